Background: an optimization exercise with open tools, aiming at small area and a short achievable clock period. Do not read the settings as production practice. Where RTL was checked, it was by simulation tests only, not by an equivalence proof against the original. The runs stand in the order in which they began. Some may have run side by side, so a run need not build on the results above it, and the first need not be the original design. Some runs may be left out. An edit can pass the tests and still lose a function that they never use. No functional check of the RTL was part of runs 2, 3, 5 and 6. Power figures rest on the tool's default switching activity, not on a simulated workload.

--- config.mk ---
export PLATFORM = sky130hd
export DESIGN_NAME = hpm_counters
export DESIGN_NICKNAME = hpm_counters
export VERILOG_FILES = /design/flow/design.v
export SDC_FILE = /design/flow/constraint.sdc
export NUM_CORES = 4
export LEC_CHECK = 0
export CAP_MARGIN = 20
export CORE_MARGIN = 2
export CORE_UTILIZATION = 30
export SLEW_MARGIN = 20
--- constraint.sdc ---
create_clock -name core_clock -period 10.0 [get_ports {clk}]
set_input_delay 2.0000 -clock core_clock [delete_from_list [all_inputs] [get_ports {clk}]]
set_output_delay 2.0000 -clock core_clock [all_outputs]
set_load 0.01 [all_outputs]
--- design.v ---
module hpm_counters #(
  parameter int XLEN         = 32,
  parameter int CNT_LEN      = 64,
  parameter int N_HPM        = 4,
  parameter int N_EVENTS     = 8,
  parameter int CSR_CMD_LEN  = 3,
  parameter int CSR_ADDR_LEN = 12
) (
  input  logic                    clk,
  input  logic                    reset,
  input  logic [CSR_CMD_LEN-1:0]  cmd,
  input  logic [CSR_ADDR_LEN-1:0] addr,
  input  logic [XLEN-1:0]         wdata,
  input  logic                    retire,
  input  logic [N_EVENTS-1:0]     events,
  output logic [XLEN-1:0]         rdata,
  output logic                    illegal,
  output logic                    ovf_irq
);
  localparam logic [CSR_CMD_LEN-1:0] CSR_IDLE  = CSR_CMD_LEN'(0);
  localparam logic [CSR_CMD_LEN-1:0] CSR_WRITE = CSR_CMD_LEN'(2);
  localparam logic [CSR_CMD_LEN-1:0] CSR_SET   = CSR_CMD_LEN'(3);
  localparam logic [CSR_CMD_LEN-1:0] CSR_CLEAR = CSR_CMD_LEN'(4);
  localparam int NC = 3 + N_HPM;
  localparam int HW = CNT_LEN - XLEN;
  localparam int EW = $clog2(N_EVENTS + 1);
  localparam logic [NC-1:0] IMPL = ~(NC'(2));
  logic [CNT_LEN-1:0] cnt [NC];
  logic [NC-1:0]      inhibit;
  logic [NC-1:0]      ovf;
  logic [EW-1:0]      evsel [N_HPM];
  logic [XLEN-1:0]  cur;
  logic [XLEN-1:0]  nv;
  logic             hit;
  logic             ro;
  logic             is_wr;
  logic             we;
  logic             sel_inh;
  logic             sel_ovf;
  logic [NC-1:0]    sel_lo;
  logic [NC-1:0]    sel_hi;
  logic [N_HPM-1:0] sel_ev;
  logic [N_HPM-1:0] ev_hit;
  logic [NC-1:0]    inc;
  logic [NC-1:0]    wrap;
  always_comb begin
    hit     = 1'b0;
    ro      = 1'b0;
    cur     = '0;
    sel_lo  = '0;
    sel_hi  = '0;
    sel_ev  = '0;
    sel_inh = 1'b0;
    sel_ovf = 1'b0;
    for (int unsigned i = 0; i < NC; i++) begin
      if (addr == CSR_ADDR_LEN'(32'hB00 + i)) begin
        hit = 1'b1;
        cur = cnt[i][XLEN-1:0];
        sel_lo[i] = 1'b1;
      end
      if (addr == CSR_ADDR_LEN'(32'hB80 + i)) begin
        hit = 1'b1;
        cur = XLEN'(cnt[i][CNT_LEN-1:XLEN]);
        sel_hi[i] = 1'b1;
      end
      if (addr == CSR_ADDR_LEN'(32'hC00 + i)) begin
        hit = 1'b1;
        ro  = 1'b1;
        cur = cnt[i][XLEN-1:0];
      end
      if (addr == CSR_ADDR_LEN'(32'hC80 + i)) begin
        hit = 1'b1;
        ro  = 1'b1;
        cur = XLEN'(cnt[i][CNT_LEN-1:XLEN]);
      end
    end
    for (int unsigned j = 0; j < N_HPM; j++) begin
      if (addr == CSR_ADDR_LEN'(32'h323 + j)) begin
        hit       = 1'b1;
        cur       = XLEN'(evsel[j]);
        sel_ev[j] = 1'b1;
      end
    end
    if (addr == CSR_ADDR_LEN'(32'h320)) begin
      hit     = 1'b1;
      cur     = XLEN'(inhibit);
      sel_inh = 1'b1;
    end
    if (addr == CSR_ADDR_LEN'(32'h7C0)) begin
      hit     = 1'b1;
      cur     = XLEN'(ovf);
      sel_ovf = 1'b1;
    end
    is_wr   = (cmd == CSR_WRITE) || (cmd == CSR_SET) || (cmd == CSR_CLEAR);
    illegal = (cmd != CSR_IDLE) && (!hit || (ro && is_wr));
    rdata   = illegal ? '0 : cur;
    we      = is_wr && !illegal;
    case (cmd)
      CSR_WRITE: nv = wdata;
      CSR_SET:   nv = cur | wdata;
      CSR_CLEAR: nv = cur & ~wdata;
      default:   nv = cur;
    endcase
  end
  always_comb begin
    ev_hit = '0;
    for (int unsigned j = 0; j < N_HPM; j++) begin
      for (int unsigned k = 0; k < N_EVENTS; k++) begin
        if (evsel[j] == EW'(k + 1) && events[k]) ev_hit[j] = 1'b1;
      end
    end
    inc    = '0;
    inc[0] = ~inhibit[0];
    inc[1] = 1'b1;
    inc[2] = ~inhibit[2] & retire;
    for (int unsigned j = 0; j < N_HPM; j++) begin
      inc[3+j] = ~inhibit[3+j] & ev_hit[j];
    end
    wrap = '0;
    for (int unsigned i = 0; i < NC; i++) begin
      wrap[i] = inc[i] && (&cnt[i]) && !(we && (sel_lo[i] || sel_hi[i]));
    end
  end
  always_ff @(posedge clk or negedge reset) begin
    if (!reset) begin
      for (int unsigned i = 0; i < NC; i++) cnt[i] <= '0;
      for (int unsigned j = 0; j < N_HPM; j++) evsel[j] <= '0;
      inhibit <= '0;
      ovf     <= '0;
    end else begin
      for (int unsigned i = 0; i < NC; i++) begin
        if (we && sel_lo[i])      cnt[i][XLEN-1:0]       <= nv;
        else if (we && sel_hi[i]) cnt[i][CNT_LEN-1:XLEN] <= nv[HW-1:0];
        else if (inc[i])          cnt[i]                 <= cnt[i] + CNT_LEN'(1);
      end
      for (int unsigned j = 0; j < N_HPM; j++) begin
        if (we && sel_ev[j]) evsel[j] <= nv[EW-1:0];
      end
      if (we && sel_inh) inhibit <= nv[NC-1:0] & IMPL;
      ovf <= (((we && sel_ovf) ? nv[NC-1:0] : ovf) | wrap) & IMPL;
    end
  end
  assign ovf_irq = |ovf;
endmodule
--- run.sh ---
#!/bin/bash
# synth_recipe.tcl (not shown) runs the flow's synth.tcl, then flattens the netlist and writes it again
# the make line also repeats each setting of config.mk as NAME=value (left out here)
make -C /OpenROAD-flow-scripts/flow DESIGN_CONFIG=/design/flow/config.mk WORK_HOME=/design/flow/orfs CLKGATE_MAP_FILE= SYNTH_SCRIPT=/design/flow/synth_recipe.tcl finish
==> notes.md, run 1 <==
* RSZ-0062 raised after global routing: false
* Final period util at 0.955
* Wire per inst at ~38 um
* Hold Crit Class: reg2reg
* Drt via density at 6.83
* Worst Hold Path EP: cnt[6][46]$_DFFE_PN0P_
* DP Worst Slack at 893 ps
* Fill count at around 13,000
* Tot GR Track Use at 0.384
* Number of buffers created by CTS at 60
* Clock power share at 0.483
* Reg2reg end: cnt[6][18]$_DFFE_PN0P_
* CP Launch Type: input pin
* Final WS setup at ~450 ps
* Top_reg_cell synth: dfrtp_1
* Die Area at roughly 0.13 sq mm
* FF+latch count, synth at between 400 and 500
* Vias in the first global route at 41,400
* Critical Path End Type: output pin
* Final setup skew at 31.2 ps
* Post-CTS setup buffers at 0
* Setup CP Type: in2out
* Initial DRC count at between 7,000 and 8,000
* CTS tree: done
* Pre-antenna DRT Iters at 6
* Initial core utilization at 0.303
* Leak Pwr at about 16 nW
* DR DRC count at 0
* Antenna-violating nets left at 0
* Die X at approximately 360 um
* Post-Route WL at around 260,000 um
* Reg area at roughly 0.012 sq mm
* Crit Reg-Reg Startpoint: evsel[3][0]$_DFFE_PN0P_
* I/O Buffers at between 90 and 100
* Die Span Y at between 300 and 400 um
* Worst skew pair latency at roughly 700 ps
* Hold-fix buffers, CTS at 0
* Ys Warns at 3
* CTS root buf: clkbuf_16
* Fmax at 0.105 GHz
* Hold path cells at 1
* Peak supply drop at around 150 uV
* First-pass GRT wire length at 352,000 um
* Synth unique cells at roughly 110
* Signal arrival time at the worst endpoint at 7550 ps
* Layout net count at between 5,000 and 6,000
* RD Place Congestion at ~1.1
* Met3 Usage GRT at 0.108
* Area of the multi-input gates at between 0.02 and 0.025 sq mm
* Max cap viols at 0
* P_sw at between 1 and 1.5 mW
* Cell area after synthesis at roughly 0.038 sq mm
* Via count at about 46,000
* Sequential share of power at 0.406
* Pint at about 3.6 mW
* Final hold violations at 0
* Number of flops mapped to enable cells by yosys at 0
* Met2 usage at 0.536
* Mapped Cells at between 5,000 and 6,000
* Pin count of the biggest net entering global routing at 149
* Core Rows at 130
* Final TNS setup at 0 ps
* Initial antenna violation count at 40
* Sw frac at 0.292
* Worst Path Max Fanout at 27
* Status: timing/DRC/antenna clean
* Cts repair resizes at 0
* I/O pins at between 90 and 100
* Relative slew slack at 0.0907
* Core ar. at 0.126 sq mm
* Comb power frac at 0.111
* Final HPWL DP at slightly below 200,000 um
* R2R depth at 11
* Final count of pins violating max slew at 0
* Clock-pin slew on the worst setup and hold paths at 60 ps
* R2r setup slk at about 5300 ps
* CTS Sinks at around 480
* Worst slew pin tran at between 1000 and 1500 ps
* Async set or reset register ratio after synthesis at 1.00
* Layout cell share with drive strength beyond 1 at 0.106
* Setup-failing EPs final at 0
* Met1 GRT Util at 0.534
* Register area share after synthesis at 0.312
* Area grow syn2layout at 14.9%
* Tmin final at roughly 9600 ps
* Power per cell area at 116 mW/mm^2
* Syn_area_per_cell at between 7 and 8 sq um
* GRT Max-Usage Layer: met2
* Congestion Overflow GR at 0
* CP Data Required Time at approximately 8000 ps
* Clk buf depth at 3
* HP Start: cnt[6][46]$_DFFE_PN0P_
* H-tree depth at 2
## cell families (layout without fill, tap and decap cells)
| kind of cell | after synthesis | after routing | synth area share |
|---|---|---|---|
| AO/OA/AOI/OAI | 1721 | 1721 | 0.285 |
| adder cells (fa/ha/maj) | 7 | 7 | 0.00230 |
| flip-flops | 476 | 476 | 0.312 |
| XOR/XNOR | 195 | 195 | 0.0448 |
| other | 0 | 20 | 0 |
| buffers and inverters | 453 | 499 | 0.0514 |
| multiplexers | 138 | 138 | 0.0388 |
| AND/OR/NAND/NOR | 2058 | 2058 | 0.266 |
## Yosys cell counts (all sizes together), types with 22 or more instances
library cell | instances | area share
o22ai | 94 | 0.015
buf | 165 | 0.023
and3 | 108 | 0.018
a221oi | 45 | 0.011
nor4 | 66 | 0.012
clkbuf | 235 | 0.023
and2 | 37 | 0.0061
o21ai | 566 | 0.074
or3 | 34 | 0.0056
a211oi | 60 | 0.013
nor3 | 165 | 0.025
mux2i | 96 | 0.025
xnor2 | 113 | 0.026
nand4 | 107 | 0.018
and4 | 31 | 0.0071
a31oi | 75 | 0.013
mux2 | 38 | 0.011
nand3 | 308 | 0.041
o31ai | 30 | 0.0059
xor2 | 82 | 0.019
a22oi | 41 | 0.0085
inv | 52 | 0.0051
nor2b | 22 | 0.0036
a21oi | 428 | 0.056
dfrtp | 476 | 0.31
o221ai | 59 | 0.014
nand2 | 605 | 0.060
a221o | 25 | 0.0066
nor2 | 461 | 0.046
o211ai | 56 | 0.011
## worst max path at each step
stage / startpoint / endpoint / slack (ps) / cells after the start
after global placement: addr[0] / rdata[23] / 960 / 11
final: addr[0] / rdata[23] / 450 / 11
after CTS: addr[0] / rdata[23] / 900 / 11
after detailed placement: addr[0] / rdata[23] / 890 / 11
after floorplan: addr[4] / rdata[0] / 3530 / 13
after global routing: addr[0] / rdata[23] / 620 / 11
## placed cells by master, fill, tap and decap left out, drive strengths merged, types with 56 or more instances in the layout
cell and instances:
xor2 82, and3 108, a211oi 60, o21ai 566
clkbuf 82, o22ai 94, nor3 165, a31oi 75
o211ai 56, xnor2 113, nand4 107, nand3 308
o221ai 59, buf 246, dfrtp 476, nand2 605
mux2i 96, clkdlybuf4s50 89, nor4 66, nor2 461
a21oi 428
## flip-flops by register name, indices dropped and copies added (netlist names)
| signal | count |
|---|---|
| ovf | 6 |
| inhibit | 6 |
| evsel | 16 |
| cnt | 448 |
## power by group through the flow
| stage | logic, mW | registers [mW] | clock network, mW |
|---|---|---|---|
| floorplan | 0.243 | 2.05 | 0 |
| global placement | 0.533 | 2.09 | 0 |
| detailed placement | 0.534 | 2.09 | 0 |
| CTS | 0.537 | 2.06 | 2.46 |
| global route | 0.577 | 2.06 | 2.53 |
| finish | 0.562 | 2.06 | 2.45 |
## per-stage QoR
stage	total power, mW	hold slack, ps	std cells	util	cell area, sq um
2_1_floorplan	2.29	471	5048	-	38200
3_5_place_dp	2.62	523	6631	0.330	41600
4_1_cts	5.06	535	6742	0.347	43700
5_1_grt	5.17	542	6746	0.348	43800
3_3_place_gp	2.62	509	6631	0.330	41500
6_report	5.07	534	6764	0.348	43800
## worst max-delay path: stages
cell	delay (ps)
clkdlybuf4s50_1	980
buf_4	330
and4bb_2	820
nand4_1	620
o221ai_1	410
nor2_1	120
a2111oi_0	1140
o31ai_1	110
o221ai_1	300
nor2_1	140
clkdlybuf4s50_1	530
## layout make-up
class,count,area share
Multi-Input combinational cell,4119,0.560
Sequential cell,476,0.272
Timing Repair Buffer,335,0.0657
Tap cell,1650,0.0471
Clock buffer,82,0.0398
Clock inverter,29,0.00968
Inverter,53,0.00454
Antenna cell,20,0.00114
## per-layer routing
metal / up-vias / part of all wire
met4: 18 / 0.059
met5: - / 0.00056
met2: 3591 / 0.40
li1: 18900 / -
met3: 640 / 0.13
met1: 23000 / 0.41
==> run 2, diff against run 1 <==
==> design.v (replaced) <==
module hpm_counters #(
  parameter int XLEN         = 32,
  parameter int CNT_LEN      = 64,
  parameter int N_HPM        = 4,
  parameter int N_EVENTS     = 8,
  parameter int CSR_CMD_LEN  = 3,
  parameter int CSR_ADDR_LEN = 12
) (
  input  logic                    clk,
  input  logic                    reset,
  input  logic [CSR_CMD_LEN-1:0]  cmd,
  input  logic [CSR_ADDR_LEN-1:0] addr,
  input  logic [XLEN-1:0]         wdata,
  input  logic                    retire,
  input  logic [N_EVENTS-1:0]     events,
  output logic [XLEN-1:0]         rdata,
  output logic                    illegal,
  output logic                    ovf_irq
);
  localparam int NC = 3 + N_HPM;    
  localparam int EW = 4;            
  logic [31:0] cnt_lo [NC];
  logic [31:0] cnt_hi [NC];
  logic [NC-1:0] inhibit;
  logic [NC-1:0] ovf;
  logic [EW-1:0] evsel [N_HPM];
  logic is_wr, is_w, is_s, is_c, cmd_nz;
  assign cmd_nz = |cmd;
  assign is_w   = (cmd == 3'd2);
  assign is_s   = (cmd == 3'd3);
  assign is_c   = (cmd == 3'd4);
  assign is_wr  = is_w | is_s | is_c;
  logic a_b, a_c, a_cnt, a_lo, a_hi;
  logic [7:0] a_idx;
  assign a_b   = (addr[11:8] == 4'hB);
  assign a_c   = (addr[11:8] == 4'hC);
  assign a_cnt = (addr[6:3] == 4'h0);
  assign a_lo  = ~addr[7];
  assign a_hi  = addr[7];
  always_comb begin
    for (int k = 0; k < 8; k++) a_idx[k] = (addr[2:0] == 3'(k));
  end
  logic [NC-1:0] rs_lo, rs_hi, ws_lo, ws_hi;
  logic [N_HPM-1:0] s_ev;
  logic s_inh, s_ovf, s_cntb, s_cntc;
  assign s_cntb = a_b & a_cnt & ~a_idx[7];
  assign s_cntc = a_c & a_cnt & ~a_idx[7];
  always_comb begin
    for (int i = 0; i < NC; i++) begin
      rs_lo[i] = (a_b | (a_c & ~is_wr)) & a_cnt & a_lo & a_idx[i];
      rs_hi[i] = (a_b | (a_c & ~is_wr)) & a_cnt & a_hi & a_idx[i];
      ws_lo[i] = is_wr & a_b & a_cnt & a_lo & a_idx[i];
      ws_hi[i] = is_wr & a_b & a_cnt & a_hi & a_idx[i];
    end
  end
  logic a_3xx;
  assign a_3xx = (addr[11:3] == 9'h064);    
  assign s_inh = a_3xx & a_idx[0];
  always_comb begin
    for (int j = 0; j < N_HPM; j++) s_ev[j] = a_3xx & a_idx[3+j];
  end
  assign s_ovf = (addr == 12'h7C0);
  logic hit;
  assign hit = s_cntb | s_cntc | s_inh | (|s_ev) | s_ovf;
  assign illegal = cmd_nz & (~hit | (s_cntc & is_wr));
  logic [31:0] cur;
  always_comb begin
    cur = '0;
    for (int i = 0; i < NC; i++) begin
      cur = cur | ({32{rs_lo[i]}} & cnt_lo[i]) | ({32{rs_hi[i]}} & cnt_hi[i]);
    end
    for (int j = 0; j < N_HPM; j++) cur[EW-1:0] = cur[EW-1:0] | ({EW{s_ev[j]}} & evsel[j]);
    cur[NC-1:0] = cur[NC-1:0] | ({NC{s_inh}} & inhibit) | ({NC{s_ovf}} & ovf);
  end
  assign rdata = cur;
  logic [31:0] nv;
  assign nv = ({32{is_w}} & wdata) | ({32{is_s}} & (cur | wdata)) |
              ({32{is_c}} & cur & ~wdata);
  logic [NC-1:0] w_any;
  assign w_any = ws_lo | ws_hi;
  logic [N_HPM-1:0] ev_hit;
  always_comb begin
    for (int j = 0; j < N_HPM; j++) begin
      ev_hit[j] = 1'b0;
      for (int k = 0; k < N_EVENTS; k++)
        if (evsel[j] == EW'(k + 1)) ev_hit[j] = events[k];
    end
  end
  logic [NC-1:0] inc;
  always_comb begin
    inc[0] = ~inhibit[0];
    inc[1] = 1'b1;
    inc[2] = ~inhibit[2] & retire;
    for (int j = 0; j < N_HPM; j++) inc[3+j] = ~inhibit[3+j] & ev_hit[j];
  end
  logic [NC-1:0] wrap;
  localparam int G  = 8;
  localparam int NG = 64 / G;
  for (genvar i = 0; i < NC; i++) begin : g_cnt
    logic [63:0] q, d;
    logic [NG:0] p;           
    logic [NG-1:0] all1;
    logic [NG-1:0] cin;
    assign q = {cnt_hi[i], cnt_lo[i]};
    assign p[0] = inc[i];
    for (genvar g = 0; g < NG; g++) begin : g_grp
      logic [G:0] c;
      assign all1[g] = &q[g*G +: G];
      assign p[g+1]  = p[g] & all1[g];
      assign cin[g]  = p[g] & ~w_any[i];
      assign c[0] = cin[g];
      for (genvar b = 0; b < G; b++) begin : g_b
        assign c[b+1] = c[b] & q[g*G+b];
      end
      assign d[g*G +: G] = q[g*G +: G] ^ c[G-1:0];
    end
    assign wrap[i] = p[NG] & ~w_any[i];
    always_ff @(posedge clk or negedge reset) begin
      if (!reset) begin
        cnt_lo[i] <= '0;
        cnt_hi[i] <= '0;
      end else begin
        cnt_lo[i] <= ws_lo[i] ? nv : d[31:0];
        cnt_hi[i] <= ws_hi[i] ? nv : d[63:32];
      end
    end
  end
  logic we_ovf;
  assign we_ovf = is_wr & s_ovf;
  always_ff @(posedge clk or negedge reset) begin
    if (!reset) begin
      inhibit <= '0;
      ovf     <= '0;
      for (int j = 0; j < N_HPM; j++) evsel[j] <= '0;
    end else begin
      if (is_wr & s_inh) inhibit <= nv[NC-1:0] & 7'b1111101;
      for (int j = 0; j < N_HPM; j++)
        if (is_wr & s_ev[j]) evsel[j] <= nv[EW-1:0];
      ovf <= ((we_ovf ? nv[NC-1:0] : ovf) | wrap) & 7'b1111101;
    end
  end
  assign ovf_irq = |ovf;
endmodule
==> run 2 against run 1 <==
Compared with the run above:
- still clean on timing, DRC and antenna
- core utilization about the same
- total power down 11%
- sequential power about the same
- critical endpoint is now rdata[12]
- largest power group unchanged
==> notes.md, run 2 <==
* Hold-fix buffers, CTS at 0 (unchanged)
* I/O Buffers at 91 (unchanged)
* Status: timing/DRC/antenna clean (unchanged)
* Fmax at 0.118 GHz (was 0.105 GHz)
* H-tree depth at 2 (unchanged)
* Top_reg_cell synth: dfrtp_1 (unchanged)
* CTS tree: done (unchanged)
* Drt via density at 5.89 (was 6.83)
* Area grow syn2layout at 15.0% (was 14.9%)
* Cell area after synthesis at 0.0292 sq mm (was 0.0382 sq mm)
* Initial DRC count at 3,525 (was 7,931)
* Cell Count, Final, Fillers Out at 4,348 (was 6,764)
* Metal-1 WL at 51,300 um (was 106,000 um)
* CP Launch Type: input pin (unchanged)
* Initial core utilization at 0.303 (about the same)
* Clock-pin slew on the worst setup and hold paths at 60 ps (about the same)
* Cts repair resizes at 0 (unchanged)
* Minimum hold slack at 504 ps (was 534 ps)
* Clk buf depth at 3 (unchanged)
* Initial antenna violation count at 1 (was 40)
* Met2 wire length at 54,100 um (was 104,000 um)
* Worst slew pin tran at 1250 ps (was 1330 ps)
* CP most frequent cell: clkdlybuf4s50_1
* Tot GR Track Use at 0.252 (was 0.384)
* Number of buffers created by CTS at 55 (was 60)
* Final count of pins violating max slew at 0 (unchanged)
* Critical Path End Type: output pin (unchanged)
* Hold Crit Class: reg2reg (unchanged)
* Placed insts at 4,239 (was 6,631)
* Slowest cell on crit path: a21oi_1 (was a2111oi_0)
* Async set or reset register ratio after synthesis at 1.00 (unchanged)
* Layout cell share with drive strength beyond 1 at 0.115 (was 0.106)
* Final HPWL DP at 93,500 um (was 194,000 um)
* Setup-failing EPs final at 0 (unchanged)
* Layout net count at 3,471 (was 5,110)
* Vias in the first global route at 24,300 (was 41,400)
* Cell accounting for the most synthesized area: dfrtp_1 (unchanged)
* CTS root buf: clkbuf_16 (unchanged)
* Pin count of the biggest net entering global routing at 147 (was 149)
* Die X at 316 um (was 361 um)
* Post-CTS setup buffers at 0 (unchanged)
* Core Rows at 114 (was 130)
* Leak Pwr at 16.4 nW (was 16.5 nW)
* Synth unique cells at 94 (was 113)
* DP Worst Slack at 1630 ps (was 893 ps)
* PnR Total Power at 4.51 mW (was 5.07 mW)
* Met3 wire length at 12,200 um (was 33,500 um)
* Hold path cells at 2 (was 1)
* Final TNS setup at 0 ps (unchanged)
* Finished Cell Area at 0.0336 sq mm (was 0.0438 sq mm)
* Highest metal used: met5 (unchanged)
* I/O pins at 92 (unchanged)
* DR DRC count at 0 (unchanged)
* Max cap viols at 0 (unchanged)
* Largest regs: cnt_hi x224, cnt_lo x224, evsel x16 (was cnt x448, evsel x16)
* Tmin final at 8460 ps (was 9550 ps)
* CP peak stage delay at 990 ps (was 1140 ps)
* Die Area at 0.0999 sq mm (was 0.130 sq mm)
* First-pass GRT wire length at 181,000 um (was 352,000 um)
* Power per cell area at 134 mW/mm^2 (was 116 mW/mm^2)
* CTS Sinks at 476 (unchanged)
* Final Util at 0.348 (about the same)
* Antenna-violating nets left at 0 (unchanged)
* Share of the synthesized area in the top cell type at 0.408 (was 0.312)
* Final setup skew at 18.0 ps (was 31.2 ps)
* RSZ-0062 raised after global routing: false (unchanged)
* Post-Route WL at 128,000 um (was 259,000 um)
* Final WS setup at 1540 ps (was 447 ps)
* Peak supply drop at 121 uV (was 146 uV)
* Worst Path Max Fanout at 30 (was 27)
* Critical path, cell by cell: clkdlybuf4s50_1, or3b_4, nand4_1, a21oi_1, buf_4, a32o_1, a311oi_1, nand2_1, clkdlybuf4s50_1 (was clkdlybuf4s50_1, buf_4, and4bb_2, nand4_1, o221ai_1, nor2_1, a2111oi_0, o31ai_1, o221ai_1, nor2_1, clkdlybuf4s50_1)
* FF+latch count, synth at 476 (unchanged)
* CP Data Required Time at 8000 ps (about the same)
* Synth area leaders: dfrtp_1, ha_1, a21oi_1, nor2_1, nand2_1 (was dfrtp_1, o21ai_0, nand2_1, a21oi_1, nor2_1)
* DP Area at 0.0317 sq mm (was 0.0416 sq mm)
* Setup CP Type: in2out (unchanged)
* Mapped Cells at 2,988 (was 5,048)
* Syn_area_per_cell at 9.78 sq um (was 7.56 sq um)
* Count leader, synth: dfrtp_1 (was nand2_1)
* Commonest non-fill, non-tap cells in the layout: dfrtp_1, ha_1, nor2_1, nand2_1, a21oi_1 (was nand2_1, o21ai_0, dfrtp_1, nor2_1, a21oi_1)
* Final period util at 0.846 (was 0.955)
* Congestion Overflow GR at 0 (unchanged)
* Core ar. at 0.0966 sq mm (was 0.126 sq mm)
* Most common cell after layout, fill and taps aside: dfrtp_1 (was nand2_1)
* Register area share after synthesis at 0.408 (was 0.312)
* RD Place Congestion at 1.05 (was 1.09)
* Ys Warns at 4 (was 3)
* Worst skew pair latency at 640 ps (was 700 ps)
* Final hold violations at 0 (unchanged)
* Synth cell count leaders: dfrtp_1, ha_1, nor2_1 (was nand2_1, o21ai_0, dfrtp_1)
* Signal arrival time at the worst endpoint at 6460 ps (was 7550 ps)
* Wire per inst at 29.3 um (was 38.2 um)
* Relative slew slack at 0.161 (was 0.0907)
* Die Span Y at 316 um (was 361 um)
* Via count at 25,600 (was 46,200)
* Pre-antenna DRT Iters at 6 (unchanged)
* R2R depth at 17 (was 11)
* Number of flops mapped to enable cells by yosys at 0 (unchanged)
run 2: cell type report:
type / count / area, sq um
Inverter: 26 / 97.6
Multi-Input combinational cell: 2278 / 16500
Fill cell: 9769 / 63000
Timing Repair Buffer: 184 / 1640
Antenna cell: 6 / 15.0
Clock inverter: 21 / 240
Sequential cell: 476 / 11900
Tap cell: 1276 / 1600
Clock buffer: 81 / 1600
run 2: logic make-up (layout without fill, tap and decap cells):
| family | count (synthesis) | after routing | share of synthesized area |
|---|---|---|---|
| simple gates | 896 | 896 | 0.143 |
| compound gates | 811 | 811 | 0.182 |
| flops | 476 | 476 | 0.408 |
| fa+ha+maj | 392 | 392 | 0.168 |
| buf+inv | 234 | 312 | 0.0348 |
| mux | 123 | 123 | 0.0481 |
| xor+xnor | 56 | 56 | 0.0168 |
| other cells | 0 | 6 | 0 |
run 2: final timing paths:
path	startpoint	to	slack (ps)
hold reg to reg	evsel[2][3]$_DFFE_PN0P_	evsel[2][3]$_DFFE_PN0P_	500
max in group asynchronous	reset	cnt_lo[6][6]$_DFF_PN0_	6550
min in group asynchronous	reset	cnt_hi[6][23]$_DFF_PN0_	1390
setup / recovery	cmd[0]	rdata[12]	1540
hold / removal	evsel[2][3]$_DFFE_PN0P_	evsel[2][3]$_DFFE_PN0P_	500
setup reg to reg	cnt_lo[6][13]$_DFF_PN0_	cnt_hi[6][30]$_DFF_PN0_	4620
run 2: worst max-delay path, delay by kind of cell:
family / cells / cell delay [ps]
buffers and inverters: 3 / 1550
AND/OR/NAND/NOR: 3 / 1650
AO/OA/AOI/OAI: 3 / 1220
run 2: routing by layer:
| layer | vias up | global-route usage |
|---|---|---|
| li1 | 11100 | - |
| met1 | 12600 | 0.329 |
| met2 | 1467 | 0.375 |
| met3 | 440 | 0.0570 |
| met4 | 2 | 0.162 |
| met5 | - | 0.00805 |
run 2: power by group:
group | switching (mW) | total [mW] | leakage, nW | internal [mW]
clock | 0.882 | 2.12 | 0.917 | 1.24
combinational | 0.253 | 0.361 | 8.91 | 0.108
sequential | 0.0577 | 2.03 | 6.58 | 1.97
total | 1.19 | 4.51 | 16.4 | 3.32
==> run 3, diff against run 2 <==
--- a/config.mk
+++ b/config.mk
@@ -8,4 +8,5 @@
 export CAP_MARGIN = 20
 export CORE_MARGIN = 2
 export CORE_UTILIZATION = 30
+export SETUP_SLACK_MARGIN = 4.0
 export SLEW_MARGIN = 20
==> run 3 against run 2 <==
Compared with the run above:
- synthesized area is the same
- global-route usage grew 1.8 points
- sequential share of layout area shrank 3.7 points
- critical path type unchanged
- largest power group unchanged
==> notes.md, run 3 <==
* Status: timing/DRC/antenna clean (unchanged)
* First-pass GRT wire length at 193,000 um (was 181,000 um)
* Final TNS setup at 0 ps (unchanged)
* Mux contribution to synthesized area at 0.0481 (unchanged)
* I/O pins at 92 (unchanged)
* Worst slew pin tran at 1150 ps (was 1250 ps)
* Congestion Overflow GR at 0 (unchanged)
* Layout net count at 3,726 (was 3,471)
* Tot GR Track Use at 0.270 (was 0.252)
* Hold Crit Class: reg2reg (unchanged)
* Die Span Y at 316 um (unchanged)
* Cell accounting for the most synthesized area: dfrtp_1 (unchanged)
* Final period util at 0.632 (was 0.846)
* Largest regs: cnt_hi x224, cnt_lo x224, evsel x16 (unchanged)
* Tmin final at 6320 ps (was 8460 ps)
* FF+latch count, synth at 476 (unchanged)
* Peak supply drop at 116 uV (was 121 uV)
* Critical Path End Type: output pin (unchanged)
* Final setup skew at 26.7 ps (was 18.0 ps)
* Compound-Gate Fraction of Synth Area at 0.182 (unchanged)
* Setup CP Type: in2out (unchanged)
* Worst skew pair latency at 650 ps (was 640 ps)
* Initial core utilization at 0.303 (unchanged)
* Final HPWL DP at 91,800 um (was 93,500 um)
* Via count at 27,500 (was 25,600)
* Die X at 316 um (unchanged)
* CTS Sinks at 476 (unchanged)
* Vias in the first global route at 26,100 (was 24,300)
* Leak Pwr at 18.5 nW (was 16.4 nW)
* Number of buffers created by CTS at 54 (was 55)
* Fmax at 0.158 GHz (was 0.118 GHz)
* Largest family of logic cells by synthesized area: compound AO/OA/AOI/OAI gates (unchanged)
* RD Place Congestion at 1.05 (about the same)
* Hold-fix buffers, CTS at 0 (unchanged)
* Clk buf depth at 3 (unchanged)
* Signal arrival time at the worst endpoint at 4320 ps (was 6460 ps)
* Pin count of the biggest net entering global routing at 73 (was 147)
* Number of flops mapped to enable cells by yosys at 0 (unchanged)
* CP Data Required Time at 8000 ps (about the same)
* Commonest non-fill, non-tap cells in the layout: dfrtp_1, ha_1, nor2_1, a21oi_1, nand2_1 (was dfrtp_1, ha_1, nor2_1, nand2_1, a21oi_1)
* Async set or reset register ratio after synthesis at 1.00 (unchanged)
* Initial DRC count at 3,738 (was 3,525)
* RSZ-0062 raised after global routing: true (was false)
* Pre-antenna DRT Iters at 8 (was 6)
* Cell area after synthesis at 0.0292 sq mm (unchanged)
* Simple-gate portion of the synthesized area at 0.143 (unchanged)
* Share of the synthesized area in the top cell type at 0.408 (unchanged)
* Final count of pins violating max slew at 0 (unchanged)
* Synth area leaders: dfrtp_1, ha_1, a21oi_1, nor2_1, nand2_1 (unchanged)
* I/O Buffers at 91 (unchanged)
* Synth cell count leaders: dfrtp_1, ha_1, nor2_1 (unchanged)
* Core Rows at 114 (unchanged)
* XOR/XNOR Fraction of Synth Area at 0.0168 (unchanged)
* H-tree depth at 2 (unchanged)
* Syn_area_per_cell at 9.78 sq um (unchanged)
* Synth unique cells at 94 (unchanged)
* DP Area at 0.0316 sq mm (was 0.0317 sq mm)
* Drt via density at 5.97 (was 5.89)
* Ys Warns at 4 (unchanged)
* CTS root buf: clkbuf_16 (unchanged)
* Final Util at 0.389 (was 0.348)
* Die Area at 0.0999 sq mm (unchanged)
* CTS tree: done (unchanged)
* Relative slew slack at 0.235 (was 0.161)
* Minimum hold slack at 496 ps (was 504 ps)
* Max cap viols at 0 (unchanged)
* Area grow syn2layout at 28.5% (was 15.0%)
* Initial antenna violation count at 6 (was 1)
* Top_reg_cell synth: dfrtp_1 (unchanged)
* Most common cell after layout, fill and taps aside: dfrtp_1 (unchanged)
* Setup-failing EPs final at 0 (unchanged)
* Register area share after synthesis at 0.408 (unchanged)
* Worst Path Max Fanout at 44 (was 30)
* Finished Cell Area at 0.0375 sq mm (was 0.0336 sq mm)
* DR DRC count at 0 (unchanged)
* Clock-pin slew on the worst setup and hold paths at 60 ps (about the same)
* Power per cell area at 122 mW/mm^2 (was 134 mW/mm^2)
* Wire per inst at 30.0 um (was 29.3 um)
* Adder-cell area share of the yosys netlist at 0.168 (unchanged)
* Count leader, synth: dfrtp_1 (unchanged)
* Layout cell share with drive strength beyond 1 at 0.240 (was 0.115)
* Post-Route WL at 138,000 um (was 128,000 um)
* Final hold violations at 0 (unchanged)
* Mapped Cells at 2,988 (unchanged)
* CP Launch Type: input pin (unchanged)
* Core ar. at 0.0966 sq mm (unchanged)
* Antenna-violating nets left at 0 (unchanged)
==> run 3: changes by cell type in the layout (fill, tap and decap cells not counted), sizes merged, moves of 3 or more <==
cell	previous run	this run
buf	97	381
clkdlybuf4s50	86	35
bufbuf	0	7
dlymetal6s2s	0	7
clkbuf	82	77
clkinvlp	1	5
diode	6	2
and4	4	7
clkdlybuf4s15	0	3
==> run 3: logic make-up (layout without fill, tap and decap cells) <==
kind of cell / after synthesis / in the layout
AO/OA/AOI/OAI: 811 / 811
XOR/XNOR: 56 / 56
adder cells (fa/ha/maj): 392 / 392
buffers and inverters: 234 / 560
flip-flops: 476 / 476
multiplexers: 123 / 123
other: 0 / 2
AND/OR/NAND/NOR: 896 / 901
==> run 3: area by class of cell <==
type,count,area [sq um]
fillers,9396,59000
inverters,26,114
clock inverters,24,274
repair buffers,435,4430
well taps,1276,1600
clock buffers,75,1580
flip-flops and latches,476,11900
diodes,2,5.00
multi-input cells,2283,17600
==> run 3: final timing paths <==
path	start	end	slack, ps	cells past startpoint
max in group asynchronous	reset	cnt_hi[5][23]$_DFF_PN0_	6490	3
min in group asynchronous	reset	cnt_lo[2][31]$_DFF_PN0_	1320	1
max	addr[1]	rdata[7]	3680	9
min	evsel[0][3]$_DFFE_PN0P_	evsel[0][3]$_DFFE_PN0P_	500	2
min reg2reg	evsel[0][3]$_DFFE_PN0P_	evsel[0][3]$_DFFE_PN0P_	500	2
max reg2reg	cnt_lo[6][14]$_DFF_PN0_	cnt_hi[6][30]$_DFF_PN0_	4750	16
==> run 3: per-layer routing <==
metal / up-vias / part of all wire / global-route usage / wire, um
met5: - / 0.0011 / 0.00710 / 148
li1: 11600 / - / - / -
met4: 8 / 0.095 / 0.196 / 13200
met3: 645 / 0.12 / 0.0920 / 17100
met2: 1892 / 0.40 / 0.386 / 55800
met1: 13300 / 0.38 / 0.338 / 51800
==> run 3: stage by stage <==
step           worst slack (ps)  std cells  total power [mW]
2_1_floorplan              4010       2988              2.21
3_3_place_gp               1760       4231              2.41
3_5_place_dp               1670       4231              2.41
4_1_cts                    3700       4545              4.57
5_1_grt                    3700       4596              4.70
6_report                   3680       4597              4.59
==> run 3: timing repair <==
action,4_1_cts,5_1_grt
cloned,15,2
setup endpoints to repair,146,59
setup buffers,200,48
pin swaps,80,59
gates resized for setup,443,123
==> run 3: critical path: stages <==
cell and delay [ps]:
buf_12 250, nor2b_2 250, buf_4 470, a22o_1 200, nand2_1 60, a221oi_2 410, a211o_1 210, a311o_1 200
buf_2 160
==> run 3: where the power goes <==
part,internal [mW],total [mW],switching (mW)
sequential,1.97,2.03,0.0603
clock,1.23,2.12,0.888
combinational,0.149,0.436,0.287
total,3.35,4.59,1.23
==> run 4, diff against run 3 <==
--- a/design.v
+++ b/design.v
@@ -94,7 +94,7 @@
     for (int j = 0; j < N_HPM; j++) inc[3+j] = ~inhibit[3+j] & ev_hit[j];
   end
   logic [NC-1:0] wrap;
-  localparam int G  = 8;
+  localparam int G  = 4;
   localparam int NG = 64 / G;
   for (genvar i = 0; i < NC; i++) begin : g_cnt
     logic [63:0] q, d;
--- a/config.mk
+++ b/config.mk
@@ -8,5 +8,4 @@
 export CAP_MARGIN = 20
 export CORE_MARGIN = 2
 export CORE_UTILIZATION = 30
-export SETUP_SLACK_MARGIN = 4.0
 export SLEW_MARGIN = 20
==> run 4 against run 3 <==
Compared with the run above:
- critical path depth is 2 lower
- synthesized cell count grew 3.9%
- critical endpoint is now illegal
- sequential power about the same
- largest power group is now sequential cells
- hold slack improved by 65 ps
- cell count shrank 3.7%
- synthesized area decreased by 0.76%
- register-to-register slack got worse by 140 ps
- combinational power fell by 11%
==> notes.md, run 4 <==
* Area grow syn2layout at 14.4% (was 28.5%)
* R2r setup slk at 4610 ps (was 4750 ps)
* Crit Reg-Reg Startpoint: cnt_lo[6][11]$_DFF_PN0_ (was cnt_lo[6][14]$_DFF_PN0_)
* Die Area at 0.0991 sq mm (was 0.0999 sq mm)
* Hold-fix buffers, CTS at 0 (unchanged)
* Pre-antenna DRT Iters at 8 (unchanged)
* Wire per inst at 25.5 um (was 30.0 um)
* Signal arrival time at the worst endpoint at 6010 ps (was 4320 ps)
* CP Data Required Time at 8000 ps (about the same)
* Number of buffers created by CTS at 53 (was 54)
* Final HPWL DP at 80,200 um (was 91,800 um)
* Vias in the first global route at 24,000 (was 26,100)
* Initial core utilization at 0.301 (was 0.303)
* Count leader, synth: dfrtp_1 (unchanged)
* Peak supply drop at 118 uV (was 116 uV)
* RD Place Congestion at 0.954 (was 1.05)
* First-pass GRT wire length at 165,000 um (was 193,000 um)
* Initial antenna violation count at 2 (was 6)
* Final Util at 0.345 (was 0.389)
* Placed insts at 4,334 (was 4,231)
* Mapped Cells at 3,105 (was 2,988)
* Hold path cells at 2 (unchanged)
* Number of flops mapped to enable cells by yosys at 0 (unchanged)
* Final hold violations at 0 (unchanged)
* Layout net count at 3,508 (was 3,726)
* Post-CTS setup buffers at 0 (was 200)
* Clock-pin slew on the worst setup and hold paths at 60 ps (about the same)
* Syn_area_per_cell at 9.34 sq um (was 9.78 sq um)
* FF+latch count, synth at 476 (unchanged)
* Congestion Overflow GR at 0 (unchanged)
* Worst Hold Path EP: inhibit[2]$_DFFE_PN0P_ (was evsel[0][3]$_DFFE_PN0P_)
* Most common cell after layout, fill and taps aside: dfrtp_1 (unchanged)
* Register area share after synthesis at 0.411 (was 0.408)
* Worst Setup SP: cmd[2] (was addr[1])
* Power per cell area at 134 mW/mm^2 (was 122 mW/mm^2)
* Fmax at 0.125 GHz (was 0.158 GHz)
* Largest regs: cnt_hi x224, cnt_lo x224, evsel x16 (unchanged)
* DP Worst Slack at 2150 ps (was 1670 ps)
* Cell accounting for the most synthesized area: dfrtp_1 (unchanged)
* Final period util at 0.801 (was 0.632)
* I/O Buffers at 91 (unchanged)
* Ys Warns at 4 (unchanged)
* Final setup skew at 24.5 ps (was 26.7 ps)
* Post-Route WL at 113,000 um (was 138,000 um)
* Die X at 315 um (was 316 um)
* Worst slew pin tran at 1220 ps (was 1150 ps)
* CTS root buf: clkbuf_16 (unchanged)
* Async set or reset register ratio after synthesis at 1.00 (unchanged)
* Die Span Y at 315 um (was 316 um)
* R2R depth at 11 (was 16)
* Max cap viols at 0 (unchanged)
* Reg area at 0.0119 sq mm (unchanged)
* Commonest non-fill, non-tap cells in the layout: dfrtp_1, nand2_1, o21ai_0, ha_1, nor2_1 (was dfrtp_1, ha_1, nor2_1, a21oi_1, nand2_1)
* Core ar. at 0.0963 sq mm (was 0.0966 sq mm)
* Core Rows at 114 (unchanged)
* Synth unique cells at 84 (was 94)
* Area of the multi-input gates at 0.0162 sq mm (was 0.0176 sq mm)
* RSZ-0062 raised after global routing: false (was true)
* Fill count at 9,831 (was 9,396)
* Synth area leaders: dfrtp_1, ha_1, o21ai_0, nand2_1, nor2_1 (was dfrtp_1, ha_1, a21oi_1, nor2_1, nand2_1)
* Worst skew pair latency at 630 ps (was 650 ps)
* Final count of pins violating max slew at 0 (unchanged)
* Reg2reg end: cnt_hi[6][26]$_DFF_PN0_ (was cnt_hi[6][30]$_DFF_PN0_)
* Via count at 25,200 (was 27,500)
* Final TNS setup at 0 ps (unchanged)
* Cts repair resizes at 0 (was 443)
* Final WS setup at 1990 ps (was 3680 ps)
* HP Start: inhibit[2]$_DFFE_PN0P_ (was evsel[0][3]$_DFFE_PN0P_)
* Hold Crit Class: reg2reg (unchanged)
* Drt via density at 5.69 (was 5.97)
* Cell Count, Final, Fillers Out at 4,428 (was 4,597)
* Critical Path End Type: output pin (unchanged)
* DR DRC count at 0 (unchanged)
* Leak Pwr at 15.7 nW (was 18.5 nW)
* Cell area after synthesis at 0.0290 sq mm (was 0.0292 sq mm)
* Tot GR Track Use at 0.225 (was 0.270)
* CP Launch Type: input pin (unchanged)
* H-tree depth at 2 (unchanged)
* Worst Path Max Fanout at 18 (was 44)
* Layout cell share with drive strength beyond 1 at 0.0946 (was 0.240)
* Setup-failing EPs final at 0 (unchanged)
* CTS Sinks at 476 (unchanged)
* Tmin final at 8010 ps (was 6320 ps)
* I/O pins at 92 (unchanged)
* Setup CP Type: in2out (unchanged)
* CTS tree: done (unchanged)
* Initial DRC count at 2,938 (was 3,738)
* Relative slew slack at 0.189 (was 0.235)
* Synth cell count leaders: dfrtp_1, nand2_1, o21ai_0 (was dfrtp_1, ha_1, nor2_1)
* Antenna-violating nets left at 0 (unchanged)
* Pin count of the biggest net entering global routing at 138 (was 73)
* Clk buf depth at 3 (unchanged)
* Status: timing/DRC/antenna clean (unchanged)
* Share of the synthesized area in the top cell type at 0.411 (was 0.408)
* Top_reg_cell synth: dfrtp_1 (unchanged)
run 4: stage by stage:
stage	power (mW)	instance area, sq um	hold WS, ps
after floorplan	2.25	29000	494
after CTS	4.47	33100	555
after detailed placement	2.46	31400	542
final	4.46	33200	561
after global placement	2.45	31400	533
after global routing	4.59	33200	586
run 4: logic make-up (layout without fill, tap and decap cells):
kind of cell	Yosys count	count (layout)	share of synthesized area
AO/OA/AOI/OAI	827	827	0.171
XOR/XNOR	112	112	0.0338
adder cells (fa/ha/maj)	336	336	0.145
buffers and inverters	254	300	0.0356
flip-flops	476	476	0.411
multiplexers	120	120	0.0488
other	0	1	0
AND/OR/NAND/NOR	980	980	0.155
run 4: critical path: stages:
cell,delay (ps)
clkdlybuf4s50_1,570
nor3b_1,810
or4_1,400
and2_1,990
o21ai_0,310
a211oi_1,320
clkdlybuf4s50_1,600
run 4: worst max path at each step:
stage / slack [ps] / depth (start not counted) / to
6_report: 1990 / 7 / illegal
5_1_grt: 1930 / 8 / rdata[25]
4_1_cts: 2140 / 8 / rdata[25]
3_5_place_dp: 2150 / 7 / illegal
3_3_place_gp: 2150 / 8 / rdata[25]
2_1_floorplan: 4160 / 6 / rdata[6]
run 4: layout make-up:
cell class / instances / share of cell area
inverter: 40 / 0.00452
multi-input combinational: 2375 / 0.489
clock buffer: 81 / 0.0474
sequential: 476 / 0.359
clock inverter: 11 / 0.00498
timing repair buffer: 168 / 0.0467
tap: 1276 / 0.0481
antenna: 1 / 0.0000754
run 4: where the power goes:
part | internal, mW | switching, mW | total (mW) | leakage, nW
Sequential | 1.98 | 0.0624 | 2.04 | 6.55
Combinational | 0.128 | 0.260 | 0.388 | 8.28
Clock | 1.18 | 0.845 | 2.02 | 0.850
Total | 3.29 | 1.17 | 4.46 | 15.7
run 4: per-layer routing:
metal / global-route usage / vias to the layer above / wire length (um)
met5: 0 / - / 16
met4: 0.107 / 2 / 6090
met3: 0.0593 / 291 / 12500
met2: 0.337 / 1413 / 48300
met1: 0.302 / 12300 / 45900
li1: - / 11200 / -
==> run 5, diff against run 4 <==
==> design.v (replaced) <==
module hpm_counters #(
  parameter int XLEN         = 32,
  parameter int CNT_LEN      = 64,
  parameter int N_HPM        = 4,
  parameter int N_EVENTS     = 8,
  parameter int CSR_CMD_LEN  = 3,
  parameter int CSR_ADDR_LEN = 12
) (
  input  logic                    clk,
  input  logic                    reset,
  input  logic [CSR_CMD_LEN-1:0]  cmd,
  input  logic [CSR_ADDR_LEN-1:0] addr,
  input  logic [XLEN-1:0]         wdata,
  input  logic                    retire,
  input  logic [N_EVENTS-1:0]     events,
  output logic [XLEN-1:0]         rdata,
  output logic                    illegal,
  output logic                    ovf_irq
);
  localparam int NC = 3 + N_HPM;    
  localparam int EW = 4;            
  localparam int G  = 4;            
  localparam int NG = 64 / G;
  logic [31:0]   cnt_lo [NC];
  logic [31:0]   cnt_hi [NC];
  logic [NC-1:0] inhibit;
  logic [NC-1:0] ovf;
  logic [EW-1:0] evsel [N_HPM];
  logic is_wr, is_w, is_s, is_c;
  assign is_w  = (cmd == 3'd2);
  assign is_s  = (cmd == 3'd3);
  assign is_c  = (cmd == 3'd4);
  assign is_wr = is_w | is_s | is_c;
  logic [NC-1:0] h_lo, h_hi;
  always_comb begin
    for (int i = 0; i < NC; i++) begin
      h_lo[i] = (addr[2:0] == 3'(i)) & ~addr[7];
      h_hi[i] = (addr[2:0] == 3'(i)) &  addr[7];
    end
  end
  logic a_b, a_c, a_cnt, a_7;
  assign a_b   = (addr[11:8] == 4'hB);
  assign a_c   = (addr[11:8] == 4'hC);
  assign a_cnt = (addr[6:3] == 4'h0);
  assign a_7   = (addr[2:0] == 3'd7);
  logic v_rd;       
  logic v_wr;       
  assign v_rd = (a_b | (a_c & ~is_wr)) & a_cnt;
  assign v_wr = is_wr & a_b & a_cnt;
  logic [N_HPM-1:0] s_ev;
  logic s_inh, s_ovf, a_3xx;
  assign a_3xx = (addr[11:3] == 9'h064);    
  assign s_inh = a_3xx & (addr[2:0] == 3'd0);
  always_comb begin
    for (int j = 0; j < N_HPM; j++) s_ev[j] = a_3xx & (addr[2:0] == 3'(3 + j));
  end
  assign s_ovf = (addr == 12'h7C0);
  logic hit;
  assign hit = ((a_b | a_c) & a_cnt & ~a_7) | s_inh | (|s_ev) | s_ovf;
  assign illegal = (|cmd) & (~hit | (a_c & a_cnt & ~a_7 & is_wr));
  logic [31:0] m_cnt, m_small, cur;
  always_comb begin
    m_cnt = '0;
    for (int i = 0; i < NC; i++)
      m_cnt = m_cnt | ({32{h_lo[i]}} & cnt_lo[i]) | ({32{h_hi[i]}} & cnt_hi[i]);
    m_small = '0;
    for (int j = 0; j < N_HPM; j++)
      m_small[EW-1:0] = m_small[EW-1:0] | ({EW{s_ev[j]}} & evsel[j]);
    m_small[NC-1:0] = m_small[NC-1:0] | ({NC{s_inh}} & inhibit) | ({NC{s_ovf}} & ovf);
    cur = ({32{v_rd}} & m_cnt) | m_small;
  end
  assign rdata = cur;
  logic [31:0] nv;
  assign nv = ({32{is_w}} & wdata) | ({32{is_s}} & (cur | wdata)) |
              ({32{is_c}} & cur & ~wdata);
  logic [NC-1:0] ws_lo, ws_hi, w_any;
  assign ws_lo = {NC{v_wr}} & h_lo;
  assign ws_hi = {NC{v_wr}} & h_hi;
  assign w_any = ws_lo | ws_hi;
  logic [N_HPM-1:0] ev_hit;
  always_comb begin
    for (int j = 0; j < N_HPM; j++) begin
      ev_hit[j] = 1'b0;
      for (int k = 0; k < N_EVENTS; k++)
        if (evsel[j] == EW'(k + 1)) ev_hit[j] = events[k];
    end
  end
  logic [NC-1:0] inc;
  always_comb begin
    inc[0] = ~inhibit[0];
    inc[1] = 1'b1;
    inc[2] = ~inhibit[2] & retire;
    for (int j = 0; j < N_HPM; j++) inc[3+j] = ~inhibit[3+j] & ev_hit[j];
  end
  logic [NC-1:0] wrap;
  for (genvar i = 0; i < NC; i++) begin : g_cnt
    logic [63:0]   q, d;
    logic [NG-1:0] all1;      
    logic [NG:0]   pre;       
    assign q = {cnt_hi[i], cnt_lo[i]};
    for (genvar g = 0; g < NG; g++) begin : g_a
      assign all1[g] = &q[g*G +: G];
    end
    assign pre[0] = 1'b1;
    for (genvar g = 0; g < NG; g++) begin : g_p
      assign pre[g+1] = &all1[g:0];
    end
    for (genvar g = 0; g < NG; g++) begin : g_grp
      logic [G:0] c;
      assign c[0] = inc[i] & pre[g] & ~w_any[i];
      for (genvar b = 0; b < G; b++) begin : g_b
        assign c[b+1] = c[b] & q[g*G+b];
      end
      assign d[g*G +: G] = q[g*G +: G] ^ c[G-1:0];
    end
    assign wrap[i] = inc[i] & pre[NG] & ~w_any[i];
    always_ff @(posedge clk or negedge reset) begin
      if (!reset) begin
        cnt_lo[i] <= '0;
        cnt_hi[i] <= '0;
      end else begin
        cnt_lo[i] <= ws_lo[i] ? nv : d[31:0];
        cnt_hi[i] <= ws_hi[i] ? nv : d[63:32];
      end
    end
  end
  always_ff @(posedge clk or negedge reset) begin
    if (!reset) begin
      inhibit <= '0;
      ovf     <= '0;
      for (int j = 0; j < N_HPM; j++) evsel[j] <= '0;
    end else begin
      if (is_wr & s_inh) inhibit <= nv[NC-1:0] & 7'b1111101;
      for (int j = 0; j < N_HPM; j++)
        if (is_wr & s_ev[j]) evsel[j] <= nv[EW-1:0];
      ovf <= (((is_wr & s_ovf) ? nv[NC-1:0] : ovf) | wrap) & 7'b1111101;
    end
  end
  assign ovf_irq = |ovf;
endmodule
--- a/config.mk
+++ b/config.mk
@@ -8,4 +8,6 @@
 export CAP_MARGIN = 20
 export CORE_MARGIN = 2
 export CORE_UTILIZATION = 30
+export CTS_BUF_LIST = sky130_fd_sc_hd__clkbuf_4 sky130_fd_sc_hd__clkbuf_8
+export SETUP_SLACK_MARGIN = 4.0
 export SLEW_MARGIN = 20
==> run 5 against run 4 <==
Compared with the run above:
- flip-flop and latch count unchanged
- setup slack improved by 2000 ps
- count of clock-buffer cells in the layout increased by 52
- non-clock buffer count increased by 66
==> notes.md, run 5 <==
* Status: timing/DRC/antenna clean (unchanged)
* Antenna-violating nets left at 0 (unchanged)
* Die Area at 0.0970 sq mm (was 0.0991 sq mm)
* Fmax at 0.165 GHz (was 0.125 GHz)
* CTS Sinks at 476 (unchanged)
* Core ar. at 0.0935 sq mm (was 0.0963 sq mm)
* Synth area leaders: dfrtp_1, ha_1, o21ai_0, nand2_1, xor2_1 (was dfrtp_1, ha_1, o21ai_0, nand2_1, nor2_1)
* Minimum hold slack at 507 ps (was 561 ps)
* Cell area after synthesis at 0.0284 sq mm (was 0.0290 sq mm)
* Initial DRC count at 3,303 (was 2,938)
* Final count of pins violating max slew at 0 (unchanged)
* Drt via density at 5.69 (about the same)
* Final HPWL DP at 81,400 um (was 80,200 um)
* Final TNS setup at 0 ps (unchanged)
* CP peak stage delay at 460 ps (was 990 ps)
* Tot GR Track Use at 0.237 (was 0.225)
* Setup CP Type: in2out (unchanged)
* Met3 wire length at 11,000 um (was 12,500 um)
* Core Rows at 112 (was 114)
* Clock-pin slew on the worst setup and hold paths at 60 ps (about the same)
* Die X at 311 um (was 315 um)
* Metal-1 WL at 45,900 um (about the same)
* Finished Cell Area at 0.0339 sq mm (was 0.0332 sq mm)
* DP Area at 0.0308 sq mm (was 0.0314 sq mm)
* Clk buf depth at 3 (unchanged)
* H-tree depth at 3 (was 2)
* Relative slew slack at 0.286 (was 0.189)
* Synth cell count leaders: nand2_1, o21ai_0, dfrtp_1 (was dfrtp_1, nand2_1, o21ai_0)
* Placed insts at 4,248 (was 4,334)
* Post-Route WL at 117,000 um (was 113,000 um)
* Setup-failing EPs final at 0 (unchanged)
* Wire per inst at 26.1 um (was 25.5 um)
* Tmin final at 6060 ps (was 8010 ps)
* Initial core utilization at 0.303 (was 0.301)
* Layout cell share with drive strength beyond 1 at 0.153 (was 0.0946)
* Number of flops mapped to enable cells by yosys at 0 (unchanged)
* Hold-fix buffers, CTS at 0 (unchanged)
* Largest regs: cnt_hi x224, cnt_lo x224, evsel x16 (unchanged)
* Share of the synthesized area in the top cell type at 0.420 (was 0.411)
* Synth unique cells at 83 (was 84)
* Critical path, cell by cell: buf_16, buf_16, buf_4, nor2_1, nand2_1, o21ai_0, a221oi_2, o21ai_2, dlygate4sd2_1 (was clkdlybuf4s50_1, nor3b_1, or4_1, and2_1, o21ai_0, a211oi_1, clkdlybuf4s50_1)
* Leak Pwr at 16.7 nW (was 15.7 nW)
* CP Data Required Time at 8000 ps (about the same)
* Hold Crit Class: reg2reg (unchanged)
* Final Util at 0.363 (was 0.345)
* Critical Path End Type: output pin (unchanged)
* CTS tree: done (unchanged)
* Count leader, synth: nand2_1 (was dfrtp_1)
* Syn_area_per_cell at 9.36 sq um (was 9.34 sq um)
* Signal arrival time at the worst endpoint at 4060 ps (was 6010 ps)
* Max cap viols at 0 (unchanged)
* Cell Count, Final, Fillers Out at 4,467 (was 4,428)
* Pre-antenna DRT Iters at 7 (was 8)
* RD Place Congestion at 0.993 (was 0.954)
* Worst skew pair latency at 720 ps (was 630 ps)
* RSZ-0062 raised after global routing: true (was false)
* Via count at 25,400 (was 25,200)
* PnR Total Power at 4.37 mW (was 4.46 mW)
* CP most frequent cell: buf_16 (was clkdlybuf4s50_1)
* Initial antenna violation count at 5 (was 2)
* Ys Warns at 4 (unchanged)
* Final period util at 0.606 (was 0.801)
* Mapped Cells at 3,030 (was 3,105)
* Slowest cell on crit path: nor2_1 (was and2_1)
* Register area share after synthesis at 0.420 (was 0.411)
* Worst slew pin tran at 1070 ps (was 1220 ps)
* Commonest non-fill, non-tap cells in the layout: nand2_1, o21ai_0, dfrtp_1, ha_1 (was dfrtp_1, nand2_1, o21ai_0, ha_1, nor2_1)
* I/O pins at 92 (unchanged)
* Async set or reset register ratio after synthesis at 1.00 (unchanged)
* DP Worst Slack at 2590 ps (was 2150 ps)
* Die Span Y at 311 um (was 315 um)
* Final WS setup at 3940 ps (was 1990 ps)
* Final setup skew at 32.9 ps (was 24.5 ps)
* Cell accounting for the most synthesized area: dfrtp_1 (unchanged)
* CP Launch Type: input pin (unchanged)
* Top_reg_cell synth: dfrtp_1 (unchanged)
* I/O Buffers at 91 (unchanged)
* Worst Path Max Fanout at 30 (was 18)
* DR DRC count at 0 (unchanged)
* Area grow syn2layout at 19.5% (was 14.4%)
* Pin count of the biggest net entering global routing at 162 (was 138)
* Peak supply drop at 76.0 uV (was 118 uV)
* Final hold violations at 0 (unchanged)
* Met2 wire length at 50,600 um (was 48,300 um)
* CTS root buf: clkbuf_8 (was clkbuf_16)
* Layout net count at 3,542 (was 3,508)
* Number of buffers created by CTS at 84 (was 53)
* Congestion Overflow GR at 0 (unchanged)
* Highest metal used: met5 (unchanged)
* First-pass GRT wire length at 170,000 um (was 165,000 um)
* Vias in the first global route at 24,500 (was 24,000)
* Most common cell after layout, fill and taps aside: nand2_1 (was dfrtp_1)
* FF+latch count, synth at 476 (unchanged)
* Power per cell area at 129 mW/mm^2 (was 134 mW/mm^2)
[run 5: changes by cell type after synthesis, sizes merged, moves of 31 or more]
cell   previous run  this run
a22oi            61       111
xor2             28       112
a21oi           143        46
mux2i            48        17
nand2           469       550
mux2             61        25
xnor2            84         0
o21ai           445       498
nor2            205       120
[run 5: report_power, final]
part           internal [mW]  leakage (nW)  total [mW]  switching, mW
logic                  0.127          9.19       0.349          0.223
clock network           1.10         0.969        1.99          0.889
registers               1.97          6.55        2.03         0.0609
total                   3.20          16.7        4.37           1.17
[run 5: what timing repair did]
action                                  CTS  global route
hold endpoints to repair                  0             0
gates resized for setup                 236            54
cloned                                    9             1
endpoints found under the setup margin   47            47
pin swaps                                24            15
setup buffers                            53             5
[run 5: cell type report]
| type | instances | area [sq um] |
|---|---|---|
| tap | 1254 | 1570 |
| sequential | 476 | 11900 |
| timing repair buffer | 234 | 2380 |
| clock inverter | 15 | 114 |
| clock buffer | 133 | 1700 |
| multi-input combinational | 2315 | 16100 |
| antenna | 3 | 7.51 |
| inverter | 37 | 143 |
| fill | 9524 | 59600 |
[run 5: per-layer routing]
| layer | vias to the layer above | track usage |
|---|---|---|
| met4 | 4 | 0.165 |
| met2 | 1416 | 0.359 |
| met1 | 12300 | 0.303 |
| met5 | - | 0 |
| li1 | 11300 | - |
| met3 | 423 | 0.0457 |
[run 5: worst max-delay path: cells and delay by family]
kind,cells,cell delay (ps)
and+or+nand+nor,2,550
AOI/OAI and AO/OA,3,640
buffers and inverters,4,820
[run 5: logic make-up after synthesis]
| group | Yosys count | synth area share |
|---|---|---|
| AOI/OAI and AO/OA | 829 | 0.178 |
| xor gates and xnor gates | 112 | 0.0346 |
| adders and majority gates | 336 | 0.148 |
| buffers and inverters | 239 | 0.0342 |
| DFF | 476 | 0.420 |
| muxes | 48 | 0.0207 |
| and+or+nand+nor | 990 | 0.164 |
[run 5: worst paths after layout]
kind	start	endpoint	slack [ps]	depth (start not counted)
max	addr[2]	rdata[5]	3940	9
max reg2reg	evsel[3][0]$_DFFE_PN0P_	cnt_hi[6][31]$_DFF_PN0_	5380	14
max in group asynchronous	reset	cnt_hi[6][26]$_DFF_PN0_	7030	2
min	inhibit[2]$_DFFE_PN0P_	inhibit[2]$_DFFE_PN0P_	510	2
min reg2reg	inhibit[2]$_DFFE_PN0P_	inhibit[2]$_DFFE_PN0P_	510	2
min in group asynchronous	reset	cnt_hi[2][17]$_DFF_PN0_	1370	1
==> run 6, diff against run 5 <==
--- a/config.mk
+++ b/config.mk
@@ -9,5 +9,5 @@
 export CORE_MARGIN = 2
 export CORE_UTILIZATION = 30
 export CTS_BUF_LIST = sky130_fd_sc_hd__clkbuf_4 sky130_fd_sc_hd__clkbuf_8
-export SETUP_SLACK_MARGIN = 4.0
+export SETUP_SLACK_MARGIN = 4.5
 export SLEW_MARGIN = 20
==> run 6 against run 5 <==
Compared with the run above:
- register-to-register slack gained 260 ps
- flip-flop and latch count is the same
- clock skew grew 5.5 ps
- maximum frequency grew 2.6%
- first-iteration DRC count grew 0.36%
- core utilization grew 2.2 points
- hold slack gained 18 ps
- non-clock buffer count grew 108
- still clean
- sequential share of layout area shrank 2.0 points
- via count grew 3.6%
- design area grew 6.0%
- critical path depth grew 3
==> notes.md, run 6 <==
* Area of the multi-input gates at 0.0167 sq mm (was 0.0161 sq mm)
* Relative slew slack at 0.214 (was 0.286)
* Final HPWL DP at 78,800 um (was 81,400 um)
* Commonest non-fill, non-tap cells in the layout: nand2_1, o21ai_0, dfrtp_1, ha_1, buf_4 (was nand2_1, o21ai_0, dfrtp_1, ha_1)
* RSZ-0062 raised after global routing: true (unchanged)
* Synth unique cells at 83 (unchanged)
* Setup-failing EPs final at 0 (unchanged)
* Top_reg_cell synth: dfrtp_1 (unchanged)
* Tmin final at 5910 ps (was 6060 ps)
* Finished Cell Area at 0.0359 sq mm (was 0.0339 sq mm)
* Vias in the first global route at 24,700 (was 24,500)
* Wire per inst at 26.5 um (was 26.1 um)
* Leak Pwr at 17.7 nW (was 16.7 nW)
* Peak supply drop at 87.1 uV (was 76.0 uV)
* Final period util at 0.591 (was 0.606)
* CP Data Required Time at 8000 ps (about the same)
* Layout cell share with drive strength beyond 1 at 0.207 (was 0.153)
* PnR Total Power at 4.37 mW (about the same)
* CP Launch Type: input pin (unchanged)
* Final TNS setup at 0 ps (unchanged)
* Worst slew pin tran at 1180 ps (was 1070 ps)
* First-pass GRT wire length at 173,000 um (was 170,000 um)
* Cell Count, Final, Fillers Out at 4,570 (was 4,467)
* Synth cell count leaders: nand2_1, o21ai_0, dfrtp_1 (unchanged)
* Synth area leaders: dfrtp_1, ha_1, o21ai_0, nand2_1, xor2_1 (unchanged)
* Power per cell area at 121 mW/mm^2 (was 129 mW/mm^2)
* Number of buffers created by CTS at 82 (was 84)
* Clk buf depth at 3 (unchanged)
* H-tree depth at 3 (unchanged)
* Final WS setup at 4090 ps (was 3940 ps)
* Die Area at 0.0970 sq mm (unchanged)
* Final count of pins violating max slew at 0 (unchanged)
* Worst Path Max Fanout at 7 (was 30)
* Register area share after synthesis at 0.420 (unchanged)
* DR DRC count at 0 (unchanged)
* Status: timing/DRC/antenna clean (unchanged)
* Area grow syn2layout at 26.7% (was 19.5%)
* Number of flops mapped to enable cells by yosys at 0 (unchanged)
* Slowest cell on crit path: a222oi_1 (was nor2_1)
* Fill count at 9,163 (was 9,524)
* Final setup skew at 38.4 ps (was 32.9 ps)
* Met2 wire length at 51,400 um (was 50,600 um)
* Setup CP Type: in2out (unchanged)
* Die Span Y at 311 um (unchanged)
* Post-Route WL at 121,000 um (was 117,000 um)
* Initial DRC count at 3,315 (was 3,303)
* Share of the synthesized area in the top cell type at 0.420 (unchanged)
* Worst skew pair latency at 740 ps (was 720 ps)
* Cell area after synthesis at 0.0284 sq mm (unchanged)
* CP peak stage delay at 310 ps (was 460 ps)
* Final hold violations at 0 (unchanged)
* Congestion Overflow GR at 0 (unchanged)
* DP Worst Slack at 2430 ps (was 2590 ps)
* Largest regs: cnt_hi x224, cnt_lo x224, evsel x16 (unchanged)
* Core ar. at 0.0935 sq mm (unchanged)
* CTS root buf: clkbuf_8 (unchanged)
* Initial antenna violation count at 2 (was 5)
* Metal-1 WL at 46,800 um (was 45,900 um)
* Clock-pin slew on the worst setup and hold paths at 60 ps (about the same)
* DP Area at 0.0308 sq mm (about the same)
* Cell accounting for the most synthesized area: dfrtp_1 (unchanged)
* Critical Path End Type: output pin (unchanged)
* RD Place Congestion at 0.953 (was 0.993)
* I/O pins at 92 (unchanged)
* Met3 wire length at 13,200 um (was 11,000 um)
* Die X at 311 um (unchanged)
* Placed insts at 4,240 (was 4,248)
* Reg area at 0.0119 sq mm (unchanged)
* Syn_area_per_cell at 9.36 sq um (unchanged)
* Tot GR Track Use at 0.241 (was 0.237)
* Drt via density at 5.76 (was 5.69)
* Initial core utilization at 0.303 (unchanged)
* Critical path, cell by cell: buf_16, buf_12, nor4bb_4, buf_4, buf_12, buf_6, buf_4, a222oi_1, nand3_1, nor2_4, nor2_1, buf_2 (was buf_16, buf_16, buf_4, nor2_1, nand2_1, o21ai_0, a221oi_2, o21ai_2, dlygate4sd2_1)
* Pre-antenna DRT Iters at 9 (was 7)
* Antenna-violating nets left at 0 (unchanged)
* Async set or reset register ratio after synthesis at 1.00 (unchanged)
* I/O Buffers at 91 (unchanged)
* Highest metal used: met5 (unchanged)
* Via count at 26,300 (was 25,400)
* Pin count of the biggest net entering global routing at 133 (was 162)
* Hold Crit Class: reg2reg (unchanged)
* Max cap viols at 0 (unchanged)
* Most common cell after layout, fill and taps aside: nand2_1 (unchanged)
* Mapped Cells at 3,030 (unchanged)
* Fmax at 0.169 GHz (was 0.165 GHz)
* CTS tree: done (unchanged)
* Count leader, synth: nand2_1 (unchanged)
* Signal arrival time at the worst endpoint at 3910 ps (was 4060 ps)
* CTS Sinks at 476 (unchanged)
* Core Rows at 112 (unchanged)
* Ys Warns at 4 (unchanged)
* FF+latch count, synth at 476 (unchanged)
* Layout net count at 3,650 (was 3,542)
## run 6: cell types whose count changed in the layout (fill, tap and decap cells not counted), sizes merged, moves of 2 or more
cell and change:
inv -2, o21ai +2, dlygate4sd2 -6, buf +120, clkdlybuf4s15 -2, clkbuf -5
bufbuf -2
## run 6: area by class of cell
class | count | area share
flip-flops and latches | 476 | 0.331
clock inverters | 12 | 0.00181
inverters | 37 | 0.00404
repair buffers | 342 | 0.107
clock buffers | 129 | 0.0461
well taps | 1254 | 0.0437
diodes | 3 | 0.000209
multi-input cells | 2317 | 0.465
## run 6: worst max-delay path: cells and delay by family
| kind | cells | cell delay, ps |
|---|---|---|
| AO/OA/AOI/OAI | 1 | 310 |
| buffers and inverters | 7 | 930 |
| AND/OR/NAND/NOR | 4 | 650 |
## run 6: cell families after synthesis
logic type | after synthesis | share of synthesized area
buffers and inverters | 239 | 0.0342
XOR/XNOR | 112 | 0.0346
AO/OA/AOI/OAI | 829 | 0.178
flip-flops | 476 | 0.420
adder cells (fa/ha/maj) | 336 | 0.148
AND/OR/NAND/NOR | 990 | 0.164
multiplexers | 48 | 0.0207
## run 6: final timing paths
check	startpoint	to	slack [ps]	cells after the start
max	addr[2]	rdata[30]	4090	12
min	evsel[2][3]$_DFFE_PN0P_	evsel[2][3]$_DFFE_PN0P_	520	2
max reg2reg	cnt_lo[6][0]$_DFF_PN0_	cnt_hi[6][31]$_DFF_PN0_	5640	12
min reg2reg	evsel[2][3]$_DFFE_PN0P_	evsel[2][3]$_DFFE_PN0P_	520	2
max in group asynchronous	reset	cnt_hi[0][29]$_DFF_PN0_	7110	2
min in group asynchronous	reset	cnt_lo[0][18]$_DFF_PN0_	1370	1
## run 6: stage by stage
| stage | util | hold slack (ps) |
|---|---|---|
| after floorplan | - | 463 |
| after global placement | 0.329 | 495 |
| after detailed placement | 0.329 | 505 |
| after CTS | 0.375 | 519 |
| after global routing | 0.384 | 530 |
| final | 0.384 | 525 |
## run 6: layer usage
metal  track usage  vias up
li1              -    11500
met1         0.309    12700
met2         0.362     1687
met3        0.0551      462
met4         0.161        2
met5             0        -
## run 6: what timing repair did
item / CTS / global route
setup buffers: 117 / 47
hold buffers: 0 / 0
resized for setup: 442 / 104
cloned: 17 / 5
setup endpoints to repair: 138 / 63
pin swaps: 113 / 77
## run 6: power breakdown
part           leakage (nW)  internal [mW]  switching, mW
Combinational          10.2          0.166          0.250
Clock                 0.918           1.04          0.880
Sequential             6.55           1.97         0.0530
==> run 7, diff against run 6 <==
--- a/design.v
+++ b/design.v
@@ -32,11 +32,9 @@
   assign is_c  = (cmd == 3'd4);
   assign is_wr = is_w | is_s | is_c;
   logic [NC-1:0] h_lo, h_hi;
-  always_comb begin
-    for (int i = 0; i < NC; i++) begin
-      h_lo[i] = (addr[2:0] == 3'(i)) & ~addr[7];
-      h_hi[i] = (addr[2:0] == 3'(i)) &  addr[7];
-    end
+  for (genvar i = 0; i < NC; i++) begin : g_h
+    assign h_lo[i] = (addr[2:0] == 3'(i)) & ~addr[7];
+    assign h_hi[i] = (addr[2:0] == 3'(i)) &  addr[7];
   end
   logic a_b, a_c, a_cnt, a_7;
   assign a_b   = (addr[11:8] == 4'hB);
@@ -51,24 +49,26 @@
   logic s_inh, s_ovf, a_3xx;
   assign a_3xx = (addr[11:3] == 9'h064);    
   assign s_inh = a_3xx & (addr[2:0] == 3'd0);
-  always_comb begin
-    for (int j = 0; j < N_HPM; j++) s_ev[j] = a_3xx & (addr[2:0] == 3'(3 + j));
+  for (genvar j = 0; j < N_HPM; j++) begin : g_sev
+    assign s_ev[j] = a_3xx & (addr[2:0] == 3'(3 + j));
   end
   assign s_ovf = (addr == 12'h7C0);
   logic hit;
   assign hit = ((a_b | a_c) & a_cnt & ~a_7) | s_inh | (|s_ev) | s_ovf;
   assign illegal = (|cmd) & (~hit | (a_c & a_cnt & ~a_7 & is_wr));
-  logic [31:0] m_cnt, m_small, cur;
+  logic [31:0] m_cnt, cur;
+  logic [EW-1:0] m_ev;
+  logic [NC-1:0] m_small;
   always_comb begin
     m_cnt = '0;
     for (int i = 0; i < NC; i++)
       m_cnt = m_cnt | ({32{h_lo[i]}} & cnt_lo[i]) | ({32{h_hi[i]}} & cnt_hi[i]);
-    m_small = '0;
+    m_ev = '0;
     for (int j = 0; j < N_HPM; j++)
-      m_small[EW-1:0] = m_small[EW-1:0] | ({EW{s_ev[j]}} & evsel[j]);
-    m_small[NC-1:0] = m_small[NC-1:0] | ({NC{s_inh}} & inhibit) | ({NC{s_ovf}} & ovf);
-    cur = ({32{v_rd}} & m_cnt) | m_small;
+      m_ev = m_ev | ({EW{s_ev[j]}} & evsel[j]);
   end
+  assign m_small = ({NC{s_inh}} & inhibit) | ({NC{s_ovf}} & ovf) | NC'(m_ev);
+  assign cur = ({32{v_rd}} & m_cnt) | 32'(m_small);
   assign rdata = cur;
   logic [31:0] nv;
   assign nv = ({32{is_w}} & wdata) | ({32{is_s}} & (cur | wdata)) |
@@ -78,20 +78,20 @@
   assign ws_hi = {NC{v_wr}} & h_hi;
   assign w_any = ws_lo | ws_hi;
   logic [N_HPM-1:0] ev_hit;
-  always_comb begin
-    for (int j = 0; j < N_HPM; j++) begin
-      ev_hit[j] = 1'b0;
-      for (int k = 0; k < N_EVENTS; k++)
-        if (evsel[j] == EW'(k + 1)) ev_hit[j] = events[k];
-    end
+  for (genvar j = 0; j < N_HPM; j++) begin : g_ev
+    logic [15:0] ev_oh;     
+    assign ev_oh = 16'd1 << evsel[j];
+    assign ev_hit[j] = |(ev_oh[N_EVENTS:1] & events);
   end
   logic [NC-1:0] inc;
-  always_comb begin
-    inc[0] = ~inhibit[0];
-    inc[1] = 1'b1;
-    inc[2] = ~inhibit[2] & retire;
-    for (int j = 0; j < N_HPM; j++) inc[3+j] = ~inhibit[3+j] & ev_hit[j];
-  end
+  assign inc[0] = ~inhibit[0];
+  assign inc[1] = 1'b1;
+  assign inc[2] = ~inhibit[2] & retire;
+  assign inc[NC-1:3] = ~inhibit[NC-1:3] & ev_hit;
+  function automatic logic all_below(input logic [NG-1:0] a, input int g);
+    all_below = 1'b1;
+    for (int k = 0; k < NG; k++) if (k <= g) all_below = all_below & a[k];
+  endfunction
   logic [NC-1:0] wrap;
   for (genvar i = 0; i < NC; i++) begin : g_cnt
     logic [63:0]   q, d;
@@ -103,7 +103,7 @@
     end
     assign pre[0] = 1'b1;
     for (genvar g = 0; g < NG; g++) begin : g_p
-      assign pre[g+1] = &all1[g:0];
+      assign pre[g+1] = all_below(all1, g);
     end
     for (genvar g = 0; g < NG; g++) begin : g_grp
       logic [G:0] c;
--- a/config.mk
+++ b/config.mk
@@ -8,6 +8,6 @@
 export CAP_MARGIN = 20
 export CORE_MARGIN = 2
 export CORE_UTILIZATION = 30
-export CTS_BUF_LIST = sky130_fd_sc_hd__clkbuf_4 sky130_fd_sc_hd__clkbuf_8
-export SETUP_SLACK_MARGIN = 4.5
+export CTS_BUF_LIST = sky130_fd_sc_hd__clkbuf_4
+export SETUP_SLACK_MARGIN = 4.0
 export SLEW_MARGIN = 20
==> run 7 against run 6 <==
Compared with the run above:
- via count decreased by 1.6%
- synthesized area increased by 0.49%
- design area decreased by 5.7%
- largest cell class unchanged
- largest power group unchanged
==> notes.md, run 7 <==
* Setup-failing EPs final at 0 (unchanged)
* Async set or reset register ratio after synthesis at 1.00 (unchanged)
* Via count at 25,900 (was 26,300)
* Initial core utilization at 0.301 (was 0.303)
* RD Place Congestion at 0.994 (was 0.953)
* CP peak stage delay at 570 ps (was 310 ps)
* Minimum hold slack at 526 ps (was 525 ps)
* I/O Buffers at 91 (unchanged)
* Commonest non-fill, non-tap cells in the layout: nand2_1, o21ai_0, dfrtp_1, ha_1, clkbuf_4 (was nand2_1, o21ai_0, dfrtp_1, ha_1, buf_4)
* H-tree depth at 4 (was 3)
* Congestion Overflow GR at 0 (unchanged)
* Sw frac at 0.290 (was 0.271)
* FF+latch count, synth at 476 (unchanged)
* Clk buf depth at 3 (unchanged)
* Mapped Cells at 3,059 (was 3,030)
* Core Rows at 113 (was 112)
* Worst Path Max Fanout at 5 (was 7)
* Met1 GRT Util at 0.299 (was 0.309)
* Met2 usage at 0.354 (was 0.362)
* CP Launch Type: input pin (unchanged)
* Synth cell count leaders: nand2_1, o21ai_0, dfrtp_1 (unchanged)
* Signal arrival time at the worst endpoint at 4030 ps (was 3910 ps)
* Status: timing/DRC/antenna clean (unchanged)
* Final WS setup at 3970 ps (was 4090 ps)
* Number of flops mapped to enable cells by yosys at 0 (unchanged)
* I/O pins at 92 (unchanged)
* Relative slew slack at 0.286 (was 0.214)
* Synth area leaders: dfrtp_1, ha_1, o21ai_0, nand2_1, xor2_1 (unchanged)
* Final count of pins violating max slew at 0 (unchanged)
* Clock power share at 0.429 (was 0.441)
* Setup CP Type: in2out (unchanged)
* Worst skew pair latency at 1060 ps (was 740 ps)
* Wire per inst at 25.8 um (was 26.5 um)
* Leak Pwr at 16.6 nW (was 17.7 nW)
* CTS Sinks at 476 (unchanged)
* Final setup skew at 60.2 ps (was 38.4 ps)
* Core ar. at 0.0946 sq mm (was 0.0935 sq mm)
* Die Area at 0.0975 sq mm (was 0.0970 sq mm)
* Fmax at 0.166 GHz (was 0.169 GHz)
* Comb power frac at 0.099 (was 0.095)
* Max cap viols at 0 (unchanged)
* Sequential share of power at 0.472 (was 0.464)
* Post-Route WL at 118,000 um (was 121,000 um)
* DP Worst Slack at 2490 ps (was 2430 ps)
* Syn_area_per_cell at 9.32 sq um (was 9.36 sq um)
* Largest regs: cnt_hi x224, cnt_lo x224, evsel x16 (unchanged)
* Die X at 312 um (was 311 um)
* Clock-pin slew on the worst setup and hold paths at 60 ps (about the same)
* Cell area after synthesis at 0.0285 sq mm (was 0.0284 sq mm)
* First-pass GRT wire length at 170,000 um (was 173,000 um)
* PnR Total Power at 4.49 mW (was 4.37 mW)
* Die Span Y at 312 um (was 311 um)
* Worst slew pin tran at 1070 ps (was 1180 ps)
* Tot GR Track Use at 0.238 (was 0.241)
* Initial antenna violation count at 3 (was 2)
* Drt via density at 5.67 (was 5.76)
* CTS root buf: clkbuf_4 (was clkbuf_8)
* Pint at 3.19 mW (was 3.18 mW)
* Final HPWL DP at 81,200 um (was 78,800 um)
* DP Area at 0.0309 sq mm (was 0.0308 sq mm)
* Pre-antenna DRT Iters at 9 (unchanged)
* Final TNS setup at 0 ps (unchanged)
* Cell accounting for the most synthesized area: dfrtp_1 (unchanged)
* Peak supply drop at 96.9 uV (was 87.1 uV)
* Layout cell share with drive strength beyond 1 at 0.158 (was 0.207)
* Final hold violations at 0 (unchanged)
* P_sw at 1.30 mW (was 1.18 mW)
* Tmin final at 6030 ps (was 5910 ps)
* Top_reg_cell synth: dfrtp_1 (unchanged)
* Vias in the first global route at 24,400 (was 24,700)
* Ys Warns at 4 (unchanged)
* Layout net count at 3,603 (was 3,650)
* Finished Cell Area at 0.0339 sq mm (was 0.0359 sq mm)
* Met3 Usage GRT at 0.0678 (was 0.0551)
* CTS tree: done (unchanged)
* Number of buffers created by CTS at 136 (was 82)
* Fill count at 9,501 (was 9,163)
* Share of the synthesized area in the top cell type at 0.418 (was 0.420)
* DR DRC count at 0 (unchanged)
* Register area share after synthesis at 0.418 (was 0.420)
* Antenna-violating nets left at 0 (unchanged)
* Hold-fix buffers, CTS at 0 (unchanged)
* Final period util at 0.603 (was 0.591)
* CP Data Required Time at 8000 ps (about the same)
* Critical Path End Type: output pin (unchanged)
* Initial DRC count at 3,210 (was 3,315)
* Synth unique cells at 83 (unchanged)
* Pin count of the biggest net entering global routing at 162 (was 133)
* GRT Max-Usage Layer: met2 (unchanged)
* Power per cell area at 132 mW/mm^2 (was 121 mW/mm^2)
* Slowest cell on crit path: or4_4 (was a222oi_1)
* Count leader, synth: nand2_1 (unchanged)
* Area grow syn2layout at 18.9% (was 26.7%)
* Hold Crit Class: reg2reg (unchanged)
* Most common cell after layout, fill and taps aside: nand2_1 (unchanged)
* Critical path, cell by cell: dlygate4sd2_1, or4_4, or2_4, o21a_4, buf_16, buf_12, nor2_1, clkdlybuf4s15_1 (was buf_16, buf_12, nor4bb_4, buf_4, buf_12, buf_6, buf_4, a222oi_1, nand3_1, nor2_4, nor2_1, buf_2)
* RSZ-0062 raised after global routing: true (unchanged)
[run 7: cell families after synthesis]
family	synth area share
AO/OA/AOI/OAI	0.169
XOR/XNOR	0.0344
adder cells (fa/ha/maj)	0.148
buffers and inverters	0.0372
flip-flops	0.418
multiplexers	0.0238
AND/OR/NAND/NOR	0.171
[run 7: power by group through the flow]
| stage | Sequential [mW] | Clock (mW) | Combinational [mW] |
|---|---|---|---|
| floorplan | 2.10 | 0 | 0.217 |
| global placement | 2.15 | 0 | 0.382 |
| detailed placement | 2.15 | 0 | 0.388 |
| CTS | 2.11 | 1.95 | 0.423 |
| global route | 2.12 | 2.06 | 0.491 |
| finish | 2.12 | 1.92 | 0.445 |
[run 7: final timing paths]
path	start	end	slack [ps]	cells past startpoint
max	addr[10]	rdata[17]	3970	8
min	inhibit[3]$_DFFE_PN0P_	inhibit[3]$_DFFE_PN0P_	530	2
max reg2reg	evsel[1][0]$_DFFE_PN0P_	cnt_hi[4][31]$_DFF_PN0_	5150	13
min reg2reg	inhibit[3]$_DFFE_PN0P_	inhibit[3]$_DFFE_PN0P_	530	2
max in group asynchronous	reset	cnt_hi[1][5]$_DFF_PN0_	6910	3
min in group asynchronous	reset	evsel[1][0]$_DFFE_PN0P_	940	1
[run 7: final cells by class]
class	count	area [sq um]	area share
timing repair buffer	218	2300	0.0678
antenna	3	7.51	0.000222
clock inverter	35	283	0.00835
clock buffer	193	1450	0.0428
multi-input combinational	2341	16200	0.479
inverter	36	135	0.00399
tap	1265	1580	0.0467
sequential	476	11900	0.352
[run 7: worst max-delay path, delay by kind of cell]
family | cells | cell delay (ps)
simple gates | 3 | 940
compound gates | 1 | 190
buf+inv | 4 | 870
[run 7: per-stage QoR]
stage	std cells	utilization
after CTS	4542	0.355
after global placement	4277	0.326
after detailed placement	4277	0.326
after global routing	4566	0.358
final	4567	0.358
after floorplan	3059	-
[run 7: what timing repair did]
item                       4_1_cts  5_1_grt
pin swaps                       21       19
cloned                           7        5
setup endpoints to repair       35       31
setup buffers                   30       16
resized for setup              188       55
[run 7: layer usage]
metal / wire [um] / up-vias
met2: 50600 / 1582
li1: - / 11400
met4: 8960 / 0
met5: 0 / -
met1: 46200 / 12400
met3: 12000 / 430
==> run 8, diff against run 7 <==
--- a/config.mk
+++ b/config.mk
@@ -8,6 +8,6 @@
 export CAP_MARGIN = 20
 export CORE_MARGIN = 2
 export CORE_UTILIZATION = 30
-export CTS_BUF_LIST = sky130_fd_sc_hd__clkbuf_4
-export SETUP_SLACK_MARGIN = 4.0
+export CTS_BUF_LIST = sky130_fd_sc_hd__clkbuf_4 sky130_fd_sc_hd__clkbuf_8
+export SETUP_SLACK_MARGIN = 3.5
 export SLEW_MARGIN = 20
==> run 8 against run 7 <==
Compared with the run above:
- still clean on timing, DRC and antenna
- first-iteration DRC count rose by 1.7%
- total power rose by 0.58%
- clock power rose by 4%
- synthesized area did not move
- largest power group unchanged
==> notes.md, run 8 <==
* Status: timing/DRC/antenna clean (unchanged)
* Number of flops mapped to enable cells by yosys at 0 (unchanged)
* Post-Route WL at 113,000 um (was 118,000 um)
* CP most frequent cell: clkdlybuf4s50_1
* Cell area after synthesis at 0.0285 sq mm (unchanged)
* Met2 wire length at 48,800 um (was 50,600 um)
* Power per cell area at 136 mW/mm^2 (was 132 mW/mm^2)
* Met3 wire length at 10,300 um (was 12,000 um)
* Final Util at 0.350 (was 0.358)
* Metal-1 WL at 45,600 um (was 46,200 um)
* Largest regs: cnt_hi x224, cnt_lo x224, evsel x16 (unchanged)
* Synth cell count leaders: nand2_1, o21ai_0, dfrtp_1 (unchanged)
* Top_reg_cell synth: dfrtp_1 (unchanged)
* Layout net count at 3,505 (was 3,603)
* CTS tree: done (unchanged)
* Initial core utilization at 0.301 (unchanged)
* Reg area at 0.0119 sq mm (unchanged)
* Congestion Overflow GR at 0 (unchanged)
* FF+latch count, synth at 476 (unchanged)
* Fill count at 9,523 (was 9,501)
* Signal arrival time at the worst endpoint at 4550 ps (was 4030 ps)
* Finished Cell Area at 0.0332 sq mm (was 0.0339 sq mm)
* Number of buffers created by CTS at 84 (was 136)
* RSZ-0062 raised after global routing: true (unchanged)
* Max cap viols at 0 (unchanged)
* Tmin final at 6550 ps (was 6030 ps)
* RD Place Congestion at 0.994 (unchanged)
* Hold Crit Class: reg2reg (unchanged)
* Via count at 25,100 (was 25,900)
* Async set or reset register ratio after synthesis at 1.00 (unchanged)
* Mapped Cells at 3,059 (unchanged)
* Pre-antenna DRT Iters at 6 (was 9)
* Register area share after synthesis at 0.418 (unchanged)
* Area grow syn2layout at 16.3% (was 18.9%)
* Share of the synthesized area in the top cell type at 0.418 (unchanged)
* Final WS setup at 3450 ps (was 3970 ps)
* CTS root buf: clkbuf_8 (was clkbuf_4)
* Worst Path Max Fanout at 27 (was 5)
* Final TNS setup at 0 ps (unchanged)
* Layout cell share with drive strength beyond 1 at 0.115 (was 0.158)
* Setup CP Type: in2out (unchanged)
* CTS Sinks at 476 (unchanged)
* Synth unique cells at 83 (unchanged)
* Antenna-violating nets left at 0 (unchanged)
* CP Data Required Time at 8000 ps (about the same)
* DP Area at 0.0309 sq mm (unchanged)
* H-tree depth at 3 (was 4)
* Final period util at 0.655 (was 0.603)
* Worst Setup SP: addr[10] (unchanged)
* HP Start: inhibit[3]$_DFFE_PN0P_ (unchanged)
* Leak Pwr at 16.2 nW (was 16.6 nW)
* Tot GR Track Use at 0.228 (was 0.238)
* Cell accounting for the most synthesized area: dfrtp_1 (unchanged)
* Worst slew pin tran at 1140 ps (was 1070 ps)
* Area of the multi-input gates at 0.0160 sq mm (was 0.0162 sq mm)
* Die Span Y at 312 um (unchanged)
* CP peak stage delay at 570 ps (about the same)
* DP Worst Slack at 2490 ps (unchanged)
* I/O Buffers at 91 (unchanged)
* PnR Total Power at 4.51 mW (was 4.49 mW)
* Die X at 312 um (unchanged)
* Commonest non-fill, non-tap cells in the layout: nand2_1, o21ai_0, dfrtp_1, ha_1, nor2_1 (was nand2_1, o21ai_0, dfrtp_1, ha_1, clkbuf_4)
* Wire per inst at 25.4 um (was 25.8 um)
* Vias in the first global route at 23,700 (was 24,400)
* Relative slew slack at 0.239 (was 0.286)
* Slowest cell on crit path: clkdlybuf4s50_1 (was or4_4)
* Cell Count, Final, Fillers Out at 4,445 (was 4,567)
* Worst skew pair latency at 720 ps (was 1060 ps)
* Die Area at 0.0975 sq mm (unchanged)
* Final count of pins violating max slew at 0 (unchanged)
* Placed insts at 4,277 (unchanged)
* Count leader, synth: nand2_1 (unchanged)
* Ys Warns at 4 (unchanged)
* Clock-pin slew on the worst setup and hold paths at 50 ps (was 60 ps)
* CP Launch Type: input pin (unchanged)
* Fmax at 0.153 GHz (was 0.166 GHz)
* Crit Reg-Reg Startpoint: evsel[1][0]$_DFFE_PN0P_ (unchanged)
* Core Rows at 113 (unchanged)
* I/O pins at 92 (unchanged)
* Final HPWL DP at 81,200 um (unchanged)
* Setup-failing EPs final at 0 (unchanged)
* Synth area leaders: dfrtp_1, ha_1, o21ai_0, nand2_1, xor2_1 (unchanged)
* Critical path, cell by cell: clkdlybuf4s50_1, nor3b_2, nand4b_1, o21a_1, buf_12, o21ai_4, clkdlybuf4s50_1 (was dlygate4sd2_1, or4_4, or2_4, o21a_4, buf_16, buf_12, nor2_1, clkdlybuf4s15_1)
* Syn_area_per_cell at 9.32 sq um (unchanged)
* Core ar. at 0.0946 sq mm (unchanged)
* Pin count of the biggest net entering global routing at 162 (unchanged)
* Final setup skew at 36.5 ps (was 60.2 ps)
* Peak supply drop at 92.1 uV (was 96.9 uV)
* Critical Path End Type: output pin (unchanged)
* Highest metal used: met4 (unchanged)
* Final hold violations at 0 (unchanged)
* Minimum hold slack at 519 ps (was 526 ps)
* Initial antenna violation count at 2 (was 3)
* Drt via density at 5.65 (was 5.67)
* First-pass GRT wire length at 164,000 um (was 170,000 um)
* Initial DRC count at 3,266 (was 3,210)
* Most common cell after layout, fill and taps aside: nand2_1 (unchanged)
* Clk buf depth at 3 (unchanged)
* DR DRC count at 0 (unchanged)
run 8: cell families after synthesis:
group	share of synthesized area
compound gates	0.169
xor+xnor	0.0344
fa+ha+maj	0.148
buf+inv	0.0372
flops	0.418
mux	0.0238
simple gates	0.171
run 8: path summary, 6_finish.rpt:
path                                                 to  slack [ps]  cells past startpoint
worst max register to register  cnt_hi[4][31]$_DFF_PN0_        5180                     13
worst min register to register   inhibit[3]$_DFFE_PN0P_         520                      2
min in group asynchronous        cnt_lo[2][2]$_DFF_PN0_        1280                      1
max in group asynchronous        cnt_hi[1][8]$_DFF_PN0_        6620                      3
worst min-delay path             inhibit[3]$_DFFE_PN0P_         520                      2
worst max-delay path                           rdata[0]        3450                      7
run 8: critical path: cells and delay by family:
family / cells / cell delay [ps]
AOI/OAI and AO/OA: 2 / 550
buffers and inverters: 3 / 1290
and+or+nand+nor: 2 / 700
run 8: final cells by class:
| type | count | share of cell area |
|---|---|---|
| tap | 1265 | 0.0477 |
| sequential | 476 | 0.359 |
| clock buffer | 135 | 0.0506 |
| timing repair buffer | 173 | 0.0502 |
| clock inverter | 16 | 0.00438 |
| inverter | 36 | 0.00408 |
| multi-input combinational | 2340 | 0.483 |
| antenna | 4 | 0.000302 |
run 8: layer usage:
metal | vias up | global-route usage
met5 | - | 0
met4 | 0 | 0.142
met3 | 375 | 0.0432
met2 | 1425 | 0.348
met1 | 12100 | 0.298
li1 | 11200 | -
run 8: what timing repair did:
item | CTS | global route
setup buffers | 11 | 2
gates resized for setup | 61 | 33
setup endpoints to repair | 33 | 22
pin swaps | 5 | 5
hold buffers | 0 | 0
gates cloned | 0 | 0
run 8: power by group:
part           leakage, nW  internal (mW)  switching, mW
clock                0.969           1.11          0.874
combinational         8.74          0.144          0.262
sequential            6.51           2.01          0.111
total                 16.2           3.27           1.25
==> run 9, diff against run 8 <==
==> flow/run.sh (new file) <==
#!/bin/bash
set -o pipefail
bash standard.sh MATCH_CELL_FOOTPRINT=0 \
  BUFFER_PORTS_ARGS="-buffer_cell sky130_fd_sc_hd__buf_2" finish > flow_make.log 2>&1
==> standard.sh (new file) <==
#!/bin/bash
# synth_recipe.tcl (not shown) runs the flow's synth.tcl, then flattens the netlist and writes it again
# the make line also repeats each setting of config.mk as NAME=value (left out here)
make -C /OpenROAD-flow-scripts/flow DESIGN_CONFIG=/design/flow/config.mk WORK_HOME=/design/flow/orfs CLKGATE_MAP_FILE= SYNTH_SCRIPT=/design/flow/synth_recipe.tcl "${@:-finish}"
--- a/config.mk
+++ b/config.mk
@@ -8,6 +8,6 @@
 export CAP_MARGIN = 20
 export CORE_MARGIN = 2
 export CORE_UTILIZATION = 30
-export CTS_BUF_LIST = sky130_fd_sc_hd__clkbuf_4 sky130_fd_sc_hd__clkbuf_8
-export SETUP_SLACK_MARGIN = 3.5
+export CTS_BUF_LIST = sky130_fd_sc_hd__clkbuf_4
+export SETUP_SLACK_MARGIN = 4.0
 export SLEW_MARGIN = 20
removed: run.sh
==> run 9 against run 8 <==
Compared with the run above:
- die area is the same
- critical path depth grew 2
- total power shrank 2.3%
- design area shrank 0.29%
- non-clock buffer count grew 24
- first-iteration DRC count shrank 9.0%
- clock power shrank 6%
- setup slack gained 500 ps
- largest cell class unchanged
- largest power group unchanged
- highest routed layer is now met5
==> notes.md, run 9 <==
* I/O Buffers at 91 (unchanged)
* Tot GR Track Use at 0.232 (was 0.228)
* Worst skew pair latency at 1030 ps (was 720 ps)
* Async set or reset register ratio after synthesis at 1.00 (unchanged)
* Final setup skew at 82.0 ps (was 36.5 ps)
* Final Util at 0.349 (was 0.350)
* Fmax at 0.165 GHz (was 0.153 GHz)
* Final count of pins violating max slew at 0 (unchanged)
* Core Rows at 113 (unchanged)
* Via count at 25,700 (was 25,100)
* Largest regs: cnt_hi x224, cnt_lo x224, evsel x16 (unchanged)
* Area of the multi-input gates at 0.0161 sq mm (was 0.0160 sq mm)
* Synth cell count leaders: nand2_1, o21ai_0, dfrtp_1 (unchanged)
* Final period util at 0.606 (was 0.655)
* Power per cell area at 133 mW/mm^2 (was 136 mW/mm^2)
* Status: timing/DRC/antenna clean (unchanged)
* Ys Warns at 4 (unchanged)
* PnR Total Power at 4.41 mW (was 4.51 mW)
* Share of the synthesized area in the top cell type at 0.418 (unchanged)
* Layout cell share with drive strength beyond 1 at 0.166 (was 0.115)
* Sw frac at 0.294 (was 0.276)
* Mapped Cells at 3,059 (unchanged)
* Signal arrival time at the worst endpoint at 4060 ps (was 4550 ps)
* Die Area at 0.0975 sq mm (unchanged)
* Met1 GRT Util at 0.299 (was 0.298)
* Antenna-violating nets left at 0 (unchanged)
* Top_reg_cell synth: dfrtp_1 (unchanged)
* Peak supply drop at 84.1 uV (was 92.1 uV)
* Area grow syn2layout at 16.0% (was 16.3%)
* Pint at 3.11 mW (was 3.27 mW)
* Syn_area_per_cell at 9.32 sq um (unchanged)
* Pin count of the biggest net entering global routing at 74 (was 162)
* Core ar. at 0.0946 sq mm (unchanged)
* H-tree depth at 4 (was 3)
* Setup-failing EPs final at 0 (unchanged)
* Relative slew slack at 0.195 (was 0.239)
* Finished Cell Area at 0.0331 sq mm (was 0.0332 sq mm)
* Placed insts at 4,278 (was 4,277)
* Hold Crit Class: reg2reg (unchanged)
* Tmin final at 6060 ps (was 6550 ps)
* Met3 Usage GRT at 0.0573 (was 0.0432)
* Number of buffers created by CTS at 136 (was 84)
* Hold-fix buffers, CTS at 0 (unchanged)
* Final TNS setup at 0 ps (unchanged)
* Worst slew pin tran at 1200 ps (was 1140 ps)
* Die X at 312 um (unchanged)
* CTS tree: done (unchanged)
* Fill count at 9,682 (was 9,523)
* Setup CP Type: in2out (unchanged)
* Final WS setup at 3940 ps (was 3450 ps)
* CTS Sinks at 476 (unchanged)
* Vias in the first global route at 24,300 (was 23,700)
* Register area share after synthesis at 0.418 (unchanged)
* Initial antenna violation count at 3 (was 2)
* DR DRC count at 0 (unchanged)
* I/O pins at 92 (unchanged)
* RSZ-0062 raised after global routing: true (unchanged)
* Initial DRC count at 2,973 (was 3,266)
* FF+latch count, synth at 476 (unchanged)
* RD Place Congestion at 0.983 (was 0.994)
* Critical Path End Type: output pin (unchanged)
* Cell accounting for the most synthesized area: dfrtp_1 (unchanged)
* First-pass GRT wire length at 166,000 um (was 164,000 um)
* GRT Max-Usage Layer: met2 (unchanged)
* P_sw at 1.30 mW (was 1.25 mW)
* Cell Count, Final, Fillers Out at 4,558 (was 4,445)
* CTS root buf: clkbuf_4 (was clkbuf_8)
* Initial core utilization at 0.301 (unchanged)
* Final hold violations at 0 (unchanged)
* Sequential share of power at 0.478 (was 0.470)
* Congestion Overflow GR at 0 (unchanged)
* Clock power share at 0.425 (was 0.440)
* Post-Route WL at 114,000 um (was 113,000 um)
* Count leader, synth: nand2_1 (unchanged)
* DP Worst Slack at 2640 ps (was 2490 ps)
* Minimum hold slack at 533 ps (was 519 ps)
* Pre-antenna DRT Iters at 8 (was 6)
* DP Area at 0.0304 sq mm (was 0.0309 sq mm)
* Synth unique cells at 83 (unchanged)
* Comb power frac at 0.096 (was 0.090)
* Clock-pin slew on the worst setup and hold paths at 70 ps (was 50 ps)
* Commonest non-fill, non-tap cells in the layout: nand2_1, o21ai_0, dfrtp_1, ha_1, clkbuf_4 (was nand2_1, o21ai_0, dfrtp_1, ha_1, nor2_1)
* Met2 usage at 0.346 (was 0.348)
* Leak Pwr at 16.4 nW (was 16.2 nW)
* Worst Path Max Fanout at 14 (was 27)
* Cell area after synthesis at 0.0285 sq mm (unchanged)
* Wire per inst at 25.0 um (was 25.4 um)
* Clk buf depth at 3 (unchanged)
* Layout net count at 3,581 (was 3,505)
* Number of flops mapped to enable cells by yosys at 0 (unchanged)
* CP Data Required Time at 8000 ps (about the same)
* Final HPWL DP at 80,200 um (was 81,200 um)
* Synth area leaders: dfrtp_1, ha_1, o21ai_0, nand2_1, xor2_1 (unchanged)
* Max cap viols at 0 (unchanged)
* Most common cell after layout, fill and taps aside: nand2_1 (unchanged)
* Reg area at 0.0119 sq mm (unchanged)
* CP Launch Type: input pin (unchanged)
* Drt via density at 5.63 (was 5.65)
* Die Span Y at 312 um (unchanged)
[run 9: changes by cell type in the layout (fill, tap and decap cells not counted), moves of 7 or more]
cell,delta
clkbuf_4,+172
clkbuf_8,-106
buf_2,+86
clkdlybuf4s50_1,-74
clkinv_1,+22
buf_4,+13
dlymetal6s2s_1,-9
clkbuf_16,+7
[run 9: final timing paths]
| kind | startpoint | to | slack, ps | cells after the start |
|---|---|---|---|---|
| hold reg to reg | inhibit[3]$_DFFE_PN0P_ | inhibit[3]$_DFFE_PN0P_ | 530 | 2 |
| hold / removal | inhibit[3]$_DFFE_PN0P_ | inhibit[3]$_DFFE_PN0P_ | 530 | 2 |
| min in group asynchronous | reset | cnt_lo[1][5]$_DFF_PN0_ | 980 | 1 |
| max in group asynchronous | reset | cnt_hi[6][22]$_DFF_PN0_ | 7060 | 3 |
| setup / recovery | addr[7] | rdata[5] | 3940 | 9 |
| setup reg to reg | evsel[1][0]$_DFFE_PN0P_ | cnt_hi[4][31]$_DFF_PN0_ | 5250 | 13 |
[run 9: per-layer routing]
| layer | share of wire | routed length, um |
|---|---|---|
| met3 | 0.097 | 11000 |
| met5 | 0.00017 | 19 |
| met1 | 0.40 | 46000 |
| met2 | 0.43 | 49000 |
| met4 | 0.071 | 8130 |
[run 9: final cells by class]
class,instances,area share
Clock inverter,40,0.00681
Timing Repair Buffer,197,0.0482
Multi-Input combinational cell,2340,0.487
Tap cell,1265,0.0479
Antenna cell,3,0.000227
Clock buffer,201,0.0457
Sequential cell,476,0.360
Inverter,36,0.00409
[run 9: power by group through the flow]
stage / logic, mW / registers (mW) / clock network, mW
2_1_floorplan: 0.217 / 2.10 / 0
3_3_place_gp: 0.375 / 2.14 / 0
3_5_place_dp: 0.382 / 2.14 / 0
4_1_cts: 0.406 / 2.11 / 1.92
5_1_grt: 0.467 / 2.11 / 2.03
6_report: 0.424 / 2.11 / 1.88
[run 9: cell families (layout without fill, tap and decap cells)]
family / Yosys count / after routing / share of synthesized area
AND/OR/NAND/NOR: 1050 / 1050 / 0.171
AO/OA/AOI/OAI: 784 / 784 / 0.169
flip-flops: 476 / 476 / 0.418
adder cells (fa/ha/maj): 336 / 336 / 0.148
buffers and inverters: 243 / 474 / 0.0372
XOR/XNOR: 112 / 112 / 0.0344
multiplexers: 58 / 58 / 0.0238
other: 0 / 3 / 0
[run 9: what timing repair did]
item | in CTS | in global routing
setup endpoints to repair | 33 | 25
resized for setup | 106 | 13
gates cloned | 4 | 3
hold endpoints to repair | 0 | 0
setup buffers | 12 | 17
pin swaps | 16 | 17
[run 9: worst max-delay path, stage by stage]
cell     delay (ps)
buf_16          140
buf_16          170
buf_4           140
nor3_2          640
a32oi_1         140
o22a_1          270
a31o_2          230
nand2_2         140
buf_2           160
==> run 10, diff against run 9 <==
--- a/config.mk
+++ b/config.mk
@@ -7,7 +7,9 @@
 export LEC_CHECK = 0
 export CAP_MARGIN = 20
 export CORE_MARGIN = 2
-export CORE_UTILIZATION = 30
+export CORE_UTILIZATION = 50
 export CTS_BUF_LIST = sky130_fd_sc_hd__clkbuf_4
+export CTS_CLUSTER_DIAMETER = 40
+export CTS_CLUSTER_SIZE = 8
 export SETUP_SLACK_MARGIN = 4.0
 export SLEW_MARGIN = 20
==> run 10 against run 9 <==
Compared with the run above:
- highest routed layer unchanged
- cell count is 13% lower
- maximum frequency shrank 0.16%
- largest cell class unchanged
- via count up 1.6%
- critical path depth decreased by 2
- largest power group unchanged
- flip-flop and latch count stayed put
- sequential share of layout area rose by 1.0 points
- clock power down 11%
- core utilization grew 22 points
- hold slack better by 25 ps
==> notes.md, run 10 <==
* Core ar. at 0.0564 sq mm (was 0.0946 sq mm)
* RD Place Congestion at 1.01 (was 0.983)
* Worst slew pin tran at 1220 ps (was 1200 ps)
* Tot GR Track Use at 0.392 (was 0.232)
* Signal arrival time at the worst endpoint at 4070 ps (was 4060 ps)
* Final TNS setup at 0 ps (unchanged)
* Tmin final at 6070 ps (was 6060 ps)
* Die X at 243 um (was 312 um)
* CTS Sinks at 476 (unchanged)
* Ys Warns at 4 (unchanged)
* XOR/XNOR Fraction of Synth Area at 0.0344 (unchanged)
* Simple-gate portion of the synthesized area at 0.171 (unchanged)
* Count leader, synth: nand2_1 (unchanged)
* Peak supply drop at 80.3 uV (was 84.1 uV)
* Number of flops mapped to enable cells by yosys at 0 (unchanged)
* CP Data Required Time at 8000 ps (about the same)
* Layout cell share with drive strength beyond 1 at 0.151 (was 0.166)
* Post-Route WL at 117,000 um (was 114,000 um)
* Worst skew pair latency at 970 ps (was 1030 ps)
* Power per cell area at 131 mW/mm^2 (was 133 mW/mm^2)
* Setup CP Type: in2out (unchanged)
* Pre-antenna DRT Iters at 9 (was 8)
* Final HPWL DP at 83,000 um (was 80,200 um)
* Final period util at 0.607 (was 0.606)
* First-pass GRT wire length at 168,000 um (was 166,000 um)
* Largest family of logic cells by synthesized area: simple AND/OR/NAND/NOR gates (unchanged)
* Vias in the first global route at 24,400 (was 24,300)
* Critical Path End Type: output pin (unchanged)
* Async set or reset register ratio after synthesis at 1.00 (unchanged)
* I/O Buffers at 91 (unchanged)
* Layout net count at 3,543 (was 3,581)
* Cell area after synthesis at 0.0285 sq mm (unchanged)
* Pin count of the biggest net entering global routing at 167 (was 74)
* Clock-pin slew on the worst setup and hold paths at 80 ps (was 70 ps)
* Synth unique cells at 83 (unchanged)
* Synth cell count leaders: nand2_1, o21ai_0, dfrtp_1 (unchanged)
* Die Span Y at 243 um (was 312 um)
* Die Area at 0.0589 sq mm (was 0.0975 sq mm)
* FF+latch count, synth at 476 (unchanged)
* Initial core utilization at 0.505 (was 0.301)
* Congestion Overflow GR at 0 (unchanged)
* Hold Crit Class: reg2reg (unchanged)
* Max cap viols at 0 (unchanged)
* Most common cell after layout, fill and taps aside: nand2_1 (unchanged)
* Final count of pins violating max slew at 0 (unchanged)
* Largest regs: cnt_hi x224, cnt_lo x224, evsel x16 (unchanged)
* Synth area leaders: dfrtp_1, ha_1, o21ai_0, nand2_1, xor2_1 (unchanged)
* RSZ-0062 raised after global routing: true (unchanged)
* Final Util at 0.570 (was 0.349)
* Status: timing/DRC/antenna clean (unchanged)
* Mapped Cells at 3,059 (unchanged)
* Fmax at 0.165 GHz (about the same)
* Initial antenna violation count at 4 (was 3)
* Wire per inst at 29.4 um (was 25.0 um)
* I/O pins at 92 (unchanged)
* Commonest non-fill, non-tap cells in the layout: nand2_1, o21ai_0, dfrtp_1, ha_1, nor2_1 (was nand2_1, o21ai_0, dfrtp_1, ha_1, clkbuf_4)
* Relative slew slack at 0.187 (was 0.195)
* Final setup skew at 103 ps (was 82.0 ps)
* Clk buf depth at 3 (unchanged)
* CP Launch Type: input pin (unchanged)
* Antenna-violating nets left at 0 (unchanged)
* Compound-Gate Fraction of Synth Area at 0.169 (unchanged)
* DR DRC count at 0 (unchanged)
* CTS root buf: clkbuf_4 (unchanged)
* Drt via density at 6.56 (was 5.63)
* Top_reg_cell synth: dfrtp_1 (unchanged)
* Number of buffers created by CTS at 95 (was 136)
* Minimum hold slack at 558 ps (was 533 ps)
* Adder-cell area share of the yosys netlist at 0.148 (unchanged)
* Share of the synthesized area in the top cell type at 0.418 (unchanged)
* Initial DRC count at 3,382 (was 2,973)
* R2r setup slk at 5070 ps (was 5250 ps)
* Area grow syn2layout at 12.7% (was 16.0%)
* Placed insts at 3,762 (was 4,278)
* Setup-failing EPs final at 0 (unchanged)
* H-tree depth at 3 (was 4)
* Worst Path Max Fanout at 47 (was 14)
* Via count at 26,100 (was 25,700)
* Register area share after synthesis at 0.418 (unchanged)
* Final hold violations at 0 (unchanged)
* CTS tree: done (unchanged)
* Cell Count, Final, Fillers Out at 3,980 (was 4,558)
* Cell accounting for the most synthesized area: dfrtp_1 (unchanged)
* Syn_area_per_cell at 9.32 sq um (unchanged)
* Core Rows at 87 (was 113)
* Mux contribution to synthesized area at 0.0238 (unchanged)
* PnR Total Power at 4.22 mW (was 4.41 mW)
* Leak Pwr at 16.2 nW (was 16.4 nW)
## run 10: cell counts after synthesis
Identical to the previous run, type by type.
## run 10: through the flow
stage | setup WS [ps] | instance area, sq um
finish | 3930 | 32100
global route | 3970 | 32100
CTS | 3940 | 31600
detailed placement | 2720 | 29800
global placement | 2760 | 29700
floorplan | 4240 | 28500
## run 10: per-layer routing
| metal | global-route usage | routed length [um] | part of all wire |
|---|---|---|---|
| met5 | 0 | 27 | 0.00023 |
| met4 | 0.190 | 7040 | 0.060 |
| met3 | 0.107 | 14400 | 0.12 |
| met2 | 0.563 | 48500 | 0.41 |
| met1 | 0.546 | 47200 | 0.40 |
## run 10: kinds of logic after synthesis
group | after synthesis
AND/OR/NAND/NOR | 1050
AO/OA/AOI/OAI | 784
flip-flops | 476
adder cells (fa/ha/maj) | 336
buffers and inverters | 243
XOR/XNOR | 112
multiplexers | 58
## run 10: repair_timing
| item | in CTS | in global routing |
|---|---|---|
| setup buffers | 21 | 18 |
| gates resized for setup | 83 | 33 |
| gates cloned | 1 | 6 |
| pin swaps | 14 | 18 |
| hold buffers | 0 | 0 |
| endpoints found under the setup margin | 33 | 27 |
## run 10: where the power goes
part	switching [mW]	total, mW	internal (mW)
combinational	0.283	0.435	0.151
sequential	0.109	2.11	2.01
clock	0.871	1.68	0.804
total	1.26	4.22	2.96
## run 10: area by class of cell
cell class	count	area (sq um)
Fill cell	5152	24300
Multi-Input combinational cell	2340	16100
Sequential cell	476	11900
Timing Repair Buffer	200	1660
Tap cell	756	946
Clock buffer	110	826
Clock inverter	57	559
Inverter	36	135
Antenna cell	5	12.5
## run 10: critical path, cell delays in order
cell     delay (ps)
buf_12          230
nor2b_2         760
and2_1          230
o21ai_0          80
a41o_1          310
nand2_1         190
buf_2           170
## run 10: path summary, 6_finish.rpt
| path | from | endpoint | depth (start not counted) |
|---|---|---|---|
| max in group asynchronous | reset | cnt_lo[5][31]$_DFF_PN0_ | 2 |
| max reg2reg | cnt_lo[2][20]$_DFF_PN0_ | cnt_hi[2][31]$_DFF_PN0_ | 13 |
| max | addr[7] | rdata[4] | 7 |
| min reg2reg | evsel[0][3]$_DFFE_PN0P_ | evsel[0][3]$_DFFE_PN0P_ | 2 |
| min | evsel[0][3]$_DFFE_PN0P_ | evsel[0][3]$_DFFE_PN0P_ | 2 |
| min in group asynchronous | reset | cnt_lo[2][11]$_DFF_PN0_ | 1 |
==> run 11, diff against run 10 <==
--- a/config.mk
+++ b/config.mk
@@ -7,9 +7,9 @@
 export LEC_CHECK = 0
 export CAP_MARGIN = 20
 export CORE_MARGIN = 2
-export CORE_UTILIZATION = 50
+export CORE_UTILIZATION = 30
 export CTS_BUF_LIST = sky130_fd_sc_hd__clkbuf_4
 export CTS_CLUSTER_DIAMETER = 40
 export CTS_CLUSTER_SIZE = 8
-export SETUP_SLACK_MARGIN = 4.0
+export SETUP_SLACK_MARGIN = 4.3
 export SLEW_MARGIN = 20
==> run 11 against run 10 <==
Compared with the run above:
- still clean on timing, DRC and antenna
- die area is 65% higher
- sequential share of layout area fell by 2.5 points
- sequential power hardly changed
- clock power fell by 4%
- flip-flop and latch count stayed put
==> notes.md, run 11 <==
* DP Area at 0.0304 sq mm (was 0.0298 sq mm)
* HP Start: inhibit[3]$_DFFE_PN0P_ (was evsel[0][3]$_DFFE_PN0P_)
* Placed insts at 4,282 (was 3,762)
* PnR Total Power at 4.20 mW (was 4.22 mW)
* Top_reg_cell synth: dfrtp_1 (unchanged)
* Die Span Y at 312 um (was 243 um)
* Leak Pwr at 17.0 nW (was 16.2 nW)
* RD Place Congestion at 0.955 (was 1.01)
* Status: timing/DRC/antenna clean (unchanged)
* Mapped Cells at 3,059 (unchanged)
* Clock-pin slew on the worst setup and hold paths at 70 ps (was 80 ps)
* DR DRC count at 0 (unchanged)
* Number of buffers created by CTS at 85 (was 95)
* Die X at 312 um (was 243 um)
* Drt via density at 5.72 (was 6.56)
* Register area share after synthesis at 0.418 (unchanged)
* Post-Route WL at 119,000 um (was 117,000 um)
* Synth unique cells at 83 (unchanged)
* CP Launch Type: input pin (unchanged)
* Final hold violations at 0 (unchanged)
* Pre-antenna DRT Iters at 11 (was 9)
* Initial DRC count at 3,523 (was 3,382)
* Congestion Overflow GR at 0 (unchanged)
* Peak supply drop at 70.5 uV (was 80.3 uV)
* Syn_area_per_cell at 9.32 sq um (unchanged)
* Hold-fix buffers, CTS at 0 (unchanged)
* Wire per inst at 26.1 um (was 29.4 um)
* H-tree depth at 3 (unchanged)
* Signal arrival time at the worst endpoint at 3870 ps (was 4070 ps)
* Core ar. at 0.0946 sq mm (was 0.0564 sq mm)
* Core Rows at 113 (was 87)
* R2R depth at 13 (unchanged)
* Crit Reg-Reg Startpoint: cnt_lo[2][23]$_DFF_PN0_ (was cnt_lo[2][20]$_DFF_PN0_)
* CP Data Required Time at 8000 ps (about the same)
* Tmin final at 5870 ps (was 6070 ps)
* Antenna-violating nets left at 0 (unchanged)
* Worst Path Max Fanout at 8 (was 47)
* Via count at 26,200 (was 26,100)
* Hold Crit Class: reg2reg (unchanged)
* Synth cell count leaders: nand2_1, o21ai_0, dfrtp_1 (unchanged)
* CTS root buf: clkbuf_4 (unchanged)
* Share of the synthesized area in the top cell type at 0.418 (unchanged)
* Async set or reset register ratio after synthesis at 1.00 (unchanged)
* CTS tree: done (unchanged)
* Largest regs: cnt_hi x224, cnt_lo x224, evsel x16 (unchanged)
* Final HPWL DP at 78,400 um (was 83,000 um)
* Cell Count, Final, Fillers Out at 4,583 (was 3,980)
* Vias in the first global route at 24,500 (was 24,400)
* Cell accounting for the most synthesized area: dfrtp_1 (unchanged)
* Ys Warns at 4 (unchanged)
* I/O pins at 92 (unchanged)
* Number of flops mapped to enable cells by yosys at 0 (unchanged)
* Layout net count at 3,653 (was 3,543)
* Power per cell area at 122 mW/mm^2 (was 131 mW/mm^2)
* Cell area after synthesis at 0.0285 sq mm (unchanged)
* CTS Sinks at 476 (unchanged)
* Initial core utilization at 0.301 (was 0.505)
* Count leader, synth: nand2_1 (unchanged)
* Fmax at 0.170 GHz (was 0.165 GHz)
* Setup-failing EPs final at 0 (unchanged)
* Clk buf depth at 3 (unchanged)
* Reg2reg end: cnt_hi[2][31]$_DFF_PN0_ (unchanged)
* Synth area leaders: dfrtp_1, ha_1, o21ai_0, nand2_1, xor2_1 (unchanged)
* Worst setup path end: rdata[19] (was rdata[4])
* Max cap viols at 0 (unchanged)
* Relative slew slack at 0.171 (was 0.187)
* Final setup skew at 70.7 ps (was 103 ps)
* Commonest non-fill, non-tap cells in the layout: nand2_1, dfrtp_1, o21ai_0, ha_1, nor2_1 (was nand2_1, o21ai_0, dfrtp_1, ha_1, nor2_1)
* Finished Cell Area at 0.0345 sq mm (was 0.0321 sq mm)
* Initial antenna violation count at 3 (was 4)
* RSZ-0062 raised after global routing: true (unchanged)
* Final count of pins violating max slew at 0 (unchanged)
* Worst Setup SP: addr[0] (was addr[7])
* Critical Path End Type: output pin (unchanged)
* Final TNS setup at 0 ps (unchanged)
* Die Area at 0.0975 sq mm (was 0.0589 sq mm)
* Worst slew pin tran at 1240 ps (was 1220 ps)
* First-pass GRT wire length at 171,000 um (was 168,000 um)
* Tot GR Track Use at 0.239 (was 0.392)
* FF+latch count, synth at 476 (unchanged)
* Layout cell share with drive strength beyond 1 at 0.194 (was 0.151)
* Final period util at 0.587 (was 0.607)
* Setup CP Type: in2out (unchanged)
* Pin count of the biggest net entering global routing at 176 (was 167)
* Most common cell after layout, fill and taps aside: nand2_1 (unchanged)
* R2r setup slk at 5420 ps (was 5070 ps)
* Worst skew pair latency at 920 ps (was 970 ps)
* I/O Buffers at 91 (unchanged)
* Area grow syn2layout at 20.9% (was 12.7%)
==> run 11: logic make-up after synthesis <==
| family | Yosys count | share of synthesized area |
|---|---|---|
| mux | 58 | 0.0238 |
| buf+inv | 243 | 0.0372 |
| flops | 476 | 0.418 |
| compound gates | 784 | 0.169 |
| xor+xnor | 112 | 0.0344 |
| fa+ha+maj | 336 | 0.148 |
| simple gates | 1050 | 0.171 |
==> run 11: per-layer routing <==
layer	wire, um	global-route usage	vias to the layer above
met1	46700	0.311	12600
met3	12700	0.0525	446
li1	-	-	11500
met5	8	0	-
met4	8890	0.153	2
met2	51100	0.358	1653
==> run 11: layout make-up <==
cell class | instances | area, sq um
Multi-Input combinational cell | 2342 | 16400
Sequential cell | 476 | 11900
Inverter | 36 | 135
Tap cell | 1265 | 1580
Timing Repair Buffer | 318 | 3160
Antenna cell | 3 | 7.51
Clock inverter | 39 | 482
Clock buffer | 104 | 781
Fill cell | 9409 | 60100
==> run 11: worst max-delay path: stages <==
cell	delay (ps)
buf_16	130
buf_16	150
buf_4	140
nor4bb_4	340
buf_6	230
buf_12	130
a22o_1	130
a221oi_1	60
and3_2	290
nor2_1	100
buf_2	150
==> run 11: how the worst min path moves through the flow <==
| stage | to | slack (ps) | depth (start not counted) |
|---|---|---|---|
| finish | inhibit[3]$_DFFE_PN0P_ | 540 | 2 |
| global route | inhibit[5]$_DFFE_PN0P_ | 570 | 2 |
| CTS | inhibit[5]$_DFFE_PN0P_ | 540 | 2 |
| floorplan | inhibit[4]$_DFFE_PN0P_ | 470 | 2 |
| detailed placement | inhibit[5]$_DFFE_PN0P_ | 520 | 2 |
| global placement | inhibit[3]$_DFFE_PN0P_ | 510 | 2 |
==> run 11: per-stage QoR <==
stage	utilization	hold WS [ps]	setup slack (ps)
2_1_floorplan	-	473	4320
5_1_grt	0.364	570	4070
3_3_place_gp	0.322	510	2540
3_5_place_dp	0.322	521	2480
4_1_cts	0.355	540	4130
6_report	0.364	538	4130
==> run 11: repair_timing <==
| item | CTS | global route |
|---|---|---|
| resized for setup | 181 | 95 |
| setup buffers | 89 | 41 |
| setup endpoints to repair | 73 | 48 |
| cloned | 19 | 5 |
| pin swaps | 54 | 58 |
==> run 11: where the power goes <==
part | switching, mW | total [mW] | internal (mW)
Clock | 0.825 | 1.61 | 0.786
Sequential | 0.101 | 2.11 | 2.01
Combinational | 0.296 | 0.481 | 0.185
Total | 1.22 | 4.20 | 2.98
==> run 12, diff against run 11 <==
--- a/config.mk
+++ b/config.mk
@@ -11,5 +11,5 @@
 export CTS_BUF_LIST = sky130_fd_sc_hd__clkbuf_4
 export CTS_CLUSTER_DIAMETER = 40
 export CTS_CLUSTER_SIZE = 8
-export SETUP_SLACK_MARGIN = 4.3
+export SETUP_SLACK_MARGIN = 4.0
 export SLEW_MARGIN = 20
==> run 12 against run 11 <==
Compared with the run above:
- wire length is 5.4% lower
- clock skew is 1.1 ps higher
- non-clock buffer count is 126 lower
- highest routed layer unchanged
- sequential power hardly changed
- largest power group unchanged
- register-to-register slack worse by 290 ps
- total power is 4.4% lower
==> notes.md, run 12 <==
* Reg2reg end: cnt_hi[4][31]$_DFF_PN0_ (was cnt_hi[2][31]$_DFF_PN0_)
* Cell area after synthesis at 0.0285 sq mm (unchanged)
* Critical Path End Type: output pin (unchanged)
* CP Data Required Time at 8000 ps (about the same)
* Drt via density at 5.61 (was 5.72)
* Setup CP Type: in2out (unchanged)
* Final Util at 0.343 (was 0.364)
* Die X at 312 um (unchanged)
* Register area share after synthesis at 0.418 (unchanged)
* Crit Reg-Reg Startpoint: evsel[1][0]$_DFFE_PN0P_ (was cnt_lo[2][23]$_DFF_PN0_)
* Minimum hold slack at 526 ps (was 538 ps)
* Max cap viols at 0 (unchanged)
* Vias in the first global route at 23,700 (was 24,500)
* Synth cell count leaders: nand2_1, o21ai_0, dfrtp_1 (unchanged)
* Final HPWL DP at 80,200 um (was 78,400 um)
* Tmin final at 6020 ps (was 5870 ps)
* Status: timing/DRC/antenna clean (unchanged)
* Final period util at 0.602 (was 0.587)
* Commonest non-fill, non-tap cells in the layout: nand2_1, o21ai_0, dfrtp_1, ha_1, nor2_1 (was nand2_1, dfrtp_1, o21ai_0, ha_1, nor2_1)
* Leak Pwr at 16.0 nW (was 17.0 nW)
* CP Launch Type: input pin (unchanged)
* Number of flops mapped to enable cells by yosys at 0 (unchanged)
* Synth unique cells at 83 (unchanged)
* Worst skew pair latency at 920 ps (about the same)
* Signal arrival time at the worst endpoint at 4020 ps (was 3870 ps)
* FF+latch count, synth at 476 (unchanged)
* Hold-fix buffers, CTS at 0 (unchanged)
* R2r setup slk at 5130 ps (was 5420 ps)
* Final TNS setup at 0 ps (unchanged)
* Wire per inst at 25.4 um (was 26.1 um)
* Met2 wire length at 48,400 um (was 51,100 um)
* Relative slew slack at 0.189 (was 0.171)
* XOR/XNOR Fraction of Synth Area at 0.0344 (unchanged)
* Tot GR Track Use at 0.229 (was 0.239)
* Compound-Gate Fraction of Synth Area at 0.169 (unchanged)
* Area of the multi-input gates at 0.0161 sq mm (was 0.0164 sq mm)
* Async set or reset register ratio after synthesis at 1.00 (unchanged)
* I/O pins at 92 (unchanged)
* Pre-antenna DRT Iters at 6 (was 11)
* Die Span Y at 312 um (unchanged)
* Die Area at 0.0975 sq mm (unchanged)
* H-tree depth at 3 (unchanged)
* Pin count of the biggest net entering global routing at 74 (was 176)
* Post-Route WL at 113,000 um (was 119,000 um)
* Fill count at 9,705 (was 9,409)
* Share of the synthesized area in the top cell type at 0.418 (unchanged)
* Cell accounting for the most synthesized area: dfrtp_1 (unchanged)
* Layout net count at 3,528 (was 3,653)
* Congestion Overflow GR at 0 (unchanged)
* PnR Total Power at 4.02 mW (was 4.20 mW)
* Synth area leaders: dfrtp_1, ha_1, o21ai_0, nand2_1, xor2_1 (unchanged)
* Simple-gate portion of the synthesized area at 0.171 (unchanged)
* Hold path cells at 2 (unchanged)
* R2R depth at 13 (unchanged)
* Reg area at 0.0119 sq mm (unchanged)
* Clock-pin slew on the worst setup and hold paths at 90 ps (was 70 ps)
* Clk buf depth at 3 (unchanged)
* Final setup skew at 71.8 ps (was 70.7 ps)
* Top_reg_cell synth: dfrtp_1 (unchanged)
* Worst slew pin tran at 1210 ps (was 1240 ps)
* Most common cell after layout, fill and taps aside: nand2_1 (unchanged)
* Initial core utilization at 0.301 (unchanged)
* Metal-1 WL at 46,100 um (was 46,700 um)
* Core ar. at 0.0946 sq mm (unchanged)
* Met3 wire length at 10,000 um (was 12,700 um)
* Area grow syn2layout at 13.8% (was 20.9%)
* Highest metal used: met5 (unchanged)
* Worst Path Max Fanout at 19 (was 8)
* RD Place Congestion at 0.983 (was 0.955)
* Fmax at 0.166 GHz (was 0.170 GHz)
* HP Start: inhibit[3]$_DFFE_PN0P_ (unchanged)
* DR DRC count at 0 (unchanged)
* Largest regs: cnt_hi x224, cnt_lo x224, evsel x16 (unchanged)
* Antenna-violating nets left at 0 (unchanged)
* Initial DRC count at 3,089 (was 3,523)
* Via count at 25,000 (was 26,200)
* Worst Hold Path EP: inhibit[3]$_DFFE_PN0P_ (unchanged)
* Mux contribution to synthesized area at 0.0238 (unchanged)
* Count leader, synth: nand2_1 (unchanged)
* RSZ-0062 raised after global routing: true (unchanged)
* Power per cell area at 124 mW/mm^2 (was 122 mW/mm^2)
* Layout cell share with drive strength beyond 1 at 0.143 (was 0.194)
* First-pass GRT wire length at 165,000 um (was 171,000 um)
* Setup-failing EPs final at 0 (unchanged)
* CTS Sinks at 476 (unchanged)
* Ys Warns at 4 (unchanged)
* Largest family of logic cells by synthesized area: simple AND/OR/NAND/NOR gates (unchanged)
* Final count of pins violating max slew at 0 (unchanged)
* Number of buffers created by CTS at 88 (was 85)
* Core Rows at 113 (unchanged)
* Initial antenna violation count at 4 (was 3)
* Hold Crit Class: reg2reg (unchanged)
* Adder-cell area share of the yosys netlist at 0.148 (unchanged)
* Peak supply drop at 77.5 uV (was 70.5 uV)
* CTS root buf: clkbuf_4 (unchanged)
* Final hold violations at 0 (unchanged)
* CTS tree: done (unchanged)
* Mapped Cells at 3,059 (unchanged)
* Syn_area_per_cell at 9.32 sq um (unchanged)
* I/O Buffers at 91 (unchanged)
run 12: per-layer routing:
| metal | global-route usage | up-vias |
|---|---|---|
| met4 | 0.152 | 4 |
| met1 | 0.302 | 12100 |
| li1 | - | 11200 |
| met5 | 0 | - |
| met3 | 0.0423 | 387 |
| met2 | 0.344 | 1325 |
run 12: worst max-delay path by stage:
stage | from | end | slack [ps] | cells after the start
2_1_floorplan | addr[7] | rdata[3] | 4240 | 9
3_3_place_gp | addr[1] | rdata[2] | 2780 | 8
3_5_place_dp | addr[1] | rdata[2] | 2640 | 8
4_1_cts | addr[0] | rdata[18] | 4000 | 10
5_1_grt | addr[2] | rdata[19] | 3980 | 11
6_report | addr[0] | rdata[6] | 3980 | 10
run 12: cell families after synthesis:
logic type | Yosys count
and+or+nand+nor | 1050
AOI/OAI and AO/OA | 784
DFF | 476
adders and majority gates | 336
xor gates and xnor gates | 112
muxes | 58
buffers and inverters | 243
run 12: through the flow:
step | std cells | setup WS [ps] | area, sq um
floorplan | 3059 | 4240 | 28500
finish | 4456 | 3980 | 32400
detailed placement | 4278 | 2640 | 30400
global placement | 4278 | 2780 | 30400
global route | 4456 | 3980 | 32400
CTS | 4439 | 4000 | 32200
run 12: what timing repair did:
action / in CTS / in global routing
setup buffers: 11 / 13
resized for setup: 105 / 16
setup endpoints to repair: 38 / 26
gates cloned: 4 / 3
pin swaps: 16 / 17
run 12: critical path: stages:
cell	delay, ps
buf_16	140
buf_16	190
buf_4	150
and4b_4	260
buf_4	210
a222oi_1	310
nand3_1	230
nand2_1	120
nand2_1	150
buf_2	210
run 12: cell type report:
cell class,instances,share of cell area
multi-input cells,2340,0.496
flip-flops and latches,476,0.367
well taps,1265,0.0488
repair buffers,192,0.0477
clock buffers,102,0.0236
clock inverters,44,0.0119
inverters,36,0.00417
diodes,1,0.0000772
run 12: report_power, final:
part / leakage [nW] / switching [mW] / total, mW / internal (mW)
registers: 6.51 / 0.102 / 2.11 / 2.01
logic: 8.83 / 0.271 / 0.420 / 0.148
clock network: 0.655 / 0.832 / 1.49 / 0.655
total: 16.0 / 1.21 / 4.02 / 2.81
==> run 13, diff against run 12 <==
==> flow/run.sh (replaced) <==
#!/bin/bash
set -o pipefail
bash standard.sh MATCH_CELL_FOOTPRINT=0 \
  BUFFER_PORTS_ARGS="-buffer_cell sky130_fd_sc_hd__buf_1" finish > flow_make.log 2>&1
--- a/config.mk
+++ b/config.mk
@@ -5,11 +5,11 @@
 export SDC_FILE = /design/flow/constraint.sdc
 export NUM_CORES = 4
 export LEC_CHECK = 0
-export CAP_MARGIN = 20
+export CAP_MARGIN = 5
 export CORE_MARGIN = 2
 export CORE_UTILIZATION = 30
 export CTS_BUF_LIST = sky130_fd_sc_hd__clkbuf_4
 export CTS_CLUSTER_DIAMETER = 40
 export CTS_CLUSTER_SIZE = 8
-export SETUP_SLACK_MARGIN = 4.0
-export SLEW_MARGIN = 20
+export SETUP_SLACK_MARGIN = 3.8
+export SLEW_MARGIN = 5
==> run 13 against run 12 <==
Compared with the run above:
- maximum frequency decreased by 3.4%
- die area unchanged
- clock skew increased by 77 ps
- highest routed layer unchanged
- critical endpoint is now rdata[5]
- still clean on timing, DRC and antenna
- cell count decreased by 0.56%
- critical path depth decreased by 2
- setup slack got worse by 210 ps
- synthesized cell count unchanged
- core utilization decreased by 0.51 points
- total power decreased by 0.63%
- clock power about the same
- via count decreased by 0.33%
- wire length decreased by 1.4%
==> notes.md, run 13 <==
* Initial DRC count at 2,944 (was 3,089)
* Area grow syn2layout at 12.1% (was 13.8%)
* Comb power frac at 0.100 (was 0.105)
* FF+latch count, synth at 476 (unchanged)
* Pint at 2.81 mW (about the same)
* Sequential share of power at 0.529 (was 0.525)
* Final TNS setup at 0 ps (unchanged)
* Post-Route WL at 111,000 um (was 113,000 um)
* Tmin final at 6230 ps (was 6020 ps)
* Max cap viols at 0 (unchanged)
* Vias in the first global route at 23,700 (about the same)
* Die X at 312 um (unchanged)
* Async set or reset register ratio after synthesis at 1.00 (unchanged)
* Final count of pins violating max slew at 0 (unchanged)
* CP peak stage delay at 590 ps (was 310 ps)
* XOR/XNOR Fraction of Synth Area at 0.0344 (unchanged)
* Die Area at 0.0975 sq mm (unchanged)
* Largest regs: cnt_hi x224, cnt_lo x224, evsel x16 (unchanged)
* Synth unique cells at 83 (unchanged)
* Final HPWL DP at 78,100 um (was 80,200 um)
* Mux contribution to synthesized area at 0.0238 (unchanged)
* RSZ-0062 raised after global routing: true (unchanged)
* Compound-Gate Fraction of Synth Area at 0.169 (unchanged)
* Clock power share at 0.371 (was 0.370)
* Pre-antenna DRT Iters at 6 (unchanged)
* Final setup skew at 148 ps (was 71.8 ps)
* Simple-gate portion of the synthesized area at 0.171 (unchanged)
* Pin count of the biggest net entering global routing at 179 (was 74)
* Adder-cell area share of the yosys netlist at 0.148 (unchanged)
* Syn_area_per_cell at 9.32 sq um (unchanged)
* Via count at 24,900 (was 25,000)
* H-tree depth at 3 (unchanged)
* Final period util at 0.623 (was 0.602)
* Layout cell share with drive strength beyond 1 at 0.105 (was 0.143)
* Antenna-violating nets left at 0 (unchanged)
* Cell area after synthesis at 0.0285 sq mm (unchanged)
* DR DRC count at 0 (unchanged)
* CP Data Required Time at 8000 ps (about the same)
* I/O Buffers at 91 (unchanged)
* Congestion Overflow GR at 0 (unchanged)
* First-pass GRT wire length at 162,000 um (was 165,000 um)
* Final Util at 0.338 (was 0.343)
* Setup-failing EPs final at 0 (unchanged)
* Initial core utilization at 0.301 (unchanged)
* Critical Path End Type: output pin (unchanged)
* Mapped Cells at 3,059 (unchanged)
* Worst Hold Path EP: inhibit[3]$_DFFE_PN0P_ (unchanged)
* Peak supply drop at 68.8 uV (was 77.5 uV)
* Slowest cell on crit path: and4b_2 (was a222oi_1)
* Number of buffers created by CTS at 82 (was 88)
* CTS root buf: clkbuf_4 (unchanged)
* Commonest non-fill, non-tap cells in the layout: nand2_1, o21ai_0, dfrtp_1, ha_1, nor2_1 (unchanged)
* Worst skew pair latency at 980 ps (was 920 ps)
* R2R depth at 13 (unchanged)
* CTS tree: done (unchanged)
* Leak Pwr at 15.5 nW (was 16.0 nW)
* P_sw at 1.18 mW (was 1.21 mW)
* Critical path buffers and inverters at 3 (was 5)
* Setup CP Type: in2out (unchanged)
* Most common cell after layout, fill and taps aside: nand2_1 (unchanged)
* HP Start: inhibit[3]$_DFFE_PN0P_ (unchanged)
* Worst slew pin tran at 1350 ps (was 1210 ps)
* CP Launch Type: input pin (unchanged)
* Top_reg_cell synth: dfrtp_1 (unchanged)
* I/O pins at 92 (unchanged)
* Tot GR Track Use at 0.226 (was 0.229)
* Die Span Y at 312 um (unchanged)
* CTS Sinks at 476 (unchanged)
* Status: timing/DRC/antenna clean (unchanged)
* Register area share after synthesis at 0.418 (unchanged)
* DP Area at 0.0303 sq mm (was 0.0304 sq mm)
* R2r setup slk at 5170 ps (was 5130 ps)
* RD Place Congestion at 0.971 (was 0.983)
* Final hold violations at 0 (unchanged)
* Layout net count at 3,507 (was 3,528)
* Share of the synthesized area in the top cell type at 0.418 (unchanged)
* Fmax at 0.161 GHz (was 0.166 GHz)
* Cell accounting for the most synthesized area: dfrtp_1 (unchanged)
* Wire per inst at 25.1 um (was 25.4 um)
* Count leader, synth: nand2_1 (unchanged)
* Signal arrival time at the worst endpoint at 4230 ps (was 4020 ps)
* Largest family of logic cells by synthesized area: simple AND/OR/NAND/NOR gates (unchanged)
* Crit path max-delay family: buffers and inverters (unchanged)
* Synth cell count leaders: nand2_1, o21ai_0, dfrtp_1 (unchanged)
* Finished Cell Area at 0.0319 sq mm (was 0.0324 sq mm)
* Relative slew slack at 0.0893 (was 0.189)
* Number of flops mapped to enable cells by yosys at 0 (unchanged)
* Hold Crit Class: reg2reg (unchanged)
* Initial antenna violation count at 3 (was 4)
* Drt via density at 5.63 (was 5.61)
* Core Rows at 113 (unchanged)
* Reg2reg end: cnt_hi[4][31]$_DFF_PN0_ (unchanged)
* PnR Total Power at 3.99 mW (was 4.02 mW)
* Crit Reg-Reg Startpoint: evsel[1][0]$_DFFE_PN0P_ (unchanged)
* Worst Path Max Fanout at 38 (was 19)
* Power per cell area at 125 mW/mm^2 (was 124 mW/mm^2)
* Critical path, cell by cell: buf_8, and4b_2, buf_4, a22o_1, a211oi_1, a31o_2, nand2_1, buf_1 (was buf_16, buf_16, buf_4, and4b_4, buf_4, a222oi_1, nand3_1, nand2_1, nand2_1, buf_2)
* Clock-pin slew on the worst setup and hold paths at 90 ps (about the same)
* Synth area leaders: dfrtp_1, ha_1, o21ai_0, nand2_1, xor2_1 (unchanged)
* Clk buf depth at 3 (unchanged)
* Core ar. at 0.0946 sq mm (unchanged)
* Sw frac at 0.295 (was 0.300)
* Ys Warns at 4 (unchanged)
* Hold path cells at 2 (unchanged)
==> run 13: cell count changes in the layout (fill, tap and decap cells not counted), sizes merged <==
cell and change:
buf -16, clkinv -6, clkbuf -5, bufinv +2, clkinvlp -1, diode +1
==> run 13: area by class of cell <==
class / instances / area (sq um)
antenna: 2 / 5.00
multi-input combinational: 2340 / 15900
sequential: 476 / 11900
inverter: 36 / 135
clock inverter: 39 / 392
tap: 1265 / 1580
timing repair buffer: 177 / 1250
clock buffer: 96 / 721
fill: 9766 / 62700
==> run 13: kinds of logic after synthesis <==
group / count (synthesis)
simple gates: 1050
flops: 476
xor+xnor: 112
buf+inv: 243
compound gates: 784
mux: 58
fa+ha+maj: 336
==> run 13: worst max path at each step <==
stage	start	end	slack [ps]	cells after the start
finish	addr[1]	rdata[5]	3770	8
global placement	addr[1]	rdata[18]	2960	9
floorplan	addr[7]	rdata[3]	4240	9
CTS	addr[7]	rdata[5]	3800	8
global route	addr[7]	rdata[26]	3770	9
detailed placement	addr[0]	rdata[25]	2920	8
==> run 13: power groups by stage <==
stage	logic [mW]	registers [mW]	clock network (mW)
2_1_floorplan	0.217	2.10	0
3_3_place_gp	0.366	2.14	0
3_5_place_dp	0.372	2.14	0
4_1_cts	0.393	2.10	1.50
5_1_grt	0.446	2.12	1.59
6_report	0.399	2.11	1.48
==> run 13: stage by stage <==
step           std cells  worst slack [ps]  hold slack (ps)
2_1_floorplan       3059              4240              473
3_3_place_gp        4275              2960              496
3_5_place_dp        4275              2920              506
4_1_cts             4429              3800              527
5_1_grt             4430              3770              574
6_report            4431              3770              522
==> run 13: metal layers <==
metal	wire, um	vias to the layer above	part of all wire	global-route usage
li1	-	11200	-	-
met1	43700	12000	0.39	0.287
met2	48500	1379	0.44	0.341
met3	11100	369	0.10	0.0523
met4	8070	2	0.072	0.151
met5	13	-	0.00012	0
==> run 13: worst reg2reg max path, cell delays in order, from the launching register on <==
cell and delay, ps:
dfrtp_1 490, mux2i_1 170, mux4_2 470, o21ai_0 320, nand2_1 430, or3_4 650, or3_1 720, nor3_1 640
ha_1 260, ha_1 150, ha_1 150, xor2_1 150, nand2_1 70, o21ai_0 120
==> run 13: what timing repair did <==
item                                    4_1_cts  5_1_grt
hold buffers                                  0        0
cloned                                        6        0
endpoints found under the setup margin       33       18
resized for setup                            64       14
setup buffers                                13        0
pin swaps                                     5        1
==> run 14, diff against run 13 <==
--- a/config.mk
+++ b/config.mk
@@ -11,5 +11,5 @@
 export CTS_BUF_LIST = sky130_fd_sc_hd__clkbuf_4
 export CTS_CLUSTER_DIAMETER = 40
 export CTS_CLUSTER_SIZE = 8
-export SETUP_SLACK_MARGIN = 3.8
+export SETUP_SLACK_MARGIN = 4.0
 export SLEW_MARGIN = 5
==> run 14 against run 13 <==
Compared with the run above:
- register-to-register slack about the same
- total power increased by 0.15%
- hold slack improved by 2.5 ps
- setup slack improved by 230 ps
- first-iteration DRC count decreased by 1.1%
- maximum frequency increased by 3.8%
- sequential power about the same
- global-route usage decreased by 0.18 points
- critical endpoint is now rdata[6]
- via count increased by 0.12%
- highest routed layer unchanged
- synthesized cell count unchanged
==> notes.md, run 14 <==
* Hold-fix buffers, CTS at 0 (unchanged)
* Signal arrival time at the worst endpoint at 4000 ps (was 4230 ps)
* Synth area leaders: dfrtp_1, ha_1, o21ai_0, nand2_1, xor2_1 (unchanged)
* CTS root buf: clkbuf_4 (unchanged)
* Cell Count, Final, Fillers Out at 4,435 (was 4,431)
* Power per cell area at 124 mW/mm^2 (was 125 mW/mm^2)
* Wire per inst at 25.2 um (was 25.1 um)
* Post-Route WL at 112,000 um (was 111,000 um)
* R2r setup slk at 5180 ps (was 5170 ps)
* Tot GR Track Use at 0.224 (was 0.226)
* Max cap viols at 0 (unchanged)
* Largest regs: cnt_hi x224, cnt_lo x224, evsel x16 (unchanged)
* Core ar. at 0.0946 sq mm (unchanged)
* Cell accounting for the most synthesized area: dfrtp_1 (unchanged)
* Syn_area_per_cell at 9.32 sq um (unchanged)
* Critical Path End Type: output pin (unchanged)
* Final setup skew at 117 ps (was 148 ps)
* Pin count of the biggest net entering global routing at 179 (unchanged)
* Fmax at 0.167 GHz (was 0.161 GHz)
* Crit Reg-Reg Startpoint: evsel[1][0]$_DFFE_PN0P_ (unchanged)
* Commonest non-fill, non-tap cells in the layout: nand2_1, o21ai_0, dfrtp_1, ha_1, nor2_1 (unchanged)
* Die Span Y at 312 um (unchanged)
* Number of flops mapped to enable cells by yosys at 0 (unchanged)
* Layout cell share with drive strength beyond 1 at 0.108 (was 0.105)
* Number of buffers created by CTS at 82 (unchanged)
* Clock-pin slew on the worst setup and hold paths at 90 ps (about the same)
* Layout net count at 3,512 (was 3,507)
* Finished Cell Area at 0.0321 sq mm (was 0.0319 sq mm)
* Relative slew slack at 0.149 (was 0.0893)
* Area grow syn2layout at 12.7% (was 12.1%)
* Setup-failing EPs final at 0 (unchanged)
* Drt via density at 5.63 (about the same)
* Final count of pins violating max slew at 0 (unchanged)
* First-pass GRT wire length at 161,000 um (was 162,000 um)
* CP Launch Type: input pin (unchanged)
* R2R depth at 13 (unchanged)
* Placed insts at 4,275 (unchanged)
* Initial DRC count at 2,913 (was 2,944)
* Final hold violations at 0 (unchanged)
* Hold Crit Class: reg2reg (unchanged)
* Vias in the first global route at 23,700 (about the same)
* Async set or reset register ratio after synthesis at 1.00 (unchanged)
* Final period util at 0.600 (was 0.623)
* RD Place Congestion at 0.971 (unchanged)
* Via count at 25,000 (was 24,900)
* Hold path cells at 2 (unchanged)
* Final TNS setup at 0 ps (unchanged)
* DP Area at 0.0303 sq mm (unchanged)
* Worst slew pin tran at 1270 ps (was 1350 ps)
* Reg2reg end: cnt_hi[4][31]$_DFF_PN0_ (unchanged)
* Count leader, synth: nand2_1 (unchanged)
* CTS tree: done (unchanged)
* HP Start: inhibit[3]$_DFFE_PN0P_ (unchanged)
* Synth unique cells at 83 (unchanged)
* Worst Path Max Fanout at 14 (was 38)
* I/O Buffers at 91 (unchanged)
* Status: timing/DRC/antenna clean (unchanged)
* Initial core utilization at 0.301 (unchanged)
* Final HPWL DP at 78,100 um (unchanged)
* Share of the synthesized area in the top cell type at 0.418 (unchanged)
* Setup CP Type: in2out (unchanged)
* Die X at 312 um (unchanged)
* I/O pins at 92 (unchanged)
* Clk buf depth at 3 (unchanged)
* CP Data Required Time at 8000 ps (about the same)
* Final WS setup at 4000 ps (was 3770 ps)
* Antenna-violating nets left at 0 (unchanged)
* Congestion Overflow GR at 0 (unchanged)
* Top_reg_cell synth: dfrtp_1 (unchanged)
* Most common cell after layout, fill and taps aside: nand2_1 (unchanged)
* Leak Pwr at 15.6 nW (was 15.5 nW)
* Tmin final at 6000 ps (was 6230 ps)
* RSZ-0062 raised after global routing: true (unchanged)
* FF+latch count, synth at 476 (unchanged)
* Worst Hold Path EP: inhibit[3]$_DFFE_PN0P_ (unchanged)
* Peak supply drop at 74.8 uV (was 68.8 uV)
* Die Area at 0.0975 sq mm (unchanged)
* Initial antenna violation count at 3 (unchanged)
* Worst skew pair latency at 960 ps (was 980 ps)
* Core Rows at 113 (unchanged)
* Ys Warns at 4 (unchanged)
* H-tree depth at 3 (unchanged)
* DR DRC count at 0 (unchanged)
* DP Worst Slack at 2920 ps (unchanged)
* CTS Sinks at 476 (unchanged)
* Cell area after synthesis at 0.0285 sq mm (unchanged)
* Register area share after synthesis at 0.418 (unchanged)
* Pre-antenna DRT Iters at 9 (was 6)
* Fill count at 9,747 (was 9,766)
* Synth cell count leaders: nand2_1, o21ai_0, dfrtp_1 (unchanged)
* Mapped Cells at 3,059 (unchanged)
==> run 14: cell counts after synthesis <==
Identical to the previous run, type by type.
==> run 14: cell type report <==
type | count | area [sq um] | share of cell area
antenna | 1 | 2.50 | 0.0000779
clock buffer | 96 | 721 | 0.0224
clock inverter | 39 | 392 | 0.0122
inverter | 36 | 135 | 0.00421
multi-input combinational | 2340 | 16000 | 0.498
sequential | 476 | 11900 | 0.371
tap | 1265 | 1580 | 0.0493
timing repair buffer | 182 | 1400 | 0.0435
==> run 14: what timing repair did <==
item	4_1_cts	5_1_grt
setup endpoints to repair	41	31
pin swaps	7	7
setup buffers	11	6
gates cloned	3	4
resized for setup	88	17
==> run 14: worst max-delay path by stage <==
stage	startpoint	endpoint	slack [ps]	cells past startpoint
global route	addr[0]	rdata[1]	3990	10
detailed placement	addr[0]	rdata[25]	2920	8
global placement	addr[1]	rdata[18]	2960	9
CTS	addr[0]	rdata[1]	3950	8
floorplan	addr[7]	rdata[3]	4240	9
finish	addr[2]	rdata[6]	4000	10
==> run 14: cells by family after synthesis <==
logic type                 Yosys count  share of synthesized area
buffers and inverters              243                     0.0372
adders and majority gates          336                      0.148
xor gates and xnor gates           112                     0.0344
muxes                               58                     0.0238
and+or+nand+nor                   1050                      0.171
AOI/OAI and AO/OA                  784                      0.169
DFF                                476                      0.418
==> run 14: worst max-delay path, stage by stage <==
cell       delay (ps)
buf_6             210
buf_12            210
and3b_4           290
buf_4             220
a22o_1            240
a2bb2oi_1         200
nand3_1           160
nand2_1           100
nand2_1           140
buf_1             180
==> run 14: routing by layer <==
layer	global-route usage	up-vias	routed length [um]
met5	0	-	13
met4	0.148	2	8600
met3	0.0484	408	10400
met2	0.340	1327	48300
met1	0.286	12000	44600
li1	-	11200	-
==> run 14: power breakdown <==
group / switching [mW] / internal (mW) / total [mW]
Clock: 0.810 / 0.670 / 1.48
Sequential: 0.102 / 2.01 / 2.11
Combinational: 0.267 / 0.141 / 0.408
==> run 14: stage by stage <==
stage	total power [mW]	utilization	hold WS [ps]
floorplan	2.31	-	473
global placement	2.51	0.320	496
detailed placement	2.51	0.320	506
CTS	4.00	0.337	527
global route	4.16	0.340	574
finish	4.00	0.340	524
==> run 15, diff against run 14 <==
--- a/config.mk
+++ b/config.mk
@@ -10,6 +10,6 @@
 export CORE_UTILIZATION = 30
 export CTS_BUF_LIST = sky130_fd_sc_hd__clkbuf_4
 export CTS_CLUSTER_DIAMETER = 40
-export CTS_CLUSTER_SIZE = 8
+export CTS_CLUSTER_SIZE = 10
 export SETUP_SLACK_MARGIN = 4.0
 export SLEW_MARGIN = 5
==> run 15 against run 14 <==
Compared with the run above:
- still clean on timing, DRC and antenna
- flip-flop and latch count is the same
- combinational power is essentially flat
- clock skew shrank 11 ps
- highest routed layer unchanged
==> notes.md, run 15 <==
* Final period util at 0.600 (about the same)
* CTS tree: done (unchanged)
* Max cap viols at 0 (unchanged)
* CTS root buf: clkbuf_4 (unchanged)
* Fill count at 9,739 (was 9,747)
* Synth unique cells at 83 (unchanged)
* Initial core utilization at 0.301 (unchanged)
* Number of flops mapped to enable cells by yosys at 0 (unchanged)
* Synth area leaders: dfrtp_1, ha_1, o21ai_0, nand2_1, xor2_1 (unchanged)
* Placed insts at 4,275 (unchanged)
* Peak supply drop at 64.8 uV (was 74.8 uV)
* CP Data Required Time at 8000 ps (about the same)
* Tmin final at 6000 ps (about the same)
* FF+latch count, synth at 476 (unchanged)
* Final Util at 0.341 (was 0.340)
* P_sw at 1.21 mW (was 1.18 mW)
* Critical path buffers and inverters at 3 (was 4)
* Fmax at 0.167 GHz (about the same)
* Most common cell after layout, fill and taps aside: nand2_1 (unchanged)
* Status: timing/DRC/antenna clean (unchanged)
* Count leader, synth: nand2_1 (unchanged)
* RSZ-0062 raised after global routing: true (unchanged)
* Synth cell count leaders: nand2_1, o21ai_0, dfrtp_1 (unchanged)
* CP peak stage delay at 620 ps (was 290 ps)
* Number of buffers created by CTS at 76 (was 82)
* I/O pins at 92 (unchanged)
* RD Place Congestion at 0.971 (unchanged)
* Wire per inst at 25.1 um (was 25.2 um)
* Signal arrival time at the worst endpoint at 4000 ps (about the same)
* DP Worst Slack at 2920 ps (unchanged)
* First-pass GRT wire length at 161,000 um (about the same)
* Die X at 312 um (unchanged)
* Clock-pin slew on the worst setup and hold paths at 110 ps (was 90 ps)
* Tot GR Track Use at 0.223 (was 0.224)
* CTS Sinks at 476 (unchanged)
* Hold Crit Class: reg2reg (unchanged)
* Clk buf depth at 3 (unchanged)
* Largest regs: cnt_hi x224, cnt_lo x224, evsel x16 (unchanged)
* Worst skew pair latency at 930 ps (was 960 ps)
* Worst slew pin tran at 1250 ps (was 1270 ps)
* Pint at 2.84 mW (was 2.82 mW)
* Final setup skew at 106 ps (was 117 ps)
* Crit path max-delay family: simple AND/OR/NAND/NOR gates (was buffers and inverters)
* DR DRC count at 0 (unchanged)
* Power per cell area at 125 mW/mm^2 (was 124 mW/mm^2)
* Commonest non-fill, non-tap cells in the layout: nand2_1, o21ai_0, dfrtp_1, ha_1, nor2_1 (unchanged)
* PnR Total Power at 4.05 mW (was 4.00 mW)
* Antenna-violating nets left at 0 (unchanged)
* Pre-antenna DRT Iters at 9 (unchanged)
* Relative slew slack at 0.160 (was 0.149)
* Pin count of the biggest net entering global routing at 179 (unchanged)
* Top_reg_cell synth: dfrtp_1 (unchanged)
* Leak Pwr at 15.6 nW (about the same)
* Cell area after synthesis at 0.0285 sq mm (unchanged)
* Final HPWL DP at 78,100 um (unchanged)
* Hold-fix buffers, CTS at 0 (unchanged)
* Layout net count at 3,516 (was 3,512)
* Critical Path End Type: output pin (unchanged)
* Setup-failing EPs final at 0 (unchanged)
* Initial DRC count at 3,000 (was 2,913)
* Layout cell share with drive strength beyond 1 at 0.113 (was 0.108)
* Die Span Y at 312 um (unchanged)
* Register area share after synthesis at 0.418 (unchanged)
* Core ar. at 0.0946 sq mm (unchanged)
* Clock power share at 0.378 (was 0.371)
* Core Rows at 113 (unchanged)
* Final hold violations at 0 (unchanged)
* Cell accounting for the most synthesized area: dfrtp_1 (unchanged)
* Final TNS setup at 0 ps (unchanged)
* Area of the multi-input gates at 0.0160 sq mm (about the same)
* Congestion Overflow GR at 0 (unchanged)
* Die Area at 0.0975 sq mm (unchanged)
* Initial antenna violation count at 6 (was 3)
* Setup CP Type: in2out (unchanged)
* Post-Route WL at 112,000 um (about the same)
* Syn_area_per_cell at 9.32 sq um (unchanged)
* H-tree depth at 3 (unchanged)
* Async set or reset register ratio after synthesis at 1.00 (unchanged)
* Comb power frac at 0.101 (was 0.102)
* I/O Buffers at 91 (unchanged)
* Mapped Cells at 3,059 (unchanged)
* Via count at 25,000 (about the same)
* Sequential share of power at 0.521 (was 0.527)
* Slowest cell on crit path: or4_4 (was and3b_4)
* Ys Warns at 4 (unchanged)
* Final count of pins violating max slew at 0 (unchanged)
* Drt via density at 5.61 (was 5.63)
* Sw frac at 0.299 (was 0.295)
* CP Launch Type: input pin (unchanged)
* Vias in the first global route at 23,600 (was 23,700)
* Final WS setup at 4000 ps (about the same)
* Share of the synthesized area in the top cell type at 0.418 (unchanged)
* Reg area at 0.0119 sq mm (unchanged)
* Area grow syn2layout at 13.2% (was 12.7%)
* Critical path, cell by cell: buf_1, or4_4, or2_1, o21a_1, buf_12, a41o_1, nand2_2, clkbuf_2 (was buf_6, buf_12, and3b_4, buf_4, a22o_1, a2bb2oi_1, nand3_1, nand2_1, nand2_1, buf_1)
* Worst Path Max Fanout at 26 (was 14)
* Cell Count, Final, Fillers Out at 4,447 (was 4,435)
[run 15: cell count changes in the layout (fill, tap and decap cells not counted), moves of 2 or more]
| cell | before | now |
|---|---|---|
| bufinv_16 | 8 | 10 |
| clkinv_1 | 12 | 8 |
| buf_6 | 4 | 6 |
| clkinvlp_4 | 4 | 10 |
| clkbuf_4 | 97 | 84 |
| buf_8 | 2 | 0 |
| clkinv_2 | 12 | 14 |
| clkinv_4 | 1 | 6 |
| buf_4 | 69 | 78 |
| inv_2 | 2 | 4 |
[run 15: logic make-up after synthesis]
kind of cell	share of synthesized area
multiplexers	0.0238
AND/OR/NAND/NOR	0.171
XOR/XNOR	0.0344
flip-flops	0.418
adder cells (fa/ha/maj)	0.148
AO/OA/AOI/OAI	0.169
buffers and inverters	0.0372
[run 15: metrics by stage]
stage / hold slack [ps] / area, sq um
global placement: 496 / 30300
floorplan: 473 / 28500
finish: 533 / 32300
CTS: 530 / 32000
global route: 580 / 32300
detailed placement: 506 / 30300
[run 15: per-layer routing]
layer  global-route usage  part of all wire  up-vias
met5                    0           0.00048        -
met4                0.150             0.070        8
met3               0.0517             0.098      368
met2                0.339              0.44     1336
met1                0.284              0.39    12000
li1                     -                 -    11200
[run 15: worst min-delay path, delay by kind of cell (launching register included)]
| family | cells | cell delay [ps] |
|---|---|---|
| DFF | 1 | 390 |
| AOI/OAI and AO/OA | 1 | 60 |
| and+or+nand+nor | 1 | 60 |
[run 15: cell type report]
cell class,instances,area share
clock inverter,53,0.0171
clock buffer,83,0.0193
inverter,36,0.00419
antenna,2,0.000155
tap,1265,0.0490
multi-input combinational,2340,0.495
sequential,476,0.369
timing repair buffer,192,0.0458
[run 15: power groups by stage]
stage	clock network [mW]	logic [mW]	registers, mW
after CTS	1.55	0.390	2.10
after global placement	0	0.366	2.14
after detailed placement	0	0.372	2.14
after floorplan	0	0.217	2.10
final	1.53	0.408	2.11
after global routing	1.63	0.455	2.12
[run 15: repair_timing]
item	in CTS	in global routing
setup buffers	17	10
endpoints found under the setup margin	41	33
cloned	3	4
resized for setup	88	18
pin swaps	7	6
[run 15: final timing paths]
check,startpoint,to,slack (ps),cells after the start
setup reg to reg,evsel[1][0]$_DFFE_PN0P_,cnt_hi[4][31]$_DFF_PN0_,5190,13
max in group asynchronous,reset,cnt_lo[2][23]$_DFF_PN0_,6760,3
hold / removal,inhibit[3]$_DFFE_PN0P_,inhibit[3]$_DFFE_PN0P_,530,2
hold reg to reg,inhibit[3]$_DFFE_PN0P_,inhibit[3]$_DFFE_PN0P_,530,2
setup / recovery,addr[3],rdata[4],4000,8
min in group asynchronous,reset,evsel[0][2]$_DFFE_PN0P_,1160,1
==> run 16, diff against run 15 <==
--- a/config.mk
+++ b/config.mk
@@ -10,6 +10,7 @@
 export CORE_UTILIZATION = 30
 export CTS_BUF_LIST = sky130_fd_sc_hd__clkbuf_4
 export CTS_CLUSTER_DIAMETER = 40
-export CTS_CLUSTER_SIZE = 10
+export CTS_CLUSTER_SIZE = 8
 export SETUP_SLACK_MARGIN = 4.0
 export SLEW_MARGIN = 5
+export TNS_END_PERCENT = 5
==> run 16 against run 15 <==
Compared with the run above:
- synthesized area did not move
- clock skew grew 11 ps
- setup slack worse by 62 ps
- total power fell by 1.4%
- hold slack lost 11 ps
- flip-flop and latch count unchanged
==> notes.md, run 16 <==
* CTS tree: done (unchanged)
* Final period util at 0.606 (was 0.600)
* R2r setup slk at 5150 ps (was 5190 ps)
* Worst slew pin tran at 1280 ps (was 1250 ps)
* Final setup skew at 117 ps (was 106 ps)
* Clock-pin slew on the worst setup and hold paths at 90 ps (was 110 ps)
* Met2 wire length at 48,400 um (was 48,800 um)
* Worst skew pair latency at 950 ps (was 930 ps)
* Async set or reset register ratio after synthesis at 1.00 (unchanged)
* Fill count at 9,754 (was 9,739)
* Worst Hold Path EP: inhibit[3]$_DFFE_PN0P_ (unchanged)
* CP Launch Type: input pin (unchanged)
* Core ar. at 0.0946 sq mm (unchanged)
* Post-Route WL at 111,000 um (was 112,000 um)
* First-pass GRT wire length at 161,000 um (about the same)
* Peak supply drop at 68.9 uV (was 64.8 uV)
* Signal arrival time at the worst endpoint at 4060 ps (was 4000 ps)
* Relative slew slack at 0.142 (was 0.160)
* Drt via density at 5.60 (was 5.61)
* Clock power share at 0.371 (was 0.378)
* Initial core utilization at 0.301 (unchanged)
* Power per cell area at 125 mW/mm^2 (about the same)
* Mux contribution to synthesized area at 0.0238 (unchanged)
* Final TNS setup at 0 ps (unchanged)
* Synth area leaders: dfrtp_1, ha_1, o21ai_0, nand2_1, xor2_1 (unchanged)
* Most common cell after layout, fill and taps aside: nand2_1 (unchanged)
* H-tree depth at 3 (unchanged)
* Syn_area_per_cell at 9.32 sq um (unchanged)
* P_sw at 1.18 mW (was 1.21 mW)
* Register area share after synthesis at 0.418 (unchanged)
* Crit Reg-Reg Startpoint: evsel[1][0]$_DFFE_PN0P_ (unchanged)
* Commonest non-fill, non-tap cells in the layout: nand2_1, o21ai_0, dfrtp_1, ha_1, nor2_1 (unchanged)
* XOR/XNOR Fraction of Synth Area at 0.0344 (unchanged)
* HP Start: inhibit[3]$_DFFE_PN0P_ (unchanged)
* Tmin final at 6060 ps (was 6000 ps)
* Clk buf depth at 3 (unchanged)
* Tot GR Track Use at 0.223 (about the same)
* Sw frac at 0.295 (was 0.299)
* CP Data Required Time at 8000 ps (about the same)
* Initial antenna violation count at 3 (was 6)
* Pint at 2.81 mW (was 2.84 mW)
* Pre-antenna DRT Iters at 6 (was 9)
* Comb power frac at 0.100 (was 0.101)
* Synth unique cells at 83 (unchanged)
* RD Place Congestion at 0.971 (unchanged)
* Via count at 24,800 (was 25,000)
* I/O Buffers at 91 (unchanged)
* Highest metal used: met5 (unchanged)
* RSZ-0062 raised after global routing: true (unchanged)
* Pin count of the biggest net entering global routing at 179 (unchanged)
* Die Span Y at 312 um (unchanged)
* CTS root buf: clkbuf_4 (unchanged)
* Worst Path Max Fanout at 14 (was 26)
* Number of flops mapped to enable cells by yosys at 0 (unchanged)
* Cell accounting for the most synthesized area: dfrtp_1 (unchanged)
* Fmax at 0.165 GHz (was 0.167 GHz)
* Congestion Overflow GR at 0 (unchanged)
* Simple-gate portion of the synthesized area at 0.171 (unchanged)
* Leak Pwr at 15.5 nW (was 15.6 nW)
* I/O pins at 92 (unchanged)
* Layout cell share with drive strength beyond 1 at 0.106 (was 0.113)
* Sequential share of power at 0.528 (was 0.521)
* Hold path cells at 2 (unchanged)
* Antenna-violating nets left at 0 (unchanged)
* Initial DRC count at 3,085 (was 3,000)
* Setup CP Type: in2out (unchanged)
* Max cap viols at 0 (unchanged)
* Count leader, synth: nand2_1 (unchanged)
* Final hold violations at 0 (unchanged)
* Die Area at 0.0975 sq mm (unchanged)
* Top_reg_cell synth: dfrtp_1 (unchanged)
* Final count of pins violating max slew at 0 (unchanged)
* Die X at 312 um (unchanged)
* Largest regs: cnt_hi x224, cnt_lo x224, evsel x16 (unchanged)
* Placed insts at 4,275 (unchanged)
* Number of buffers created by CTS at 82 (was 76)
* Adder-cell area share of the yosys netlist at 0.148 (unchanged)
* Setup-failing EPs final at 0 (unchanged)
* Cell Count, Final, Fillers Out at 4,431 (was 4,447)
* Vias in the first global route at 23,700 (was 23,600)
* Compound-Gate Fraction of Synth Area at 0.169 (unchanged)
* Cell area after synthesis at 0.0285 sq mm (unchanged)
* Met3 wire length at 10,400 um (was 11,000 um)
* Final HPWL DP at 78,100 um (unchanged)
* R2R depth at 13 (unchanged)
* CTS Sinks at 476 (unchanged)
* Critical Path End Type: output pin (unchanged)
* Wire per inst at 25.0 um (was 25.1 um)
* Share of the synthesized area in the top cell type at 0.418 (unchanged)
* FF+latch count, synth at 476 (unchanged)
* Largest family of logic cells by synthesized area: simple AND/OR/NAND/NOR gates (unchanged)
* Metal-1 WL at 44,000 um (was 43,900 um)
* Core Rows at 113 (unchanged)
* Hold Crit Class: reg2reg (unchanged)
* Status: timing/DRC/antenna clean (unchanged)
* Reg2reg end: cnt_hi[4][31]$_DFF_PN0_ (unchanged)
* Synth cell count leaders: nand2_1, o21ai_0, dfrtp_1 (unchanged)
* Mapped Cells at 3,059 (unchanged)
* Area grow syn2layout at 12.3% (was 13.2%)
* Ys Warns at 4 (unchanged)
* DR DRC count at 0 (unchanged)
* Layout net count at 3,507 (was 3,516)
-- run 16: cell families after synthesis --
group,after synthesis
adders and majority gates,336
buffers and inverters,243
AOI/OAI and AO/OA,784
and+or+nand+nor,1050
muxes,58
DFF,476
xor gates and xnor gates,112
-- run 16: layout make-up --
| class | count | area (sq um) | share of cell area |
|---|---|---|---|
| multi-input combinational | 2340 | 16000 | 0.499 |
| sequential | 476 | 11900 | 0.372 |
| tap | 1265 | 1580 | 0.0494 |
| timing repair buffer | 177 | 1290 | 0.0402 |
| clock buffer | 96 | 721 | 0.0225 |
| clock inverter | 39 | 392 | 0.0122 |
| inverter | 36 | 135 | 0.00422 |
| antenna | 2 | 5.00 | 0.000156 |
-- run 16: worst max path at each step --
stage	to	slack (ps)	startpoint
after floorplan	rdata[3]	4240	addr[7]
after global placement	rdata[18]	2960	addr[1]
after detailed placement	rdata[25]	2920	addr[0]
after CTS	rdata[5]	3940	addr[7]
after global routing	rdata[11]	3910	addr[2]
final	rdata[6]	3940	addr[2]
-- run 16: repair_timing --
item	in CTS	in global routing
endpoints found under the setup margin	41	33
cloned	3	2
setup buffers	11	3
resized for setup	77	20
hold buffers	0	0
pin swaps	6	4
-- run 16: critical path, cell delays in order --
cell and delay (ps):
buf_4 270, buf_12 220, and3b_4 290, buf_4 220, a22o_1 240, a2bb2oi_1 200, nand3_1 160, nand2_1 100
nand2_1 140, buf_1 180
-- run 16: power groups by stage --
| stage | clock, mW | sequential (mW) | combinational (mW) |
|---|---|---|---|
| after global routing | 1.59 | 2.11 | 0.447 |
| after detailed placement | 0 | 2.14 | 0.372 |
| after CTS | 1.50 | 2.10 | 0.389 |
| after floorplan | 0 | 2.10 | 0.217 |
| final | 1.48 | 2.11 | 0.401 |
| after global placement | 0 | 2.14 | 0.366 |
-- run 16: layer usage --
layer / vias up / GRT usage
li1: 11200 / -
met1: 12000 / 0.286
met2: 1297 / 0.340
met3: 371 / 0.0484
met4: 2 / 0.148
met5: - / 0
-- run 16: per-stage QoR --
step / instance area, sq um / utilization / hold slack, ps / worst slack (ps) / power, mW
after floorplan: 28500 / - / 473 / 4240 / 2.31
after global placement: 30300 / 0.320 / 496 / 2960 / 2.51
after detailed placement: 30300 / 0.320 / 506 / 2920 / 2.51
after CTS: 31800 / 0.337 / 527 / 3940 / 4.00
after global routing: 32000 / 0.338 / 574 / 3910 / 4.15
final: 32000 / 0.338 / 523 / 3940 / 3.99
==> run 17, diff against run 16 <==
--- a/config.mk
+++ b/config.mk
@@ -11,6 +11,6 @@
 export CTS_BUF_LIST = sky130_fd_sc_hd__clkbuf_4
 export CTS_CLUSTER_DIAMETER = 40
 export CTS_CLUSTER_SIZE = 8
-export SETUP_SLACK_MARGIN = 4.0
+export SETUP_SLACK_MARGIN = 4.2
 export SLEW_MARGIN = 5
 export TNS_END_PERCENT = 5
==> run 17 against run 16 <==
Compared with the run above:
- still clean
- synthesized cell count unchanged
- sequential power hardly changed
- register-to-register slack gained 20 ps
- clock skew grew 23 ps
- count of clock-buffer cells in the layout stayed put
==> notes.md, run 17 <==
* Count leader, synth: nand2_1 (unchanged)
* CTS tree: done (unchanged)
* Die Span Y at 312 um (unchanged)
* Final WS setup at 4060 ps (was 3940 ps)
* Relative slew slack at 0.151 (was 0.142)
* Top_reg_cell synth: dfrtp_1 (unchanged)
* CTS root buf: clkbuf_4 (unchanged)
* Hold path cells at 2 (unchanged)
* CTS Sinks at 476 (unchanged)
* Hold Crit Class: reg2reg (unchanged)
* Critical Path End Type: output pin (unchanged)
* I/O pins at 92 (unchanged)
* Initial antenna violation count at 4 (was 3)
* DP Worst Slack at 2920 ps (unchanged)
* Final HPWL DP at 78,100 um (unchanged)
* Hold-fix buffers, CTS at 0 (unchanged)
* Die Area at 0.0975 sq mm (unchanged)
* Congestion Overflow GR at 0 (unchanged)
* Core Rows at 113 (unchanged)
* CP Launch Type: input pin (unchanged)
* Cell area after synthesis at 0.0285 sq mm (unchanged)
* Power per cell area at 123 mW/mm^2 (was 125 mW/mm^2)
* R2r setup slk at 5170 ps (was 5150 ps)
* CP Data Required Time at 8000 ps (about the same)
* Pre-antenna DRT Iters at 6 (unchanged)
* R2R depth at 13 (unchanged)
* Final period util at 0.594 (was 0.606)
* Register area share after synthesis at 0.418 (unchanged)
* Number of buffers created by CTS at 82 (unchanged)
* Clk buf depth at 3 (unchanged)
* Initial core utilization at 0.301 (unchanged)
* Synth unique cells at 83 (unchanged)
* Final setup skew at 140 ps (was 117 ps)
* Pin count of the biggest net entering global routing at 179 (unchanged)
* Area grow syn2layout at 14.9% (was 12.3%)
* First-pass GRT wire length at 165,000 um (was 161,000 um)
* Worst Hold Path EP: inhibit[3]$_DFFE_PN0P_ (unchanged)
* Tot GR Track Use at 0.229 (was 0.223)
* RD Place Congestion at 0.971 (unchanged)
* Async set or reset register ratio after synthesis at 1.00 (unchanged)
* Cell accounting for the most synthesized area: dfrtp_1 (unchanged)
* Final hold violations at 0 (unchanged)
* I/O Buffers at 91 (unchanged)
* Reg2reg end: cnt_hi[4][31]$_DFF_PN0_ (unchanged)
* Commonest non-fill, non-tap cells in the layout: nand2_1, o21ai_0, dfrtp_1, ha_1, nor2_1 (unchanged)
* Crit Reg-Reg Startpoint: evsel[1][0]$_DFFE_PN0P_ (unchanged)
* Wire per inst at 25.4 um (was 25.0 um)
* Largest regs: cnt_hi x224, cnt_lo x224, evsel x16 (unchanged)
* Peak supply drop at 70.4 uV (was 68.9 uV)
* DR DRC count at 0 (unchanged)
* Synth area leaders: dfrtp_1, ha_1, o21ai_0, nand2_1, xor2_1 (unchanged)
* Tmin final at 5940 ps (was 6060 ps)
* Syn_area_per_cell at 9.32 sq um (unchanged)
* Max cap viols at 0 (unchanged)
* Die X at 312 um (unchanged)
* Worst slew pin tran at 1270 ps (was 1280 ps)
* Synth cell count leaders: nand2_1, o21ai_0, dfrtp_1 (unchanged)
* RSZ-0062 raised after global routing: true (unchanged)
* Final count of pins violating max slew at 0 (unchanged)
* Mapped Cells at 3,059 (unchanged)
* Layout net count at 3,561 (was 3,507)
* Fmax at 0.168 GHz (was 0.165 GHz)
* Worst skew pair latency at 980 ps (was 950 ps)
* Vias in the first global route at 24,100 (was 23,700)
* Post-Route WL at 114,000 um (was 111,000 um)
* Core ar. at 0.0946 sq mm (unchanged)
* Share of the synthesized area in the top cell type at 0.418 (unchanged)
* Drt via density at 5.64 (was 5.60)
* Most common cell after layout, fill and taps aside: nand2_1 (unchanged)
* Setup-failing EPs final at 0 (unchanged)
* Initial DRC count at 3,183 (was 3,085)
* Clock-pin slew on the worst setup and hold paths at 90 ps (about the same)
* Status: timing/DRC/antenna clean (unchanged)
* H-tree depth at 3 (unchanged)
* Worst Path Max Fanout at 13 (was 14)
* HP Start: inhibit[3]$_DFFE_PN0P_ (unchanged)
* Leak Pwr at 15.9 nW (was 15.5 nW)
* Via count at 25,300 (was 24,800)
* Signal arrival time at the worst endpoint at 3940 ps (was 4060 ps)
* FF+latch count, synth at 476 (unchanged)
* Ys Warns at 4 (unchanged)
* Layout cell share with drive strength beyond 1 at 0.126 (was 0.106)
* Setup CP Type: in2out (unchanged)
* Antenna-violating nets left at 0 (unchanged)
* Number of flops mapped to enable cells by yosys at 0 (unchanged)
* Final TNS setup at 0 ps (unchanged)
## run 17: cell types whose count changed in the layout (fill, tap and decap cells not counted), moves of 5 or more
cell and delta:
clkbuf_16 +6, buf_12 +5, buf_4 +30, buf_6 +12
## run 17: per-layer routing
metal  global-route usage  wire [um]
met1                0.289      44600
met2                0.350      49900
met3               0.0537      11100
met4                0.152       8290
met5                    0         30
## run 17: critical path, stage by stage
cell      delay (ps)
buf_16           120
buf_12           130
buf_4            150
nor4b_4          140
buf_6            190
a22o_1           250
a221oi_1         210
o21ai_0          210
nor2_2           310
nor2_1            70
buf_1            130
## run 17: worst max-delay path by stage
| stage | start | endpoint | slack [ps] | depth (start not counted) |
|---|---|---|---|---|
| 6_report | addr[7] | rdata[7] | 4060 | 11 |
| 4_1_cts | addr[1] | rdata[13] | 4140 | 8 |
| 2_1_floorplan | addr[7] | rdata[3] | 4240 | 9 |
| 3_3_place_gp | addr[1] | rdata[18] | 2960 | 9 |
| 3_5_place_dp | addr[0] | rdata[25] | 2920 | 8 |
| 5_1_grt | addr[6] | rdata[0] | 3960 | 7 |
## run 17: through the flow
step                      hold slack, ps  utilization  total power, mW  cell area (sq um)  cells
after detailed placement             506        0.320             2.51              30300   4275
after global placement               496        0.320             2.51              30300   4275
after CTS                            527        0.344             4.02              32600   4473
after global routing                 574        0.346             4.18              32700   4484
final                                530        0.346             4.02              32700   4486
after floorplan                      473            -             2.31              28500   3059
## run 17: logic make-up (layout without fill, tap and decap cells)
logic type               Yosys count  after routing  share of synthesized area
XOR/XNOR                         112            112                     0.0344
multiplexers                      58             58                     0.0238
AND/OR/NAND/NOR                 1050           1050                      0.171
other                              0              3                          0
buffers and inverters            243            402                     0.0372
flip-flops                       476            476                      0.418
AO/OA/AOI/OAI                    784            784                      0.169
adder cells (fa/ha/maj)          336            336                      0.148
## run 17: what timing repair did
item / in CTS / in global routing
setup endpoints to repair: 67 / 58
pin swaps: 20 / 4
resized for setup: 123 / 18
setup buffers: 53 / 8
endpoints found under the hold margin: 0 / 0
cloned: 10 / 2
## run 17: final cells by class
cell class                 count  area (sq um)
sequential                   476         11900
inverter                      36           135
antenna                        3          7.51
timing repair buffer         231          1940
clock inverter                39           392
fill                        9686         61900
multi-input combinational   2340         16000
clock buffer                  96           721
tap                         1265          1580
## run 17: report_power, final
part           internal [mW]  total, mW  leakage [nW]  switching [mW]
sequential              2.01       2.11          6.51           0.103
clock                  0.670       1.49         0.634           0.818
combinational          0.154      0.426          8.78           0.272
total                   2.83       4.02          15.9            1.19
==> run 18, diff against run 17 <==
--- a/config.mk
+++ b/config.mk
@@ -11,6 +11,6 @@
 export CTS_BUF_LIST = sky130_fd_sc_hd__clkbuf_4
 export CTS_CLUSTER_DIAMETER = 40
 export CTS_CLUSTER_SIZE = 8
-export SETUP_SLACK_MARGIN = 4.2
+export GPL_TIMING_DRIVEN = 1
+export SETUP_SLACK_MARGIN = 4.0
 export SLEW_MARGIN = 5
-export TNS_END_PERCENT = 5
==> run 18 against run 17 <==
Compared with the run above:
- still clean
- hold slack got worse by 5.1 ps
- sequential share of layout area rose by 0.68 points
- maximum frequency fell by 1.0%
- setup slack got worse by 61 ps
- via count fell by 1.3%
- register-to-register slack barely moved
- flip-flop and latch count did not move
- synthesized area did not move
- count of clock-buffer cells in the layout did not move
- wire length fell by 1.8%
- critical path type unchanged
- highest routed layer unchanged
==> notes.md, run 18 <==
* Status: timing/DRC/antenna clean (unchanged)
* Wire per inst at 25.2 um (was 25.4 um)
* CP most frequent cell: nand2_1
* Top_reg_cell synth: dfrtp_1 (unchanged)
* Largest regs: cnt_hi x224, cnt_lo x224, evsel x16 (unchanged)
* CTS Sinks at 476 (unchanged)
* Final count of pins violating max slew at 0 (unchanged)
* Setup CP Type: in2out (unchanged)
* Relative slew slack at 0.149 (was 0.151)
* Most common cell after layout, fill and taps aside: nand2_1 (unchanged)
* Pre-antenna DRT Iters at 9 (was 6)
* Placed insts at 4,275 (unchanged)
* Vias in the first global route at 23,700 (was 24,100)
* Area grow syn2layout at 12.7% (was 14.9%)
* Tmin final at 6000 ps (was 5940 ps)
* Reg2reg end: cnt_hi[4][31]$_DFF_PN0_ (unchanged)
* Power per cell area at 124 mW/mm^2 (was 123 mW/mm^2)
* Signal arrival time at the worst endpoint at 4000 ps (was 3940 ps)
* CP Launch Type: input pin (unchanged)
* FF+latch count, synth at 476 (unchanged)
* Initial antenna violation count at 3 (was 4)
* Drt via density at 5.63 (was 5.64)
* R2r setup slk at 5180 ps (was 5170 ps)
* CTS tree: done (unchanged)
* Initial DRC count at 2,913 (was 3,183)
* Hold Crit Class: reg2reg (unchanged)
* Final Util at 0.340 (was 0.346)
* Final setup skew at 117 ps (was 140 ps)
* Synth area leaders: dfrtp_1, ha_1, o21ai_0, nand2_1, xor2_1 (unchanged)
* Number of buffers created by CTS at 82 (unchanged)
* First-pass GRT wire length at 161,000 um (was 165,000 um)
* CP Data Required Time at 8000 ps (about the same)
* Core Rows at 113 (unchanged)
* H-tree depth at 3 (unchanged)
* Worst Hold Path EP: inhibit[3]$_DFFE_PN0P_ (unchanged)
* CTS root buf: clkbuf_4 (unchanged)
* Ys Warns at 4 (unchanged)
* R2R depth at 13 (unchanged)
* Share of the synthesized area in the top cell type at 0.418 (unchanged)
* Clk buf depth at 3 (unchanged)
* Crit path max-delay family: buffers and inverters (unchanged)
* Syn_area_per_cell at 9.32 sq um (unchanged)
* Final HPWL DP at 78,100 um (unchanged)
* HP Start: inhibit[3]$_DFFE_PN0P_ (unchanged)
* Final hold violations at 0 (unchanged)
* Slowest cell on crit path: and3b_4 (was nor2_2)
* Clock-pin slew on the worst setup and hold paths at 90 ps (about the same)
* Synth unique cells at 83 (unchanged)
* Die X at 312 um (unchanged)
* Core ar. at 0.0946 sq mm (unchanged)
* Critical path, cell by cell: buf_6, buf_12, and3b_4, buf_4, a22o_1, a2bb2oi_1, nand3_1, nand2_1, nand2_1, buf_1 (was buf_16, buf_12, buf_4, nor4b_4, buf_6, a22o_1, a221oi_1, o21ai_0, nor2_2, nor2_1, buf_1)
* Via count at 25,000 (was 25,300)
* Final WS setup at 4000 ps (was 4060 ps)
* Worst slew pin tran at 1270 ps (about the same)
* Register area share after synthesis at 0.418 (unchanged)
* Number of flops mapped to enable cells by yosys at 0 (unchanged)
* Worst Path Max Fanout at 14 (was 13)
* Mapped Cells at 3,059 (unchanged)
* Die Area at 0.0975 sq mm (unchanged)
* Critical path buffers and inverters at 4 (was 5)
* Cell accounting for the most synthesized area: dfrtp_1 (unchanged)
* Setup-failing EPs final at 0 (unchanged)
* Antenna-violating nets left at 0 (unchanged)
* I/O Buffers at 91 (unchanged)
* Hold-fix buffers, CTS at 0 (unchanged)
* Commonest non-fill, non-tap cells in the layout: nand2_1, o21ai_0, dfrtp_1, ha_1, nor2_1 (unchanged)
* Die Span Y at 312 um (unchanged)
* RSZ-0062 raised after global routing: true (unchanged)
* Congestion Overflow GR at 0 (unchanged)
* Tot GR Track Use at 0.224 (was 0.229)
* Synth cell count leaders: nand2_1, o21ai_0, dfrtp_1 (unchanged)
* Cell Count, Final, Fillers Out at 4,435 (was 4,486)
* DP Worst Slack at 2920 ps (unchanged)
* Leak Pwr at 15.6 nW (was 15.9 nW)
* I/O pins at 92 (unchanged)
* Final TNS setup at 0 ps (unchanged)
* Hold path cells at 2 (unchanged)
* Worst skew pair latency at 960 ps (was 980 ps)
* Cell area after synthesis at 0.0285 sq mm (unchanged)
* Critical Path End Type: output pin (unchanged)
* Pin count of the biggest net entering global routing at 179 (unchanged)
* Count leader, synth: nand2_1 (unchanged)
* Initial core utilization at 0.301 (unchanged)
* RD Place Congestion at 0.971 (unchanged)
* PnR Total Power at 4.00 mW (was 4.02 mW)
* Max cap viols at 0 (unchanged)
* Crit Reg-Reg Startpoint: evsel[1][0]$_DFFE_PN0P_ (unchanged)
* Post-Route WL at 112,000 um (was 114,000 um)
* Layout cell share with drive strength beyond 1 at 0.108 (was 0.126)
* Peak supply drop at 74.8 uV (was 70.4 uV)
* Final period util at 0.600 (was 0.594)
* Layout net count at 3,512 (was 3,561)
* Async set or reset register ratio after synthesis at 1.00 (unchanged)
* CP peak stage delay at 290 ps (was 310 ps)
* DR DRC count at 0 (unchanged)
* Fmax at 0.167 GHz (was 0.168 GHz)
run 18: changes by cell type in the layout (fill, tap and decap cells not counted), sizes merged:
cell	change
clkbuf	-5
buf	-44
diode	-2
run 18: layout make-up:
type	instances	area (sq um)
fillers	9747	62500
multi-input cells	2340	16000
flip-flops and latches	476	11900
well taps	1265	1580
repair buffers	182	1400
clock buffers	96	721
clock inverters	39	392
inverters	36	135
diodes	1	2.50
run 18: worst max path at each step:
| stage | from | endpoint | slack, ps | cells past startpoint |
|---|---|---|---|---|
| after detailed placement | addr[0] | rdata[25] | 2920 | 8 |
| after floorplan | addr[7] | rdata[3] | 4240 | 9 |
| after global routing | addr[0] | rdata[1] | 3990 | 10 |
| after global placement | addr[1] | rdata[18] | 2960 | 9 |
| after CTS | addr[0] | rdata[1] | 3950 | 8 |
| final | addr[2] | rdata[6] | 4000 | 10 |
run 18: per-layer routing:
metal | track usage | vias to the layer above | wire length, um
met2 | 0.340 | 1327 | 48300
met1 | 0.286 | 12000 | 44600
met3 | 0.0484 | 408 | 10400
li1 | - | 11200 | -
met4 | 0.148 | 2 | 8600
met5 | 0 | - | 13
run 18: report_power, final:
group          internal, mW  switching, mW  total, mW
Clock                 0.670          0.810       1.48
Combinational         0.141          0.267      0.408
Sequential             2.01          0.102       2.11
run 18: kinds of logic (layout without fill, tap and decap cells):
logic type / Yosys count / count (layout) / share of synthesized area
and+or+nand+nor: 1050 / 1050 / 0.171
adders and majority gates: 336 / 336 / 0.148
xor gates and xnor gates: 112 / 112 / 0.0344
buffers and inverters: 243 / 353 / 0.0372
muxes: 58 / 58 / 0.0238
other: 0 / 1 / 0
AOI/OAI and AO/OA: 784 / 784 / 0.169
DFF: 476 / 476 / 0.418
run 18: worst min-delay path, cell delays in order, from the launching register on:
cell and delay, ps:
dfrtp_1 380, nand2_1 50, o21ai_0 60
run 18: through the flow:
step / instance area, sq um / hold WS, ps
2_1_floorplan: 28500 / 473
3_3_place_gp: 30300 / 496
3_5_place_dp: 30300 / 506
4_1_cts: 31900 / 527
5_1_grt: 32100 / 574
6_report: 32100 / 524
run 18: repair_timing:
item                       CTS  global route
pin swaps                    7             7
setup endpoints to repair   41            31
gates cloned                 3             4
setup buffers               11             6
resized for setup           88            17
==> run 19, diff against run 18 <==
==> flow/run.sh (replaced) <==
#!/bin/bash
set -o pipefail
bash standard.sh MATCH_CELL_FOOTPRINT=0 REMOVE_ABC_BUFFERS=1 \
  BUFFER_PORTS_ARGS="-buffer_cell sky130_fd_sc_hd__buf_1" finish > flow_make.log 2>&1
--- a/config.mk
+++ b/config.mk
@@ -11,6 +11,5 @@
 export CTS_BUF_LIST = sky130_fd_sc_hd__clkbuf_4
 export CTS_CLUSTER_DIAMETER = 40
 export CTS_CLUSTER_SIZE = 8
-export GPL_TIMING_DRIVEN = 1
 export SETUP_SLACK_MARGIN = 4.0
 export SLEW_MARGIN = 5
==> run 19 against run 18 <==
Compared with the run above:
- total power rose by 7.3%
- still clean
- flip-flop and latch count did not move
- die area did not move
- largest power group unchanged
==> notes.md, run 19 <==
* HP Start: inhibit[3]$_DFFE_PN0P_ (unchanged)
* Met1 GRT Util at 0.313 (was 0.286)
* Initial antenna violation count at 5 (was 3)
* Final setup skew at 63.4 ps (was 117 ps)
* Largest regs: cnt_hi x224, cnt_lo x224, evsel x16 (unchanged)
* Synth unique cells at 83 (unchanged)
* Comb power frac at 0.098 (was 0.102)
* Final period util at 0.604 (was 0.600)
* Peak supply drop at 77.6 uV (was 74.8 uV)
* Worst Path Max Fanout at 19 (was 14)
* CP peak stage delay at 320 ps (was 290 ps)
* Pin count of the biggest net entering global routing at 162 (was 179)
* Crit path max-delay family: buffers and inverters (unchanged)
* Fmax at 0.166 GHz (was 0.167 GHz)
* H-tree depth at 3 (unchanged)
* Final HPWL DP at 80,000 um (was 78,100 um)
* Met3 Usage GRT at 0.0521 (was 0.0484)
* Most common cell after layout, fill and taps aside: nand2_1 (unchanged)
* Via count at 25,500 (was 25,000)
* Die Area at 0.0975 sq mm (unchanged)
* Count leader, synth: nand2_1 (unchanged)
* DP Worst Slack at 2560 ps (was 2920 ps)
* Clock-pin slew on the worst setup and hold paths at 70 ps (was 90 ps)
* Synth area leaders: dfrtp_1, ha_1, o21ai_0, nand2_1, xor2_1 (unchanged)
* CTS Sinks at 476 (unchanged)
* Wire per inst at 25.6 um (was 25.2 um)
* Ys Warns at 4 (unchanged)
* Signal arrival time at the worst endpoint at 4040 ps (was 4000 ps)
* I/O Buffers at 91 (unchanged)
* Setup-failing EPs final at 0 (unchanged)
* Cell area after synthesis at 0.0285 sq mm (unchanged)
* Number of buffers created by CTS at 95 (was 82)
* Core Rows at 113 (unchanged)
* Core ar. at 0.0946 sq mm (unchanged)
* Cell accounting for the most synthesized area: dfrtp_1 (unchanged)
* CTS root buf: clkbuf_4 (unchanged)
* First-pass GRT wire length at 167,000 um (was 161,000 um)
* Commonest non-fill, non-tap cells in the layout: nand2_1, o21ai_0, dfrtp_1, ha_1, nor2_1 (unchanged)
* CTS tree: done (unchanged)
* P_sw at 1.27 mW (was 1.18 mW)
* DR DRC count at 0 (unchanged)
* Async set or reset register ratio after synthesis at 1.00 (unchanged)
* Sw frac at 0.297 (was 0.295)
* FF+latch count, synth at 476 (unchanged)
* Final hold violations at 0 (unchanged)
* Vias in the first global route at 23,800 (was 23,700)
* Final WS setup at 3960 ps (was 4000 ps)
* Top_reg_cell synth: dfrtp_1 (unchanged)
* Die X at 312 um (unchanged)
* RD Place Congestion at 0.962 (was 0.971)
* Antenna-violating nets left at 0 (unchanged)
* Clock power share at 0.409 (was 0.371)
* Die Span Y at 312 um (unchanged)
* Share of the synthesized area in the top cell type at 0.418 (unchanged)
* Critical Path End Type: output pin (unchanged)
* Area grow syn2layout at 14.8% (was 12.7%)
* Number of flops mapped to enable cells by yosys at 0 (unchanged)
* Initial DRC count at 3,635 (was 2,913)
* Crit Reg-Reg Startpoint: evsel[0][0]$_DFFE_PN0P_ (was evsel[1][0]$_DFFE_PN0P_)
* Leak Pwr at 15.9 nW (was 15.6 nW)
* Placed insts at 4,283 (was 4,275)
* Final count of pins violating max slew at 0 (unchanged)
* Pre-antenna DRT Iters at 7 (was 9)
* Setup CP Type: in2out (unchanged)
* Worst Setup SP: addr[2] (unchanged)
* Synth cell count leaders: nand2_1, o21ai_0, dfrtp_1 (unchanged)
* Worst skew pair latency at 950 ps (was 960 ps)
* Clk buf depth at 3 (unchanged)
* Tmin final at 6040 ps (was 6000 ps)
* Status: timing/DRC/antenna clean (unchanged)
* Tot GR Track Use at 0.232 (was 0.224)
* Congestion Overflow GR at 0 (unchanged)
* Final TNS setup at 0 ps (unchanged)
* Critical path, cell by cell: buf_12, buf_16, buf_4, nor4b_4, buf_6, buf_4, a22oi_1, nand4_1, nor2_1, nor2_1, buf_1 (was buf_6, buf_12, and3b_4, buf_4, a22o_1, a2bb2oi_1, nand3_1, nand2_1, nand2_1, buf_1)
* Worst slew pin tran at 1240 ps (was 1270 ps)
* Mapped Cells at 3,059 (unchanged)
* RSZ-0062 raised after global routing: true (unchanged)
* CP Launch Type: input pin (unchanged)
* Critical path buffers and inverters at 6 (was 4)
* Cell Count, Final, Fillers Out at 4,508 (was 4,435)
* Drt via density at 5.66 (was 5.63)
* Post-Route WL at 115,000 um (was 112,000 um)
* Layout cell share with drive strength beyond 1 at 0.128 (was 0.108)
* GRT Max-Usage Layer: met2 (unchanged)
* Met2 usage at 0.347 (was 0.340)
* Max cap viols at 0 (unchanged)
* Syn_area_per_cell at 9.32 sq um (unchanged)
* Hold Crit Class: reg2reg (unchanged)
* Sequential share of power at 0.493 (was 0.527)
* Register area share after synthesis at 0.418 (unchanged)
* CP Data Required Time at 8000 ps (about the same)
* I/O pins at 92 (unchanged)
* Slowest cell on crit path: nor4b_4 (was and3b_4)
* Power per cell area at 131 mW/mm^2 (was 124 mW/mm^2)
* Layout net count at 3,553 (was 3,512)
* Initial core utilization at 0.301 (unchanged)
* Relative slew slack at 0.168 (was 0.149)
* Pint at 3.02 mW (was 2.82 mW)
==> run 19: changes by cell type in the layout (fill, tap and decap cells not counted), moves of 4 or more <==
cell        before  now
o21ai_0        483  479
clkinvlp_4       4   11
buf_4           69   98
clkinv_2        12   20
diode_2          1    6
bufinv_16        8   12
buf_1           86   82
clkbuf_4        97  112
==> run 19: layout make-up <==
class	instances	area, sq um
Antenna cell	6	15.0
Clock buffer	111	833
Clock inverter	64	637
Fill cell	9674	61900
Inverter	36	135
Multi-Input combinational cell	2342	16000
Sequential cell	476	11900
Tap cell	1265	1580
Timing Repair Buffer	208	1560
==> run 19: final timing paths <==
check | cells past startpoint | end | slack, ps
worst max-delay path | 11 | rdata[8] | 3960
worst min-delay path | 2 | inhibit[3]$_DFFE_PN0P_ | 540
worst max register to register | 13 | cnt_hi[3][19]$_DFF_PN0_ | 5280
worst min register to register | 2 | inhibit[3]$_DFFE_PN0P_ | 540
max in group asynchronous | 3 | cnt_hi[2][16]$_DFF_PN0_ | 6740
min in group asynchronous | 1 | cnt_hi[1][7]$_DFF_PN0_ | 1110
==> run 19: cell families (layout without fill, tap and decap cells) <==
kind of cell	after synthesis	in the layout	share of synthesized area
buffers and inverters	243	419	0.0372
other	0	6	0
XOR/XNOR	112	112	0.0344
flip-flops	476	476	0.418
AND/OR/NAND/NOR	1050	1051	0.171
adder cells (fa/ha/maj)	336	336	0.148
AO/OA/AOI/OAI	784	785	0.169
multiplexers	58	58	0.0238
==> run 19: worst register-to-register path, stage by stage (launching register included) <==
cell	delay, ps
dfrtp_1	560
mux2i_1	120
mux4_2	490
o21ai_0	220
nand2_1	520
nor3_1	630
nand4_1	920
nor3_1	430
ha_1	200
ha_1	140
ha_1	140
xor2_1	140
nand2_1	60
o21ai_0	90
==> run 19: per-layer routing <==
metal,vias up,part of all wire
met5,-,0.00010
met4,2,0.065
met3,352,0.10
met2,1526,0.42
met1,12300,0.41
li1,11300,-
==> run 19: what timing repair did <==
item	CTS	global route
cloned	5	3
setup buffers	29	7
hold buffers	0	0
endpoints found under the hold margin	0	0
resized for setup	95	24
pin swaps	17	13
endpoints found under the setup margin	48	30
==> run 19: stage by stage <==
stage,total power [mW],util,cell area (sq um),hold slack [ps]
floorplan,2.29,-,27600,473
global placement,2.52,0.321,30300,510
detailed placement,2.52,0.321,30300,517
CTS,4.29,0.343,32500,532
global route,4.46,0.346,32700,545
finish,4.29,0.346,32700,536
==> run 19: power by group through the flow <==
stage,Sequential [mW],Combinational (mW),Clock [mW]
final,2.12,0.421,1.75
after global placement,2.14,0.372,0
after global routing,2.12,0.467,1.87
after CTS,2.11,0.405,1.78
after floorplan,2.10,0.191,0
after detailed placement,2.14,0.380,0
==> run 20, diff against run 19 <==
==> flow/run.sh (replaced) <==
#!/bin/bash
set -o pipefail
bash standard.sh MATCH_CELL_FOOTPRINT=0 \
  BUFFER_PORTS_ARGS="-buffer_cell sky130_fd_sc_hd__buf_1" finish > flow_make.log 2>&1
--- a/config.mk
+++ b/config.mk
@@ -8,8 +8,8 @@
 export CAP_MARGIN = 5
 export CORE_MARGIN = 2
 export CORE_UTILIZATION = 30
-export CTS_BUF_LIST = sky130_fd_sc_hd__clkbuf_4
-export CTS_CLUSTER_DIAMETER = 40
-export CTS_CLUSTER_SIZE = 8
+export CTS_BUF_LIST = sky130_fd_sc_hd__clkbuf_2 sky130_fd_sc_hd__clkbuf_4
+export CTS_CLUSTER_DIAMETER = 35
+export CTS_CLUSTER_SIZE = 6
 export SETUP_SLACK_MARGIN = 4.0
 export SLEW_MARGIN = 5
==> run 20 against run 19 <==
Compared with the run above:
- die area unchanged
- sequential power about the same
- via count decreased by 1.2%
- flip-flop and latch count unchanged
- design area decreased by 1.1%
- setup slack improved by 46 ps
- synthesized area unchanged
- largest cell class unchanged
- maximum frequency increased by 0.78%
- total power decreased by 5.0%
==> notes.md, run 20 <==
* Initial DRC count at 3,036 (was 3,635)
* Layout net count at 3,546 (was 3,553)
* Hold path cells at 2 (unchanged)
* Status: timing/DRC/antenna clean (unchanged)
* Commonest non-fill, non-tap cells in the layout: nand2_1, o21ai_0, dfrtp_1, ha_1, nor2_1 (unchanged)
* I/O pins at 92 (unchanged)
* Fmax at 0.167 GHz (was 0.166 GHz)
* Setup-failing EPs final at 0 (unchanged)
* Final WS setup at 4010 ps (was 3960 ps)
* Slowest cell on crit path: and3b_4 (was nor4b_4)
* Final period util at 0.599 (was 0.604)
* Final hold violations at 0 (unchanged)
* CP Launch Type: input pin (unchanged)
* Signal arrival time at the worst endpoint at 3990 ps (was 4040 ps)
* Peak supply drop at 79.8 uV (was 77.6 uV)
* H-tree depth at 3 (unchanged)
* Critical path, cell by cell: buf_6, buf_12, and3b_4, buf_4, a22o_1, a2bb2oi_1, nand3_1, nand2_1, nand2_1, buf_1 (was buf_12, buf_16, buf_4, nor4b_4, buf_6, buf_4, a22oi_1, nand4_1, nor2_1, nor2_1, buf_1)
* CP most frequent cell: nand2_1
* R2R depth at 13 (unchanged)
* Cell area after synthesis at 0.0285 sq mm (unchanged)
* Via count at 25,200 (was 25,500)
* Antenna-violating nets left at 0 (unchanged)
* Hold-fix buffers, CTS at 0 (unchanged)
* Most common cell after layout, fill and taps aside: nand2_1 (unchanged)
* Syn_area_per_cell at 9.32 sq um (unchanged)
* Synth area leaders: dfrtp_1, ha_1, o21ai_0, nand2_1, xor2_1 (unchanged)
* Final HPWL DP at 78,100 um (was 80,000 um)
* Post-Route WL at 112,000 um (was 115,000 um)
* Final setup skew at 137 ps (was 63.4 ps)
* Final count of pins violating max slew at 0 (unchanged)
* First-pass GRT wire length at 162,000 um (was 167,000 um)
* Clock-pin slew on the worst setup and hold paths at 70 ps (about the same)
* CP Data Required Time at 8000 ps (about the same)
* CTS root buf: clkbuf_4 (unchanged)
* Hold Crit Class: reg2reg (unchanged)
* Die Span Y at 312 um (unchanged)
* Wire per inst at 25.1 um (was 25.6 um)
* Number of buffers created by CTS at 102 (was 95)
* Ys Warns at 4 (unchanged)
* CP peak stage delay at 290 ps (was 320 ps)
* Worst Path Max Fanout at 13 (was 19)
* Area of the multi-input gates at 0.0160 sq mm (about the same)
* Final TNS setup at 0 ps (unchanged)
* Mapped Cells at 3,059 (unchanged)
* CTS tree: done (unchanged)
* Die Area at 0.0975 sq mm (unchanged)
* Core ar. at 0.0946 sq mm (unchanged)
* Share of the synthesized area in the top cell type at 0.418 (unchanged)
* Synth unique cells at 83 (unchanged)
* Relative slew slack at 0.159 (was 0.168)
* Async set or reset register ratio after synthesis at 1.00 (unchanged)
* FF+latch count, synth at 476 (unchanged)
* Number of flops mapped to enable cells by yosys at 0 (unchanged)
* Power per cell area at 126 mW/mm^2 (was 131 mW/mm^2)
* Die X at 312 um (unchanged)
* Layout cell share with drive strength beyond 1 at 0.118 (was 0.128)
* Vias in the first global route at 23,900 (was 23,800)
* Clk buf depth at 3 (unchanged)
* RSZ-0062 raised after global routing: true (unchanged)
* Leak Pwr at 15.7 nW (was 15.9 nW)
* Synth cell count leaders: nand2_1, o21ai_0, dfrtp_1 (unchanged)
* Tmin final at 5990 ps (was 6040 ps)
* Congestion Overflow GR at 0 (unchanged)
* Cell Count, Final, Fillers Out at 4,467 (was 4,508)
* CTS Sinks at 476 (unchanged)
* Top_reg_cell synth: dfrtp_1 (unchanged)
* Pin count of the biggest net entering global routing at 179 (was 162)
* Register area share after synthesis at 0.418 (unchanged)
* I/O Buffers at 91 (unchanged)
* Critical Path End Type: output pin (unchanged)
* Worst slew pin tran at 1260 ps (was 1240 ps)
* DR DRC count at 0 (unchanged)
* Reg area at 0.0119 sq mm (unchanged)
* DP Worst Slack at 2920 ps (was 2560 ps)
* Drt via density at 5.64 (was 5.66)
* Count leader, synth: nand2_1 (unchanged)
* Initial antenna violation count at 2 (was 5)
* Initial core utilization at 0.301 (unchanged)
* Setup CP Type: in2out (unchanged)
* Pre-antenna DRT Iters at 9 (was 7)
* Area grow syn2layout at 13.6% (was 14.8%)
* Cell accounting for the most synthesized area: dfrtp_1 (unchanged)
* Placed insts at 4,275 (was 4,283)
* Max cap viols at 0 (unchanged)
* R2r setup slk at 5250 ps (was 5280 ps)
* Core Rows at 113 (unchanged)
* Largest regs: cnt_hi x224, cnt_lo x224, evsel x16 (unchanged)
* RD Place Congestion at 0.971 (was 0.962)
* Worst skew pair latency at 990 ps (was 950 ps)
* Tot GR Track Use at 0.224 (was 0.232)
* Fill count at 9,766 (was 9,674)
run 20: cell count changes in the layout (fill, tap and decap cells not counted), sizes merged, moves of 3 or more:
| cell | before | now |
|---|---|---|
| clkbuf | 121 | 131 |
| diode | 6 | 3 |
| buf | 198 | 188 |
| bufinv | 12 | 6 |
| clkinv | 38 | 17 |
| clkinvlp | 11 | 2 |
run 20: cell families after synthesis:
| family | after synthesis | share of synthesized area |
|---|---|---|
| multiplexers | 58 | 0.0238 |
| flip-flops | 476 | 0.418 |
| buffers and inverters | 243 | 0.0372 |
| AO/OA/AOI/OAI | 784 | 0.169 |
| AND/OR/NAND/NOR | 1050 | 0.171 |
| adder cells (fa/ha/maj) | 336 | 0.148 |
| XOR/XNOR | 112 | 0.0344 |
run 20: cell type report:
cell class                 instances  share of cell area
timing repair buffer             196              0.0467
inverter                          36             0.00418
clock inverter                    28             0.00897
tap                             1265              0.0489
sequential                       476               0.368
clock buffer                     123              0.0285
multi-input combinational       2340               0.495
antenna                            3            0.000232
run 20: worst paths after layout:
check | from | to
min in group asynchronous | reset | evsel[3][3]$_DFFE_PN0P_
max | addr[2] | rdata[6]
max reg2reg | evsel[1][0]$_DFFE_PN0P_ | cnt_hi[4][31]$_DFF_PN0_
min | inhibit[3]$_DFFE_PN0P_ | inhibit[3]$_DFFE_PN0P_
max in group asynchronous | reset | cnt_lo[2][23]$_DFF_PN0_
min reg2reg | inhibit[3]$_DFFE_PN0P_ | inhibit[3]$_DFFE_PN0P_
run 20: timing repair:
item,4_1_cts,5_1_grt
pin swaps,7,6
gates resized for setup,88,19
cloned,3,4
endpoints found under the setup margin,39,30
setup buffers,17,14
run 20: layer usage:
layer	global-route usage	vias up	share of wire
met1	0.285	12200	0.39
met3	0.0483	388	0.098
li1	-	11300	-
met5	0	-	0.00012
met2	0.342	1394	0.44
met4	0.150	2	0.072
run 20: power breakdown:
part	internal (mW)	switching (mW)	leakage (nW)	total (mW)
Clock	0.730	0.825	0.710	1.55
Combinational	0.145	0.267	8.52	0.412
Sequential	2.01	0.103	6.51	2.11
run 20: worst max-delay path, delay by kind of cell:
| family | cells | cell delay [ps] |
|---|---|---|
| buffers and inverters | 4 | 810 |
| and+or+nand+nor | 4 | 700 |
| AOI/OAI and AO/OA | 2 | 450 |
run 20: through the flow:
stage                     hold WS [ps]  total power, mW  utilization  cell area [sq um]
after floorplan                    473             2.31            -              28500
after global placement             496             2.51        0.320              30300
after detailed placement           506             2.51        0.320              30300
after CTS                          522             4.07        0.339              32000
after global routing               568             4.24        0.342              32400
final                              520             4.08        0.342              32400
==> run 21, diff against run 20 <==
==> config.mk (replaced) <==
export PLATFORM = sky130hd
export DESIGN_NAME = hpm_counters
export DESIGN_NICKNAME = hpm_counters
export VERILOG_FILES = /design/flow/design.v
export SDC_FILE = /design/flow/constraint.sdc
export NUM_CORES = 4
export LEC_CHECK = 0
export CAP_MARGIN = 0
export CORE_MARGIN = 2
export CORE_UTILIZATION = 30
export CTS_BUF_LIST = sky130_fd_sc_hd__clkbuf_4
export CTS_CLUSTER_DIAMETER = 40
export CTS_CLUSTER_SIZE = 8
export SETUP_SLACK_MARGIN = 4.0
export SLEW_MARGIN = 0
==> run 21 against run 20 <==
Compared with the run above:
- synthesized cell count is the same
- first-iteration DRC count shrank 4.1%
- non-clock buffer count shrank 14
- clock power shrank 5%
- via count shrank 1.0%
- critical path depth is the same
- setup slack lost 4.7 ps
- sequential power is essentially flat
- clock skew shrank 20 ps
- still clean
- design area shrank 0.72%
- critical endpoint unchanged
- register-to-register slack lost 70 ps
==> notes.md, run 21 <==
* Congestion Overflow GR at 0 (unchanged)
* Share of the synthesized area in the top cell type at 0.418 (unchanged)
* Final Util at 0.340 (was 0.342)
* Final hold violations at 0 (unchanged)
* Leak Pwr at 15.6 nW (was 15.7 nW)
* CTS tree: done (unchanged)
* Most common cell after layout, fill and taps aside: nand2_1 (unchanged)
* Final count of pins violating max slew at 0 (unchanged)
* Clock-pin slew on the worst setup and hold paths at 90 ps (was 70 ps)
* H-tree depth at 3 (unchanged)
* Pin count of the biggest net entering global routing at 179 (unchanged)
* Worst slew pin tran at 1270 ps (was 1260 ps)
* Wire per inst at 25.2 um (was 25.1 um)
* Setup-failing EPs final at 0 (unchanged)
* Layout net count at 3,512 (was 3,546)
* Via count at 25,000 (was 25,200)
* Synth cell count leaders: nand2_1, o21ai_0, dfrtp_1 (unchanged)
* Fill count at 9,747 (was 9,766)
* Die X at 312 um (unchanged)
* R2r setup slk at 5180 ps (was 5250 ps)
* Cell accounting for the most synthesized area: dfrtp_1 (unchanged)
* Final HPWL DP at 78,100 um (unchanged)
* Register area share after synthesis at 0.418 (unchanged)
* Largest regs: cnt_hi x224, cnt_lo x224, evsel x16 (unchanged)
* Tot GR Track Use at 0.224 (about the same)
* Die Span Y at 312 um (unchanged)
* Setup CP Type: in2out (unchanged)
* Async set or reset register ratio after synthesis at 1.00 (unchanged)
* RSZ-0062 raised after global routing: true (unchanged)
* First-pass GRT wire length at 161,000 um (was 162,000 um)
* Core Rows at 113 (unchanged)
* Synth unique cells at 83 (unchanged)
* Final TNS setup at 0 ps (unchanged)
* Critical Path End Type: output pin (unchanged)
* Tmin final at 6000 ps (was 5990 ps)
* CP Launch Type: input pin (unchanged)
* Layout cell share with drive strength beyond 1 at 0.108 (was 0.118)
* I/O Buffers at 91 (unchanged)
* Initial antenna violation count at 3 (was 2)
* Minimum hold slack at 524 ps (was 520 ps)
* Final period util at 0.600 (was 0.599)
* RD Place Congestion at 0.971 (unchanged)
* Count leader, synth: nand2_1 (unchanged)
* Status: timing/DRC/antenna clean (unchanged)
* PnR Total Power at 4.00 mW (was 4.08 mW)
* Worst Path Max Fanout at 14 (was 13)
* Worst skew pair latency at 960 ps (was 990 ps)
* Die Area at 0.0975 sq mm (unchanged)
* Hold Crit Class: reg2reg (unchanged)
* Fmax at 0.167 GHz (about the same)
* Pre-antenna DRT Iters at 9 (unchanged)
* Core ar. at 0.0946 sq mm (unchanged)
* I/O pins at 92 (unchanged)
* Number of flops mapped to enable cells by yosys at 0 (unchanged)
* Post-Route WL at 112,000 um (about the same)
* CP Data Required Time at 8000 ps (about the same)
* Initial core utilization at 0.301 (unchanged)
* Signal arrival time at the worst endpoint at 4000 ps (was 3990 ps)
* Commonest non-fill, non-tap cells in the layout: nand2_1, o21ai_0, dfrtp_1, ha_1, nor2_1 (unchanged)
* Number of buffers created by CTS at 82 (was 102)
* Synth area leaders: dfrtp_1, ha_1, o21ai_0, nand2_1, xor2_1 (unchanged)
* Vias in the first global route at 23,700 (was 23,900)
* Clk buf depth at 3 (unchanged)
* Relative slew slack at 0.149 (was 0.159)
* Area grow syn2layout at 12.7% (was 13.6%)
* Peak supply drop at 74.8 uV (was 79.8 uV)
* Top_reg_cell synth: dfrtp_1 (unchanged)
* Mapped Cells at 3,059 (unchanged)
* Cell area after synthesis at 0.0285 sq mm (unchanged)
* Initial DRC count at 2,913 (was 3,036)
* Drt via density at 5.63 (was 5.64)
* CTS root buf: clkbuf_4 (unchanged)
* Antenna-violating nets left at 0 (unchanged)
* DR DRC count at 0 (unchanged)
* Final setup skew at 117 ps (was 137 ps)
* Ys Warns at 4 (unchanged)
* Syn_area_per_cell at 9.32 sq um (unchanged)
* Max cap viols at 0 (unchanged)
* CTS Sinks at 476 (unchanged)
* Power per cell area at 124 mW/mm^2 (was 126 mW/mm^2)
* FF+latch count, synth at 476 (unchanged)
==> run 21: layout make-up <==
class                           count  area (sq um)  area share
Clock inverter                     39           392      0.0122
Timing Repair Buffer              182          1400      0.0435
Sequential cell                   476         11900       0.371
Tap cell                         1265          1580      0.0493
Multi-Input combinational cell   2340         16000       0.498
Antenna cell                        1          2.50   0.0000779
Clock buffer                       96           721      0.0224
Inverter                           36           135     0.00421
==> run 21: cell families (layout without fill, tap and decap cells) <==
logic type | count (synthesis) | in the layout | synth area share
fa+ha+maj | 336 | 336 | 0.148
buf+inv | 243 | 353 | 0.0372
compound gates | 784 | 784 | 0.169
mux | 58 | 58 | 0.0238
other cells | 0 | 1 | 0
simple gates | 1050 | 1050 | 0.171
xor+xnor | 112 | 112 | 0.0344
flops | 476 | 476 | 0.418
==> run 21: worst max-delay path: stages <==
cell       delay [ps]
buf_6             210
buf_12            210
and3b_4           290
buf_4             220
a22o_1            240
a2bb2oi_1         200
nand3_1           160
nand2_1           100
nand2_1           140
buf_1             180
==> run 21: report_power, final <==
part	total [mW]	leakage [nW]	internal, mW	switching [mW]
Clock	1.48	0.634	0.670	0.810
Sequential	2.11	6.51	2.01	0.102
Combinational	0.408	8.44	0.141	0.267
Total	4.00	15.6	2.82	1.18
==> run 21: metrics by stage <==
stage | setup slack [ps] | area [sq um] | instances
2_1_floorplan | 4240 | 28500 | 3059
3_3_place_gp | 2960 | 30300 | 4275
3_5_place_dp | 2920 | 30300 | 4275
4_1_cts | 3950 | 31900 | 4424
5_1_grt | 3990 | 32100 | 4435
6_report | 4000 | 32100 | 4435
==> run 21: final timing paths <==
path	from	endpoint	cells past startpoint
max in group asynchronous	reset	cnt_lo[2][23]$_DFF_PN0_	3
worst min-delay path	inhibit[3]$_DFFE_PN0P_	inhibit[3]$_DFFE_PN0P_	2
worst min register to register	inhibit[3]$_DFFE_PN0P_	inhibit[3]$_DFFE_PN0P_	2
min in group asynchronous	reset	evsel[3][3]$_DFFE_PN0P_	1
worst max-delay path	addr[2]	rdata[6]	10
worst max register to register	evsel[1][0]$_DFFE_PN0P_	cnt_hi[4][31]$_DFF_PN0_	13
==> run 21: layer usage <==
metal	part of all wire	track usage	vias to the layer above
met5	0.00012	0	-
met4	0.077	0.148	2
met3	0.093	0.0484	408
li1	-	-	11200
met2	0.43	0.340	1327
met1	0.40	0.286	12000
==> run 21: repair_timing <==
action | in CTS | in global routing
hold buffers | 0 | 0
endpoints found under the hold margin | 0 | 0
endpoints found under the setup margin | 41 | 31
setup buffers | 11 | 6
cloned | 3 | 4
resized for setup | 88 | 17
pin swaps | 7 | 7
==> run 22, diff against run 21 <==
==> flow/run.sh (replaced) <==
#!/bin/bash
set -o pipefail
bash standard.sh MATCH_CELL_FOOTPRINT=0 \
  BUFFER_PORTS_ARGS="-buffer_cell sky130_fd_sc_hd__buf_1" SKIP_GATE_CLONING=1 finish > flow_make.log 2>&1
--- a/config.mk
+++ b/config.mk
@@ -5,11 +5,11 @@
 export SDC_FILE = /design/flow/constraint.sdc
 export NUM_CORES = 4
 export LEC_CHECK = 0
-export CAP_MARGIN = 0
+export CAP_MARGIN = 5
 export CORE_MARGIN = 2
 export CORE_UTILIZATION = 30
 export CTS_BUF_LIST = sky130_fd_sc_hd__clkbuf_4
 export CTS_CLUSTER_DIAMETER = 40
 export CTS_CLUSTER_SIZE = 8
 export SETUP_SLACK_MARGIN = 4.0
-export SLEW_MARGIN = 0
+export SLEW_MARGIN = 5
==> run 22 against run 21 <==
Compared with the run above:
- core utilization up 0.22 points
- non-clock buffer count is 20 higher
- flip-flop and latch count is the same
- total power is 0.11% higher
- die area unchanged
- cell count increased by 0.52%
- largest cell class unchanged
==> notes.md, run 22 <==
* Die X at 312 um (unchanged)
* GRT Max-Usage Layer: met2 (unchanged)
* Met1 GRT Util at 0.285 (was 0.286)
* Worst Path Max Fanout at 29 (was 14)
* Drt via density at 5.65 (was 5.63)
* Fmax at 0.165 GHz (was 0.167 GHz)
* Syn_area_per_cell at 9.32 sq um (unchanged)
* Comb power frac at 0.104 (was 0.102)
* CTS root buf: clkbuf_4 (unchanged)
* CTS Sinks at 476 (unchanged)
* Critical path, cell by cell: buf_12, buf_16, nor4b_4, buf_12, buf_12, a22o_1, a221oi_1, nand3_1, nor2_4, nor2_1, clkbuf_2 (was buf_6, buf_12, and3b_4, buf_4, a22o_1, a2bb2oi_1, nand3_1, nand2_1, nand2_1, buf_1)
* Ys Warns at 4 (unchanged)
* Pre-antenna DRT Iters at 8 (was 9)
* Final period util at 0.605 (was 0.600)
* Share of the synthesized area in the top cell type at 0.418 (unchanged)
* Pin count of the biggest net entering global routing at 179 (unchanged)
* Synth area leaders: dfrtp_1, ha_1, o21ai_0, nand2_1, xor2_1 (unchanged)
* Final TNS setup at 0 ps (unchanged)
* DR DRC count at 0 (unchanged)
* Hold Crit Class: reg2reg (unchanged)
* Cell accounting for the most synthesized area: dfrtp_1 (unchanged)
* Die Span Y at 312 um (unchanged)
* Wire per inst at 25.1 um (was 25.2 um)
* RSZ-0062 raised after global routing: true (unchanged)
* Count leader, synth: nand2_1 (unchanged)
* H-tree depth at 3 (unchanged)
* Sequential share of power at 0.527 (about the same)
* Slowest cell on crit path: nor4b_4 (was and3b_4)
* Async set or reset register ratio after synthesis at 1.00 (unchanged)
* Layout net count at 3,532 (was 3,512)
* Power per cell area at 124 mW/mm^2 (about the same)
* Cell Count, Final, Fillers Out at 4,458 (was 4,435)
* Signal arrival time at the worst endpoint at 4050 ps (was 4000 ps)
* Top_reg_cell synth: dfrtp_1 (unchanged)
* CTS tree: done (unchanged)
* Die Area at 0.0975 sq mm (unchanged)
* Initial antenna violation count at 3 (unchanged)
* Synth cell count leaders: nand2_1, o21ai_0, dfrtp_1 (unchanged)
* Commonest non-fill, non-tap cells in the layout: nand2_1, o21ai_0, dfrtp_1, ha_1, nor2_1 (unchanged)
* Worst skew pair latency at 950 ps (was 960 ps)
* Largest regs: cnt_hi x224, cnt_lo x224, evsel x16 (unchanged)
* Relative slew slack at 0.156 (was 0.149)
* RD Place Congestion at 0.971 (unchanged)
* Number of flops mapped to enable cells by yosys at 0 (unchanged)
* Sw frac at 0.294 (was 0.295)
* Final count of pins violating max slew at 0 (unchanged)
* Post-Route WL at 112,000 um (about the same)
* I/O pins at 92 (unchanged)
* Max cap viols at 0 (unchanged)
* Initial DRC count at 2,854 (was 2,913)
* First-pass GRT wire length at 161,000 um (about the same)
* Met3 Usage GRT at 0.0487 (was 0.0484)
* Tot GR Track Use at 0.223 (was 0.224)
* CP Launch Type: input pin (unchanged)
* Placed insts at 4,275 (unchanged)
* Antenna-violating nets left at 0 (unchanged)
* Area grow syn2layout at 13.5% (was 12.7%)
* Peak supply drop at 68.2 uV (was 74.8 uV)
* Initial core utilization at 0.301 (unchanged)
* FF+latch count, synth at 476 (unchanged)
* Critical Path End Type: output pin (unchanged)
* Final setup skew at 108 ps (was 117 ps)
* Leak Pwr at 15.7 nW (was 15.6 nW)
* CP Data Required Time at 8000 ps (about the same)
* P_sw at 1.18 mW (about the same)
* Layout cell share with drive strength beyond 1 at 0.118 (was 0.108)
* Met2 usage at 0.344 (was 0.340)
* Synth unique cells at 83 (unchanged)
* Worst slew pin tran at 1260 ps (was 1270 ps)
* CP most frequent cell: buf_12 (was nand2_1)
* Vias in the first global route at 23,700 (about the same)
* Via count at 25,200 (was 25,000)
* Final HPWL DP at 78,100 um (unchanged)
* Cell area after synthesis at 0.0285 sq mm (unchanged)
* Clock power share at 0.369 (was 0.371)
* Clk buf depth at 3 (unchanged)
* Register area share after synthesis at 0.418 (unchanged)
* Status: timing/DRC/antenna clean (unchanged)
* Clock-pin slew on the worst setup and hold paths at 90 ps (about the same)
* CP peak stage delay at 510 ps (was 290 ps)
* Tmin final at 6050 ps (was 6000 ps)
* Number of buffers created by CTS at 82 (unchanged)
* Core ar. at 0.0946 sq mm (unchanged)
* Congestion Overflow GR at 0 (unchanged)
* Core Rows at 113 (unchanged)
* Mapped Cells at 3,059 (unchanged)
* Setup-failing EPs final at 0 (unchanged)
* Hold-fix buffers, CTS at 0 (unchanged)
* Setup CP Type: in2out (unchanged)
* Most common cell after layout, fill and taps aside: nand2_1 (unchanged)
* Pint at 2.82 mW (about the same)
* I/O Buffers at 91 (unchanged)
* Final hold violations at 0 (unchanged)
-- run 22: kinds of logic after synthesis --
family | synth area share
AOI/OAI and AO/OA | 0.169
adders and majority gates | 0.148
DFF | 0.418
buffers and inverters | 0.0372
xor gates and xnor gates | 0.0344
muxes | 0.0238
and+or+nand+nor | 0.171
-- run 22: worst max-delay path: cells and delay by family --
family                 cells  cell delay (ps)
AND/OR/NAND/NOR            4              900
AO/OA/AOI/OAI              2              200
buffers and inverters      5              890
-- run 22: power by group through the flow --
stage               Clock [mW]  Sequential [mW]  Combinational [mW]
floorplan                    0             2.10               0.217
global route              1.59             2.12               0.462
global placement             0             2.14               0.366
finish                    1.48             2.11               0.415
detailed placement           0             2.14               0.372
CTS                       1.50             2.10               0.389
-- run 22: repair_timing --
| item | CTS | global route |
|---|---|---|
| gates resized for setup | 91 | 36 |
| setup buffers | 14 | 30 |
| cloned | 0 | 0 |
| setup endpoints to repair | 41 | 32 |
| pin swaps | 7 | 16 |
-- run 22: layer usage --
layer,share of wire,up-vias
li1,-,11200
met1,0.39,12100
met2,0.44,1442
met3,0.099,416
met4,0.074,0
met5,0,-
-- run 22: area by class of cell --
class | count | area [sq um]
clock inverter | 39 | 392
antenna | 4 | 10.0
tap | 1265 | 1580
timing repair buffer | 202 | 1570
fill | 9749 | 62200
inverter | 36 | 135
sequential | 476 | 11900
clock buffer | 96 | 721
multi-input combinational | 2340 | 16000
-- run 22: worst paths after layout --
kind / start / endpoint / slack [ps] / cells past startpoint
worst min-delay path: inhibit[3]$_DFFE_PN0P_ / inhibit[3]$_DFFE_PN0P_ / 520 / 2
max in group asynchronous: reset / cnt_hi[4][19]$_DFF_PN0_ / 6750 / 3
worst max register to register: evsel[1][0]$_DFFE_PN0P_ / cnt_hi[4][31]$_DFF_PN0_ / 5110 / 13
min in group asynchronous: reset / evsel[3][3]$_DFFE_PN0P_ / 1160 / 1
worst max-delay path: addr[0] / rdata[29] / 3950 / 11
worst min register to register: inhibit[3]$_DFFE_PN0P_ / inhibit[3]$_DFFE_PN0P_ / 520 / 2
-- run 22: stage by stage --
stage	cell area, sq um	worst slack [ps]	power [mW]	util	hold slack (ps)
CTS	31900	3940	4.00	0.337	527
global placement	30300	2960	2.51	0.320	496
detailed placement	30300	2920	2.51	0.320	506
finish	32300	3950	4.00	0.342	523
global route	32300	3920	4.17	0.342	574
floorplan	28500	4240	2.31	-	473
==> run 23, diff against run 22 <==
==> flow/run.sh (replaced) <==
#!/bin/bash
set -o pipefail
bash standard.sh MATCH_CELL_FOOTPRINT=0 \
  BUFFER_PORTS_ARGS="-buffer_cell sky130_fd_sc_hd__buf_1" finish > flow_make.log 2>&1
--- a/config.mk
+++ b/config.mk
@@ -11,5 +11,5 @@
 export CTS_BUF_LIST = sky130_fd_sc_hd__clkbuf_4
 export CTS_CLUSTER_DIAMETER = 40
 export CTS_CLUSTER_SIZE = 8
-export SETUP_SLACK_MARGIN = 4.0
+export SETUP_SLACK_MARGIN = 4.1
 export SLEW_MARGIN = 5
==> run 23 against run 22 <==
Compared with the run above:
- maximum frequency rose by 1.7%
- count of clock-buffer cells in the layout did not move
- critical endpoint is now rdata[26]
- still clean on timing, DRC and antenna
- first-iteration DRC count up 23%
- synthesized cell count stayed put
- hold slack improved by 1.7 ps
- cell count is 1.3% higher
- die area unchanged
- setup slack better by 100 ps
- critical path depth down 2
- non-clock buffer count increased by 59
- sequential power hardly changed
- global-route usage increased by 0.34 points
==> notes.md, run 23 <==
* Status: timing/DRC/antenna clean (unchanged)
* Initial core utilization at 0.301 (unchanged)
* Syn_area_per_cell at 9.32 sq um (unchanged)
* Peak supply drop at 68.8 uV (was 68.2 uV)
* Max cap viols at 0 (unchanged)
* Core ar. at 0.0946 sq mm (unchanged)
* Power per cell area at 122 mW/mm^2 (was 124 mW/mm^2)
* DR DRC count at 0 (unchanged)
* CP Launch Type: input pin (unchanged)
* Met2 usage at 0.345 (was 0.344)
* GRT Max-Usage Layer: met2 (unchanged)
* Hold Crit Class: reg2reg (unchanged)
* Antenna-violating nets left at 0 (unchanged)
* FF+latch count, synth at 476 (unchanged)
* Final setup skew at 140 ps (was 108 ps)
* I/O pins at 92 (unchanged)
* Vias in the first global route at 24,000 (was 23,700)
* RD Place Congestion at 0.971 (unchanged)
* Clk buf depth at 3 (unchanged)
* Met3 Usage GRT at 0.0466 (was 0.0487)
* Final period util at 0.595 (was 0.605)
* RSZ-0062 raised after global routing: true (unchanged)
* Mapped Cells at 3,059 (unchanged)
* H-tree depth at 3 (unchanged)
* Fmax at 0.168 GHz (was 0.165 GHz)
* Final Util at 0.350 (was 0.342)
* Cell accounting for the most synthesized area: dfrtp_1 (unchanged)
* Synth unique cells at 83 (unchanged)
* Largest regs: cnt_hi x224, cnt_lo x224, evsel x16 (unchanged)
* Pre-antenna DRT Iters at 6 (was 8)
* Relative slew slack at 0.138 (was 0.156)
* Met1 GRT Util at 0.290 (was 0.285)
* Drt via density at 5.67 (was 5.65)
* Hold-fix buffers, CTS at 0 (unchanged)
* Congestion Overflow GR at 0 (unchanged)
* Register area share after synthesis at 0.418 (unchanged)
* CTS root buf: clkbuf_4 (unchanged)
* Wire per inst at 25.3 um (was 25.1 um)
* Worst Path Max Fanout at 11 (was 29)
* Final count of pins violating max slew at 0 (unchanged)
* Worst skew pair latency at 980 ps (was 950 ps)
* Layout net count at 3,591 (was 3,532)
* Worst slew pin tran at 1290 ps (was 1260 ps)
* Critical Path End Type: output pin (unchanged)
* Area grow syn2layout at 16.2% (was 13.5%)
* Async set or reset register ratio after synthesis at 1.00 (unchanged)
* Ys Warns at 4 (unchanged)
* Signal arrival time at the worst endpoint at 3950 ps (was 4050 ps)
* Die Area at 0.0975 sq mm (unchanged)
* Synth area leaders: dfrtp_1, ha_1, o21ai_0, nand2_1, xor2_1 (unchanged)
* Synth cell count leaders: nand2_1, o21ai_0, dfrtp_1 (unchanged)
* Layout cell share with drive strength beyond 1 at 0.139 (was 0.118)
* Clock-pin slew on the worst setup and hold paths at 90 ps (about the same)
* Most common cell after layout, fill and taps aside: nand2_1 (unchanged)
* CTS Sinks at 476 (unchanged)
* CP Data Required Time at 8000 ps (about the same)
* CTS tree: done (unchanged)
* Initial DRC count at 3,508 (was 2,854)
* Via count at 25,600 (was 25,200)
* Final hold violations at 0 (unchanged)
* Final HPWL DP at 78,100 um (unchanged)
* Tmin final at 5950 ps (was 6050 ps)
* Die Span Y at 312 um (unchanged)
* First-pass GRT wire length at 164,000 um (was 161,000 um)
* Top_reg_cell synth: dfrtp_1 (unchanged)
* I/O Buffers at 91 (unchanged)
* Die X at 312 um (unchanged)
* Number of flops mapped to enable cells by yosys at 0 (unchanged)
* Share of the synthesized area in the top cell type at 0.418 (unchanged)
* Pin count of the biggest net entering global routing at 179 (unchanged)
* Count leader, synth: nand2_1 (unchanged)
* Core Rows at 113 (unchanged)
* Tot GR Track Use at 0.227 (was 0.223)
* Leak Pwr at 16.2 nW (was 15.7 nW)
* Commonest non-fill, non-tap cells in the layout: nand2_1, dfrtp_1, o21ai_0, ha_1, nor2_1 (was nand2_1, o21ai_0, dfrtp_1, ha_1, nor2_1)
* Setup CP Type: in2out (unchanged)
* Number of buffers created by CTS at 82 (unchanged)
* Setup-failing EPs final at 0 (unchanged)
* Post-Route WL at 114,000 um (was 112,000 um)
* Cell area after synthesis at 0.0285 sq mm (unchanged)
* Initial antenna violation count at 5 (was 3)
* Final TNS setup at 0 ps (unchanged)
[run 23: changes by cell type in the layout (fill, tap and decap cells not counted), moves of 7 or more]
cell,previous run,this run
o21ai_1,11,18
o21ai_0,482,474
clkbuf_16,1,10
buf_6,2,15
buf_4,87,123
[run 23: repair_timing]
item | CTS | global route
setup endpoints to repair | 51 | 51
gates resized for setup | 105 | 89
pin swaps | 13 | 26
gates cloned | 5 | 6
setup buffers | 40 | 52
[run 23: logic make-up after synthesis]
family	count (synthesis)	synth area share
adder cells (fa/ha/maj)	336	0.148
AND/OR/NAND/NOR	1050	0.171
XOR/XNOR	112	0.0344
buffers and inverters	243	0.0372
multiplexers	58	0.0238
AO/OA/AOI/OAI	784	0.169
flip-flops	476	0.418
[run 23: path summary, 6_finish.rpt]
| kind | start | slack (ps) | end | cells past startpoint |
|---|---|---|---|---|
| worst min register to register | inhibit[3]$_DFFE_PN0P_ | 520 | inhibit[3]$_DFFE_PN0P_ | 2 |
| worst max-delay path | addr[2] | 4050 | rdata[26] | 9 |
| min in group asynchronous | reset | 1150 | evsel[3][3]$_DFFE_PN0P_ | 1 |
| max in group asynchronous | reset | 6760 | cnt_lo[2][23]$_DFF_PN0_ | 3 |
| worst max register to register | evsel[1][0]$_DFFE_PN0P_ | 5080 | cnt_hi[4][31]$_DFF_PN0_ | 13 |
| worst min-delay path | inhibit[3]$_DFFE_PN0P_ | 520 | inhibit[3]$_DFFE_PN0P_ | 2 |
[run 23: final cells by class]
| type | instances | area [sq um] |
|---|---|---|
| Sequential cell | 476 | 11900 |
| Clock buffer | 96 | 721 |
| Inverter | 36 | 135 |
| Fill cell | 9652 | 61500 |
| Antenna cell | 2 | 5.00 |
| Multi-Input combinational cell | 2340 | 16100 |
| Timing Repair Buffer | 261 | 2250 |
| Clock inverter | 39 | 392 |
| Tap cell | 1265 | 1580 |
[run 23: metrics by stage]
| stage | std cells | setup slack (ps) | power [mW] | cell area (sq um) | hold slack [ps] |
|---|---|---|---|---|---|
| 6_report | 4515 | 4050 | 4.03 | 33100 | 524 |
| 3_3_place_gp | 4275 | 2960 | 2.51 | 30300 | 496 |
| 5_1_grt | 4514 | 4040 | 4.19 | 33100 | 574 |
| 4_1_cts | 4455 | 4100 | 4.01 | 32300 | 527 |
| 3_5_place_dp | 4275 | 2920 | 2.51 | 30300 | 506 |
| 2_1_floorplan | 3059 | 4240 | 2.31 | 28500 | 473 |
[run 23: power by group]
group | internal (mW) | switching (mW) | leakage [nW]
sequential | 2.01 | 0.104 | 6.51
clock | 0.670 | 0.818 | 0.634
combinational | 0.160 | 0.274 | 9.01
total | 2.84 | 1.20 | 16.2
[run 23: worst max-delay path, stage by stage]
cell and delay (ps):
buf_16 120, buf_12 140, and4b_4 280, buf_6 200, a222oi_1 360, nand3_2 140, a2111oi_4 420, nor2_1 100
buf_2 160
[run 23: metal layers]
layer / up-vias / part of all wire
met3: 402 / 0.094
met5: - / 0.00014
met1: 12400 / 0.40
met4: 2 / 0.075
met2: 1414 / 0.44
li1: 11400 / -
==> run 24, diff against run 23 <==
--- a/config.mk
+++ b/config.mk
@@ -11,5 +11,5 @@
 export CTS_BUF_LIST = sky130_fd_sc_hd__clkbuf_4
 export CTS_CLUSTER_DIAMETER = 40
 export CTS_CLUSTER_SIZE = 8
-export SETUP_SLACK_MARGIN = 4.1
+export SETUP_SLACK_MARGIN = 3.9
 export SLEW_MARGIN = 5
==> run 24 against run 23 <==
Compared with the run above:
- flip-flop and latch count is the same
- register-to-register slack gained 40 ps
- core utilization shrank 1.2 points
- die area is the same
- synthesized area is the same
- synthesized cell count is the same
- hold slack lost 0.95 ps
- non-clock buffer count shrank 84
- total power shrank 1.1%
- first-iteration DRC count shrank 17%
- cell count shrank 1.8%
- setup slack lost 160 ps
- critical path type unchanged
- critical endpoint is now rdata[1]
- highest routed layer unchanged
==> notes.md, run 24 <==
* Status: timing/DRC/antenna clean (unchanged)
* Most common cell after layout, fill and taps aside: nand2_1 (unchanged)
* Hold Crit Class: reg2reg (unchanged)
* First-pass GRT wire length at 161,000 um (was 164,000 um)
* Via count at 25,100 (was 25,600)
* CTS root buf: clkbuf_4 (unchanged)
* Crit path max-delay family: compound AO/OA/AOI/OAI gates (unchanged)
* DR DRC count at 0 (unchanged)
* Count leader, synth: nand2_1 (unchanged)
* Pre-antenna DRT Iters at 7 (was 6)
* H-tree depth at 3 (unchanged)
* Fmax at 0.164 GHz (was 0.168 GHz)
* Layout cell share with drive strength beyond 1 at 0.105 (was 0.139)
* Cell area after synthesis at 0.0285 sq mm (unchanged)
* Worst slew pin tran at 1300 ps (was 1290 ps)
* DP Area at 0.0303 sq mm (unchanged)
* Hold-fix buffers, CTS at 0 (unchanged)
* Relative slew slack at 0.129 (was 0.138)
* I/O pins at 92 (unchanged)
* Setup-failing EPs final at 0 (unchanged)
* Die X at 312 um (unchanged)
* Tmin final at 6110 ps (was 5950 ps)
* Clk buf depth at 3 (unchanged)
* Pin count of the biggest net entering global routing at 179 (unchanged)
* CP Launch Type: input pin (unchanged)
* Max cap viols at 0 (unchanged)
* Power per cell area at 125 mW/mm^2 (was 122 mW/mm^2)
* Finished Cell Area at 0.0320 sq mm (was 0.0331 sq mm)
* Synth cell count leaders: nand2_1, o21ai_0, dfrtp_1 (unchanged)
* Number of buffers created by CTS at 82 (unchanged)
* Final hold violations at 0 (unchanged)
* Peak supply drop at 67.9 uV (was 68.8 uV)
* Congestion Overflow GR at 0 (unchanged)
* Setup CP Type: in2out (unchanged)
* Final period util at 0.611 (was 0.595)
* Number of flops mapped to enable cells by yosys at 0 (unchanged)
* Async set or reset register ratio after synthesis at 1.00 (unchanged)
* Register area share after synthesis at 0.418 (unchanged)
* Worst skew pair latency at 950 ps (was 980 ps)
* Post-Route WL at 111,000 um (was 114,000 um)
* Critical path, cell by cell: buf_8, buf_16, nor2_1, a22oi_1, o2111ai_1, a2111oi_4, o21bai_1, buf_1 (was buf_16, buf_12, and4b_4, buf_6, a222oi_1, nand3_2, a2111oi_4, nor2_1, buf_2)
* Final TNS setup at 0 ps (unchanged)
* Final setup skew at 115 ps (was 140 ps)
* Syn_area_per_cell at 9.32 sq um (unchanged)
* Critical Path End Type: output pin (unchanged)
* Mapped Cells at 3,059 (unchanged)
* Tot GR Track Use at 0.224 (was 0.227)
* CTS tree: done (unchanged)
* Area grow syn2layout at 12.2% (was 16.2%)
* Fill count at 9,762 (was 9,652)
* Synth area leaders: dfrtp_1, ha_1, o21ai_0, nand2_1, xor2_1 (unchanged)
* Initial core utilization at 0.301 (unchanged)
* Initial DRC count at 2,917 (was 3,508)
* Signal arrival time at the worst endpoint at 4110 ps (was 3950 ps)
* Final Util at 0.338 (was 0.350)
* Final HPWL DP at 78,100 um (unchanged)
* Slowest cell on crit path: nor2_1 (was a2111oi_4)
* Clock-pin slew on the worst setup and hold paths at 90 ps (about the same)
* Critical path buffers and inverters at 3 (was 4)
* Commonest non-fill, non-tap cells in the layout: nand2_1, o21ai_0, dfrtp_1, ha_1, nor2_1 (was nand2_1, dfrtp_1, o21ai_0, ha_1, nor2_1)
* Worst Path Max Fanout at 30 (was 11)
* Initial antenna violation count at 5 (unchanged)
* Leak Pwr at 15.5 nW (was 16.2 nW)
* Antenna-violating nets left at 0 (unchanged)
* I/O Buffers at 91 (unchanged)
* RSZ-0062 raised after global routing: true (unchanged)
* CTS Sinks at 476 (unchanged)
* Drt via density at 5.65 (was 5.67)
* Final count of pins violating max slew at 0 (unchanged)
* Wire per inst at 25.1 um (was 25.3 um)
* Core ar. at 0.0946 sq mm (unchanged)
* Share of the synthesized area in the top cell type at 0.418 (unchanged)
* Ys Warns at 4 (unchanged)
* CP peak stage delay at 690 ps (was 420 ps)
* CP Data Required Time at 8000 ps (about the same)
* Largest regs: cnt_hi x224, cnt_lo x224, evsel x16 (unchanged)
* Core Rows at 113 (unchanged)
* Die Span Y at 312 um (unchanged)
* Layout net count at 3,507 (was 3,591)
* FF+latch count, synth at 476 (unchanged)
* RD Place Congestion at 0.971 (unchanged)
* Synth unique cells at 83 (unchanged)
* Die Area at 0.0975 sq mm (unchanged)
* Cell accounting for the most synthesized area: dfrtp_1 (unchanged)
* Minimum hold slack at 523 ps (was 524 ps)
* Vias in the first global route at 23,700 (was 24,000)
* Top_reg_cell synth: dfrtp_1 (unchanged)
[run 24: final timing paths]
| kind | from | endpoint | slack (ps) | depth (start not counted) |
|---|---|---|---|---|
| max | addr[0] | rdata[1] | 3890 | 8 |
| min | inhibit[3]$_DFFE_PN0P_ | inhibit[3]$_DFFE_PN0P_ | 520 | 2 |
| max reg2reg | evsel[1][0]$_DFFE_PN0P_ | cnt_hi[4][31]$_DFF_PN0_ | 5120 | 13 |
| min reg2reg | inhibit[3]$_DFFE_PN0P_ | inhibit[3]$_DFFE_PN0P_ | 520 | 2 |
| max in group asynchronous | reset | cnt_hi[4][22]$_DFF_PN0_ | 6750 | 3 |
| min in group asynchronous | reset | evsel[3][3]$_DFFE_PN0P_ | 1160 | 1 |
[run 24: tightest hold or removal path, delay by kind of cell (launching register included)]
kind               cells  cell delay (ps)
and+or+nand+nor        1               50
AOI/OAI and AO/OA      1               60
DFF                    1              380
[run 24: logic make-up (layout without fill, tap and decap cells)]
logic type	after synthesis	in the layout	share of synthesized area
xor gates and xnor gates	112	112	0.0344
other	0	4	0
adders and majority gates	336	336	0.148
and+or+nand+nor	1050	1050	0.171
DFF	476	476	0.418
muxes	58	58	0.0238
buffers and inverters	243	348	0.0372
AOI/OAI and AO/OA	784	784	0.169
[run 24: metal layers]
layer | wire [um] | share of wire | vias up | global-route usage
met3 | 10800 | 0.097 | 366 | 0.0510
li1 | - | - | 11200 | -
met5 | 45 | 0.00040 | - | 0
met1 | 43700 | 0.39 | 12100 | 0.285
met4 | 7940 | 0.071 | 6 | 0.148
met2 | 48700 | 0.44 | 1361 | 0.340
[run 24: what timing repair did]
item / CTS / global route
gates cloned: 3 / 2
resized for setup: 70 / 17
endpoints found under the setup margin: 35 / 24
setup buffers: 11 / 3
pin swaps: 4 / 5
[run 24: cell type report]
cell class	instances	area [sq um]	share of cell area
repair buffers	177	1260	0.0394
clock buffers	96	721	0.0225
inverters	36	135	0.00423
well taps	1265	1580	0.0495
multi-input cells	2340	16000	0.499
flip-flops and latches	476	11900	0.373
clock inverters	39	392	0.0122
diodes	4	10.0	0.000313
[run 24: through the flow]
stage / std cells / worst slack, ps / total power, mW
floorplan: 3059 / 4240 / 2.31
global placement: 4275 / 2960 / 2.51
detailed placement: 4275 / 2920 / 2.51
CTS: 4424 / 3900 / 4.00
global route: 4430 / 3860 / 4.15
finish: 4433 / 3890 / 3.99
[run 24: power by group]
group | total, mW | internal (mW) | switching [mW]
sequential | 2.11 | 2.01 | 0.102
combinational | 0.398 | 0.135 | 0.263
clock | 1.48 | 0.670 | 0.811
total | 3.99 | 2.81 | 1.18
==> run 25, diff against run 24 <==
--- a/config.mk
+++ b/config.mk
@@ -7,9 +7,9 @@
 export LEC_CHECK = 0
 export CAP_MARGIN = 5
 export CORE_MARGIN = 2
-export CORE_UTILIZATION = 30
+export CORE_UTILIZATION = 40
 export CTS_BUF_LIST = sky130_fd_sc_hd__clkbuf_4
 export CTS_CLUSTER_DIAMETER = 40
 export CTS_CLUSTER_SIZE = 8
-export SETUP_SLACK_MARGIN = 3.9
+export SETUP_SLACK_MARGIN = 4.0
 export SLEW_MARGIN = 5
==> run 25 against run 24 <==
Compared with the run above:
- die area decreased by 25%
- synthesized cell count unchanged
- cell count decreased by 6.9%
- combinational power increased by 7.3%
- count of clock-buffer cells in the layout increased by 1
- synthesized area unchanged
- critical endpoint is now rdata[28]
- first-iteration DRC count increased by 14%
- critical path depth increased by 1
- total power increased by 0.80%
- flip-flop and latch count unchanged
- highest routed layer unchanged
- setup slack improved by 110 ps
==> notes.md, run 25 <==
* Status: timing/DRC/antenna clean (unchanged)
* Setup CP Type: in2out (unchanged)
* Core Rows at 97 (was 113)
* Largest regs: cnt_hi x224, cnt_lo x224, evsel x16 (unchanged)
* Congestion Overflow GR at 0 (unchanged)
* Setup-failing EPs final at 0 (unchanged)
* CTS tree: done (unchanged)
* Commonest non-fill, non-tap cells in the layout: nand2_1, o21ai_0, dfrtp_1, ha_1, nor2_1 (unchanged)
* Tot GR Track Use at 0.303 (was 0.224)
* Compound-Gate Fraction of Synth Area at 0.169 (unchanged)
* Simple-gate portion of the synthesized area at 0.171 (unchanged)
* Layout cell share with drive strength beyond 1 at 0.115 (was 0.105)
* CP Data Required Time at 8000 ps (about the same)
* Reg2reg end: cnt_hi[2][31]$_DFF_PN0_ (was cnt_hi[4][31]$_DFF_PN0_)
* Final count of pins violating max slew at 0 (unchanged)
* Core ar. at 0.0703 sq mm (was 0.0946 sq mm)
* Hold path cells at 2 (unchanged)
* Wire per inst at 27.4 um (was 25.1 um)
* H-tree depth at 3 (unchanged)
* Clk buf depth at 3 (unchanged)
* CP peak stage delay at 450 ps (was 690 ps)
* Die X at 271 um (was 312 um)
* Peak supply drop at 85.2 uV (was 67.9 uV)
* I/O Buffers at 91 (unchanged)
* Final setup skew at 87.5 ps (was 115 ps)
* Number of buffers created by CTS at 86 (was 82)
* Drt via density at 6.13 (was 5.65)
* Ys Warns at 4 (unchanged)
* Final period util at 0.600 (was 0.611)
* Post-Route WL at 113,000 um (was 111,000 um)
* Leak Pwr at 15.7 nW (was 15.5 nW)
* XOR/XNOR Fraction of Synth Area at 0.0344 (unchanged)
* P_sw at 1.21 mW (was 1.18 mW)
* Worst Path Max Fanout at 28 (was 30)
* Hold Crit Class: reg2reg (unchanged)
* RD Place Congestion at 0.978 (was 0.971)
* I/O pins at 92 (unchanged)
* Hold-fix buffers, CTS at 0 (unchanged)
* Sequential share of power at 0.524 (was 0.529)
* RSZ-0062 raised after global routing: true (unchanged)
* Clock-pin slew on the worst setup and hold paths at 70 ps (was 90 ps)
* Clock power share at 0.370 (was 0.371)
* Register area share after synthesis at 0.418 (unchanged)
* Synth unique cells at 83 (unchanged)
* Comb power frac at 0.106 (was 0.100)
* Area grow syn2layout at 11.9% (was 12.2%)
* Final WS setup at 4000 ps (was 3890 ps)
* Cell area after synthesis at 0.0285 sq mm (unchanged)
* Mux contribution to synthesized area at 0.0238 (unchanged)
* Count leader, synth: nand2_1 (unchanged)
* Initial DRC count at 3,317 (was 2,917)
* Fmax at 0.167 GHz (was 0.164 GHz)
* Die Area at 0.0734 sq mm (was 0.0975 sq mm)
* CP Launch Type: input pin (unchanged)
* Largest family of logic cells by synthesized area: simple AND/OR/NAND/NOR gates (unchanged)
* FF+latch count, synth at 476 (unchanged)
* Crit Reg-Reg Startpoint: cnt_lo[2][23]$_DFF_PN0_ (was evsel[1][0]$_DFFE_PN0P_)
* Critical path, cell by cell: buf_16, clkbuf_16, nor3_2, buf_4, nand2_1, a21oi_1, and4b_2, nor2_1, buf_1 (was buf_8, buf_16, nor2_1, a22oi_1, o2111ai_1, a2111oi_4, o21bai_1, buf_1)
* DR DRC count at 0 (unchanged)
* R2r setup slk at 5110 ps (was 5120 ps)
* Synth area leaders: dfrtp_1, ha_1, o21ai_0, nand2_1, xor2_1 (unchanged)
* Power per cell area at 126 mW/mm^2 (was 125 mW/mm^2)
* Antenna-violating nets left at 0 (unchanged)
* Cell accounting for the most synthesized area: dfrtp_1 (unchanged)
* Pre-antenna DRT Iters at 8 (was 7)
* Initial core utilization at 0.406 (was 0.301)
* Max cap viols at 0 (unchanged)
* Pint at 2.81 mW (about the same)
* Final HPWL DP at 77,800 um (was 78,100 um)
* Via count at 25,300 (was 25,100)
* Fill count at 6,799 (was 9,762)
* Critical Path End Type: output pin (unchanged)
* Mapped Cells at 3,059 (unchanged)
* R2R depth at 13 (unchanged)
* Async set or reset register ratio after synthesis at 1.00 (unchanged)
* Final TNS setup at 0 ps (unchanged)
* Layout net count at 3,526 (was 3,507)
* Worst Hold Path EP: inhibit[5]$_DFFE_PN0P_ (was inhibit[3]$_DFFE_PN0P_)
* Die Span Y at 271 um (was 312 um)
* Pin count of the biggest net entering global routing at 151 (was 179)
* Share of the synthesized area in the top cell type at 0.418 (unchanged)
* Worst skew pair latency at 910 ps (was 950 ps)
* Signal arrival time at the worst endpoint at 4000 ps (was 4110 ps)
* Tmin final at 6000 ps (was 6110 ps)
* CTS root buf: clkbuf_4 (unchanged)
* Adder-cell area share of the yosys netlist at 0.148 (unchanged)
* Slowest cell on crit path: nor3_2 (was nor2_1)
* Number of flops mapped to enable cells by yosys at 0 (unchanged)
* First-pass GRT wire length at 163,000 um (was 161,000 um)
* Synth cell count leaders: nand2_1, o21ai_0, dfrtp_1 (unchanged)
* Syn_area_per_cell at 9.32 sq um (unchanged)
* Most common cell after layout, fill and taps aside: nand2_1 (unchanged)
* Initial antenna violation count at 3 (was 5)
* Relative slew slack at 0.158 (was 0.129)
* Sw frac at 0.300 (was 0.295)
* DP Worst Slack at 2680 ps (was 2920 ps)
* Worst slew pin tran at 1260 ps (was 1300 ps)
* Top_reg_cell synth: dfrtp_1 (unchanged)
* CTS Sinks at 476 (unchanged)
* Final hold violations at 0 (unchanged)
* HP Start: inhibit[5]$_DFFE_PN0P_ (was inhibit[3]$_DFFE_PN0P_)
* Vias in the first global route at 23,500 (was 23,700)
## run 25: timing repair
item | CTS | global route
cloned | 3 | 4
pin swaps | 9 | 5
endpoints found under the setup margin | 37 | 24
setup buffers | 13 | 20
resized for setup | 95 | 20
## run 25: power groups by stage
stage / Sequential [mW] / Clock (mW) / Combinational, mW
3_5_place_dp: 2.14 / 0 / 0.379
3_3_place_gp: 2.14 / 0 / 0.375
2_1_floorplan: 2.10 / 0 / 0.217
5_1_grt: 2.11 / 1.58 / 0.470
4_1_cts: 2.10 / 1.50 / 0.403
6_report: 2.11 / 1.49 / 0.427
## run 25: layout make-up
type | instances | area [sq um] | area share
Tap cell | 940 | 1180 | 0.0369
Clock buffer | 97 | 728 | 0.0228
Antenna cell | 5 | 12.5 | 0.000392
Clock inverter | 42 | 395 | 0.0124
Multi-Input combinational cell | 2340 | 16000 | 0.503
Sequential cell | 476 | 11900 | 0.374
Inverter | 36 | 135 | 0.00424
Timing Repair Buffer | 192 | 1500 | 0.0470
## run 25: worst max path at each step
stage | startpoint | end | slack (ps) | cells past startpoint
floorplan | addr[7] | rdata[3] | 4240 | 9
global route | addr[0] | rdata[14] | 3950 | 8
finish | addr[7] | rdata[28] | 4000 | 9
CTS | addr[7] | rdata[4] | 4000 | 9
global placement | addr[2] | rdata[25] | 2770 | 8
detailed placement | addr[2] | rdata[25] | 2680 | 8
## run 25: logic make-up after synthesis
family / Yosys count
fa+ha+maj: 336
simple gates: 1050
compound gates: 784
buf+inv: 243
xor+xnor: 112
mux: 58
flops: 476
## run 25: metal layers
| metal | wire length [um] | global-route usage |
|---|---|---|
| met5 | 82 | 0.00592 |
| met4 | 7230 | 0.175 |
| met3 | 11900 | 0.0704 |
| met2 | 48300 | 0.449 |
| met1 | 45800 | 0.403 |
## run 25: metrics by stage
| step | total power, mW | hold slack [ps] | area (sq um) | instances | util |
|---|---|---|---|---|---|
| 2_1_floorplan | 2.31 | 473 | 28500 | 3059 | - |
| 3_3_place_gp | 2.51 | 522 | 29900 | 3944 | 0.425 |
| 3_5_place_dp | 2.52 | 523 | 29900 | 3944 | 0.425 |
| 4_1_cts | 4.00 | 541 | 31500 | 4099 | 0.448 |
| 5_1_grt | 4.17 | 589 | 31900 | 4125 | 0.454 |
| 6_report | 4.02 | 544 | 31900 | 4128 | 0.454 |
## run 25: worst max-delay path, delay by kind of cell
family	cells	cell delay, ps
AND/OR/NAND/NOR	4	960
buffers and inverters	4	810
AO/OA/AOI/OAI	1	180

-- static timing again, ports no longer ideal --
How much do the figures lean on ideal ports? The routed layouts below were timed once more, with nothing changed but the port constraints. Step 1 sets driving cells, clkbuf_16 on the clock port and buf_2 on the other inputs (assumed; they add their load-dependent delay and slew). Step 2 adds t to the input delays and takes it off the output delays; t is the mean of the earliest and latest rising clock arrival at the registers after step 1. Input paths then give back, and output paths get back, about the clock's delay inside the block. Three values: ideal ports, drivers, drivers and shift; two values: the first two.
run	t, ns	slack for setup (ns)	worst data-port slew with drivers (ns)
run 1	0.761	0.447 / 0.385 / 0.385	0.10
run 2	0.704	1.542 / 1.515 / 1.515	0.05
run 3	0.702	3.681 / 3.544 / 3.324	0.23
run 4	0.680	1.990 / 1.960 / 1.960	0.06
run 5	0.762	3.940 / 3.841 / 3.317	0.24
run 6	0.778	4.093 / 3.919 / 3.690	0.26
run 7	1.092	3.970 / 3.728 / 3.049	0.26
run 8	0.768	3.448 / 3.362 / 2.874	0.11
run 9	1.056	3.944 / 3.776 / 3.196	0.28
run 10	0.977	3.934 / 3.843 / 3.372	0.25
run 11	0.959	4.130 / 3.911 / 3.023	0.26
run 12	0.947	3.981 / 3.821 / 3.264	0.28
run 13	0.974	3.770 / 3.703 / 3.036	0.06
run 14	0.968	4.000 / 3.888 / 3.438	0.27
run 15	0.949	4.004 / 3.836 / 3.482	0.26
run 16	0.962	3.941 / 3.864 / 3.370	0.10
run 17	0.977	4.061 / 3.870 / 3.104	0.25
run 18	0.968	4.000 / 3.888 / 3.438	0.27
run 19	0.984	3.959 / 3.771 / 3.348	0.27
run 20	0.991	4.005 / 3.868 / 3.410	0.23
run 21	0.968	4.000 / 3.888 / 3.438	0.27
run 22	0.960	3.947 / 3.896 / 3.337	0.09
run 23	0.977	4.050 / 3.854 / 3.125	0.25
run 24	0.962	3.888 / 3.845 / 3.117	0.07
run 25	0.934	4.000 / 3.842 / 3.275	0.26
After both steps every run listed still meets setup and hold. The setup slack of run 11, which loses most, moves by -0.219 ns with the drivers and by -1.107 ns with both steps.
